From an optimization exercise on the open Yosys and OpenROAD flow, aimed at small area and a short achievable clock period; shortcuts taken in it are not production practice. In this exercise RTL edits were held to simulation tests only and were not proved equivalent to the original. The runs stand in the order in which they began. Some may have run side by side, so a run need not build on the results above it, and the first need not be the original design. The series may have gaps, and a smaller design here may also do less where the tests do not look. Power is estimated from default activity; no workload was simulated.

==> flow/design.v <==
package fb_pkg;
    localparam logic [1:0] FB_MODE_FB      = 2'b00;
    localparam logic [1:0] FB_MODE_CONST   = 2'b01;
    localparam logic [1:0] FB_MODE_UNGATED = 2'b10;
    localparam logic [1:0] FB_MODE_OFF     = 2'b11;
    typedef enum logic [1:0] {IDLE, DELAY, ACTIVE, GAP} fb_state_t;
    function automatic int fb_latency(input int n_ch);
        fb_latency = 3 + $clog2(n_ch);
    endfunction
endpackage
module fb_window_gen
#(
    parameter int CNT_W = 8
) (
    input  logic             clk,
    input  logic             rst_n,
    input  logic             trig,
    input  logic [2:0]       no_bunches,
    input  logic [3:0]       no_samples,
    input  logic [CNT_W-1:0] sample_spacing,
    input  logic [CNT_W-1:0] start_delay,
    output logic             gate,
    output logic             busy
);
    fb_pkg::fb_state_t        state;
    logic             trig_d;
    logic             go;
    logic [2:0]       bunches;
    logic [3:0]       samples;
    logic [CNT_W-1:0] spacing;
    logic [CNT_W-1:0] cnt;
    logic [CNT_W-1:0] win;
    assign go   = trig && !trig_d && no_bunches != 3'd0 && no_samples != 4'd0;
    assign win  = CNT_W'(samples) - CNT_W'(1);
    assign gate = state == fb_pkg::ACTIVE;
    assign busy = state != fb_pkg::IDLE;
    always_ff @(posedge clk or negedge rst_n) begin
        if (!rst_n) begin
            state   <= fb_pkg::IDLE;
            trig_d  <= 1'b0;
            bunches <= '0;
            samples <= '0;
            spacing <= '0;
            cnt     <= '0;
        end else begin
            trig_d <= trig;
            case (state)
                fb_pkg::IDLE: if (go) begin
                    bunches <= no_bunches;
                    samples <= no_samples;
                    spacing <= sample_spacing;
                    state   <= start_delay == '0 ? fb_pkg::ACTIVE : fb_pkg::DELAY;
                    cnt     <= start_delay == '0 ? CNT_W'(no_samples) - CNT_W'(1) : start_delay - CNT_W'(1);
                end
                fb_pkg::DELAY: begin
                    state <= cnt == '0 ? fb_pkg::ACTIVE : fb_pkg::DELAY;
                    cnt   <= cnt == '0 ? win : cnt - CNT_W'(1);
                end
                fb_pkg::ACTIVE: begin
                    if (cnt != '0) cnt <= cnt - CNT_W'(1);
                    else if (bunches == 3'd1) state <= fb_pkg::IDLE;
                    else begin
                        bunches <= bunches - 3'd1;
                        state   <= spacing > CNT_W'(samples) ? fb_pkg::GAP : fb_pkg::ACTIVE;
                        cnt     <= spacing > CNT_W'(samples) ? spacing - CNT_W'(samples) - CNT_W'(1) : win;
                    end
                end
                fb_pkg::GAP: begin
                    state <= cnt == '0 ? fb_pkg::ACTIVE : fb_pkg::GAP;
                    cnt   <= cnt == '0 ? win : cnt - CNT_W'(1);
                end
                default: state <= fb_pkg::IDLE;
            endcase
        end
    end
endmodule
module fb_combiner_n
#(
    parameter int N_CH      = 4,
    parameter int DATA_W    = 15,
    parameter int COEF_W    = 18,
    parameter int FRAC_BITS = 14,
    parameter int OUT_W     = 13,
    parameter int CNT_W     = 8
) (
    input  logic                     clk,
    input  logic                     rst_n,
    input  logic                     trig,
    input  logic [N_CH*DATA_W-1:0]   data_in,
    input  logic [N_CH*COEF_W-1:0]   coef,
    input  logic [N_CH-1:0]          ch_en,
    input  logic [1:0]               mode,
    input  logic [OUT_W-1:0]         const_dac,
    input  logic [2:0]               no_bunches,
    input  logic [3:0]               no_samples,
    input  logic [CNT_W-1:0]         sample_spacing,
    input  logic [CNT_W-1:0]         start_delay,
    input  logic                     sat_clr,
    output logic [OUT_W-1:0]         fb_sgnl,
    output logic                     dac_cond,
    output logic                     busy,
    output logic                     sat_flag
);
    localparam int LAT = fb_pkg::fb_latency(N_CH);
    localparam int PW  = DATA_W + COEF_W;
    localparam int TW  = PW - FRAC_BITS + $clog2(N_CH);
    localparam logic signed [PW-1:0] RND  = PW'(1 << (FRAC_BITS - 1));
    localparam logic signed [TW-1:0] MAXV = TW'((1 << (OUT_W - 1)) - 1);
    localparam logic signed [TW-1:0] MINV = TW'(-(1 << (OUT_W - 1)));
    logic                    gate;
    logic                    g;
    logic [LAT-2:0]          gsr;
    logic signed [PW-1:0]    mul  [N_CH];
    logic signed [PW-1:0]    prod [N_CH];
    logic signed [TW-1:0]    node [2*N_CH-1];
    logic signed [OUT_W-1:0] clamped;
    logic                    sat;
    logic                    drive;
    fb_window_gen #(.CNT_W(CNT_W)) u_win (
        .clk            (clk),
        .rst_n          (rst_n),
        .trig           (trig),
        .no_bunches     (no_bunches),
        .no_samples     (no_samples),
        .sample_spacing (sample_spacing),
        .start_delay    (start_delay),
        .gate           (gate),
        .busy           (busy)
    );
    always_comb begin
        for (int i = 0; i < N_CH; i++)
            mul[i] = PW'($signed(data_in[i*DATA_W +: DATA_W])) * PW'($signed(coef[i*COEF_W +: COEF_W]));
    end
    always_ff @(posedge clk or negedge rst_n) begin
        if (!rst_n) begin
            for (int i = 0; i < N_CH; i++) prod[i] <= '0;
            for (int n = 0; n < 2*N_CH-1; n++) node[n] <= '0;
        end else begin
            for (int i = 0; i < N_CH; i++) begin
                prod[i]        <= ch_en[i] ? mul[i] : '0;
                node[N_CH-1+i] <= TW'((prod[i] + RND) >>> FRAC_BITS);
            end
            for (int n = 0; n < N_CH-1; n++) node[n] <= node[2*n+1] + node[2*n+2];
        end
    end
    assign g = gsr[LAT-2];
    always_comb begin
        sat     = node[0] > MAXV || node[0] < MINV;
        clamped = node[0] > MAXV ? MAXV[OUT_W-1:0] : node[0] < MINV ? MINV[OUT_W-1:0] : node[0][OUT_W-1:0];
        drive   = mode == fb_pkg::FB_MODE_UNGATED || (mode == fb_pkg::FB_MODE_FB && g);
    end
    always_ff @(posedge clk or negedge rst_n) begin
        if (!rst_n) begin
            gsr      <= '0;
            fb_sgnl  <= '0;
            dac_cond <= 1'b0;
            sat_flag <= 1'b0;
        end else begin
            gsr      <= {gsr[LAT-3:0], gate};
            fb_sgnl  <= drive ? clamped : (mode == fb_pkg::FB_MODE_CONST && g) ? const_dac : '0;
            dac_cond <= mode == fb_pkg::FB_MODE_UNGATED || (g && mode != fb_pkg::FB_MODE_OFF);
            sat_flag <= (drive && sat) || (sat_flag && !sat_clr);
        end
    end
endmodule
==> flow/run.sh <==
#!/bin/bash
# synth_recipe.tcl (not shown) runs the flow's synth.tcl, then flattens the netlist and writes it again
# the make line also repeats each setting of config.mk as NAME=value (left out here)
make -C /OpenROAD-flow-scripts/flow DESIGN_CONFIG=/design/flow/config.mk WORK_HOME=/design/flow/orfs CLKGATE_MAP_FILE= SYNTH_SCRIPT=/design/flow/synth_recipe.tcl finish
==> flow/config.mk <==
export PLATFORM = sky130hd
export DESIGN_NAME = fb_combiner_n
export DESIGN_NICKNAME = fb_combiner_n
export VERILOG_FILES = /design/flow/design.v
export SDC_FILE = /design/flow/constraint.sdc
export NUM_CORES = 4
export LEC_CHECK = 0
export CAP_MARGIN = 20
export CORE_MARGIN = 2
export CORE_UTILIZATION = 40
export SLEW_MARGIN = 20
==> flow/constraint.sdc <==
create_clock -name core_clock -period 9.0 [get_ports {clk}]
set_input_delay 1.8000 -clock core_clock [delete_from_list [all_inputs] [get_ports {clk}]]
set_output_delay 1.8000 -clock core_clock [all_outputs]
set_load 0.01 [all_outputs]
==> impl_metrics.ini, run 1 <==
[final_layout]
area_delta_synth_final_pct = 10.60
mostFrequentLayoutCells = inv_1 (1,250), fa_1 (1,044), nand2_1 (657)
drive_gt1_frac = 0.03541
final_nets = 7146
final_common_cell = inv_1
final_util = 0.4468

[setup_path]
r2r_end = node[0][10]
critPathLaunchType = primary input
worstSetupStartpoint = coef[9]
end_kind = register
criticalPathCategory = in -> reg
rr_startpoint = node[1][0]
worstPathRequired_ns = 9.47
endpoint = prod[0][32]
crit_arrival_ns = 8.53
ff2ff_path_depth = 13
crit_fanout = 8
reg2reg_slack_ns = 5.99

[sta]
drv_slew = 0
period_minus_slack_ns = 8.060
setup_violations = 0
fin_crit_sh = 0.8956
fin_skew_ns = 0.04342
fmax_mhz = 124.1
worstMarginPinSlew_ns = 0.8360
relSlewSlack = 0.4368
fin_ws_ns = 0.9396
fin_tns_setup_ns = 0
rsz0062_at_grt = false
hold_viol = 0

[status]
status = no timing/DRC/antenna violations

[global_route]
antenna_found_initial = 3
grt_overflow = 0
grt_pass1_wl_um = 190600
grt_max_degree = 136
grt_pass1_vias = 37780
gr-usage-all-layers = 0.1825

[place]
place_ws_ns = 0.2598
gp_congestion = 0.8690
numPortBuffers = 193
dp_hpwl_um = 95120

[detailed_routing]
wl_per_cell_um = 15.55
drc = 0
ant_nets = 0
routed_via_density = 4.820
dr.first_iter.drc_count = 1605
first_pass_iters = 5
routed_wl_um = 111600
vias = 34580

[die]
rows = 129
chipHeight_um = 358.1
die_x_um = 358.1
dieArea_um2 = 128200
initial_core_util = 0.4040
ios = 194
core_area_um2 = 124100

[clock_tree]
clkTransAtPathRegs_ns = 0.06
ctsResizeCount = 0
insertion_delay_ns = 0.59
numClockSinks = 262
cts_tree = done
ctsHoldBuffers = 0
cts-root-buf = clkbuf_16
cts_buffers = 30
cts_max_level = 1
cts_post_setup_buffers_inserted = 0
max-clock-path-buffers = 3

[logic_synthesis]
netlist_top_cells_area = fa_1 (42%), dfrtp_1 (13%), ha_1 (10%), inv_1 (9.4%), and2_1 (6.1%)
synth_top_cell_by_area = fa_1
synth_top_area_share = 0.4168
seq_area_frac_synth = 0.1307
async_reset_ff_frac = 1.000
ys_warn_count = 5
synth_edf_count = 0
synth_cells = 5335
syn-cell-area_um2 = 50140
synth_area_per_cell_um2 = 9.399
ys_types = 72
synth-seq-cells = 262
ys.flop_type = dfrtp_1

[hold_path]
min_from = gsr[1]
hold_path_class = reg -> reg

[job]
maxCapViolCount = 0
-- area by class of cell --
cell class / instances / area (um^2)
multi-input combinational: 3647 / 38230
clock inverter: 8 / 95.09
inverter: 1251 / 4696
fill: 12030 / 68660
antenna: 1 / 2.502
clock buffer: 47 / 904.6
sequential: 262 / 6556
tap: 1637 / 2048
timing repair buffer: 320 / 2923
-- synth_stat cells, drive strengths merged, types with 5 or more instances --
| cell type | count |
|---|---|
| xor2 | 60 |
| nand4b | 5 |
| a21oi | 123 |
| buf | 5 |
| nor4 | 7 |
| nor2b | 18 |
| a21o | 37 |
| fa | 1044 |
| nand3 | 57 |
| inv | 1250 |
| nand4 | 24 |
| a31oi | 9 |
| or3 | 13 |
| xnor2 | 161 |
| nor3 | 51 |
| o21bai | 12 |
| a21boi | 5 |
| and3 | 24 |
| o21ai | 98 |
| dfrtp | 262 |
| o211ai | 8 |
| nor3b | 11 |
| nor2 | 174 |
| mux2 | 6 |
| a211oi | 16 |
| ha | 412 |
| clkbuf | 170 |
| o21a | 20 |
| nand2b | 33 |
| and2 | 492 |
| nand2 | 657 |
-- worst min path at each step --
stage | to | slack (ns) | depth (start not counted)
3_3_place_gp | gsr[3] | 0.34 | 0
6_report | gsr[2] | 0.35 | 0
5_1_grt | gsr[2] | 0.36 | 0
3_5_place_dp | gsr[1] | 0.34 | 0
2_1_floorplan | gsr[1] | 0.33 | 0
4_1_cts | gsr[2] | 0.35 | 0
-- worst max-delay path: stages --
cell and delay, ns:
clkdlybuf4s50_1 0.58, buf_4 0.25, and2_1 0.17, fa_1 0.53
inv_1 0.05, fa_1 0.48, inv_1 0.05, fa_1 0.49
fa_1 0.51, fa_1 0.49, inv_1 0.05, fa_1 0.47
inv_1 0.04, ha_1 0.28, a21oi_1 0.15, o21ai_0 0.14
a2111oi_2 0.53, o21ai_2 0.19, a31o_4 0.29, a41o_1 0.31
o41ai_4 0.29, o21ai_1 0.13, xnor2_1 0.17, nor2_1 0.06
-- routing by layer --
layer / track usage / vias up / routed length, um
li1: - / 16190 / -
met1: 0.2444 / 17610 / 48880
met2: 0.3220 / 635 / 55950
met3: 0.01786 / 140 / 4461
met4: 0.03607 / 4 / 2247
met5: 0 / - / 27
-- logic make-up after synthesis --
logic type               share of synthesized area
AO/OA/AOI/OAI                              0.04704
adder cells (fa/ha/maj)                     0.5196
multiplexers                              0.002146
XOR/XNOR                                   0.03860
buffers and inverters                       0.1068
flip-flops                                  0.1307
AND/OR/NAND/NOR                             0.1551
-- registers in the layout, summed over array words and instances, names as in the netlist --
signal         cells
u_win.cnt          8
u_win.samples      4
node             137
u_win.trig_d       1
prod              80
gsr                4
u_win.state        2
u_win.spacing      8
fb_sgnl           13
u_win.bunches      3
dac_cond           1
sat_flag           1
-- metrics by stage --
| stage | hold WS [ns] | cell area (um^2) | cells |
|---|---|---|---|
| 6_report | 0.3539 | 55460 | 7173 |
| 5_1_grt | 0.3599 | 55460 | 7172 |
| 4_1_cts | 0.3545 | 55430 | 7171 |
| 3_5_place_dp | 0.3370 | 54430 | 7116 |
| 3_3_place_gp | 0.3382 | 54430 | 7116 |
| 2_1_floorplan | 0.3312 | 50140 | 5335 |
Power of run 1 is not shown: the default activity estimate is doubtful for this run.
==> run 2: too many edits to list; what changed since run 1 <==
flow/design.v: 165 -> 3671 lines; modules unchanged: 1
  fb_combiner_n: edited, 89 -> 3595 lines, shown in part
==> module fb_combiner_n, changes in run 2, first 60 of 3589 lines <==
@@ -27,17 +27,11 @@
 );
-    localparam int LAT = fb_pkg::fb_latency(N_CH);
-    localparam int PW  = DATA_W + COEF_W;
-    localparam int TW  = PW - FRAC_BITS + $clog2(N_CH);
-    localparam logic signed [PW-1:0] RND  = PW'(1 << (FRAC_BITS - 1));
-    localparam logic signed [TW-1:0] MAXV = TW'((1 << (OUT_W - 1)) - 1);
-    localparam logic signed [TW-1:0] MINV = TW'(-(1 << (OUT_W - 1)));
-    logic                    gate;
-    logic                    g;
-    logic [LAT-2:0]          gsr;
-    logic signed [PW-1:0]    mul  [N_CH];
-    logic signed [PW-1:0]    prod [N_CH];
-    logic signed [TW-1:0]    node [2*N_CH-1];
-    logic signed [OUT_W-1:0] clamped;
-    logic                    sat;
-    logic                    drive;
+    logic       gate;
+    logic       g;
+    logic [3:0] gsr;
+    logic [2:0] vld;         
+    logic [12:0] res_q;      
+    logic        sat_q;      
+    logic [12:0] res_d;
+    logic        sat_d;
+    logic        drive;
     fb_window_gen #(.CNT_W(CNT_W)) u_win (
@@ -53,5 +47,3522 @@
     );
+    logic [14:0] x0_q;
+    logic [8:0] one0_d, two0_d, neg0_d, one0_q, two0_q, neg0_q;
+    logic [14:0] x1_q;
+    logic [8:0] one1_d, two1_d, neg1_d, one1_q, two1_q, neg1_q;
+    logic [14:0] x2_q;
+    logic [8:0] one2_d, two2_d, neg2_d, one2_q, two2_q, neg2_q;
+    logic [14:0] x3_q;
+    logic [8:0] one3_d, two3_d, neg3_d, one3_q, two3_q, neg3_q;
+    logic pp1;
+    logic pp2;
+    logic pp3;
+    logic pp4;
+    logic pp5;
+    logic pp6;
+    logic pp7;
+    logic pp8;
+    logic pp9;
+    logic pp10;
+    logic pp11;
+    logic pp12;
+    logic pp13;
+    logic pp14;
+    logic pp15;
+    logic pp16;
+    logic pp17;
+    logic pp18;
+    logic pp19;
+    logic pp20;
+    logic pp21;
+    logic pp22;
+    logic pp23;
==> impl_metrics.ini, run 2 <==
[place]
postPlaceCellArea_um2 = 41390
dp_hpwl_um = 80940
gp_congestion = 0.9465
numPortBuffers = 193
place_ws_ns = 4.679

[logic_synthesis]
ys_types = 78
seq_area_frac_synth = 0.2837
async_reset_ff_frac = 0.1159
synth_area_per_cell_um2 = 10.36
netlist_top_cells_area = dfxtp_1 (24%), fa_1 (24%), a22oi_1 (9.7%), xor2_1 (7.8%), ha_1 (6.3%)
synth_cells = 3749
syn-cell-area_um2 = 38850
synth_top_cell_by_area = dfxtp_1
synth-seq-cells = 535
yosys-top-cells-count = a22oi_1 (504), inv_1 (480), dfxtp_1 (473), fa_1 (469), xor2_1 (346)
synth_edf_count = 0
synth_top_area_share = 0.2437
ys.flop_type = dfxtp_1
ys_warn_count = 2
synth_most_common_cell = a22oi_1

[clock_tree]
cts_post_setup_buffers_inserted = 0
cts-root-buf = clkbuf_16
ctsHoldBuffers = 0
cts_buffers = 61
insertion_delay_ns = 0.67
max-clock-path-buffers = 3
cts_max_level = 2
ctsResizeCount = 0
cts_tree = done
clkTransAtPathRegs_ns = 0.06
numClockSinks = 535

[setup_path]
criticalPathCategory = reg -> out
crit_slowest_cell = clkdlybuf4s50_1
crit_chain = nor2_1 -> inv_1 -> clkdlybuf4s50_1
ff2ff_path_depth = 8
end_kind = output pin
rr_startpoint = x3_q[4]
reg2reg_slack_ns = 5.52
r2r_end = r2[111]
crit_fanout = 11
worstSetupStartpoint = u_win.state[1]
worstPathRequired_ns = 7.20
cp.depth = 3
critPathBufInv = 2
crit_family = buffers and inverters
slowest_delay_ns = 0.61
critPathLaunchType = register
crit_arrival_ns = 2.18
endpoint = busy

[global_route]
grt_max_degree = 63
gr-usage-all-layers = 0.2168
grt_overflow = 0
antenna_found_initial = 0
grt_pass1_vias = 27290
grt_pass1_wl_um = 166100

[sta]
fin_skew_ns = 0.02529
fin_ws_ns = 5.016
timing.hold.ws_ns = 0.3445
rsz0062_at_grt = false
hold_viol = 0
setup_violations = 0
fin_crit_sh = 0.4426
fin_tns_setup_ns = 0
worstMarginPinSlew_ns = 1.179
relSlewSlack = 0.2054
period_minus_slack_ns = 3.984
fmax_mhz = 251.0
drv_slew = 0

[pwr]
power_frac_clock = 0.193
p_sw_frac = 0.4273
intPower_w = 0.008119
power_frac_comb = 0.541
powerDensity_nw_per_um2 = 324.8
p_switching_w = 0.006059
seq_power_share = 0.267
vdd_ir_drop_max_mv = 0.2324
p_leak_nw = 18.48

[final_layout]
final_nets = 4574
largest_reg_flops = 263
final_util = 0.4527
reg.largest.list = r2 (263), r3 (42)
mostFrequentLayoutCells = a22oi_1 (504), inv_1 (480), dfxtp_1 (473)
area_delta_synth_final_pct = 12.36
final_common_cell = a22oi_1
regMostFlops = r2
drive_gt1_frac = 0.04944
final_cell_area_um2 = 43650

[die]
initial_core_util = 0.4029
rows = 114
core_area_um2 = 96420
chipHeight_um = 315.7
die_x_um = 315.7
dieArea_um2 = 99640
ios = 194

[status]
status = no timing/DRC/antenna violations

[hold_path]
hold_path_class = reg -> reg

[detailed_routing]
routed_via_density = 5.267
vias = 26650
first_pass_iters = 7
routed_wl_um = 106600
wl_per_cell_um = 21.06
drc = 0
ant_nets = 0
dr.first_iter.drc_count = 2446

[job]
maxCapViolCount = 0
run 2: changes by cell type after synthesis, sizes merged, moves of 66 or more:
cell	before	now
inv	1250	480
fa	1044	469
nand2	657	125
a22oi	2	504
dfxtp	0	473
and2	492	50
xor2	60	346
ha	412	196
dfrtp	262	62
nor2	174	68
xnor2	161	255
clkbuf	170	246
a21oi	123	57
run 2: routing by layer:
layer  track usage  part of all wire
met1        0.2877              0.42
met2        0.3555              0.47
met3       0.02971             0.066
met4       0.09274             0.046
met5             0                 0
run 2: how the worst min path moves through the flow:
stage / to / slack [ns] / from / depth (start not counted)
after CTS: vld[2] / 0.35 / vld[1] / 0
after global placement: vld[1] / 0.33 / vld[0] / 0
after global routing: gsr[3] / 0.36 / gsr[2] / 0
after detailed placement: gsr[2] / 0.34 / gsr[1] / 0
final: gsr[1] / 0.34 / gsr[0] / 0
after floorplan: r2[0] / 0.33 / neg0_q[0] / 0
run 2: through the flow:
stage | power, W | std cells
detailed placement | 0.01145 | 4943
global route | 0.01573 | 5058
global placement | 0.01136 | 4943
CTS | 0.01430 | 5057
floorplan | 0.008844 | 3749
finish | 0.01418 | 5059
run 2: layout make-up:
type | instances | area (um^2)
fillers | 9203 | 52770
multi-input cells | 2441 | 24910
clock inverters | 38 | 495.5
clock buffers | 76 | 1749
well taps | 1276 | 1597
repair buffers | 211 | 2069
diodes | 1 | 2.502
inverters | 481 | 1805
flip-flops and latches | 535 | 11020
run 2: power groups by stage:
stage	Combinational [W]	Sequential, W	Clock, W
finish	0.00767	0.00378	0.00273
global route	0.00899	0.00385	0.00289
CTS	0.00772	0.00378	0.00280
detailed placement	0.00763	0.00382	0
global placement	0.00755	0.00381	0
floorplan	0.00533	0.00351	0
run 2: kinds of logic (layout without fill, tap and decap cells):
family | after synthesis | in the layout | synth area share
buffers and inverters | 773 | 806 | 0.07510
xor gates and xnor gates | 601 | 601 | 0.1355
adders and majority gates | 665 | 665 | 0.3048
and+or+nand+nor | 378 | 378 | 0.05082
DFF | 535 | 535 | 0.2837
muxes | 13 | 13 | 0.003575
other | 1 | 2 | 0.00009652
AOI/OAI and AO/OA | 783 | 783 | 0.1465
==> run 3, diff against run 2 <==
--- a/flow/design.v
+++ b/flow/design.v
@@ -24,10 +24,11 @@
 );
-    fb_pkg::fb_state_t        state;
+    fb_pkg::fb_state_t state, state_n;
     logic             trig_d;
     logic             go;
-    logic [2:0]       bunches;
-    logic [3:0]       samples;
-    logic [CNT_W-1:0] spacing;
-    logic [CNT_W-1:0] cnt;
+    logic [2:0]       bunches, bunches_n;
+    logic [3:0]       samples, samples_n;
+    logic [CNT_W-1:0] spacing, spacing_n;
+    logic [CNT_W-1:0] cnt, cnt_n;
     logic [CNT_W-1:0] win;
+    logic             busy_q;
     assign go   = trig && !trig_d && no_bunches != 3'd0 && no_samples != 4'd0;
@@ -35,3 +36,37 @@
     assign gate = state == fb_pkg::ACTIVE;
-    assign busy = state != fb_pkg::IDLE;
+    assign busy = busy_q;
+    always_comb begin
+        state_n   = state;
+        bunches_n = bunches;
+        samples_n = samples;
+        spacing_n = spacing;
+        cnt_n     = cnt;
+        case (state)
+            fb_pkg::IDLE: if (go) begin
+                bunches_n = no_bunches;
+                samples_n = no_samples;
+                spacing_n = sample_spacing;
+                state_n   = start_delay == '0 ? fb_pkg::ACTIVE : fb_pkg::DELAY;
+                cnt_n     = start_delay == '0 ? CNT_W'(no_samples) - CNT_W'(1) : start_delay - CNT_W'(1);
+            end
+            fb_pkg::DELAY: begin
+                state_n = cnt == '0 ? fb_pkg::ACTIVE : fb_pkg::DELAY;
+                cnt_n   = cnt == '0 ? win : cnt - CNT_W'(1);
+            end
+            fb_pkg::ACTIVE: begin
+                if (cnt != '0) cnt_n = cnt - CNT_W'(1);
+                else if (bunches == 3'd1) state_n = fb_pkg::IDLE;
+                else begin
+                    bunches_n = bunches - 3'd1;
+                    state_n   = spacing > CNT_W'(samples) ? fb_pkg::GAP : fb_pkg::ACTIVE;
+                    cnt_n     = spacing > CNT_W'(samples) ? spacing - CNT_W'(samples) - CNT_W'(1) : win;
+                end
+            end
+            fb_pkg::GAP: begin
+                state_n = cnt == '0 ? fb_pkg::ACTIVE : fb_pkg::GAP;
+                cnt_n   = cnt == '0 ? win : cnt - CNT_W'(1);
+            end
+            default: state_n = fb_pkg::IDLE;
+        endcase
+    end
     always_ff @(posedge clk or negedge rst_n) begin
@@ -44,31 +79,11 @@
             cnt     <= '0;
+            busy_q  <= 1'b0;
         end else begin
-            trig_d <= trig;
-            case (state)
-                fb_pkg::IDLE: if (go) begin
-                    bunches <= no_bunches;
-                    samples <= no_samples;
-                    spacing <= sample_spacing;
-                    state   <= start_delay == '0 ? fb_pkg::ACTIVE : fb_pkg::DELAY;
-                    cnt     <= start_delay == '0 ? CNT_W'(no_samples) - CNT_W'(1) : start_delay - CNT_W'(1);
-                end
-                fb_pkg::DELAY: begin
-                    state <= cnt == '0 ? fb_pkg::ACTIVE : fb_pkg::DELAY;
-                    cnt   <= cnt == '0 ? win : cnt - CNT_W'(1);
-                end
-                fb_pkg::ACTIVE: begin
-                    if (cnt != '0) cnt <= cnt - CNT_W'(1);
-                    else if (bunches == 3'd1) state <= fb_pkg::IDLE;
-                    else begin
-                        bunches <= bunches - 3'd1;
-                        state   <= spacing > CNT_W'(samples) ? fb_pkg::GAP : fb_pkg::ACTIVE;
-                        cnt     <= spacing > CNT_W'(samples) ? spacing - CNT_W'(samples) - CNT_W'(1) : win;
-                    end
-                end
-                fb_pkg::GAP: begin
-                    state <= cnt == '0 ? fb_pkg::ACTIVE : fb_pkg::GAP;
-                    cnt   <= cnt == '0 ? win : cnt - CNT_W'(1);
-                end
-                default: state <= fb_pkg::IDLE;
-            endcase
+            trig_d  <= trig;
+            state   <= state_n;
+            bunches <= bunches_n;
+            samples <= samples_n;
+            spacing <= spacing_n;
+            cnt     <= cnt_n;
+            busy_q  <= state_n != fb_pkg::IDLE;
         end
==> flow/flow/run.sh (new file) <==
#!/bin/bash
set -euo pipefail
bash standard.sh SETUP_SLACK_MARGIN=6.0 finish > flow_make.log 2>&1
==> flow/standard.sh (new file) <==
#!/bin/bash
# synth_recipe.tcl (not shown) runs the flow's synth.tcl, then flattens the netlist and writes it again
# the make line also repeats each setting of config.mk as NAME=value (left out here)
make -C /OpenROAD-flow-scripts/flow DESIGN_CONFIG=/design/flow/config.mk WORK_HOME=/design/flow/orfs CLKGATE_MAP_FILE= SYNTH_SCRIPT=/design/flow/synth_recipe.tcl "${@:-finish}"
removed: flow/run.sh
==> impl_metrics.ini, run 3 <==
[logic_synthesis]
synth_most_common_cell = a22oi_1
synth_top_area_share = 0.2443
synth_area_per_cell_um2 = 10.44
async_reset_ff_frac = 0.1175
ys.flop_type = dfxtp_1
synth_top_cell_by_area = dfxtp_1
synth-seq-cells = 536
synth_edf_count = 0
syn-cell-area_um2 = 38760
yosys-top-cells-count = a22oi_1 (506), dfxtp_1 (473), inv_1 (471), fa_1 (469), xor2_1 (354)
ys_warn_count = 2
synth_cells = 3711
ys_types = 72
seq_area_frac_synth = 0.2850
netlist_top_cells_area = dfxtp_1 (24%), fa_1 (24%), a22oi_1 (9.8%), xor2_1 (8.0%), ha_1 (6.3%)

[clock_tree]
cts_buffers = 61
insertion_delay_ns = 0.67
clkTransAtPathRegs_ns = 0.06
cts_tree = done
cts-root-buf = clkbuf_16
numClockSinks = 536
cts_max_level = 2
max-clock-path-buffers = 3

[sta]
period_minus_slack_ns = 3.493
fin_crit_sh = 0.3881
fin_tns_setup_ns = 0
fin_skew_ns = 0.01429
relSlewSlack = 0.2974
worstMarginPinSlew_ns = 1.050
rsz0062_at_grt = true
setup_violations = 0
fmax_mhz = 286.3
hold_viol = 0
timing.hold.ws_ns = 0.3506
drv_slew = 0

[setup_path]
slowest_delay_ns = 0.45
crit_fanout = 6
r2r_end = r3[3]
ff2ff_path_depth = 11
crit_path_frequent_cell = or3b_4
end_kind = register
crit_slowest_cell = or3b_4
reg2reg_slack_ns = 5.76
worstPathRequired_ns = 9.57
rr_startpoint = r2[4]
criticalPathCategory = in -> reg
worstSetupStartpoint = start_delay[0]
critPathLaunchType = primary input
crit_chain = buf_8 -> inv_6 -> ha_4 -> or3b_4 -> or3_4 -> nand2b_4 -> a32oi_4 -> or3b_4 -> and3_4 -> nor4_2
endpoint = u_win.cnt[0]
crit_arrival_ns = 4.06

[detailed_routing]
first_pass_iters = 7
ant_nets = 0
routed_wl_um = 107600
vias = 26660
routed_via_density = 5.280
wl_per_cell_um = 21.30
drc = 0
dr.first_iter.drc_count = 2556

[die]
die_x_um = 315.3
core_area_um2 = 96420
chipHeight_um = 315.3
dieArea_um2 = 99400
initial_core_util = 0.4019
rows = 114
ios = 194

[hold_path]
hold_path_class = reg -> reg

[place]
dp_hpwl_um = 80660
gp_congestion = 0.9456
dpl.cell_count = 4903
numPortBuffers = 193

[pwr]
p_leak_nw = 18.73
vdd_ir_drop_max_mv = 0.2658
powerDensity_nw_per_um2 = 322.0

[final_layout]
final_cell_count_no_fill = 5050
final_common_cell = a22oi_1
drive_gt1_frac = 0.1150
final_nets = 4568
area_delta_synth_final_pct = 14.97
regMostFlops = r2
reg.largest.list = r2 (263), r3 (42)
diodes = 0
mostFrequentLayoutCells = a22oi_1 (506), inv_1 (466), fa_1 (463)
largest_reg_flops = 263

[global_route]
grt_max_degree = 64
grt_overflow = 0
grt_pass1_vias = 27250
grt_pass1_wl_um = 166900
gr-usage-all-layers = 0.2189
antenna_found_initial = 2

[status]
status = no timing/DRC/antenna violations

[job]
maxCapViolCount = 0
## run 3: cell count changes after synthesis, moves of 9 or more
cell and delta:
nand2_1 -14, o21a_1 -14, a21oi_1 -17, nand3_1 -9, clkbuf_1 +10, inv_1 -9
## run 3: cell families after synthesis
logic type / after synthesis / synth area share
compound gates: 768 / 0.1440
buf+inv: 768 / 0.07513
fa+ha+maj: 665 / 0.3055
xor+xnor: 610 / 0.1379
flops: 536 / 0.2850
simple gates: 353 / 0.04965
mux: 10 / 0.002776
other cells: 1 / 0.00009676
## run 3: routing by layer
metal | global-route usage | wire length (um)
met1 | 0.2925 | 44900
met2 | 0.3581 | 50770
met3 | 0.02986 | 7261
met4 | 0.08822 | 4621
met5 | 0 | 11
## run 3: layout make-up
| cell class | count | area, um^2 |
|---|---|---|
| tap | 1276 | 1597 |
| inverter | 472 | 1809 |
| timing repair buffer | 245 | 2286 |
| clock buffer | 82 | 1697 |
| sequential | 536 | 11440 |
| fill | 9009 | 51860 |
| clock inverter | 30 | 409.1 |
| multi-input combinational | 2409 | 25320 |
## run 3: how the worst min path moves through the flow
stage	from	endpoint	slack (ns)	cells after the start
after floorplan	neg0_q[0]	r2[0]	0.33	0
after global placement	vld[0]	vld[1]	0.34	0
after detailed placement	gsr[2]	gsr[3]	0.34	0
after CTS	vld[0]	vld[1]	0.35	0
after global routing	gsr[0]	gsr[1]	0.37	0
final	vld[0]	vld[1]	0.35	0
## run 3: what timing repair did
item / 4_1_cts / 5_1_grt
pin swaps: 24 / 27
gates cloned: 2 / 0
setup buffers: 21 / 12
gates resized for setup: 278 / 130
setup endpoints to repair: 152 / 90
hold buffers: 0 / 0
## run 3: critical path, delay by kind of cell
family	cells	cell delay, ns
AND/OR/NAND/NOR	6	1.80
AO/OA/AOI/OAI	1	0.19
adder cells (fa/ha/maj)	1	0.12
buffers and inverters	2	0.15
## run 3: stage by stage
step | util | setup WS [ns] | power, W | area (um^2)
after global placement | 0.4294 | 3.977 | 0.01122 | 41400
after detailed placement | 0.4294 | 3.958 | 0.01140 | 41400
after global routing | 0.4621 | 5.458 | 0.01583 | 44560
final | 0.4621 | 5.507 | 0.01435 | 44560
after floorplan | - | 4.998 | 0.008676 | 39060
after CTS | 0.4573 | 5.551 | 0.01435 | 44100
## run 3: where the power goes
part | switching, W | internal, W
Sequential | 0.000524 | 0.00322
Clock | 0.00105 | 0.00155
Combinational | 0.00455 | 0.00344
Total | 0.00613 | 0.00822
==> run 4, diff against run 3 <==
==> flow/run.sh (new file) <==
#!/bin/bash
# synth_recipe.tcl (not shown) runs the flow's synth.tcl, then flattens the netlist and writes it again
# the make line also repeats each setting of config.mk as NAME=value (left out here)
make -C /OpenROAD-flow-scripts/flow DESIGN_CONFIG=/design/flow/config.mk WORK_HOME=/design/flow/orfs CLKGATE_MAP_FILE= SYNTH_SCRIPT=/design/flow/synth_recipe.tcl finish
--- a/flow/config.mk
+++ b/flow/config.mk
@@ -10,2 +10,3 @@
 export CORE_UTILIZATION = 40
+export SETUP_SLACK_MARGIN = 5
 export SLEW_MARGIN = 20
removed: flow/flow/run.sh
removed: flow/standard.sh
==> impl_metrics.ini, run 4 <==
[global_route]
grt_busiest_layer = met2
grt_pass1_wl_um = 164000
grt_use_met1 = 0.2890
antenna_found_initial = 1
gr-usage-all-layers = 0.2154
grt_max_degree = 64
grt_overflow = 0
grt_use_met2 = 0.3407
use_met3 = 0.03815
grt_pass1_vias = 26770

[setup_path]
crit_path_frequent_cell = or3b_4
slowest_delay_ns = 0.45
worstPathRequired_ns = 9.51
critPathLaunchType = primary input
criticalPathCategory = in -> reg
crit_slowest_cell = or3b_4
reg2reg_slack_ns = 5.31
crit_arrival_ns = 4.41
crit_fanout = 5
end_kind = register
crit_chain = dlygate4sd2_1 -> inv_12 -> ha_4 -> or3b_4 -> or3_4 -> nand2b_4 -> a32oi_4 -> or3b_4 -> o2111a_1 -> nor4_2

[logic_synthesis]
async_reset_ff_frac = 0.1175
seq_area_frac_synth = 0.2850
yosys-top-cells-count = a22oi_1 (506), dfxtp_1 (473), inv_1 (471), fa_1 (469), xor2_1 (354)
synth-seq-cells = 536
syn-cell-area_um2 = 38760
synth_edf_count = 0
ys_types = 72
ys.flop_type = dfxtp_1
synth_top_area_share = 0.2443
synth_cells = 3711
synth_most_common_cell = a22oi_1
synth_area_per_cell_um2 = 10.44
synth_top_cell_by_area = dfxtp_1
ys_warn_count = 2
netlist_top_cells_area = dfxtp_1 (24%), fa_1 (24%), a22oi_1 (9.8%), xor2_1 (8.0%), ha_1 (6.3%)

[clock_tree]
numClockSinks = 536
ctsHoldBuffers = 0
cts-root-buf = clkbuf_16
insertion_delay_ns = 0.64
cts_buffers = 66
cts_tree = done
cts_max_level = 3
max-clock-path-buffers = 3
clkTransAtPathRegs_ns = 0.06

[sta]
fin_crit_sh = 0.4333
rsz0062_at_grt = false
timing.hold.ws_ns = 0.3494
fmax_mhz = 256.4
fin_skew_ns = 0.03400
setup_violations = 0
fin_ws_ns = 5.100
fin_tns_setup_ns = 0
drv_slew = 0
hold_viol = 0
worstMarginPinSlew_ns = 1.131
relSlewSlack = 0.2451
period_minus_slack_ns = 3.900

[die]
core_area_um2 = 96420
rows = 114
dieArea_um2 = 99400
chipHeight_um = 315.3
ios = 194
die_x_um = 315.3
initial_core_util = 0.4019

[final_layout]
area_delta_synth_final_pct = 12.85
regMostFlops = r2
mostFrequentLayoutCells = a22oi_1 (506), dfxtp_1 (472), inv_1 (469), fa_1 (469), xor2_1 (354)
final_cell_count_no_fill = 5026
largest_reg_flops = 263
drive_gt1_frac = 0.05333
reg.largest.list = r2 (263), r3 (42)
diodes = 0
final_common_cell = a22oi_1
final_util = 0.4536
final_nets = 4543

[status]
status = no timing/DRC/antenna violations

[detailed_routing]
wl_per_cell_um = 21.16
dr.first_iter.drc_count = 2446
drc = 0
routed_via_density = 5.236
routed_wl_um = 106400
ant_nets = 0
vias = 26310
first_pass_iters = 6

[place]
numPortBuffers = 193
dp_hpwl_um = 80140
dpl.cell_count = 4905
place_ws_ns = 3.879
gp_congestion = 0.9162

[pwr]
vdd_ir_drop_max_mv = 0.3188
p_leak_nw = 18.54
powerDensity_nw_per_um2 = 323.9

[job]
maxCapViolCount = 0

[hold_path]
hold_path_class = reg -> reg
## run 4: cell counts after synthesis
Identical to the previous run, type by type.
## run 4: power by group
| group | internal [W] | total (W) | switching (W) |
|---|---|---|---|
| registers | 0.00322 | 0.00373 | 0.000512 |
| clock network | 0.00172 | 0.00281 | 0.00109 |
| logic | 0.00322 | 0.00762 | 0.00440 |
## run 4: metal layers
layer / vias up / wire, um
li1: 12160 / -
met1: 12970 / 45220
met2: 984 / 49250
met3: 198 / 7210
met4: 0 / 4688
met5: - / 0
## run 4: critical path: cells and delay by family
family | cells | cell delay, ns
AND/OR/NAND/NOR | 5 | 1.65
adder cells (fa/ha/maj) | 1 | 0.13
AO/OA/AOI/OAI | 2 | 0.42
buffers and inverters | 2 | 0.41
## run 4: final timing paths
kind,from,end,depth (start not counted)
min in group asynchronous,rst_n,u_win.samples[0],2
max reg2reg,r3[9],res_q[0],10
max,start_delay[1],u_win.cnt[0],10
min,vld[1],vld[2],0
max in group asynchronous,rst_n,vld[0],2
min reg2reg,vld[1],vld[2],0
## run 4: what timing repair did
item / CTS / global route
resized for setup: 4 / 7
pin swaps: 0 / 0
setup endpoints to repair: 11 / 22
gates cloned: 0 / 1
setup buffers: 1 / 1
## run 4: kinds of logic (layout without fill, tap and decap cells)
logic type | count (synthesis) | after routing | share of synthesized area
and+or+nand+nor | 353 | 354 | 0.04965
muxes | 10 | 10 | 0.002776
AOI/OAI and AO/OA | 768 | 768 | 0.1440
DFF | 536 | 536 | 0.2850
xor gates and xnor gates | 610 | 610 | 0.1379
other | 1 | 1 | 0.00009676
buffers and inverters | 768 | 806 | 0.07513
adders and majority gates | 665 | 665 | 0.3055
## run 4: cell type report
cell class / count / area (um^2)
clock buffer: 87 / 1883
sequential: 536 / 11050
fill: 9099 / 52690
clock inverter: 31 / 437.9
tap: 1276 / 1597
multi-input combinational: 2408 / 24880
inverter: 472 / 1789
timing repair buffer: 216 / 2101
## run 4: stage by stage
step	cell area (um^2)	power, W
floorplan	38800	0.008659
global placement	41330	0.01120
detailed placement	41340	0.01137
CTS	43680	0.01425
global route	43730	0.01554
finish	43730	0.01416
==> run 5, diff against run 4 <==
--- a/flow/design.v
+++ b/flow/design.v
@@ -27,2 +27,3 @@
     logic             go;
+    logic             last;
     logic [2:0]       bunches, bunches_n;
@@ -31,6 +32,5 @@
     logic [CNT_W-1:0] cnt, cnt_n;
-    logic [CNT_W-1:0] win;
     logic             busy_q;
     assign go   = trig && !trig_d && no_bunches != 3'd0 && no_samples != 4'd0;
-    assign win  = CNT_W'(samples) - CNT_W'(1);
+    assign last = cnt == CNT_W'(1);
     assign gate = state == fb_pkg::ACTIVE;
@@ -42,18 +42,20 @@
         spacing_n = spacing;
-        cnt_n     = cnt;
+        cnt_n     = cnt - CNT_W'(1);
         case (state)
-            fb_pkg::IDLE: if (go) begin
-                bunches_n = no_bunches;
-                samples_n = no_samples;
-                spacing_n = sample_spacing;
-                state_n   = start_delay == '0 ? fb_pkg::ACTIVE : fb_pkg::DELAY;
-                cnt_n     = start_delay == '0 ? CNT_W'(no_samples) - CNT_W'(1) : start_delay - CNT_W'(1);
+            fb_pkg::IDLE: begin
+                cnt_n = cnt;
+                if (go) begin
+                    bunches_n = no_bunches;
+                    samples_n = no_samples;
+                    spacing_n = sample_spacing;
+                    state_n   = start_delay == '0 ? fb_pkg::ACTIVE : fb_pkg::DELAY;
+                    cnt_n     = start_delay == '0 ? CNT_W'(no_samples) : start_delay;
+                end
             end
-            fb_pkg::DELAY: begin
-                state_n = cnt == '0 ? fb_pkg::ACTIVE : fb_pkg::DELAY;
-                cnt_n   = cnt == '0 ? win : cnt - CNT_W'(1);
+            fb_pkg::DELAY, fb_pkg::GAP: if (last) begin
+                state_n = fb_pkg::ACTIVE;
+                cnt_n   = CNT_W'(samples);
             end
-            fb_pkg::ACTIVE: begin
-                if (cnt != '0) cnt_n = cnt - CNT_W'(1);
-                else if (bunches == 3'd1) state_n = fb_pkg::IDLE;
+            default: if (last) begin     
+                if (bunches == 3'd1) state_n = fb_pkg::IDLE;
                 else begin
@@ -61,10 +63,5 @@
                     state_n   = spacing > CNT_W'(samples) ? fb_pkg::GAP : fb_pkg::ACTIVE;
-                    cnt_n     = spacing > CNT_W'(samples) ? spacing - CNT_W'(samples) - CNT_W'(1) : win;
+                    cnt_n     = spacing > CNT_W'(samples) ? spacing - CNT_W'(samples) : CNT_W'(samples);
                 end
             end
-            fb_pkg::GAP: begin
-                state_n = cnt == '0 ? fb_pkg::ACTIVE : fb_pkg::GAP;
-                cnt_n   = cnt == '0 ? win : cnt - CNT_W'(1);
-            end
-            default: state_n = fb_pkg::IDLE;
         endcase
==> flow/flow/run.sh (new file) <==
#!/bin/bash
set -euo pipefail
bash standard.sh SETUP_SLACK_MARGIN=6.0 finish > flow_make.log 2>&1
==> flow/standard.sh (new file) <==
#!/bin/bash
# synth_recipe.tcl (not shown) runs the flow's synth.tcl, then flattens the netlist and writes it again
# the make line also repeats each setting of config.mk as NAME=value (left out here)
make -C /OpenROAD-flow-scripts/flow DESIGN_CONFIG=/design/flow/config.mk WORK_HOME=/design/flow/orfs CLKGATE_MAP_FILE= SYNTH_SCRIPT=/design/flow/synth_recipe.tcl "${@:-finish}"
--- a/flow/config.mk
+++ b/flow/config.mk
@@ -9,4 +9,3 @@
 export CORE_MARGIN = 2
-export CORE_UTILIZATION = 40
-export SETUP_SLACK_MARGIN = 5
+export CORE_UTILIZATION = 60
 export SLEW_MARGIN = 20
removed: flow/run.sh
==> impl_metrics.ini, run 5 <==
[setup_path]
crit_chain = ha_4 -> a41o_1 -> a21o_1 -> a21o_1 -> a21o_1 -> a21o_1 -> a2111oi_2 -> o21bai_1 -> a221o_2 -> fa_2 -> fa_1
crit_slowest_cell = a221o_2
critPathLaunchType = register
crit_arrival_ns = 3.70
slowest_delay_ns = 0.45
crit_path_frequent_cell = a21o_1
reg2reg_slack_ns = 5.80
crit_fanout = 1
end_kind = register
criticalPathCategory = reg -> reg
rr_startpoint = r2[4]
r2r_end = r3[3]
worstPathRequired_ns = 9.50
ff2ff_path_depth = 11

[final_layout]
area_delta_synth_final_pct = 14.12
final_cell_count_no_fill = 4638
reg.largest.list = r2 (263), r3 (42)
final_common_cell = a22oi_1
mostFrequentLayoutCells = a22oi_1 (503), inv_1 (471), fa_1 (461)
final_nets = 4574
drive_gt1_frac = 0.1285
final_cell_area_um2 = 44140
largest_reg_flops = 263
regMostFlops = r2
diodes = 0

[pwr]
p_leak_nw = 18.88
vdd_ir_drop_max_mv = 0.3260
powerDensity_nw_per_um2 = 358.3

[job]
maxCapViolCount = 0

[die]
rows = 93
chipHeight_um = 257.9
die_x_um = 257.9
core_area_um2 = 64120
initial_core_util = 0.6033
ios = 194
dieArea_um2 = 66510

[logic_synthesis]
syn-cell-area_um2 = 38680
synth-seq-cells = 536
ys_warn_count = 2
seq_area_frac_synth = 0.2856
synth_area_per_cell_um2 = 10.42
ys.flop_type = dfxtp_1
synth_top_cell_by_area = dfxtp_1
async_reset_ff_frac = 0.1175
ys_types = 68
synth_cells = 3712
netlist_top_cells_area = dfxtp_1 (24%), fa_1 (24%), a22oi_1 (9.8%), xor2_1 (7.9%), ha_1 (6.2%)
synth_edf_count = 0
synth_top_area_share = 0.2448
yosys-top-cells-count = a22oi_1 (505), dfxtp_1 (473), inv_1 (471), fa_1 (469), xor2_1 (351)
synth_most_common_cell = a22oi_1

[global_route]
grt_max_degree = 64
grt_pass1_wl_um = 167600
grt_overflow = 0
gr-usage-all-layers = 0.3277
antenna_found_initial = 0
grt_pass1_vias = 28460

[clock_tree]
cts-root-buf = clkbuf_16
max-clock-path-buffers = 3
clkTransAtPathRegs_ns = 0.06
cts_max_level = 2
insertion_delay_ns = 0.62
numClockSinks = 536
cts_buffers = 57
cts_tree = done

[place]
gp_congestion = 1.037
numPortBuffers = 193
place_ws_ns = 4.837
dp_hpwl_um = 81390
postPlaceCellArea_um2 = 40700
dpl.cell_count = 4474

[sta]
fin_skew_ns = 0.01725
drv_slew = 0
period_minus_slack_ns = 3.200
setup_violations = 0
fmax_mhz = 312.5
worstMarginPinSlew_ns = 0.8339
fin_ws_ns = 5.800
hold_viol = 0
fin_tns_setup_ns = 0
relSlewSlack = 0.4420
rsz0062_at_grt = true
fin_crit_sh = 0.3556

[hold_path]
min_from = gsr[1]
min_to = gsr[2]
hold_path_class = reg -> reg
hold_depth = 0

[status]
status = no timing/DRC/antenna violations

[detailed_routing]
drc = 0
dr.first_iter.drc_count = 2976
routed_via_density = 5.950
first_pass_iters = 6
routed_wl_um = 108600
wl_per_cell_um = 23.43
vias = 27600
ant_nets = 0
==> run 5: layout make-up <==
class | count | area, um^2
clock inverter | 31 | 259.0
clock buffer | 76 | 1622
timing repair buffer | 259 | 2432
inverter | 471 | 1768
multi-input combinational | 2410 | 25530
tap | 855 | 1070
sequential | 536 | 11460
fill | 4839 | 19970
==> run 5: metrics by stage <==
stage | hold WS [ns] | power (W) | util
after floorplan | 0.3290 | 0.009126 | -
after global placement | 0.3372 | 0.01225 | 0.6348
after detailed placement | 0.3371 | 0.01246 | 0.6348
after CTS | 0.3538 | 0.01556 | 0.6779
after global routing | 0.3615 | 0.01722 | 0.6885
final | 0.3513 | 0.01582 | 0.6885
==> run 5: worst max path at each step <==
stage | startpoint | end | slack (ns) | cells after the start
floorplan | start_delay[7] | u_win.busy_q | 5.84 | 5
global placement | no_samples[1] | u_win.bunches[0] | 4.88 | 8
detailed placement | no_samples[1] | u_win.bunches[0] | 4.84 | 8
CTS | r2[4] | r3[3] | 5.74 | 11
global route | r2[4] | r3[3] | 5.68 | 11
finish | r2[4] | r3[3] | 5.80 | 11
==> run 5: routing by layer <==
layer  global-route usage  wire (um)  up-vias
met5                    0          0        -
met4               0.1485       5748        0
met3              0.05575       8567      276
met2               0.5411      52280     1302
met1               0.4247      42050    13790
li1                     -          -    12230
==> run 5: logic make-up after synthesis <==
kind of cell	count (synthesis)	share of synthesized area
compound gates	761	0.1426
xor+xnor	598	0.1354
fa+ha+maj	661	0.3049
buf+inv	771	0.07570
flops	536	0.2856
mux	10	0.002847
other cells	1	0.00009695
simple gates	374	0.05296
==> run 5: worst max-delay path: cells and delay by family (launching register included) <==
family                     cells  cell delay (ns)
DFF                            1             0.33
adders and majority gates      3             1.04
AOI/OAI and AO/OA              8             1.71
==> run 5: report_power, final <==
group / total [W] / switching [W] / internal (W)
Sequential: 0.00386 / 0.000587 / 0.00328
Combinational: 0.00961 / 0.00549 / 0.00412
Clock: 0.00234 / 0.000989 / 0.00135
Total: 0.0158 / 0.00707 / 0.00875
==> run 5: timing repair <==
| item | CTS | global route |
|---|---|---|
| setup buffers | 23 | 26 |
| endpoints found under the setup margin | 158 | 67 |
| hold buffers | 0 | 0 |
| gates cloned | 7 | 1 |
| hold endpoints to repair | 0 | 0 |
| pin swaps | 64 | 38 |
| resized for setup | 329 | 136 |
==> run 6: too many edits to list; what changed since run 5 <==
flow/design.v: 3683 -> 3633 lines; modules unchanged: 1
  fb_combiner_n: edited, 3595 -> 3511 lines, shown in part
  fb_fa: new, 10 lines
  fb_ao21: new, 8 lines
  fb_and2: new, 7 lines
  fb_ha: new, 9 lines
==> module fb_combiner_n, changes in run 6, first 89 of 2278 lines <==
@@ -31,6 +31,5 @@
     logic [2:0] vld;         
-    logic [12:0] res_q;      
-    logic        sat_q;      
-    logic [12:0] res_d;
-    logic        sat_d;
+    logic [20:0] sum_q;      
+    logic [12:0] res;        
+    logic        sat;        
     logic        drive;
@@ -1411,2 +1410,3 @@
     logic c1356;
+    logic [264:0] r2;
     logic s1357;
@@ -1439,3 +1439,2 @@
     logic c1384;
-    logic [262:0] r2;
     logic s1385;
@@ -1682,29 +1681,24 @@
     logic c1626;
-    logic s1627;
-    logic c1628;
-    logic s1629;
-    logic c1630;
-    logic s1631;
-    logic c1632;
-    logic s1633;
-    logic c1634;
-    logic s1635;
-    logic c1636;
-    logic lc1637;
-    logic [14:0] lw0;
-    logic lc1638;
-    logic [14:0] lw1;
-    logic lc1639;
-    logic [14:0] lw2;
-    logic lc1640;
-    logic [14:0] lw3;
-    logic s1641;
-    logic c1642;
-    logic s1643;
-    logic c1644;
-    logic s1645;
-    logic c1646;
-    logic s1647;
-    logic c1648;
-    logic [41:0] r3;
+    logic pg1627;
+    logic pg1628;
+    logic pq1629;
+    logic pg1630;
+    logic pg1631;
+    logic pg1632;
+    logic pq1633;
+    logic pg1634;
+    logic pq1635;
+    logic pq1636;
+    logic pg1637;
+    logic pg1638;
+    logic pg1639;
+    logic pq1640;
+    logic pg1641;
+    logic pg1642;
+    logic pq1643;
+    logic pg1644;
+    logic pq1645;
+    logic pq1646;
+    logic pq1647;
+    logic pg1648;
     logic s1649;
@@ -1735,11 +1729,269 @@
     logic c1674;
-    logic s1675;
-    logic c1676;
-    logic s1677;
-    logic c1678;
-    logic s1679;
-    logic c1680;
-    logic s1681;
-    logic c1682;
+    logic pg1675;
+    logic pg1676;
+    logic pq1677;
+    logic pg1678;
+    logic pg1679;
+    logic pg1680;
+    logic pq1681;
+    logic pg1682;
+    logic pq1683;
==> module fb_fa as of run 6 <==
module fb_fa (
    input  logic a,
    input  logic b,
    input  logic c,
    output logic s,
    output logic co
);
    assign s  = a ^ b ^ c;
    assign co = (a & b) | (c & (a ^ b));
endmodule
==> module fb_ao21 as of run 6 <==
module fb_ao21 (
    input  logic a,
    input  logic b,
    input  logic c,
    output logic y
);
    assign y = (a & b) | c;
endmodule
==> module fb_and2 as of run 6 <==
module fb_and2 (
    input  logic a,
    input  logic b,
    output logic y
);
    assign y = a & b;
endmodule
==> module fb_ha as of run 6 <==
module fb_ha (
    input  logic a,
    input  logic b,
    output logic s,
    output logic co
);
    assign s  = a ^ b;
    assign co = a & b;
endmodule
==> flow/flow/run.sh (replaced) <==
#!/bin/bash
set -euo pipefail
bash standard.sh SETUP_SLACK_MARGIN=6.0 "BUFFER_PORTS_ARGS=-buffer_cell sky130_fd_sc_hd__buf_1" finish > flow_make.log 2>&1
--- a/flow/config.mk
+++ b/flow/config.mk
@@ -7,2 +7,3 @@
 export LEC_CHECK = 0
+export ABC_CLOCK_PERIOD_IN_PS = 2000
 export CAP_MARGIN = 20
@@ -11 +12,3 @@
 export SLEW_MARGIN = 20
+export SYNTH_HIERARCHICAL = 1
+export SYNTH_MINIMUM_KEEP_SIZE = 0
==> impl_metrics.ini, run 6 <==
[setup_path]
crit_fanout = 16
criticalPathCategory = reg -> reg
crit_arrival_ns = 3.47
end_kind = register
reg2reg_slack_ns = 6.04
critPathLaunchType = register
worstPathRequired_ns = 9.50

[sta]
setup_violations = 0
fmax_mhz = 337.4
timing.hold.ws_ns = 0.3504
hold_viol = 0
fin_ws_ns = 6.036
fin_tns_setup_ns = 0
worstMarginPinSlew_ns = 0.9276
fin_skew_ns = 0.02511
relSlewSlack = 0.3807
rsz0062_at_grt = true
period_minus_slack_ns = 2.964
fin_crit_sh = 0.3293
drv_slew = 0

[place]
dp_hpwl_um = 79060
numPortBuffers = 193
gp_congestion = 1.020
place_ws_ns = 5.100
dpl.cell_count = 4039

[final_layout]
area_delta_synth_final_pct = 8.510
final_common_cell = xnor2_1
final_cell_count_no_fill = 4154
regMostFlops = r2
seqCellArea_um2 = 11560
final_nets = 4094
largest_reg_flops = 265
fillers = 4799
drive_gt1_frac = 0.08080
multiInputGateArea_um2 = 24760
mostFrequentLayoutCells = xnor2_1 (539), a22oi_1 (505), fa_1 (482)
reg.largest.list = r2 (265), r3 (49), sum_q (21)
diodes = 0

[logic_synthesis]
ys_warn_count = 8
synth_edf_count = 0
seq_area_frac_synth = 0.3060
syn-cell-area_um2 = 37260
netlist_top_cells_area = dfxtp_1 (26%), fa_1 (26%), xnor2_1 (13%), a22oi_1 (10%), ha_1 (5.6%)
async_reset_ff_frac = 0.1268
synth_most_common_cell = xnor2_1
synth-seq-cells = 552
synth_area_per_cell_um2 = 11.38
yosys-top-cells-count = xnor2_1 (541), a22oi_1 (505), dfxtp_1 (482), fa_1 (482), clkbuf_1 (222)
synth_top_cell_by_area = dfxtp_1
synth_top_area_share = 0.2590
ys_types = 57
synth_cells = 3273
ys.flop_type = dfxtp_1

[pwr]
power_frac_clock = 0.190
seq_power_share = 0.289
p_switching_w = 0.005666
intPower_w = 0.008339
vdd_ir_drop_max_mv = 0.3333
power_frac_comb = 0.522
p_sw_frac = 0.4046
power_w = 0.01401
powerDensity_nw_per_um2 = 346.4
p_leak_nw = 16.06

[die]
dieArea_um2 = 64100
rows = 91
initial_core_util = 0.6048
die_x_um = 253.2
chipHeight_um = 253.2
ios = 194
core_area_um2 = 61600

[clock_tree]
clkTransAtPathRegs_ns = 0.06
insertion_delay_ns = 0.65
cts_max_level = 2
ctsHoldBuffers = 0
cts-root-buf = clkbuf_16
cts_tree = done
max-clock-path-buffers = 3
cts_buffers = 61
numClockSinks = 552

[detailed_routing]
routed_via_density = 6.135
ant_nets = 0
dr.first_iter.drc_count = 3243
vias = 25490
routed_wl_um = 104200
first_pass_iters = 7
wl_per_cell_um = 25.07
drc = 0

[global_route]
grt_max_degree = 71
grt_pass1_vias = 26010
gr-usage-all-layers = 0.3304
grt_pass1_wl_um = 159700
antenna_found_initial = 0
grt_overflow = 0

[status]
status = no timing/DRC/antenna violations

[job]
maxCapViolCount = 0

[hold_path]
hold_path_class = reg -> reg
run 6: cell types whose count changed in the layout (fill, tap and decap cells not counted), sizes merged, moves of 19 or more:
| cell | previous run | this run |
|---|---|---|
| o21ai | 77 | 55 |
| nor3 | 26 | 7 |
| or3b | 28 | 1 |
| a21o | 27 | 89 |
| clkdlybuf4s50 | 161 | 0 |
| inv | 474 | 18 |
| nand2 | 113 | 133 |
| xnor2 | 247 | 541 |
| and2 | 49 | 124 |
| nor2 | 57 | 84 |
| buf | 83 | 204 |
| xor2 | 351 | 59 |
| ha | 192 | 166 |
| a21oi | 46 | 14 |
run 6: path summary, 6_finish.rpt:
path / startpoint / end / cells after the start
max: one2_q[5] / r2[209] / 5
min: gsr[0] / gsr[1] / 0
max reg2reg: one2_q[5] / r2[209] / 5
min reg2reg: gsr[0] / gsr[1] / 0
max in group asynchronous: rst_n / u_win.spacing[2] / 2
min in group asynchronous: rst_n / fb_sgnl[5] / 2
run 6: area by class of cell:
cell class | count | area share
multi-input combinational | 2437 | 0.6125
sequential | 552 | 0.2859
clock buffer | 78 | 0.04265
tap | 837 | 0.02591
timing repair buffer | 205 | 0.02052
clock inverter | 34 | 0.01148
inverter | 11 | 0.001021
run 6: cells by family after synthesis:
kind of cell / Yosys count / synth area share
flops: 552 / 0.3060
xor+xnor: 600 / 0.1411
simple gates: 422 / 0.05780
mux: 12 / 0.003526
fa+ha+maj: 648 / 0.3147
compound gates: 741 / 0.1452
other cells: 1 / 0.0001007
buf+inv: 297 / 0.03160
run 6: worst max-delay path, cell delays in order (launching register included):
cell     delay, ns
dfxtp_1       0.80
a22oi_1       0.18
xnor2_1       0.19
fa_1          0.56
fa_1          0.66
fa_1          0.44
run 6: metrics by stage:
step / utilization / cell area (um^2)
after global placement: 0.6171 / 38010
after detailed placement: 0.6171 / 38010
after floorplan: - / 37320
after CTS: 0.6548 / 40340
after global routing: 0.6563 / 40430
final: 0.6563 / 40430
run 6: timing repair:
item	in CTS	in global routing
endpoints found under the setup margin	66	56
pin swaps	1	0
hold endpoints to repair	0	0
gates resized for setup	74	59
setup buffers	3	0
run 6: routing by layer:
metal  track usage  wire length, um  up-vias  share of wire
met5             0                0        -              0
met4        0.1200             4329        0          0.042
met3       0.07021            10110      244          0.097
met2        0.5157            47250     1317           0.45
li1              -                -    11140              -
met1        0.4566            42460    12790           0.41
run 6: modules after synthesis (local to each module, per instance), a selection:
module,copies in the design,flip-flops and latches
fb_ha,126,0
fb_combiner_n,1,525
fb_fa,481,0
fb_and2,61,0
fb_ao21,88,0
run 6: power groups by stage:
stage | sequential, W | clock [W] | combinational (W)
6_report | 0.00404 | 0.00266 | 0.00731
5_1_grt | 0.00412 | 0.00280 | 0.00812
4_1_cts | 0.00403 | 0.00270 | 0.00723
3_5_place_dp | 0.00407 | 0 | 0.00721
3_3_place_gp | 0.00405 | 0 | 0.00698
2_1_floorplan | 0.00373 | 0 | 0.00465
==> run 7, diff against run 6 <==
--- a/flow/config.mk
+++ b/flow/config.mk
@@ -11,2 +11,4 @@
 export CORE_UTILIZATION = 60
+export CTS_CLUSTER_DIAMETER = 80
+export CTS_CLUSTER_SIZE = 24
 export SLEW_MARGIN = 20
==> impl_metrics.ini, run 7 <==
[global_route]
grt_pass1_vias = 25710
grt_pass1_wl_um = 158800
grt_max_degree = 71
grt_overflow = 0
gr-usage-all-layers = 0.3279
antenna_found_initial = 1

[pwr]
powerDensity_nw_per_um2 = 333.5
p_leak_nw = 15.56
vdd_ir_drop_max_mv = 0.3689

[logic_synthesis]
async_reset_ff_frac = 0.1268
seq_area_frac_synth = 0.3060
ys.flop_type = dfxtp_1
synth_cells = 3273
ys_warn_count = 8
synth_area_per_cell_um2 = 11.38
yosys-top-cells-count = xnor2_1 (541), a22oi_1 (505), dfxtp_1 (482), fa_1 (482), clkbuf_1 (222)
synth-seq-cells = 552
syn-cell-area_um2 = 37260
synth_most_common_cell = xnor2_1
synth_edf_count = 0
netlist_top_cells_area = dfxtp_1 (26%), fa_1 (26%), xnor2_1 (13%), a22oi_1 (10%), ha_1 (5.6%)
synth_top_cell_by_area = dfxtp_1
synth_top_area_share = 0.2590
ys_types = 57

[die]
core_area_um2 = 61600
die_x_um = 253.2
dieArea_um2 = 64100
initial_core_util = 0.6048
chipHeight_um = 253.2
ios = 194
rows = 91

[status]
status = no timing/DRC/antenna violations

[setup_path]
worstPathRequired_ns = 9.45
crit_arrival_ns = 3.44
crit_fanout = 1
end_kind = register
critPathLaunchType = register
criticalPathCategory = reg -> reg

[clock_tree]
insertion_delay_ns = 0.60
clkTransAtPathRegs_ns = 0.09
cts_max_level = 2
max-clock-path-buffers = 3
cts_buffers = 35
cts-root-buf = clkbuf_16
ctsHoldBuffers = 0
numClockSinks = 552
cts_tree = done

[sta]
drv_slew = 0
relSlewSlack = 0.3860
fin_skew_ns = 0.02566
fin_crit_sh = 0.3319
fin_tns_setup_ns = 0
worstMarginPinSlew_ns = 0.9198
setup_violations = 0
period_minus_slack_ns = 2.987
fmax_mhz = 334.8
rsz0062_at_grt = true
hold_viol = 0

[detailed_routing]
dr.first_iter.drc_count = 3090
ant_nets = 0
wl_per_cell_um = 25.22
vias = 25420
first_pass_iters = 8
drc = 0
routed_via_density = 6.189
routed_wl_um = 103600

[final_layout]
reg.largest.list = r2 (265), r3 (49), sum_q (21)
fillers = 4903
drive_gt1_frac = 0.06577
final_nets = 4068
final_common_cell = xnor2_1
final_cell_area_um2 = 39420
mostFrequentLayoutCells = xnor2_1 (539), a22oi_1 (505), fa_1 (482)
regMostFlops = r2
area_delta_synth_final_pct = 5.807
largest_reg_flops = 265

[hold_path]
hold_path_class = reg -> reg

[place]
gp_congestion = 1.020
dp_hpwl_um = 79060
postPlaceCellArea_um2 = 38010
numPortBuffers = 193

[job]
maxCapViolCount = 0
[run 7: cell counts after synthesis]
No cell type changed its count.
[run 7: critical path: stages, from the launching register on]
cell	delay, ns
dfxtp_1	0.33
fa_1	0.62
fa_1	0.51
fa_1	0.41
fa_1	0.52
fa_1	0.46
[run 7: modules after synthesis (local to each module, per instance), excerpt]
module	cell area, um^2	cells inside
fb_combiner_n	23190	2315
fb_fa	20.02	1
fb_ha	12.51	1
fb_ao21	7.507	1
fb_and2	6.256	1
[run 7: through the flow]
step	setup slack (ns)	cells	power (W)	hold WS (ns)	util
after floorplan	5.713	3286	0.008375	0.3290	-
final	6.013	4107	0.01314	0.3533	0.6399
after global placement	5.151	4039	0.01103	0.3338	0.6171
after CTS	5.980	4106	0.01307	0.3551	0.6385
after global routing	5.971	4106	0.01412	0.3629	0.6399
after detailed placement	5.100	4039	0.01128	0.3347	0.6171
[run 7: report_power, final]
group	internal (W)	total, W	switching (W)	leakage, nW
sequential	0.00337	0.00403	0.000664	4.93
clock	0.000805	0.00175	0.000941	0.563
combinational	0.00339	0.00737	0.00398	10.1
[run 7: routing by layer]
metal  track usage  part of all wire
met1        0.4569              0.41
met2        0.5175              0.46
met3       0.06322             0.092
met4        0.1084             0.039
met5             0           0.00014
[run 7: final cells by class]
cell class                 instances  area [um^2]  area share
inverter                          11        41.29    0.001047
antenna                            1        2.502  0.00006348
clock buffer                      43        958.4     0.02431
clock inverter                    21        224.0    0.005682
tap                              837         1047     0.02657
multi-input combinational       2437        24770      0.6283
sequential                       552        11550      0.2930
timing repair buffer             205        828.3     0.02101
[run 7: cell families (layout without fill, tap and decap cells)]
logic type,after synthesis,after routing,share of synthesized area
AO/OA/AOI/OAI,741,741,0.1452
XOR/XNOR,600,600,0.1411
adder cells (fa/ha/maj),648,648,0.3147
buffers and inverters,297,280,0.03160
flip-flops,552,552,0.3060
multiplexers,12,12,0.003526
other,1,15,0.0001007
AND/OR/NAND/NOR,422,422,0.05780
[run 7: repair_timing]
item                                    in CTS  in global routing
pin swaps                                    1                  0
gates cloned                                 0                  0
setup buffers                                3                  0
gates resized for setup                     74                 52
endpoints found under the setup margin      66                 57
[run 7: path summary, 6_finish.rpt]
check | start | slack [ns] | cells past startpoint | end
min | vld[0] | 0.35 | 0 | vld[1]
min reg2reg | vld[0] | 0.35 | 0 | vld[1]
max reg2reg | r2[26] | 6.01 | 5 | r3[6]
max | r2[26] | 6.01 | 5 | r3[6]
max in group asynchronous | rst_n | 7.01 | 2 | u_win.spacing[5]
min in group asynchronous | rst_n | 1.41 | 2 | fb_sgnl[11]
==> run 8, diff against run 7 <==
==> flow/flow/run.sh (replaced) <==
#!/bin/bash
set -euo pipefail
bash standard.sh SETUP_SLACK_MARGIN=6.15 "BUFFER_PORTS_ARGS=-buffer_cell sky130_fd_sc_hd__buf_1" finish > flow_make.log 2>&1
==> impl_metrics.ini, run 8 <==
[hold_path]
hold_path_class = reg -> reg
min_from = gsr[1]
hold_depth = 0

[global_route]
grt_overflow = 0
grt_max_degree = 71
antenna_found_initial = 2
gr-usage-all-layers = 0.3273
grt_pass1_wl_um = 158300
grt_pass1_vias = 25670

[logic_synthesis]
synth_cells = 3273
synth_simple_gate_area_frac = 0.05780
async_reset_ff_frac = 0.1268
synth_top_cell_by_area = dfxtp_1
ys_warn_count = 8
seq_area_frac_synth = 0.3060
ys_types = 57
synthMuxAreaShare = 0.003526
synth-seq-cells = 552
synth_fa_ha_area_frac = 0.3148
synth_xor_area_frac = 0.1411
synth_area_per_cell_um2 = 11.38
yosys-top-cells-count = xnor2_1 (541), a22oi_1 (505), dfxtp_1 (482), fa_1 (482), clkbuf_1 (222)
netlist_top_cells_area = dfxtp_1 (26%), fa_1 (26%), xnor2_1 (13%), a22oi_1 (10%), ha_1 (5.6%)
synth_edf_count = 0
synth_compound_area_frac = 0.1452
synth_top_area_share = 0.2590
ys.flop_type = dfxtp_1
synth_comb_area_leader = adder cells
synth_most_common_cell = xnor2_1
syn-cell-area_um2 = 37260

[final_layout]
largest_reg_flops = 265
final_cell_count_no_fill = 4112
fillers = 4884
area_delta_synth_final_pct = 6.579
final_nets = 4074
reg.largest.list = r2 (265), r3 (49), sum_q (21)
regMostFlops = r2
drive_gt1_frac = 0.08641
diodes = 0
mostFrequentLayoutCells = xnor2_1 (538), a22oi_1 (505), fa_1 (480)
final_common_cell = xnor2_1

[setup_path]
crit_fanout = 2
cp.depth = 1
ff2ff_path_depth = 5
crit_family = flip-flops
slowest_delay_ns = 0.40
critPathBufInv = 1
end_kind = output pin
worstSetupStartpoint = sat_flag
criticalPathCategory = reg -> out
worstPathRequired_ns = 7.20
critPathLaunchType = register
crit_arrival_ns = 1.12
crit_chain = clkbuf_2
crit_slowest_cell = dfrtp_1
rr_startpoint = one0_q[7]

[place]
dpl.cell_count = 4045
numPortBuffers = 193
dp_hpwl_um = 79020
gp_congestion = 1.023

[clock_tree]
max-clock-path-buffers = 3
insertion_delay_ns = 0.60
cts_tree = done
numClockSinks = 552
cts_max_level = 2
clkTransAtPathRegs_ns = 0.09
cts-root-buf = clkbuf_16
cts_buffers = 35
ctsHoldBuffers = 0

[die]
dieArea_um2 = 64100
ios = 194
chipHeight_um = 253.2
initial_core_util = 0.6048
die_x_um = 253.2
rows = 91
core_area_um2 = 61600

[sta]
fin_tns_setup_ns = 0
drv_slew = 0
fin_skew_ns = 0.03167
worstMarginPinSlew_ns = 0.9000
period_minus_slack_ns = 2.915
relSlewSlack = 0.3978
fin_crit_sh = 0.3239
fmax_mhz = 343.1
hold_viol = 0
rsz0062_at_grt = true
setup_violations = 0

[detailed_routing]
wl_per_cell_um = 25.15
first_pass_iters = 6
ant_nets = 0
routed_wl_um = 103400
vias = 25390
dr.first_iter.drc_count = 2691
drc = 0
routed_via_density = 6.175

[pwr]
powerDensity_nw_per_um2 = 329.2
vdd_ir_drop_max_mv = 0.2927
p_leak_nw = 15.73

[job]
maxCapViolCount = 0

[status]
status = no timing/DRC/antenna violations
==> run 8: cell counts after synthesis <==
Identical to the previous run, type by type.
==> run 8: worst reg2reg max path: cells and delay by family (launching register included) <==
family / cells / cell delay [ns]
adders and majority gates: 3 / 1.67
DFF: 1 / 0.56
AOI/OAI and AO/OA: 1 / 0.16
xor gates and xnor gates: 1 / 0.34
==> run 8: layout make-up <==
type                       count  area (um^2)  area share
multi-input combinational   2437        24830      0.6253
sequential                   552        11630      0.2928
tap                          837         1047     0.02637
clock buffer                  44        972.2     0.02448
timing repair buffer         211        919.6     0.02316
clock inverter                20        269.0    0.006775
inverter                      11        41.29    0.001040
==> run 8: through the flow <==
| stage | area (um^2) | setup slack [ns] | hold WS [ns] | power [W] | utilization |
|---|---|---|---|---|---|
| 5_1_grt | 39710 | 6.039 | 0.3644 | 0.01408 | 0.6446 |
| 4_1_cts | 39510 | 6.047 | 0.3582 | 0.01295 | 0.6414 |
| 2_1_floorplan | 37320 | 5.713 | 0.3290 | 0.008375 | - |
| 6_report | 39710 | 6.085 | 0.3542 | 0.01307 | 0.6446 |
| 3_3_place_gp | 38050 | 5.222 | 0.3347 | 0.01086 | 0.6177 |
| 3_5_place_dp | 38070 | 5.131 | 0.3356 | 0.01111 | 0.6180 |
==> run 8: metal layers <==
metal,part of all wire,global-route usage
met5,0,0
met4,0.045,0.1236
met3,0.095,0.06086
met2,0.45,0.5091
met1,0.41,0.4578
==> run 8: timing repair <==
item / in CTS / in global routing
setup buffers: 3 / 0
gates resized for setup: 134 / 82
pin swaps: 1 / 3
setup endpoints to repair: 151 / 73
==> run 8: power breakdown <==
group	internal, W	switching [W]	leakage (nW)
clock network	0.000871	0.000928	0.605
registers	0.00337	0.000654	4.95
logic	0.00338	0.00387	10.2
==> run 8: path summary, 6_finish.rpt <==
path                               endpoint  slack (ns)
hold reg to reg                      gsr[2]        0.35
max in group asynchronous  u_win.spacing[0]        7.01
setup / recovery                   sat_flag        6.08
min in group asynchronous        fb_sgnl[8]        1.41
setup reg to reg                    r2[136]        6.16
hold / removal                       gsr[2]        0.35
==> run 8: cells by family (layout without fill, tap and decap cells) <==
logic type / after synthesis / after routing
AO/OA/AOI/OAI: 741 / 741
AND/OR/NAND/NOR: 422 / 422
buffers and inverters: 297 / 286
adder cells (fa/ha/maj): 648 / 648
multiplexers: 12 / 12
other: 1 / 14
flip-flops: 552 / 552
XOR/XNOR: 600 / 600
==> run 8: modules after synthesis (local to each module, per instance), excerpt <==
module | cells inside | flops+latches
fb_combiner_n | 2315 | 525
fb_ha | 1 | 0
fb_ao21 | 1 | 0
fb_fa | 1 | 0
fb_and2 | 1 | 0
==> run 9, diff against run 8 <==
--- a/flow/config.mk
+++ b/flow/config.mk
@@ -10,3 +10,3 @@
 export CORE_MARGIN = 2
-export CORE_UTILIZATION = 60
+export CORE_UTILIZATION = 70
 export CTS_CLUSTER_DIAMETER = 80
==> impl_metrics.ini, run 9 <==
[sta]
fin_skew_ns = 0.05214
timing.hold.ws_ns = 0.3565
rsz0062_at_grt = true
setup_violations = 0
worstMarginPinSlew_ns = 0.8571
period_minus_slack_ns = 2.980
relSlewSlack = 0.4286
hold_viol = 0
drv_slew = 0
fin_tns_setup_ns = 0
fin_crit_sh = 0.3311
fmax_mhz = 335.5

[die]
core_area_um2 = 52550
die_x_um = 234.7
ios = 194
dieArea_um2 = 55080
initial_core_util = 0.7090
chipHeight_um = 234.7
rows = 84

[final_layout]
area_delta_synth_final_pct = 5.172
fillers = 3487
mostFrequentLayoutCells = xnor2_1 (535), a22oi_1 (505), fa_1 (480)
drive_gt1_frac = 0.08198
final_nets = 4065
reg.largest.list = r2 (265), r3 (49), sum_q (21)
final_common_cell = xnor2_1
multiInputGateArea_um2 = 24850
largest_reg_flops = 265
seqCellArea_um2 = 11620
regMostFlops = r2

[logic_synthesis]
ys_types = 57
async_reset_ff_frac = 0.1268
syn-cell-area_um2 = 37260
synth-seq-cells = 552
seq_area_frac_synth = 0.3060
yosys-top-cells-count = xnor2_1 (541), a22oi_1 (505), dfxtp_1 (482), fa_1 (482), clkbuf_1 (222)
synth_area_per_cell_um2 = 11.38
netlist_top_cells_area = dfxtp_1 (26%), fa_1 (26%), xnor2_1 (13%), a22oi_1 (10%), ha_1 (5.6%)
synth_most_common_cell = xnor2_1
synth_edf_count = 0
synth_top_area_share = 0.2590
ys_warn_count = 8
synth_top_cell_by_area = dfxtp_1
synth_cells = 3273
ys.flop_type = dfxtp_1

[global_route]
antenna_found_initial = 5
grt_pass1_wl_um = 155300
grt_max_degree = 71
grt_pass1_vias = 25860
gr-usage-all-layers = 0.3665
grt_overflow = 0

[setup_path]
slowest_delay_ns = 0.40
crit_chain = buf_1
crit_fanout = 1
r2r_end = r2[125]
crit_family = flip-flops
ff2ff_path_depth = 5
crit_arrival_ns = 1.18
worstPathRequired_ns = 7.20
critPathBufInv = 1
criticalPathCategory = reg -> out
critPathLaunchType = register
crit_slowest_cell = dfrtp_1
worstSetupStartpoint = u_win.busy_q
end_kind = output pin
rr_startpoint = x2_q[14]
reg2reg_slack_ns = 6.15

[pwr]
power_w = 0.01267
intPower_w = 0.007355
p_leak_nw = 15.55
p_sw_frac = 0.4195
power_frac_clock = 0.119
seq_power_share = 0.318
powerDensity_nw_per_um2 = 323.4
vdd_ir_drop_max_mv = 0.3282
p_switching_w = 0.005315
power_frac_comb = 0.562

[hold_path]
hold_depth = 0
min_to = vld[1]
min_from = vld[0]
hold_path_class = reg -> reg

[clock_tree]
cts_max_level = 1
max-clock-path-buffers = 3
cts-root-buf = clkbuf_16
numClockSinks = 552
cts_tree = done
clkTransAtPathRegs_ns = 0.10
insertion_delay_ns = 0.66
cts_buffers = 30

[detailed_routing]
wl_per_cell_um = 25.64
vias = 25700
ant_nets = 0
routed_via_density = 6.513
routed_wl_um = 101200
first_pass_iters = 8
drc = 0
dr.first_iter.drc_count = 3320

[place]
gp_congestion = 1.004
dp_hpwl_um = 76700
numPortBuffers = 193

[job]
maxCapViolCount = 0

[status]
status = no timing/DRC/antenna violations
run 9: cell counts after synthesis:
Identical to the previous run, type by type.
run 9: how the worst max path moves through the flow:
stage | endpoint | slack [ns] | cells past startpoint
after floorplan | u_win.samples[0] | 5.71 | 6
after global placement | u_win.bunches[0] | 5.29 | 7
after detailed placement | u_win.bunches[0] | 5.20 | 7
after CTS | busy | 6.00 | 1
after global routing | busy | 6.00 | 1
final | busy | 6.02 | 1
run 9: metrics by stage:
step / worst slack (ns) / utilization / area (um^2) / cells
after floorplan: 5.713 / - / 37320 / 3286
after global placement: 5.285 / 0.7197 / 37820 / 3889
after detailed placement: 5.201 / 0.7197 / 37820 / 3889
after CTS: 6.000 / 0.7429 / 39040 / 3944
after global routing: 5.998 / 0.7456 / 39180 / 3945
final: 6.020 / 0.7456 / 39180 / 3946
run 9: logic make-up (layout without fill, tap and decap cells):
family / Yosys count / in the layout / share of synthesized area
adder cells (fa/ha/maj): 648 / 648 / 0.3147
XOR/XNOR: 600 / 600 / 0.1411
other: 1 / 15 / 0.0001007
multiplexers: 12 / 12 / 0.003526
flip-flops: 552 / 552 / 0.3060
AO/OA/AOI/OAI: 741 / 741 / 0.1452
buffers and inverters: 297 / 268 / 0.03160
AND/OR/NAND/NOR: 422 / 422 / 0.05780
run 9: cell type report:
cell class | count | share of cell area
Antenna cell | 1 | 0.00006387
Clock buffer | 37 | 0.02037
Sequential cell | 552 | 0.2967
Inverter | 11 | 0.001054
Timing Repair Buffer | 207 | 0.02187
Clock inverter | 13 | 0.003704
Multi-Input combinational cell | 2437 | 0.6343
Tap cell | 688 | 0.02197
run 9: power by group through the flow:
stage	sequential [W]	clock [W]	combinational, W
after floorplan	0.00373	0	0.00465
after global placement	0.00402	0	0.00647
after detailed placement	0.00407	0	0.00683
after CTS	0.00402	0.00154	0.00701
after global routing	0.00411	0.00162	0.00786
final	0.00404	0.00151	0.00712
run 9: timing repair:
| item | in CTS | in global routing |
|---|---|---|
| setup buffers | 5 | 1 |
| hold buffers | 0 | 0 |
| pin swaps | 4 | 1 |
| endpoints found under the setup margin | 142 | 64 |
| gates resized for setup | 142 | 58 |
run 9: metal layers:
metal,global-route usage,wire (um)
met5,0,13
met2,0.5912,47470
met1,0.4881,38000
met4,0.1465,5032
met3,0.07695,10690
run 9: Yosys stat by module (local to each module, per instance), excerpt:
module	copies in the design	flip-flops and latches	area (um^2)
fb_and2	61	0	6.256
fb_ha	126	0	12.51
fb_ao21	88	0	7.507
fb_fa	481	0	20.02
fb_combiner_n	1	525	23190
==> run 10: too many edits to list; what changed since run 9 <==
flow/design.v: 3633 -> 3583 lines; modules unchanged: 5
  fb_combiner_n: edited, 3511 -> 3461 lines, shown in part
==> module fb_combiner_n, changes in run 10, first 93 of 1988 lines <==
@@ -30,3 +30,3 @@
     logic [3:0] gsr;
-    logic [2:0] vld;         
+    logic [3:0] vld;         
     logic [20:0] sum_q;      
@@ -1410,3 +1410,2 @@
     logic c1356;
-    logic [264:0] r2;
     logic s1357;
@@ -1441,2 +1440,3 @@
     logic c1386;
+    logic [239:0] r2;
     logic s1387;
@@ -1675,30 +1675,30 @@
     logic c1620;
-    logic s1621;
-    logic c1622;
-    logic s1623;
-    logic c1624;
-    logic s1625;
-    logic c1626;
-    logic pg1627;
-    logic pg1628;
-    logic pq1629;
+    logic pg1621;
+    logic pq1622;
+    logic pg1623;
+    logic pg1624;
+    logic pq1625;
+    logic pg1626;
+    logic pq1627;
+    logic pq1628;
+    logic pg1629;
     logic pg1630;
     logic pg1631;
-    logic pg1632;
-    logic pq1633;
+    logic pq1632;
+    logic pg1633;
     logic pg1634;
     logic pq1635;
-    logic pq1636;
-    logic pg1637;
-    logic pg1638;
-    logic pg1639;
-    logic pq1640;
-    logic pg1641;
-    logic pg1642;
-    logic pq1643;
-    logic pg1644;
-    logic pq1645;
-    logic pq1646;
-    logic pq1647;
-    logic pg1648;
+    logic pg1636;
+    logic pq1637;
+    logic pq1638;
+    logic pq1639;
+    logic pg1640;
+    logic s1641;
+    logic c1642;
+    logic s1643;
+    logic c1644;
+    logic s1645;
+    logic c1646;
+    logic s1647;
+    logic c1648;
     logic s1649;
@@ -1715,38 +1715,38 @@
     logic c1660;
-    logic s1661;
-    logic c1662;
-    logic s1663;
-    logic c1664;
-    logic s1665;
-    logic c1666;
-    logic s1667;
-    logic c1668;
-    logic s1669;
-    logic c1670;
-    logic s1671;
-    logic c1672;
-    logic s1673;
-    logic c1674;
-    logic pg1675;
+    logic pg1661;
+    logic pq1662;
+    logic pg1663;
+    logic pg1664;
+    logic pq1665;
+    logic pg1666;
+    logic pq1667;
+    logic pq1668;
--- a/flow/config.mk
+++ b/flow/config.mk
@@ -10,3 +10,3 @@
 export CORE_MARGIN = 2
-export CORE_UTILIZATION = 70
+export CORE_UTILIZATION = 60
 export CTS_CLUSTER_DIAMETER = 80
==> impl_metrics.ini, run 10 <==
[status]
status = no timing/DRC/antenna violations

[final_layout]
final_cell_count_no_fill = 3995
regMostFlops = r2
largest_reg_flops = 240
final_nets = 4000
area_delta_synth_final_pct = 5.925
reg.largest.list = r2 (240), r3 (49), sum_q (21)
drive_gt1_frac = 0.08904
mostFrequentLayoutCells = xnor2_1 (540), a22oi_1 (504), fa_1 (493)
final_common_cell = xnor2_1

[logic_synthesis]
netlist_top_cells_area = fa_1 (27%), dfxtp_1 (26%), xnor2_1 (13%), a22oi_1 (10%), ha_1 (4.8%)
synth_most_common_cell = xnor2_1
seq_area_frac_synth = 0.2953
synth-seq-cells = 528
synth_edf_count = 0
synth_top_area_share = 0.2699
synth_cells = 3211
async_reset_ff_frac = 0.09470
syn-cell-area_um2 = 36640
yosys-top-cells-count = xnor2_1 (543), a22oi_1 (504), fa_1 (494), dfxtp_1 (478), buf_2 (155)
synth_top_cell_by_area = fa_1
ys_warn_count = 8
ys.flop_type = dfxtp_1
ys_types = 68
synth_area_per_cell_um2 = 11.41

[die]
dieArea_um2 = 63060
die_x_um = 251.1
initial_core_util = 0.6070
rows = 90
ios = 194
chipHeight_um = 251.1
core_area_um2 = 60360

[global_route]
grt_pass1_vias = 25270
grt_max_degree = 51
antenna_found_initial = 3
grt_pass1_wl_um = 158200
gr-usage-all-layers = 0.3323
grt_overflow = 0

[sta]
fin_tns_setup_ns = 0
relSlewSlack = 0.3838
fin_crit_sh = 0.3200
worstMarginPinSlew_ns = 0.9243
fin_skew_ns = 0.02582
setup_violations = 0
period_minus_slack_ns = 2.880
hold_viol = 0
fmax_mhz = 347.2
rsz0062_at_grt = true
drv_slew = 0

[pwr]
p_leak_nw = 15.26
powerDensity_nw_per_um2 = 303.7
vdd_ir_drop_max_mv = 0.2308

[detailed_routing]
ant_nets = 0
vias = 24580
first_pass_iters = 6
dr.first_iter.drc_count = 2642
routed_wl_um = 103300
drc = 0
routed_via_density = 6.152
wl_per_cell_um = 25.85

[clock_tree]
ctsHoldBuffers = 0
cts_tree = done
numClockSinks = 528
clkTransAtPathRegs_ns = 0.08
cts-root-buf = clkbuf_16
cts_buffers = 36
max-clock-path-buffers = 3
insertion_delay_ns = 0.59
cts_max_level = 2

[place]
numPortBuffers = 193
dp_hpwl_um = 79220
gp_congestion = 0.9759
dpl.cell_count = 3926

[setup_path]
crit_chain = clkbuf_2
reg2reg_slack_ns = 6.15
slowest_delay_ns = 0.38
critPathLaunchType = register
worstPathRequired_ns = 7.20
crit_fanout = 2
crit_slowest_cell = dfrtp_1
end_kind = output pin
crit_family = flip-flops
critPathBufInv = 1
crit_arrival_ns = 1.08
criticalPathCategory = reg -> out

[hold_path]
hold_path_class = reg -> reg

[job]
maxCapViolCount = 0
run 10: modules after synthesis, one instance, submodules excluded, excerpt:
module	cell area, um^2	copies in the design	flip-flops and latches	cells
fb_ha	12.51	102	0	1
fb_and2	6.256	65	0	1
fb_ao21	7.507	76	0	1
fb_combiner_n	22620	1	501	2277
fb_fa	20.02	493	0	1
run 10: what timing repair did:
item / 4_1_cts / 5_1_grt
gates resized for setup: 150 / 46
pin swaps: 1 / 2
setup buffers: 1 / 3
setup endpoints to repair: 154 / 69
run 10: path summary, 6_finish.rpt:
path | startpoint | to | cells past startpoint
max | sat_flag | sat_flag | 1
min | r2[238] | r3[46] | 0
max reg2reg | one1_q[5] | r2[216] | 5
min reg2reg | r2[238] | r3[46] | 0
max in group asynchronous | rst_n | u_win.cnt[3] | 2
min in group asynchronous | rst_n | fb_sgnl[9] | 2
run 10: cells by family (layout without fill, tap and decap cells):
| family | Yosys count | count (layout) | share of synthesized area |
|---|---|---|---|
| other | 1 | 15 | 0.0001023 |
| AOI/OAI and AO/OA | 724 | 724 | 0.1438 |
| adders and majority gates | 636 | 636 | 0.3184 |
| muxes | 15 | 15 | 0.004439 |
| DFF | 528 | 528 | 0.2953 |
| buffers and inverters | 294 | 282 | 0.03650 |
| and+or+nand+nor | 410 | 410 | 0.05727 |
| xor gates and xnor gates | 603 | 603 | 0.1441 |
run 10: cell type report:
cell class	count	area (um^2)
fillers	4822	21550
diodes	1	2.502
flip-flops and latches	528	11060
inverters	13	48.80
repair buffers	205	845.8
clock buffers	43	991.0
multi-input cells	2402	24590
well taps	782	978.4
clock inverters	21	294.0
run 10: routing by layer:
| layer | track usage | wire, um |
|---|---|---|
| met3 | 0.05995 | 8699 |
| met2 | 0.5236 | 47490 |
| met1 | 0.4617 | 42920 |
| met4 | 0.1243 | 4130 |
| met5 | 0 | 38 |
run 10: through the flow:
step | area [um^2] | util | setup WS, ns | hold slack, ns | power, W
2_1_floorplan | 36720 | - | 5.858 | 0.3096 | 0.007716
3_3_place_gp | 37190 | 0.6162 | 5.430 | 0.3119 | 0.009761
3_5_place_dp | 37190 | 0.6162 | 5.367 | 0.3175 | 0.009963
4_1_cts | 38700 | 0.6412 | 6.087 | 0.3378 | 0.01182
5_1_grt | 38810 | 0.6430 | 6.080 | 0.3387 | 0.01276
6_report | 38810 | 0.6430 | 6.120 | 0.3349 | 0.01179
run 10: report_power, final:
group / internal [W] / switching, W
clock network: 0.000878 / 0.000943
registers: 0.00322 / 0.000630
logic: 0.00289 / 0.00323
==> run 11, diff against run 10 <==
--- a/flow/design.v
+++ b/flow/design.v
@@ -72,6 +72,2 @@
             trig_d  <= 1'b0;
-            bunches <= '0;
-            samples <= '0;
-            spacing <= '0;
-            cnt     <= '0;
             busy_q  <= 1'b0;
@@ -80,6 +76,2 @@
             state   <= state_n;
-            bunches <= bunches_n;
-            samples <= samples_n;
-            spacing <= spacing_n;
-            cnt     <= cnt_n;
             busy_q  <= state_n != fb_pkg::IDLE;
@@ -87,2 +79,8 @@
     end
+    always_ff @(posedge clk) begin
+        bunches <= bunches_n;
+        samples <= samples_n;
+        spacing <= spacing_n;
+        cnt     <= cnt_n;
+    end
 endmodule
==> impl_metrics.ini, run 11 <==
[logic_synthesis]
synth_top_area_share = 0.2720
synthMuxAreaShare = 0.0003097
synth_xor_area_frac = 0.1457
synth_edf_count = 23
yosys-top-cells-count = xnor2_1 (546), a22oi_1 (505), fa_1 (494), dfxtp_1 (478), buf_2 (154)
synth_cells = 3160
synth_top_cell_by_area = fa_1
synth_simple_gate_area_frac = 0.05361
async_reset_ff_frac = 0.05114
seq_area_frac_synth = 0.3007
ys_warn_count = 8
synth_most_common_cell = xnor2_1
ys_types = 59
syn-cell-area_um2 = 36360
synth_comb_area_leader = adder cells
ys.flop_type = dfxtp_1
synth-seq-cells = 528
netlist_top_cells_area = fa_1 (27%), dfxtp_1 (26%), xnor2_1 (13%), a22oi_1 (10%), ha_1 (4.9%)
synth_area_per_cell_um2 = 11.51
synth_compound_area_frac = 0.1427
synth_fa_ha_area_frac = 0.3208

[clock_tree]
max-clock-path-buffers = 3
cts-root-buf = clkbuf_16
cts_max_level = 1
insertion_delay_ns = 0.65
cts_buffers = 31
cts_tree = done
clkTransAtPathRegs_ns = 0.09
ctsHoldBuffers = 0
numClockSinks = 528

[detailed_routing]
ant_nets = 0
vias = 24360
wl_per_cell_um = 25.28
first_pass_iters = 6
drc = 0
routed_wl_um = 99410
routed_via_density = 6.194
dr.first_iter.drc_count = 2884

[sta]
fin_tns_setup_ns = 0
fmax_mhz = 335.8
fin_crit_sh = 0.3309
setup_violations = 0
period_minus_slack_ns = 2.978
relSlewSlack = 0.4436
rsz0062_at_grt = true
worstMarginPinSlew_ns = 0.8346
hold_viol = 0
fin_skew_ns = 0.02811
drv_slew = 0

[hold_path]
hold_path_class = reg -> reg
hold_depth = 0
min_from = r2[238]
min_to = r3[46]

[global_route]
antenna_found_initial = 3
grt_max_degree = 28
grt_pass1_vias = 24700
grt_overflow = 0
gr-usage-all-layers = 0.3200
grt_pass1_wl_um = 152900

[setup_path]
crit_chain = clkbuf_2
end_kind = output pin
critPathLaunchType = register
crit_family = flip-flops
criticalPathCategory = reg -> out
crit_fanout = 2
ff2ff_path_depth = 5
slowest_delay_ns = 0.40
r2r_end = r2[190]
crit_arrival_ns = 1.18
reg2reg_slack_ns = 6.19
worstPathRequired_ns = 7.20
crit_slowest_cell = dfrtp_1
rr_startpoint = x2_q[13]
critPathBufInv = 1

[final_layout]
area_delta_synth_final_pct = 5.168
regMostFlops = r2
reg.largest.list = r2 (240), r3 (49), sum_q (21)
final_common_cell = xnor2_1
multiInputGateArea_um2 = 24220
largest_reg_flops = 240
seqCellArea_um2 = 11170
mostFrequentLayoutCells = xnor2_1 (543), a22oi_1 (505), fa_1 (493)
final_util = 0.6360
fillers = 4777
final_nets = 3944
drive_gt1_frac = 0.07968

[pwr]
power_frac_comb = 0.538
vdd_ir_drop_max_mv = 0.2875
p_switching_w = 0.004919
p_sw_frac = 0.4136
intPower_w = 0.006974
powerDensity_nw_per_um2 = 311.0
power_frac_clock = 0.131
seq_power_share = 0.330
p_leak_nw = 14.95

[place]
numPortBuffers = 193
gp_congestion = 0.9416
dp_hpwl_um = 75110

[status]
status = no timing/DRC/antenna violations

[die]
ios = 194
dieArea_um2 = 62590
die_x_um = 250.2
initial_core_util = 0.6047
rows = 90
chipHeight_um = 250.2
core_area_um2 = 60130

[job]
maxCapViolCount = 0
run 11: changes by cell type after synthesis, moves of 4 or more:
cell,change
nor2_1,+5
nand2_1,-11
edfxtp_1,+23
o21ai_0,-9
a221o_1,+6
nor4_1,-4
mux2_2,-9
nand3b_1,-5
mux2i_1,-5
dfrtp_1,-23
o211ai_1,-5
run 11: modules after synthesis, one instance, submodules excluded, a selection:
module	area [um^2]	cells inside	flip-flops and latches	times used
fb_ao21	7.507	1	0	76
fb_combiner_n	22620	2277	501	1
fb_fa	20.02	1	0	493
fb_and2	6.256	1	0	65
fb_ha	12.51	1	0	102
run 11: logic make-up after synthesis:
| family | Yosys count |
|---|---|
| other | 1 |
| buffers and inverters | 293 |
| adder cells (fa/ha/maj) | 636 |
| AO/OA/AOI/OAI | 706 |
| XOR/XNOR | 605 |
| AND/OR/NAND/NOR | 390 |
| flip-flops | 528 |
| multiplexers | 1 |
run 11: power by group through the flow:
| stage | sequential, W | combinational (W) | clock [W] |
|---|---|---|---|
| final | 0.00393 | 0.00640 | 0.00156 |
| after CTS | 0.00393 | 0.00638 | 0.00160 |
| after detailed placement | 0.00397 | 0.00635 | 0 |
| after floorplan | 0.00362 | 0.00429 | 0 |
| after global placement | 0.00394 | 0.00616 | 0 |
| after global routing | 0.00401 | 0.00722 | 0.00167 |
run 11: how the worst max path moves through the flow:
stage | startpoint | end | depth (start not counted)
floorplan | no_samples[3] | u_win.busy_q | 6
global placement | no_samples[3] | u_win.busy_q | 7
detailed placement | no_samples[3] | u_win.busy_q | 7
CTS | sat_flag | sat_flag | 1
global route | sat_flag | sat_flag | 1
finish | sat_flag | sat_flag | 1
run 11: layer usage:
| layer | global-route usage | routed length [um] | vias to the layer above |
|---|---|---|---|
| met4 | 0.09855 | 3549 | 4 |
| met3 | 0.04874 | 8490 | 155 |
| met5 | 0 | 26 | - |
| met1 | 0.4480 | 40620 | 12310 |
| li1 | - | - | 10640 |
| met2 | 0.5171 | 46720 | 1255 |
run 11: final cells by class:
cell class / count / share of cell area
sequential: 528 / 0.2920
tap: 782 / 0.02559
clock buffer: 37 / 0.02114
inverter: 16 / 0.001636
timing repair buffer: 201 / 0.02094
clock inverter: 16 / 0.005431
antenna: 1 / 0.00006544
multi-input combinational: 2352 / 0.6332
run 11: timing repair:
item	4_1_cts	5_1_grt
gates resized for setup	146	42
pin swaps	0	0
setup buffers	0	2
setup endpoints to repair	136	64
run 11: per-stage QoR:
stage / instance area [um^2] / hold WS (ns) / std cells / power [W] / setup slack [ns]
floorplan: 36430 / 0.3096 / 3173 / 0.007911 / 5.769
global placement: 36930 / 0.3156 / 3877 / 0.01011 / 5.551
detailed placement: 36930 / 0.3128 / 3877 / 0.01033 / 5.501
CTS: 38140 / 0.3350 / 3930 / 0.01191 / 6.017
global route: 38240 / 0.3465 / 3932 / 0.01290 / 5.977
finish: 38240 / 0.3347 / 3933 / 0.01189 / 6.022
==> run 12, diff against run 11 <==
==> flow/flow/run.sh (replaced) <==
#!/bin/bash
set -euo pipefail
bash standard.sh SETUP_SLACK_MARGIN=6.3 "BUFFER_PORTS_ARGS=-buffer_cell sky130_fd_sc_hd__buf_1" finish > flow_make.log 2>&1
==> impl_metrics.ini, run 12 <==
[status]
status = no timing/DRC/antenna violations

[setup_path]
crit_chain = clkbuf_2
worstPathRequired_ns = 7.20
crit_arrival_ns = 1.10
crit_family = flip-flops
end_kind = output pin
critPathLaunchType = register
critPathBufInv = 1
criticalPathCategory = reg -> out
crit_slowest_cell = dfrtp_1
crit_fanout = 2
slowest_delay_ns = 0.39

[clock_tree]
numClockSinks = 528
cts_buffers = 35
max-clock-path-buffers = 3
cts_tree = done
cts-root-buf = clkbuf_16
cts_max_level = 2
clkTransAtPathRegs_ns = 0.09
insertion_delay_ns = 0.59

[logic_synthesis]
synth-seq-cells = 528
synth_most_common_cell = xnor2_1
ys_warn_count = 8
synth_edf_count = 23
async_reset_ff_frac = 0.05114
ys.flop_type = dfxtp_1
synth_top_area_share = 0.2720
synth_area_per_cell_um2 = 11.51
ys_types = 59
yosys-top-cells-count = xnor2_1 (546), a22oi_1 (505), fa_1 (494), dfxtp_1 (478), buf_2 (154)
synth_cells = 3160
seq_area_frac_synth = 0.3007
synth_top_cell_by_area = fa_1
netlist_top_cells_area = fa_1 (27%), dfxtp_1 (26%), xnor2_1 (13%), a22oi_1 (10%), ha_1 (4.9%)
syn-cell-area_um2 = 36360

[final_layout]
final_nets = 3968
drive_gt1_frac = 0.09380
area_delta_synth_final_pct = 7.295
regMostFlops = r2
reg.largest.list = r2 (240), r3 (49), sum_q (21)
final_common_cell = xnor2_1
final_util = 0.6488
largest_reg_flops = 240
fillers = 4776
mostFrequentLayoutCells = xnor2_1 (538), a22oi_1 (504), fa_1 (486)

[global_route]
use_met3 = 0.06235
grt_busiest_layer = met2
grt_pass1_wl_um = 152900
grt_use_met1 = 0.4434
grt_use_met2 = 0.5145
antenna_found_initial = 1
grt_pass1_vias = 25010
grt_max_degree = 28
grt_overflow = 0
gr-usage-all-layers = 0.3210

[hold_path]
hold_path_class = reg -> reg

[die]
initial_core_util = 0.6047
core_area_um2 = 60130
chipHeight_um = 250.2
die_x_um = 250.2
rows = 90
ios = 194
dieArea_um2 = 62590

[detailed_routing]
drc = 0
routed_via_density = 6.174
vias = 24450
ant_nets = 0
first_pass_iters = 7
dr.first_iter.drc_count = 2745
routed_wl_um = 99040
wl_per_cell_um = 25.01

[place]
dp_hpwl_um = 74680
gp_congestion = 0.9531
numPortBuffers = 193

[sta]
fin_skew_ns = 0.02150
drv_slew = 0
period_minus_slack_ns = 2.904
hold_viol = 0
rsz0062_at_grt = true
fin_tns_setup_ns = 0
setup_violations = 0
relSlewSlack = 0.4391
fmax_mhz = 344.4
worstMarginPinSlew_ns = 0.8414
fin_crit_sh = 0.3227

[pwr]
p_leak_nw = 15.21
vdd_ir_drop_max_mv = 0.3088
powerDensity_nw_per_um2 = 315.5

[job]
maxCapViolCount = 0
-- run 12: cell counts after synthesis --
Identical to the previous run, type by type.
-- run 12: area by class of cell --
| class | instances | area (um^2) | share of cell area |
|---|---|---|---|
| Multi-Input combinational cell | 2352 | 24360 | 0.6244 |
| Sequential cell | 528 | 11430 | 0.2929 |
| Tap cell | 782 | 978.4 | 0.02508 |
| Timing Repair Buffer | 221 | 973.4 | 0.02495 |
| Clock buffer | 43 | 968.4 | 0.02482 |
| Clock inverter | 17 | 239.0 | 0.006125 |
| Inverter | 16 | 62.56 | 0.001603 |
| Antenna cell | 1 | 2.502 | 0.00006414 |
-- run 12: timing repair --
action                                  CTS  global route
setup buffers                             1            11
hold buffers                              0             0
cloned                                    0             0
pin swaps                                 2             5
resized for setup                       205           113
endpoints found under the setup margin  181            76
-- run 12: path summary, 6_finish.rpt --
check,startpoint,to,slack [ns],cells past startpoint
worst max register to register,one3_q[4],r2[134],6.31,5
max in group asynchronous,rst_n,u_win.trig_d,7.54,2
worst min-delay path,r2[239],r3[48],0.34,0
worst max-delay path,sat_flag,sat_flag,6.10,1
min in group asynchronous,rst_n,fb_sgnl[9],1.19,2
worst min register to register,r2[239],r3[48],0.34,0
-- run 12: power by group --
group / switching [W] / total (W) / internal [W]
sequential: 0.000625 / 0.00389 / 0.00327
clock: 0.000925 / 0.00174 / 0.000819
combinational: 0.00355 / 0.00668 / 0.00313
total: 0.00510 / 0.0123 / 0.00722
-- run 12: kinds of logic (layout without fill, tap and decap cells) --
kind of cell / after synthesis / count (layout) / share of synthesized area
compound gates: 706 / 706 / 0.1427
xor+xnor: 605 / 605 / 0.1457
fa+ha+maj: 636 / 636 / 0.3208
buf+inv: 293 / 297 / 0.03596
flops: 528 / 528 / 0.3007
mux: 1 / 1 / 0.0003097
other cells: 1 / 15 / 0.0001031
simple gates: 390 / 390 / 0.05361
-- run 12: per-stage QoR --
step | hold WS, ns | total power [W] | instances | cell area (um^2) | worst slack, ns
2_1_floorplan | 0.3096 | 0.007912 | 3173 | 36460 | 5.769
3_3_place_gp | 0.3178 | 0.01016 | 3887 | 37030 | 5.544
3_5_place_dp | 0.3240 | 0.01045 | 3887 | 37030 | 5.463
4_1_cts | 0.3459 | 0.01221 | 3948 | 38610 | 6.059
5_1_grt | 0.3562 | 0.01327 | 3959 | 39010 | 6.053
6_report | 0.3416 | 0.01231 | 3960 | 39010 | 6.096
-- run 12: Yosys stat by module, one instance, submodules excluded, a selection --
module / cells / cell area [um^2] / copies in the design / flops+latches
fb_ao21: 1 / 7.507 / 76 / 0
fb_ha: 1 / 12.51 / 102 / 0
fb_combiner_n: 2277 / 22620 / 1 / 501
fb_fa: 1 / 20.02 / 493 / 0
fb_and2: 1 / 6.256 / 65 / 0
-- run 12: per-layer routing --
metal | vias up | routed length [um]
li1 | 10700 | -
met5 | - | 0
met4 | 0 | 3662
met3 | 184 | 8850
met2 | 1161 | 46660
met1 | 12410 | 39870
==> run 13: too many edits to list; what changed since run 12 <==
flow/design.v: 3581 -> 3635 lines; modules unchanged: 5
  fb_combiner_n: edited, 3461 -> 3515 lines, shown in part
==> module fb_combiner_n, changes in run 13, first 95 of 1844 lines <==
@@ -1440,3 +1440,2 @@
     logic c1386;
-    logic [239:0] r2;
     logic s1387;
@@ -1457,2 +1456,3 @@
     logic c1402;
+    logic [231:0] r2;
     logic s1403;
@@ -1675,22 +1675,22 @@
     logic c1620;
-    logic pg1621;
-    logic pq1622;
-    logic pg1623;
-    logic pg1624;
-    logic pq1625;
-    logic pg1626;
-    logic pq1627;
-    logic pq1628;
-    logic pg1629;
-    logic pg1630;
-    logic pg1631;
-    logic pq1632;
-    logic pg1633;
-    logic pg1634;
-    logic pq1635;
-    logic pg1636;
-    logic pq1637;
-    logic pq1638;
-    logic pq1639;
-    logic pg1640;
+    logic s1621;
+    logic c1622;
+    logic s1623;
+    logic c1624;
+    logic s1625;
+    logic c1626;
+    logic s1627;
+    logic c1628;
+    logic s1629;
+    logic c1630;
+    logic s1631;
+    logic c1632;
+    logic s1633;
+    logic c1634;
+    logic s1635;
+    logic c1636;
+    logic s1637;
+    logic c1638;
+    logic s1639;
+    logic c1640;
     logic s1641;
@@ -1715,12 +1715,12 @@
     logic c1660;
-    logic pg1661;
-    logic pq1662;
-    logic pg1663;
-    logic pg1664;
-    logic pq1665;
-    logic pg1666;
-    logic pq1667;
-    logic pq1668;
-    logic pg1669;
-    logic pg1670;
+    logic s1661;
+    logic c1662;
+    logic s1663;
+    logic c1664;
+    logic s1665;
+    logic c1666;
+    logic s1667;
+    logic c1668;
+    logic s1669;
+    logic c1670;
     logic pg1671;
@@ -1730,36 +1730,36 @@
     logic pq1675;
-    logic pg1676;
+    logic pq1676;
     logic pq1677;
-    logic pq1678;
-    logic pq1679;
+    logic pg1678;
+    logic pg1679;
     logic pg1680;
-    logic s1681;
-    logic c1682;
-    logic s1683;
-    logic c1684;
-    logic s1685;
-    logic c1686;
-    logic s1687;
-    logic c1688;
-    logic s1689;
-    logic c1690;
-    logic s1691;
==> flow/flow/run.sh (replaced) <==
#!/bin/bash
set -euo pipefail
bash standard.sh SETUP_SLACK_MARGIN=6.2 "BUFFER_PORTS_ARGS=-buffer_cell sky130_fd_sc_hd__buf_1" finish > flow_make.log 2>&1
==> impl_metrics.ini, run 13 <==
[logic_synthesis]
ys_types = 59
seq_area_frac_synth = 0.2929
async_reset_ff_frac = 0.05263
netlist_top_cells_area = fa_1 (27%), dfxtp_1 (26%), xnor2_1 (13%), a22oi_1 (10%), ha_1 (5.5%)
synth_most_common_cell = xnor2_1
ys_warn_count = 8
synth_edf_count = 23
synth_top_cell_by_area = fa_1
synth_top_area_share = 0.2740
yosys-top-cells-count = xnor2_1 (547), a22oi_1 (505), fa_1 (497), dfxtp_1 (463), ha_1 (159)
synth-seq-cells = 513
synth_area_per_cell_um2 = 11.49
synth_cells = 3161
ys.flop_type = dfxtp_1
syn-cell-area_um2 = 36310

[die]
die_x_um = 250
chipHeight_um = 250
ios = 194
rows = 90
initial_core_util = 0.6038
dieArea_um2 = 62500
core_area_um2 = 60130

[setup_path]
slowest_delay_ns = 0.39
crit_slowest_cell = dfrtp_1
reg2reg_slack_ns = 6.16
crit_chain = clkbuf_2
worstSetupStartpoint = sat_flag
critPathLaunchType = register
crit_arrival_ns = 1.15
critPathBufInv = 1
crit_fanout = 2
rr_startpoint = r2[160]
end_kind = output pin
criticalPathCategory = reg -> out
crit_family = flip-flops
worstPathRequired_ns = 7.20

[final_layout]
area_delta_synth_final_pct = 6.592
fillers = 4624
drive_gt1_frac = 0.09453
final_cell_area_um2 = 38700
final_nets = 3978
diodes = 0
final_cell_count_no_fill = 3945
reg.largest.list = r2 (232), r3 (42), sum_q (21)
largest_reg_flops = 232
final_common_cell = xnor2_1
regMostFlops = r2
mostFrequentLayoutCells = xnor2_1 (539), a22oi_1 (503), fa_1 (473)

[sta]
worstMarginPinSlew_ns = 0.8335
rsz0062_at_grt = true
hold_viol = 0
fin_ws_ns = 6.054
period_minus_slack_ns = 2.946
relSlewSlack = 0.4444
fmax_mhz = 339.4
setup_violations = 0
drv_slew = 0
fin_crit_sh = 0.3274
fin_tns_setup_ns = 0
fin_skew_ns = 0.02227

[status]
status = no timing/DRC/antenna violations

[clock_tree]
clkTransAtPathRegs_ns = 0.09
cts_tree = done
max-clock-path-buffers = 3
insertion_delay_ns = 0.64
cts_max_level = 1
numClockSinks = 513
cts-root-buf = clkbuf_16
cts_buffers = 31

[place]
dpl.cell_count = 3885
dp_hpwl_um = 79900
postPlaceCellArea_um2 = 36930
place_ws_ns = 5.519
gp_congestion = 0.9995
numPortBuffers = 193

[global_route]
use_met3 = 0.08417
grt_pass1_wl_um = 160400
grt_busiest_layer = met2
antenna_found_initial = 2
gr-usage-all-layers = 0.3398
grt_use_met1 = 0.4628
grt_overflow = 0
grt_max_degree = 28
grt_pass1_vias = 25470
grt_use_met2 = 0.5424

[pwr]
power_w = 0.01231
powerDensity_nw_per_um2 = 318.2
vdd_ir_drop_max_mv = 0.2948
p_leak_nw = 15.13

[hold_path]
min_from = r2[231]
hold_path_class = reg -> reg

[detailed_routing]
first_pass_iters = 6
vias = 24890
ant_nets = 0
routed_wl_um = 104900
drc = 0
wl_per_cell_um = 26.60
routed_via_density = 6.308
dr.first_iter.drc_count = 2941

[job]
maxCapViolCount = 0
run 13: changes by cell type after synthesis, sizes merged:
cell	before	now
a21o	78	74
buf	179	170
clkbuf	98	107
dfxtp	478	463
fa	494	497
ha	142	159
inv	16	15
xnor2	546	547
run 13: power by group:
part	leakage (nW)	switching [W]	internal, W
Sequential	4.52	0.000611	0.00320
Combinational	10.1	0.00367	0.00327
Clock	0.509	0.000840	0.000718
Total	15.1	0.00513	0.00719
run 13: layout make-up:
cell class	instances	area [um^2]	share of cell area
timing repair buffer	214	914.6	0.02363
clock inverter	14	177.7	0.004591
inverter	15	61.31	0.001584
multi-input combinational	2369	24580	0.6350
sequential	513	11130	0.2876
tap	782	978.4	0.02528
clock buffer	38	864.6	0.02234
run 13: logic make-up after synthesis:
| group | synth area share |
|---|---|
| compound gates | 0.1421 |
| fa+ha+maj | 0.3288 |
| xor+xnor | 0.1462 |
| flops | 0.2929 |
| simple gates | 0.05369 |
| buf+inv | 0.03591 |
| other cells | 0.0001033 |
| mux | 0.0003101 |
run 13: worst paths after layout:
check | depth (start not counted) | end
setup / recovery | 1 | sat_flag
hold / removal | 0 | r3[40]
setup reg to reg | 5 | r3[17]
hold reg to reg | 0 | r3[40]
max in group asynchronous | 2 | vld[3]
min in group asynchronous | 2 | fb_sgnl[0]
run 13: worst register-to-register path, delay by kind of cell, from the launching register on:
kind,cells,cell delay [ns]
flip-flops,1,0.36
adder cells (fa/ha/maj),5,2.44
run 13: routing by layer:
metal	share of wire	wire, um
met5	0	0
met4	0.033	3497
met3	0.11	11580
met2	0.46	48370
met1	0.40	41490
run 13: Yosys stat by module, one instance, submodules excluded, excerpt:
module         copies in the design  cell area [um^2]  cells  flops+latches
fb_and2                          65             6.256      1              0
fb_ao21                          72             7.507      1              0
fb_combiner_n                     1             22320   2262            486
fb_fa                           496             20.02      1              0
fb_ha                           119             12.51      1              0
run 13: what timing repair did:
item / 4_1_cts / 5_1_grt
endpoints found under the setup margin: 182 / 74
resized for setup: 198 / 137
pin swaps: 3 / 5
endpoints found under the hold margin: 0 / 0
cloned: 0 / 0
setup buffers: 1 / 7
hold buffers: 0 / 0
run 13: through the flow:
step / hold slack, ns / utilization
after floorplan: 0.3096 / -
after global placement: 0.3119 / 0.6141
after detailed placement: 0.3121 / 0.6142
after CTS: 0.3351 / 0.6371
after global routing: 0.3524 / 0.6436
final: 0.3336 / 0.6436
==> run 14, diff against run 13 <==
==> flow/flow/run.sh (replaced) <==
#!/bin/bash
set -euo pipefail
bash standard.sh SETUP_SLACK_MARGIN=6.3 "BUFFER_PORTS_ARGS=-buffer_cell sky130_fd_sc_hd__buf_1" finish > flow_make.log 2>&1
==> impl_metrics.ini, run 14 <==
[status]
status = no timing/DRC/antenna violations

[die]
chipHeight_um = 250
core_area_um2 = 60130
ios = 194
rows = 90
initial_core_util = 0.6038
dieArea_um2 = 62500
die_x_um = 250

[sta]
drv_slew = 0
hold_viol = 0
fin_crit_sh = 0.3223
fin_ws_ns = 6.099
rsz0062_at_grt = true
fin_tns_setup_ns = 0
period_minus_slack_ns = 2.901
relSlewSlack = 0.4202
fmax_mhz = 344.7
fin_skew_ns = 0.04316
setup_violations = 0
worstMarginPinSlew_ns = 0.8697

[pwr]
vdd_ir_drop_max_mv = 0.3009
power_frac_clock = 0.129
p_leak_nw = 16.06
p_sw_frac = 0.4172
intPower_w = 0.007485
p_switching_w = 0.005359
seq_power_share = 0.296
powerDensity_nw_per_um2 = 315.0
power_frac_comb = 0.575

[logic_synthesis]
synth_top_cell_by_area = fa_1
synth_fa_ha_area_frac = 0.3288
synth_top_area_share = 0.2740
synth_edf_count = 23
synth_compound_area_frac = 0.1421
synth_cells = 3161
netlist_top_cells_area = fa_1 (27%), dfxtp_1 (26%), xnor2_1 (13%), a22oi_1 (10%), ha_1 (5.5%)
synth_comb_area_leader = adder cells
synthMuxAreaShare = 0.0003101
synth_area_per_cell_um2 = 11.49
synth_xor_area_frac = 0.1462
ys_types = 59
synth-seq-cells = 513
ys_warn_count = 8
synth_most_common_cell = xnor2_1
ys.flop_type = dfxtp_1
seq_area_frac_synth = 0.2929
synth_simple_gate_area_frac = 0.05369
async_reset_ff_frac = 0.05263
syn-cell-area_um2 = 36310
yosys-top-cells-count = xnor2_1 (547), a22oi_1 (505), fa_1 (497), dfxtp_1 (463), ha_1 (159)

[clock_tree]
max-clock-path-buffers = 3
cts_buffers = 34
cts-root-buf = clkbuf_16
cts_max_level = 2
cts_tree = done
numClockSinks = 513
insertion_delay_ns = 0.60
clkTransAtPathRegs_ns = 0.09

[detailed_routing]
vias = 25640
ant_nets = 0
drc = 0
routed_via_density = 6.256
first_pass_iters = 9
routed_wl_um = 108500
dr.first_iter.drc_count = 3047
wl_per_cell_um = 26.47

[setup_path]
end_kind = output pin
slowest_delay_ns = 0.39
crit_slowest_cell = dfrtp_1
rr_startpoint = r2[117]
crit_chain = clkbuf_2
critPathBufInv = 1
worstPathRequired_ns = 7.20
crit_family = flip-flops
criticalPathCategory = reg -> out
worstSetupStartpoint = sat_flag
crit_fanout = 2
critPathLaunchType = register
crit_arrival_ns = 1.10

[place]
place_ws_ns = 5.539
gp_congestion = 1.033
dp_hpwl_um = 78790
numPortBuffers = 193

[global_route]
grt_pass1_vias = 25360
gr-usage-all-layers = 0.3366
grt_max_degree = 27
antenna_found_initial = 2
grt_pass1_wl_um = 158400
grt_overflow = 0

[job]
maxCapViolCount = 0

[final_layout]
final_common_cell = xnor2_1
final_util = 0.6780
reg.largest.list = r2 (232), r3 (42), sum_q (21)
fillers = 4475
regMostFlops = r2
largest_reg_flops = 232
drive_gt1_frac = 0.1719
mostFrequentLayoutCells = xnor2_1 (524), a22oi_1 (466), fa_1 (431)
final_nets = 4130
area_delta_synth_final_pct = 12.28
diodes = 0

[hold_path]
min_from = r2[231]
hold_path_class = reg -> reg
==> run 14: cell counts after synthesis <==
Identical to the previous run, type by type.
==> run 14: final timing paths <==
path / to / slack [ns] / cells past startpoint
max: sat_flag / 6.10 / 1
min: r3[40] / 0.35 / 0
max reg2reg: r3[8] / 6.24 / 5
min reg2reg: r3[40] / 0.35 / 0
max in group asynchronous: gsr[1] / 7.36 / 2
min in group asynchronous: u_win.state[1] / 1.06 / 1
==> run 14: power groups by stage <==
stage | registers (W) | logic, W | clock network (W)
2_1_floorplan | 0.00353 | 0.00464 | 0
3_3_place_gp | 0.00384 | 0.00656 | 0
3_5_place_dp | 0.00387 | 0.00678 | 0
4_1_cts | 0.00381 | 0.00697 | 0.00169
5_1_grt | 0.00387 | 0.00837 | 0.00177
6_report | 0.00380 | 0.00738 | 0.00166
==> run 14: final cells by class <==
class | instances | area (um^2) | share of cell area
clock buffers | 38 | 875.8 | 0.02148
clock inverters | 18 | 255.2 | 0.006261
inverters | 15 | 58.81 | 0.001442
multi-input cells | 2369 | 25110 | 0.6158
flip-flops and latches | 513 | 11230 | 0.2753
well taps | 782 | 978.4 | 0.02400
repair buffers | 363 | 2268 | 0.05564
==> run 14: kinds of logic (layout without fill, tap and decap cells) <==
logic type / count (synthesis) / count (layout)
muxes: 1 / 1
AOI/OAI and AO/OA: 702 / 702
and+or+nand+nor: 390 / 390
buffers and inverters: 292 / 434
adders and majority gates: 656 / 656
DFF: 513 / 513
other: 1 / 14
xor gates and xnor gates: 606 / 606
==> run 14: what timing repair did <==
item	4_1_cts	5_1_grt
endpoints found under the setup margin	204	97
endpoints found under the hold margin	0	0
resized for setup	305	200
pin swaps	8	62
hold buffers	0	0
setup buffers	23	137
==> run 14: stage by stage <==
| step | total power [W] | cell area, um^2 | hold slack [ns] | std cells |
|---|---|---|---|---|
| after floorplan | 0.008177 | 36450 | 0.3096 | 3174 |
| after global placement | 0.01040 | 36940 | 0.3174 | 3882 |
| after detailed placement | 0.01065 | 36940 | 0.3266 | 3882 |
| after CTS | 0.01248 | 38910 | 0.3493 | 3961 |
| after global routing | 0.01401 | 40770 | 0.3518 | 4098 |
| final | 0.01284 | 40770 | 0.3483 | 4098 |
==> run 14: modules after synthesis, one instance, submodules excluded, a selection <==
module,times used,cells inside,flip-flops and latches,cell area (um^2)
fb_ao21,72,1,0,7.507
fb_and2,65,1,0,6.256
fb_ha,119,1,0,12.51
fb_fa,496,1,0,20.02
fb_combiner_n,1,2262,486,22320
==> run 14: per-layer routing <==
metal  wire (um)  vias to the layer above  track usage
met5           0                        -            0
met4        4662                        0      0.09940
met3       11610                      316      0.07645
met2       49880                     1530       0.5370
met1       42340                    12810       0.4622
li1            -                    10990            -
==> run 15: too many edits to list; what changed since run 14 <==
flow/design.v: 3635 -> 3577 lines; modules unchanged: 5
  fb_combiner_n: edited, 3515 -> 3457 lines, shown in part
==> module fb_combiner_n, changes in run 15, first 96 of 1897 lines <==
@@ -1442,21 +1442,21 @@
     logic c1388;
-    logic s1389;
-    logic c1390;
-    logic s1391;
-    logic c1392;
-    logic s1393;
-    logic c1394;
-    logic s1395;
-    logic c1396;
+    logic pg1389;
+    logic pq1390;
+    logic pg1391;
+    logic s1392;
+    logic c1393;
+    logic pg1394;
+    logic pq1395;
+    logic pg1396;
     logic s1397;
     logic c1398;
-    logic s1399;
-    logic c1400;
-    logic s1401;
-    logic c1402;
-    logic [231:0] r2;
-    logic s1403;
-    logic c1404;
-    logic s1405;
-    logic c1406;
+    logic pg1399;
+    logic pq1400;
+    logic pg1401;
+    logic s1402;
+    logic c1403;
+    logic pg1404;
+    logic pq1405;
+    logic pg1406;
+    logic [223:0] r2;
     logic s1407;
@@ -1695,114 +1695,114 @@
     logic c1640;
-    logic s1641;
-    logic c1642;
-    logic s1643;
-    logic c1644;
-    logic s1645;
-    logic c1646;
-    logic s1647;
-    logic c1648;
-    logic s1649;
-    logic c1650;
-    logic s1651;
-    logic c1652;
-    logic s1653;
-    logic c1654;
-    logic s1655;
-    logic c1656;
-    logic s1657;
-    logic c1658;
-    logic s1659;
-    logic c1660;
-    logic s1661;
-    logic c1662;
-    logic s1663;
-    logic c1664;
-    logic s1665;
-    logic c1666;
-    logic s1667;
-    logic c1668;
-    logic s1669;
-    logic c1670;
-    logic pg1671;
-    logic pq1672;
-    logic pg1673;
-    logic pg1674;
-    logic pq1675;
-    logic pq1676;
-    logic pq1677;
-    logic pg1678;
+    logic pg1641;
+    logic pg1642;
+    logic pq1643;
+    logic pg1644;
+    logic pg1645;
+    logic pg1646;
+    logic pq1647;
+    logic pg1648;
+    logic pg1649;
+    logic pq1650;
+    logic pg1651;
+    logic pq1652;
+    logic pq1653;
+    logic pq1654;
+    logic pg1655;
+    logic s1656;
+    logic c1657;
==> flow/flow/run.sh (replaced) <==
#!/bin/bash
set -euo pipefail
bash standard.sh SETUP_SLACK_MARGIN=6.15 "BUFFER_PORTS_ARGS=-buffer_cell sky130_fd_sc_hd__buf_1" finish > flow_make.log 2>&1
==> impl_metrics.ini, run 15 <==
[sta]
fin_ws_ns = 6.057
drv_slew = 0
rsz0062_at_grt = true
fin_skew_ns = 0.02100
fin_tns_setup_ns = 0
period_minus_slack_ns = 2.943
setup_violations = 0
fin_crit_sh = 0.3270
hold_viol = 0
fmax_mhz = 339.8
worstMarginPinSlew_ns = 0.8097
timing.hold.ws_ns = 0.3346
relSlewSlack = 0.4602

[setup_path]
critPathLaunchType = register
end_kind = output pin
rr_startpoint = x0_q[3]
reg2reg_slack_ns = 6.20
worstSetupStartpoint = sat_flag
r2r_end = r2[158]
crit_fanout = 2
crit_arrival_ns = 1.14
slowest_delay_ns = 0.39
worstPathRequired_ns = 7.20
critPathBufInv = 1
crit_slowest_cell = dfrtp_1
crit_chain = clkbuf_2
crit_family = flip-flops
ff2ff_path_depth = 5
criticalPathCategory = reg -> out

[final_layout]
area_delta_synth_final_pct = 5.568
regMostFlops = r2
final_util = 0.6423
final_nets = 3935
seqCellArea_um2 = 10830
drive_gt1_frac = 0.08442
fillers = 4768
mostFrequentLayoutCells = xnor2_1 (541), a22oi_1 (505), fa_1 (493)
final_cell_count_no_fill = 3912
multiInputGateArea_um2 = 24250
final_common_cell = xnor2_1
diodes = 0
largest_reg_flops = 224
reg.largest.list = r2 (224), r3 (49), sum_q (21)

[detailed_routing]
first_pass_iters = 9
routed_wl_um = 98750
routed_via_density = 6.162
wl_per_cell_um = 25.24
vias = 24100
ant_nets = 0
dr.first_iter.drc_count = 2531
drc = 0

[clock_tree]
numClockSinks = 512
cts_tree = done
cts_buffers = 31
cts_max_level = 1
max-clock-path-buffers = 3
insertion_delay_ns = 0.64
cts-root-buf = clkbuf_16
clkTransAtPathRegs_ns = 0.09

[job]
maxCapViolCount = 0

[global_route]
grt_pass1_wl_um = 151800
grt_max_degree = 28
antenna_found_initial = 2
grt_overflow = 0
gr-usage-all-layers = 0.3185
grt_pass1_vias = 24830

[logic_synthesis]
netlist_top_cells_area = fa_1 (27%), dfxtp_1 (26%), xnor2_1 (13%), a22oi_1 (11%), ha_1 (5.1%)
synth_top_area_share = 0.2744
synth-seq-cells = 512
synth_most_common_cell = xnor2_1
async_reset_ff_frac = 0.05273
ys_warn_count = 8
synth_top_cell_by_area = fa_1
ys_types = 59
synth_cells = 3140
synth_edf_count = 23
yosys-top-cells-count = xnor2_1 (546), a22oi_1 (505), fa_1 (494), dfxtp_1 (462), buf_2 (154)
seq_area_frac_synth = 0.2945
ys.flop_type = dfxtp_1
synth_area_per_cell_um2 = 11.48
syn-cell-area_um2 = 36040

[place]
gp_congestion = 0.9467
numPortBuffers = 193
place_ws_ns = 5.506
dpl.cell_count = 3854
dp_hpwl_um = 74730

[die]
core_area_um2 = 59240
dieArea_um2 = 62050
ios = 194
die_x_um = 249.1
initial_core_util = 0.6084
rows = 89
chipHeight_um = 249.1

[hold_path]
hold_path_class = reg -> reg
min_from = r2[223]
hold_depth = 0
min_to = r3[48]

[pwr]
powerDensity_nw_per_um2 = 309.6
p_leak_nw = 14.93
vdd_ir_drop_max_mv = 0.2146

[status]
status = no timing/DRC/antenna violations
## run 15: cell count changes in the layout (fill, tap and decap cells not counted), moves of 17 or more
cell,change
a22oi_2,-39
a22oi_1,+39
buf_12,-17
buf_4,-123
fa_1,+62
xnor2_2,-18
fa_2,-65
xnor2_1,+17
dfxtp_2,+126
dfxtp_4,-141
## run 15: how the worst max path moves through the flow
stage / slack, ns / to / depth (start not counted)
after global placement: 5.53 / u_win.busy_q / 7
final: 6.06 / sat_flag / 1
after CTS: 6.03 / sat_flag / 1
after global routing: 6.01 / sat_flag / 1
after detailed placement: 5.51 / u_win.busy_q / 7
after floorplan: 5.77 / u_win.busy_q / 6
## run 15: layout make-up
| type | instances | share of cell area |
|---|---|---|
| clock buffers | 34 | 0.02124 |
| flip-flops and latches | 512 | 0.2847 |
| well taps | 773 | 0.02542 |
| repair buffers | 208 | 0.02282 |
| clock inverters | 21 | 0.006774 |
| multi-input cells | 2348 | 0.6373 |
| inverters | 16 | 0.001710 |
## run 15: through the flow
step	area (um^2)	power, W
after floorplan	36110	0.007809
after detailed placement	36640	0.01019
after global routing	38050	0.01275
after CTS	37900	0.01180
final	38050	0.01178
after global placement	36640	0.009961
## run 15: kinds of logic after synthesis
logic type | after synthesis | synth area share
fa+ha+maj | 640 | 0.3251
other cells | 1 | 0.0001040
mux | 1 | 0.0003124
simple gates | 382 | 0.05270
flops | 512 | 0.2945
compound gates | 706 | 0.1440
xor+xnor | 605 | 0.1470
buf+inv | 293 | 0.03628
## run 15: repair_timing
| item | 4_1_cts | 5_1_grt |
|---|---|---|
| resized for setup | 143 | 51 |
| setup buffers | 0 | 3 |
| pin swaps | 0 | 5 |
| endpoints found under the setup margin | 136 | 64 |
| hold buffers | 0 | 0 |
| hold endpoints to repair | 0 | 0 |
| cloned | 0 | 0 |
## run 15: Yosys stat by module (local to each module, per instance), excerpt
module	cells inside	area, um^2	times used
fb_fa	1	20.02	493
fb_ao21	1	7.507	76
fb_ha	1	12.51	106
fb_and2	1	6.256	57
fb_combiner_n	2261	22300	1
## run 15: metal layers
metal  GRT usage  part of all wire  vias to the layer above
li1            -                 -                    10590
met1      0.4472              0.41                    12230
met2      0.5216              0.48                     1145
met3     0.04242             0.085                      135
met4     0.09019             0.030                        0
met5           0                 0                        -
## run 15: report_power, final
part,switching [W],internal (W)
logic,0.00338,0.00298
clock network,0.000850,0.000740
registers,0.000640,0.00319
==> run 16, diff against run 15 <==
==> flow/flow/run.sh (replaced) <==
#!/bin/bash
set -euo pipefail
bash standard.sh SETUP_SLACK_MARGIN=6.15 "BUFFER_PORTS_ARGS=-buffer_cell sky130_fd_sc_hd__buf_1" \
  "CTS_ARGS=-sink_clustering_enable -repair_clock_nets -sink_clustering_size 24 -sink_clustering_max_diameter 80 -dont_use_dummy_load" \
  finish > flow_make.log 2>&1
==> impl_metrics.ini, run 16 <==
[logic_synthesis]
synth_comb_area_leader = adder cells
synth-seq-cells = 512
async_reset_ff_frac = 0.05273
seq_area_frac_synth = 0.2945
synth_cells = 3140
synth_area_per_cell_um2 = 11.48
syn-cell-area_um2 = 36040
netlist_top_cells_area = fa_1 (27%), dfxtp_1 (26%), xnor2_1 (13%), a22oi_1 (11%), ha_1 (5.1%)
synth_top_cell_by_area = fa_1
synth_edf_count = 23
ys.flop_type = dfxtp_1
synthMuxAreaShare = 0.0003124
synth_top_area_share = 0.2744
synth_compound_area_frac = 0.1440
synth_xor_area_frac = 0.1470
yosys-top-cells-count = xnor2_1 (546), a22oi_1 (505), fa_1 (494), dfxtp_1 (462), buf_2 (154)
synth_most_common_cell = xnor2_1
ys_types = 59
synth_fa_ha_area_frac = 0.3251
ys_warn_count = 8
synth_simple_gate_area_frac = 0.05270

[sta]
worstMarginPinSlew_ns = 0.8162
fin_crit_sh = 0.3265
setup_violations = 0
hold_viol = 0
fin_skew_ns = 0.04488
drv_slew = 0
fin_tns_setup_ns = 0
fmax_mhz = 340.3
period_minus_slack_ns = 2.939
rsz0062_at_grt = true
relSlewSlack = 0.4559

[detailed_routing]
drc = 0
ant_nets = 0
routed_wl_um = 98520
dr.first_iter.drc_count = 2353
wl_per_cell_um = 25.34
vias = 24040
first_pass_iters = 7
routed_via_density = 6.184

[setup_path]
worstPathRequired_ns = 7.20
crit_fanout = 2
criticalPathCategory = reg -> out
crit_chain = clkbuf_2
critPathLaunchType = register
slowest_delay_ns = 0.38
crit_slowest_cell = dfrtp_1
end_kind = output pin
critPathBufInv = 1
crit_arrival_ns = 1.14
crit_family = flip-flops

[die]
initial_core_util = 0.6084
core_area_um2 = 59240
rows = 89
ios = 194
die_x_um = 249.1
dieArea_um2 = 62050
chipHeight_um = 249.1

[place]
dp_hpwl_um = 74730
numPortBuffers = 193
gp_congestion = 0.9467

[final_layout]
regMostFlops = r2
final_common_cell = xnor2_1
largest_reg_flops = 224
fillers = 4790
diodes = 0
final_util = 0.6374
mostFrequentLayoutCells = xnor2_1 (541), a22oi_1 (505), fa_1 (494)
final_nets = 3935
drive_gt1_frac = 0.07801
reg.largest.list = r2 (224), r3 (49), sum_q (21)
area_delta_synth_final_pct = 4.766

[job]
maxCapViolCount = 0

[global_route]
gr-usage-all-layers = 0.3182
grt_pass1_vias = 24760
grt_max_degree = 28
grt_overflow = 0
grt_pass1_wl_um = 151500
antenna_found_initial = 2

[pwr]
powerDensity_nw_per_um2 = 304.9
vdd_ir_drop_max_mv = 0.2106
p_leak_nw = 14.78

[clock_tree]
numClockSinks = 512
cts_buffers = 31
cts_max_level = 1
insertion_delay_ns = 0.64
max-clock-path-buffers = 3
clkTransAtPathRegs_ns = 0.08
cts-root-buf = clkbuf_16
cts_tree = done

[hold_path]
hold_path_class = reg -> reg

[status]
status = no timing/DRC/antenna violations
-- run 16: final timing paths --
| check | from | end | slack [ns] | depth (start not counted) |
|---|---|---|---|---|
| worst max-delay path | sat_flag | sat_flag | 6.06 | 1 |
| worst min-delay path | r2[223] | r3[48] | 0.33 | 0 |
| worst max register to register | x0_q[9] | r2[97] | 6.15 | 5 |
| worst min register to register | r2[223] | r3[48] | 0.33 | 0 |
| max in group asynchronous | rst_n | u_win.busy_q | 7.58 | 2 |
| min in group asynchronous | rst_n | vld[2] | 1.14 | 2 |
-- run 16: logic make-up after synthesis --
group                      Yosys count
xor gates and xnor gates           605
buffers and inverters              293
and+or+nand+nor                    382
muxes                                1
other                                1
AOI/OAI and AO/OA                  706
adders and majority gates          640
DFF                                512
-- run 16: layer usage --
| metal | track usage | vias to the layer above | wire [um] |
|---|---|---|---|
| li1 | - | 10560 | - |
| met1 | 0.4457 | 12220 | 40380 |
| met2 | 0.5214 | 1123 | 46830 |
| met3 | 0.04378 | 143 | 8227 |
| met4 | 0.09036 | 0 | 3085 |
| met5 | 0 | - | 0 |
-- run 16: layout make-up --
cell class,count,area (um^2),share of cell area
clock buffer,31,775.7,0.02054
sequential,512,10840,0.2870
tap,773,967.2,0.02561
inverter,16,65.06,0.001723
multi-input combinational,2348,24250,0.6421
timing repair buffer,208,868.3,0.02300
-- run 16: modules after synthesis (local to each module, per instance), excerpt --
module	cell area [um^2]	flip-flops and latches	cells
fb_combiner_n	22300	485	2261
fb_fa	20.02	0	1
fb_ha	12.51	0	1
fb_ao21	7.507	0	1
fb_and2	6.256	0	1
-- run 16: per-stage QoR --
stage | setup WS, ns | total power (W) | cell area [um^2] | cells | hold WS [ns]
detailed placement | 5.506 | 0.01019 | 36640 | 3854 | 0.3205
global route | 6.017 | 0.01249 | 37760 | 3888 | 0.3380
finish | 6.061 | 0.01151 | 37760 | 3888 | 0.3264
floorplan | 5.769 | 0.007809 | 36110 | 3153 | 0.3096
global placement | 5.532 | 0.009961 | 36640 | 3854 | 0.3154
CTS | 6.030 | 0.01154 | 37630 | 3885 | 0.3274
-- run 16: where the power goes --
part	switching, W	internal [W]
clock network	0.000733	0.000605
registers	0.000638	0.00320
logic	0.00337	0.00297
total	0.00474	0.00677
-- run 16: what timing repair did --
action                     in CTS  in global routing
gates resized for setup       147                 47
hold buffers                    0                  0
setup buffers                   0                  3
setup endpoints to repair     138                 60
pin swaps                       0                  5
==> run 17, diff against run 16 <==
==> flow/flow/run.sh (replaced) <==
#!/bin/bash
set -euo pipefail
bash standard.sh SETUP_SLACK_MARGIN=6.08 "BUFFER_PORTS_ARGS=-buffer_cell sky130_fd_sc_hd__buf_1" \
  "CTS_ARGS=-sink_clustering_enable -repair_clock_nets -sink_clustering_size 24 -sink_clustering_max_diameter 80 -dont_use_dummy_load" \
  finish > flow_make.log 2>&1
==> impl_metrics.ini, run 17 <==
[status]
status = no timing/DRC/antenna violations

[final_layout]
reg.largest.list = r2 (224), r3 (49), sum_q (21)
multiInputGateArea_um2 = 24200
final_common_cell = xnor2_1
final_nets = 3933
mostFrequentLayoutCells = xnor2_1 (543), a22oi_1 (505), fa_1 (494)
final_cell_count_no_fill = 3887
regMostFlops = r2
area_delta_synth_final_pct = 4.405
final_util = 0.6352
drive_gt1_frac = 0.07131
fillers = 4734
largest_reg_flops = 224
seqCellArea_um2 = 10800

[sta]
fin_crit_sh = 0.3261
period_minus_slack_ns = 2.935
rsz0062_at_grt = true
relSlewSlack = 0.4367
fin_tns_setup_ns = 0
fin_skew_ns = 0.03372
drv_slew = 0
hold_viol = 0
worstMarginPinSlew_ns = 0.8449
setup_violations = 0
fmax_mhz = 340.8
fin_ws_ns = 6.065

[die]
ios = 194
dieArea_um2 = 62050
initial_core_util = 0.6084
die_x_um = 249.1
core_area_um2 = 59240
rows = 89
chipHeight_um = 249.1

[clock_tree]
cts_max_level = 1
cts_tree = done
clkTransAtPathRegs_ns = 0.08
cts-root-buf = clkbuf_16
numClockSinks = 512
cts_buffers = 30
insertion_delay_ns = 0.63
max-clock-path-buffers = 3

[global_route]
gr-usage-all-layers = 0.3163
antenna_found_initial = 1
grt_overflow = 0
grt_max_degree = 28
grt_pass1_vias = 24600
grt_pass1_wl_um = 150400

[detailed_routing]
dr.first_iter.drc_count = 2633
vias = 23970
routed_wl_um = 97670
ant_nets = 0
first_pass_iters = 6
wl_per_cell_um = 25.13
drc = 0
routed_via_density = 6.166

[logic_synthesis]
syn-cell-area_um2 = 36040
synth_compound_area_frac = 0.1440
synth-seq-cells = 512
seq_area_frac_synth = 0.2945
async_reset_ff_frac = 0.05273
synth_top_cell_by_area = fa_1
synth_edf_count = 23
ys_warn_count = 8
yosys-top-cells-count = xnor2_1 (546), a22oi_1 (505), fa_1 (494), dfxtp_1 (462), buf_2 (154)
synth_cells = 3140
synth_simple_gate_area_frac = 0.05270
ys.flop_type = dfxtp_1
synth_xor_area_frac = 0.1470
synth_fa_ha_area_frac = 0.3251
ys_types = 59
synthMuxAreaShare = 0.0003124
netlist_top_cells_area = fa_1 (27%), dfxtp_1 (26%), xnor2_1 (13%), a22oi_1 (11%), ha_1 (5.1%)
synth_most_common_cell = xnor2_1
synth_area_per_cell_um2 = 11.48
synth_comb_area_leader = adder cells
synth_top_area_share = 0.2744

[setup_path]
criticalPathCategory = reg -> out
reg2reg_slack_ns = 6.12
crit_chain = clkbuf_2
crit_family = flip-flops
crit_fanout = 2
end_kind = output pin
slowest_delay_ns = 0.39
critPathBufInv = 1
rr_startpoint = x3_q[12]
critPathLaunchType = register
r2r_end = r2[118]
ff2ff_path_depth = 5
worstPathRequired_ns = 7.20
crit_slowest_cell = dfrtp_1
crit_arrival_ns = 1.13

[hold_path]
hold_path_class = reg -> reg
hold_depth = 0
min_to = r3[48]
min_from = r2[223]

[place]
gp_congestion = 0.9560
place_ws_ns = 5.466
numPortBuffers = 193
dpl.cell_count = 3854
dp_hpwl_um = 74600

[pwr]
powerDensity_nw_per_um2 = 304.7
vdd_ir_drop_max_mv = 0.2244
p_leak_nw = 14.73
power_w = 0.01146

[job]
maxCapViolCount = 0
run 17: cell counts after synthesis:
No cell type changed its count.
run 17: cell type report:
cell class	instances	area share
Antenna cell	1	0.00006650
Sequential cell	512	0.2870
Clock buffer	30	0.01995
Tap cell	773	0.02570
Inverter	16	0.001729
Timing Repair Buffer	207	0.02241
Multi-Input combinational cell	2348	0.6432
run 17: cell families after synthesis:
family                     count (synthesis)
AOI/OAI and AO/OA                        706
and+or+nand+nor                          382
xor gates and xnor gates                 605
muxes                                      1
other                                      1
adders and majority gates                640
DFF                                      512
buffers and inverters                    293
run 17: metal layers:
| layer | global-route usage | vias to the layer above | routed length [um] |
|---|---|---|---|
| li1 | - | 10560 | - |
| met1 | 0.4398 | 12150 | 39910 |
| met2 | 0.5172 | 1109 | 46160 |
| met3 | 0.04734 | 146 | 8397 |
| met4 | 0.09380 | 2 | 3185 |
| met5 | 0 | - | 13 |
run 17: worst max-delay path by stage:
stage | startpoint | to | slack [ns] | depth (start not counted)
after floorplan | no_samples[3] | u_win.busy_q | 5.77 | 6
after global placement | no_samples[3] | u_win.busy_q | 5.53 | 7
after detailed placement | no_samples[3] | u_win.busy_q | 5.47 | 7
after CTS | sat_flag | sat_flag | 6.03 | 1
after global routing | sat_flag | sat_flag | 6.01 | 1
final | sat_flag | sat_flag | 6.07 | 1
run 17: through the flow:
step	area, um^2	hold slack, ns
after floorplan	36110	0.3096
after global placement	36640	0.3144
after detailed placement	36640	0.3121
after CTS	37530	0.3331
after global routing	37630	0.3378
final	37630	0.3325
run 17: timing repair:
item / CTS / global route
hold buffers: 0 / 0
endpoints found under the setup margin: 107 / 77
resized for setup: 100 / 61
setup buffers: 0 / 2
run 17: Yosys stat by module, one instance, submodules excluded, a selection:
module | cell area (um^2) | copies in the design | cells
fb_and2 | 6.256 | 57 | 1
fb_ao21 | 7.507 | 76 | 1
fb_combiner_n | 22300 | 1 | 2261
fb_fa | 20.02 | 493 | 1
fb_ha | 12.51 | 106 | 1
run 17: power breakdown:
part | internal, W | switching (W) | leakage, nW
clock | 0.000587 | 0.000732 | 0.370
sequential | 0.00320 | 0.000632 | 4.47
combinational | 0.00295 | 0.00337 | 9.89
==> run 18, diff against run 17 <==
==> flow/run.sh (new file) <==
#!/bin/bash
# synth_recipe.tcl (not shown) runs the flow's synth.tcl, then flattens the netlist and writes it again
# the make line also repeats each setting of config.mk as NAME=value (left out here)
make -C /OpenROAD-flow-scripts/flow DESIGN_CONFIG=/design/flow/config.mk WORK_HOME=/design/flow/orfs CLKGATE_MAP_FILE= SYNTH_SCRIPT=/design/flow/synth_recipe.tcl finish
--- a/flow/config.mk
+++ b/flow/config.mk
@@ -13,2 +13,3 @@
 export CTS_CLUSTER_SIZE = 24
+export SETUP_SLACK_MARGIN = 5
 export SLEW_MARGIN = 20
removed: flow/flow/run.sh
removed: flow/standard.sh
==> impl_metrics.ini, run 18 <==
[setup_path]
rr_startpoint = one2_q[4]
ff2ff_path_depth = 5
reg2reg_slack_ns = 5.73
endpoint = u_win.busy_q
r2r_end = r2[174]
worstSetupStartpoint = no_samples[3]
worstPathRequired_ns = 9.50
crit_chain = clkdlybuf4s50_1 -> or4_1 -> nand4_1 -> inv_1 -> a221oi_1 -> a31oi_1 -> or2_2
crit_arrival_ns = 4.07
slowest_delay_ns = 0.61
crit_fanout = 13
criticalPathCategory = in -> reg
end_kind = register
crit_slowest_cell = or4_1
critPathLaunchType = primary input

[clock_tree]
ctsResizeCount = 0
cts_post_setup_buffers_inserted = 0
max-clock-path-buffers = 3
cts_max_level = 1
insertion_delay_ns = 0.63
clkTransAtPathRegs_ns = 0.09
ctsHoldBuffers = 0
cts_buffers = 30
numClockSinks = 512
cts-root-buf = clkbuf_16
cts_tree = done

[status]
status = no timing/DRC/antenna violations

[logic_synthesis]
synth_cells = 3140
syn-cell-area_um2 = 36040
synth-seq-cells = 512
async_reset_ff_frac = 0.05273
yosys-top-cells-count = xnor2_1 (546), a22oi_1 (505), fa_1 (494), dfxtp_1 (462), buf_2 (154)
synth_area_per_cell_um2 = 11.48
synth_most_common_cell = xnor2_1
ys.flop_type = dfxtp_1
synth_top_area_share = 0.2744
synth_top_cell_by_area = fa_1
netlist_top_cells_area = fa_1 (27%), dfxtp_1 (26%), xnor2_1 (13%), a22oi_1 (11%), ha_1 (5.1%)
seq_area_frac_synth = 0.2945
ys_types = 59
ys_warn_count = 8
synth_edf_count = 23

[sta]
setup_violations = 0
fin_crit_sh = 0.3972
period_minus_slack_ns = 3.574
worstMarginPinSlew_ns = 1.163
drv_slew = 0
hold_viol = 0
fin_skew_ns = 0.03296
rsz0062_at_grt = false
fin_ws_ns = 5.426
relSlewSlack = 0.2239
timing.hold.ws_ns = 0.3471
fmax_mhz = 279.8
fin_tns_setup_ns = 0

[detailed_routing]
drc = 0
wl_per_cell_um = 25.13
first_pass_iters = 7
ant_nets = 0
dr.first_iter.drc_count = 2927
routed_via_density = 6.210
vias = 24270
routed_wl_um = 98200

[final_layout]
drive_gt1_frac = 0.02648
seqCellArea_um2 = 10620
multiInputGateArea_um2 = 24170
reg.largest.list = r2 (224), r3 (49), sum_q (21)
final_nets = 3932
final_cell_area_um2 = 38910
fillers = 4649
regMostFlops = r2
final_common_cell = xnor2_1
area_delta_synth_final_pct = 7.953
largest_reg_flops = 224
diodes = 0
mostFrequentLayoutCells = xnor2_1 (546), a22oi_1 (505), fa_1 (494)

[die]
dieArea_um2 = 62050
initial_core_util = 0.6084
chipHeight_um = 249.1
die_x_um = 249.1
rows = 89
ios = 194
core_area_um2 = 59240

[job]
maxCapViolCount = 0

[hold_path]
hold_path_class = reg -> reg

[global_route]
antenna_found_initial = 0
gr-usage-all-layers = 0.3172
grt_max_degree = 27
grt_pass1_vias = 24830
grt_pass1_wl_um = 151600
grt_overflow = 0

[place]
place_ws_ns = 4.819
postPlaceCellArea_um2 = 37850
dp_hpwl_um = 74370
gp_congestion = 0.9168
numPortBuffers = 193

[pwr]
power_w = 0.01179
powerDensity_nw_per_um2 = 303.1
vdd_ir_drop_max_mv = 0.2276
p_leak_nw = 15.30
-- run 18: area by class of cell --
class | count | share of cell area
multi-input cells | 2348 | 0.6212
clock buffers | 33 | 0.02013
inverters | 16 | 0.001544
clock inverters | 20 | 0.007010
well taps | 773 | 0.02486
flip-flops and latches | 512 | 0.2730
repair buffers | 206 | 0.05235
-- run 18: worst max-delay path, delay by kind of cell --
kind	cells	cell delay [ns]
AND/OR/NAND/NOR	3	1.07
AO/OA/AOI/OAI	2	0.46
buffers and inverters	2	0.74
-- run 18: Yosys stat by module, one instance, submodules excluded, a selection --
module,flip-flops and latches,cells inside
fb_and2,0,1
fb_combiner_n,485,2261
fb_ha,0,1
fb_fa,0,1
fb_ao21,0,1
-- run 18: worst min path at each step --
stage | cells after the start | slack, ns | endpoint | from
2_1_floorplan | 0 | 0.31 | r3[46] | r2[222]
3_3_place_gp | 0 | 0.32 | r3[46] | r2[222]
3_5_place_dp | 0 | 0.34 | vld[2] | vld[1]
4_1_cts | 0 | 0.35 | r3[46] | r2[222]
5_1_grt | 0 | 0.35 | r3[46] | r2[222]
6_report | 0 | 0.35 | r3[48] | r2[223]
-- run 18: metrics by stage --
step	instances	util
4_1_cts	3908	0.6567
5_1_grt	3908	0.6568
3_5_place_dp	3855	0.6389
3_3_place_gp	3854	0.6386
2_1_floorplan	3153	-
6_report	3908	0.6568
-- run 18: kinds of logic after synthesis --
family,count (synthesis),synth area share
compound gates,706,0.1440
xor+xnor,605,0.1470
fa+ha+maj,640,0.3251
buf+inv,293,0.03628
flops,512,0.2945
mux,1,0.0003124
other cells,1,0.0001040
simple gates,382,0.05270
-- run 18: routing by layer --
layer,wire length [um],global-route usage,up-vias
li1,-,-,10600
met1,39780,0.4408,12300
met2,46510,0.5212,1221
met3,8334,0.04013,150
met4,3575,0.1014,0
met5,0,0,-
-- run 18: where the power goes --
group          internal, W  leakage [nW]  switching [W]
Sequential         0.00319          4.44       0.000629
Combinational      0.00301          10.4        0.00337
Clock             0.000768         0.507       0.000831
==> run 19, diff against run 18 <==
==> flow/flow/run.sh (new file) <==
#!/bin/bash
set -euo pipefail
bash standard.sh SETUP_SLACK_MARGIN=6.08 "BUFFER_PORTS_ARGS=-buffer_cell sky130_fd_sc_hd__buf_1" \
  "CTS_ARGS=-sink_clustering_enable -repair_clock_nets -sink_clustering_size 24 -sink_clustering_max_diameter 80 -dont_use_dummy_load" \
  finish > flow_make.log 2>&1
==> flow/standard.sh (new file) <==
#!/bin/bash
# synth_recipe.tcl (not shown) runs the flow's synth.tcl, then flattens the netlist and writes it again
# the make line also repeats each setting of config.mk as NAME=value (left out here)
make -C /OpenROAD-flow-scripts/flow DESIGN_CONFIG=/design/flow/config.mk WORK_HOME=/design/flow/orfs CLKGATE_MAP_FILE= SYNTH_SCRIPT=/design/flow/synth_recipe.tcl "${@:-finish}"
--- a/flow/config.mk
+++ b/flow/config.mk
@@ -10,6 +10,5 @@
 export CORE_MARGIN = 2
-export CORE_UTILIZATION = 60
+export CORE_UTILIZATION = 70
 export CTS_CLUSTER_DIAMETER = 80
 export CTS_CLUSTER_SIZE = 24
-export SETUP_SLACK_MARGIN = 5
 export SLEW_MARGIN = 20
removed: flow/run.sh
==> impl_metrics.ini, run 19 <==
[status]
status = no timing/DRC/antenna violations

[setup_path]
crit_family = flip-flops
crit_slowest_cell = dfrtp_1
crit_arrival_ns = 1.12
crit_chain = clkbuf_2
criticalPathCategory = reg -> out
critPathLaunchType = register
critPathBufInv = 1
slowest_delay_ns = 0.38
crit_fanout = 2
end_kind = output pin
worstPathRequired_ns = 7.20

[detailed_routing]
dr.first_iter.drc_count = 2735
drc = 0
routed_via_density = 6.479
vias = 24540
routed_wl_um = 96250
ant_nets = 0
wl_per_cell_um = 25.41
first_pass_iters = 6

[logic_synthesis]
netlist_top_cells_area = fa_1 (27%), dfxtp_1 (26%), xnor2_1 (13%), a22oi_1 (11%), ha_1 (5.1%)
seq_area_frac_synth = 0.2945
synth-seq-cells = 512
ys_warn_count = 8
synth_most_common_cell = xnor2_1
synth_area_per_cell_um2 = 11.48
syn-cell-area_um2 = 36040
synth_edf_count = 23
yosys-top-cells-count = xnor2_1 (546), a22oi_1 (505), fa_1 (494), dfxtp_1 (462), buf_2 (154)
ys.flop_type = dfxtp_1
async_reset_ff_frac = 0.05273
synth_cells = 3140
synth_top_cell_by_area = fa_1
ys_types = 59
synth_top_area_share = 0.2744

[die]
ios = 194
dieArea_um2 = 53320
chipHeight_um = 230.9
initial_core_util = 0.7054
rows = 83
core_area_um2 = 51090
die_x_um = 230.9

[place]
dp_hpwl_um = 72300
gp_congestion = 0.9784
numPortBuffers = 193
place_ws_ns = 5.518

[pwr]
power_frac_clock = 0.114
p_leak_nw = 14.71
vdd_ir_drop_max_mv = 0.2583
p_switching_w = 0.004827
p_sw_frac = 0.4160
intPower_w = 0.006777
power_frac_comb = 0.555
powerDensity_nw_per_um2 = 309.7
seq_power_share = 0.331

[global_route]
gr-usage-all-layers = 0.3670
grt_max_degree = 28
grt_pass1_wl_um = 149000
grt_overflow = 0
grt_pass1_vias = 25100
antenna_found_initial = 0

[clock_tree]
cts-root-buf = clkbuf_16
cts_buffers = 30
cts_tree = done
max-clock-path-buffers = 3
insertion_delay_ns = 0.63
clkTransAtPathRegs_ns = 0.09
cts_max_level = 1
cts_post_setup_buffers_inserted = 0
numClockSinks = 512

[final_layout]
fillers = 3681
regMostFlops = r2
final_util = 0.7333
diodes = 0
multiInputGateArea_um2 = 24200
seqCellArea_um2 = 10790
drive_gt1_frac = 0.06950
final_common_cell = xnor2_1
largest_reg_flops = 224
area_delta_synth_final_pct = 3.961
mostFrequentLayoutCells = xnor2_1 (544), a22oi_1 (505), fa_1 (494)
final_nets = 3928
reg.largest.list = r2 (224), r3 (49), sum_q (21)

[sta]
relSlewSlack = 0.4000
drv_slew = 0
timing.hold.ws_ns = 0.3400
fin_skew_ns = 0.05378
fin_tns_setup_ns = 0
fin_ws_ns = 6.075
fmax_mhz = 341.9
hold_viol = 0
setup_violations = 0
rsz0062_at_grt = true
period_minus_slack_ns = 2.925
fin_crit_sh = 0.3250
worstMarginPinSlew_ns = 0.8988

[hold_path]
hold_path_class = reg -> reg

[job]
maxCapViolCount = 0
[run 19: cells by family after synthesis]
family | share of synthesized area
DFF | 0.2945
muxes | 0.0003124
buffers and inverters | 0.03628
AOI/OAI and AO/OA | 0.1440
adders and majority gates | 0.3251
other | 0.0001040
xor gates and xnor gates | 0.1470
and+or+nand+nor | 0.05270
[run 19: timing repair]
action / in CTS / in global routing
resized for setup: 89 / 70
hold buffers: 0 / 0
endpoints found under the hold margin: 0 / 0
setup endpoints to repair: 100 / 71
[run 19: power by group through the flow]
| stage | registers [W] | logic [W] | clock network, W |
|---|---|---|---|
| floorplan | 0.00353 | 0.00427 | 0 |
| global placement | 0.00383 | 0.00601 | 0 |
| detailed placement | 0.00387 | 0.00635 | 0 |
| CTS | 0.00382 | 0.00641 | 0.00134 |
| global route | 0.00391 | 0.00715 | 0.00142 |
| finish | 0.00384 | 0.00644 | 0.00132 |
[run 19: layout make-up]
class / count / area share
Multi-Input combinational cell: 2348 / 0.6459
Sequential cell: 512 / 0.2880
Tap cell: 680 / 0.02271
Timing Repair Buffer: 202 / 0.02164
Clock buffer: 30 / 0.02004
Inverter: 16 / 0.001670
[run 19: stage by stage]
step	instance area, um^2	std cells	total power (W)
4_1_cts	37380	3788	0.01157
3_3_place_gp	36500	3758	0.009842
6_report	37470	3788	0.01160
2_1_floorplan	36110	3153	0.007809
3_5_place_dp	36500	3758	0.01021
5_1_grt	37470	3788	0.01248
[run 19: per-module statistics from Yosys, one instance, submodules excluded, a selection]
module         times used  area (um^2)  cells  flip-flops and latches
fb_and2                57        6.256      1                       0
fb_ao21                76        7.507      1                       0
fb_combiner_n           1        22300   2261                     485
fb_fa                 493        20.02      1                       0
fb_ha                 106        12.51      1                       0
[run 19: final timing paths]
kind	startpoint	slack [ns]	depth (start not counted)	endpoint
setup reg to reg	one2_q[1]	6.09	5	r2[118]
max in group asynchronous	rst_n	7.60	2	u_win.state[0]
hold / removal	r2[223]	0.34	0	r3[48]
setup / recovery	sat_flag	6.08	1	sat_flag
hold reg to reg	r2[223]	0.34	0	r3[48]
min in group asynchronous	rst_n	1.15	2	vld[0]
[run 19: layer usage]
layer	vias to the layer above	share of wire	global-route usage	wire length, um
li1	10550	-	-	-
met1	12320	0.38	0.4972	36940
met2	1433	0.47	0.5947	45440
met3	240	0.097	0.06546	9376
met4	0	0.047	0.1373	4503
met5	-	0	0	0
--- run 20: outline of the changes from run 19 ---
flow/design.v: 3577 -> 3639 lines; modules unchanged: 5
  fb_combiner_n: edited, 3457 -> 3519 lines, shown in part
==> module fb_combiner_n, changes in run 20, first 96 of 1957 lines <==
@@ -1442,37 +1442,37 @@
     logic c1388;
-    logic pg1389;
-    logic pq1390;
-    logic pg1391;
-    logic s1392;
-    logic c1393;
-    logic pg1394;
-    logic pq1395;
-    logic pg1396;
+    logic s1389;
+    logic c1390;
+    logic s1391;
+    logic c1392;
+    logic s1393;
+    logic c1394;
+    logic s1395;
+    logic c1396;
     logic s1397;
     logic c1398;
-    logic pg1399;
-    logic pq1400;
-    logic pg1401;
-    logic s1402;
-    logic c1403;
-    logic pg1404;
-    logic pq1405;
-    logic pg1406;
-    logic [223:0] r2;
-    logic s1407;
-    logic c1408;
-    logic s1409;
-    logic c1410;
-    logic s1411;
-    logic c1412;
+    logic s1399;
+    logic c1400;
+    logic s1401;
+    logic c1402;
+    logic s1403;
+    logic c1404;
+    logic pg1405;
+    logic pq1406;
+    logic pg1407;
+    logic s1408;
+    logic c1409;
+    logic pg1410;
+    logic pq1411;
+    logic pg1412;
     logic s1413;
     logic c1414;
-    logic s1415;
-    logic c1416;
-    logic s1417;
-    logic c1418;
-    logic s1419;
-    logic c1420;
-    logic s1421;
-    logic c1422;
+    logic pg1415;
+    logic pq1416;
+    logic pg1417;
+    logic s1418;
+    logic c1419;
+    logic pg1420;
+    logic pq1421;
+    logic pg1422;
+    logic [215:0] r2;
     logic s1423;
@@ -1695,167 +1695,166 @@
     logic c1640;
-    logic pg1641;
-    logic pg1642;
-    logic pq1643;
-    logic pg1644;
-    logic pg1645;
-    logic pg1646;
-    logic pq1647;
-    logic pg1648;
-    logic pg1649;
-    logic pq1650;
-    logic pg1651;
-    logic pq1652;
-    logic pq1653;
-    logic pq1654;
-    logic pg1655;
-    logic s1656;
-    logic c1657;
-    logic s1658;
-    logic c1659;
-    logic s1660;
-    logic c1661;
-    logic s1662;
-    logic c1663;
-    logic s1664;
-    logic c1665;
--- a/flow/config.mk
+++ b/flow/config.mk
@@ -10,3 +10,3 @@
 export CORE_MARGIN = 2
-export CORE_UTILIZATION = 70
+export CORE_UTILIZATION = 60
 export CTS_CLUSTER_DIAMETER = 80
==> impl_metrics.ini, run 20 <==
[logic_synthesis]
netlist_top_cells_area = fa_1 (28%), dfxtp_1 (25%), xnor2_1 (13%), a22oi_1 (11%), ha_1 (5.7%)
synth_top_cell_by_area = fa_1
ys.flop_type = dfxtp_1
syn-cell-area_um2 = 36010
ys_warn_count = 8
synth_area_per_cell_um2 = 11.45
yosys-top-cells-count = xnor2_1 (547), a22oi_1 (505), fa_1 (497), dfxtp_1 (447), ha_1 (163)
synth_cells = 3145
seq_area_frac_synth = 0.2864
synth_most_common_cell = xnor2_1
ys_types = 59
async_reset_ff_frac = 0.05433
synth_top_area_share = 0.2763
synth-seq-cells = 497
synth_edf_count = 23

[sta]
period_minus_slack_ns = 2.936
timing.hold.ws_ns = 0.3444
fmax_mhz = 340.5
fin_tns_setup_ns = 0
fin_crit_sh = 0.3263
worstMarginPinSlew_ns = 0.8475
drv_slew = 0
setup_violations = 0
relSlewSlack = 0.4350
hold_viol = 0
fin_skew_ns = 0.07274
rsz0062_at_grt = true

[global_route]
grt_max_degree = 28
grt_overflow = 0
grt_pass1_vias = 25330
gr-usage-all-layers = 0.3327
antenna_found_initial = 0
grt_pass1_wl_um = 157200

[clock_tree]
clkTransAtPathRegs_ns = 0.09
cts-root-buf = clkbuf_16
cts_tree = done
max-clock-path-buffers = 3
cts_max_level = 2
numClockSinks = 497
insertion_delay_ns = 0.58
cts_buffers = 34

[detailed_routing]
dr.first_iter.drc_count = 2605
first_pass_iters = 7
vias = 24390
ant_nets = 0
routed_via_density = 6.251
wl_per_cell_um = 25.84
drc = 0
routed_wl_um = 100800

[setup_path]
crit_chain = o21ai_0 -> xor2_1 -> fa_1 -> fa_1 -> fa_1 -> fa_1
r2r_end = r2[202]
crit_fanout = 16
criticalPathCategory = reg -> reg
crit_arrival_ns = 3.40
rr_startpoint = one1_q[5]
worstPathRequired_ns = 9.46
reg2reg_slack_ns = 6.06
ff2ff_path_depth = 6
critPathLaunchType = register
end_kind = register
crit_path_frequent_cell = fa_1
slowest_delay_ns = 0.59
crit_slowest_cell = dfxtp_2

[die]
core_area_um2 = 59130
chipHeight_um = 249
initial_core_util = 0.6091
rows = 89
dieArea_um2 = 62000
ios = 194
die_x_um = 249

[place]
gp_congestion = 0.9907
numPortBuffers = 193
dp_hpwl_um = 77920

[final_layout]
final_common_cell = xnor2_1
reg.largest.list = r2 (216), r3 (42), sum_q (21)
largest_reg_flops = 216
drive_gt1_frac = 0.07225
fillers = 4729
regMostFlops = r2
area_delta_synth_final_pct = 5.013
seqCellArea_um2 = 10560
multiInputGateArea_um2 = 24500
mostFrequentLayoutCells = xnor2_1 (543), a22oi_1 (505), fa_1 (495)
final_nets = 3968

[hold_path]
min_to = vld[1]
min_from = vld[0]
hold_depth = 0
hold_path_class = reg -> reg

[pwr]
power_w = 0.01212
vdd_ir_drop_max_mv = 0.3242
powerDensity_nw_per_um2 = 320.4
p_leak_nw = 14.84

[status]
status = no timing/DRC/antenna violations

[job]
maxCapViolCount = 0
-- run 20: cell types whose count changed in the layout (fill, tap and decap cells not counted), moves of 2 or more --
cell       previous run  this run
dfxtp_1             321       301
clkbuf_2             15         0
dfxtp_4               0        26
a21o_1               78        73
buf_4                 9        20
fa_2                  0         2
clkbuf_16            30        34
and2_1              130       134
dfxtp_2             141       120
ha_1                146       163
buf_1               178       193
xnor2_2               2         4
-- run 20: worst max-delay path by stage --
stage / from / to / cells after the start
after detailed placement: no_samples[3] / u_win.busy_q / 7
after CTS: one0_q[0] / r2[102] / 6
after global placement: no_samples[3] / u_win.busy_q / 7
after floorplan: no_samples[3] / u_win.busy_q / 6
after global routing: neg0_q[0] / r2[102] / 5
final: one1_q[5] / r2[202] / 6
-- run 20: per-layer routing --
metal / global-route usage / share of wire
met4: 0.1056 / 0.037
met5: 0 / 0
met2: 0.5339 / 0.46
met1: 0.4454 / 0.40
met3: 0.08339 / 0.10
-- run 20: per-stage QoR --
stage / utilization / setup WS [ns] / instance area [um^2] / cells
after floorplan: - / 5.769 / 36080 / 3158
after global placement: 0.6201 / 5.537 / 36670 / 3866
after detailed placement: 0.6201 / 5.528 / 36670 / 3866
after CTS: 0.6372 / 6.036 / 37680 / 3900
after global routing: 0.6396 / 6.066 / 37820 / 3901
final: 0.6396 / 6.064 / 37820 / 3902
-- run 20: repair_timing --
action                     4_1_cts  5_1_grt
setup buffers                    0        1
gates resized for setup        128       53
hold buffers                     0        0
setup endpoints to repair      125       56
-- run 20: cell type report --
cell class              instances  share of cell area
repair buffers                213             0.02313
clock buffers                  34             0.02250
inverters                      15            0.001621
flip-flops and latches        497              0.2793
diodes                          1          0.00006617
well taps                     773             0.02557
multi-input cells            2369              0.6478
-- run 20: kinds of logic after synthesis --
| family | synth area share |
|---|---|
| flops | 0.2864 |
| mux | 0.0003127 |
| compound gates | 0.1433 |
| simple gates | 0.05343 |
| fa+ha+maj | 0.3329 |
| other cells | 0.0001041 |
| xor+xnor | 0.1474 |
| buf+inv | 0.03620 |
-- run 20: modules after synthesis (local to each module, per instance), a selection --
module         times used  flip-flops and latches  cell area, um^2
fb_ao21                72                       0            7.507
fb_ha                 123                       0            12.51
fb_combiner_n           1                     470            22000
fb_fa                 496                       0            20.02
fb_and2                61                       0            6.256
-- run 20: power breakdown --
part / internal (W) / switching, W
Clock: 0.000671 / 0.000733
Combinational: 0.00324 / 0.00377
Sequential: 0.00313 / 0.000575
-- run 20: critical path: cells and delay by family (launching register included) --
family / cells / cell delay (ns)
flip-flops: 1 / 0.59
adder cells (fa/ha/maj): 4 / 1.83
AO/OA/AOI/OAI: 1 / 0.19
XOR/XNOR: 1 / 0.23
==> run 21, diff against run 20 <==
--- a/flow/design.v
+++ b/flow/design.v
@@ -117,5 +117,4 @@
     logic [3:0] vld;         
-    logic [20:0] sum_q;      
-    logic [12:0] res;        
-    logic        sat;        
+    logic [12:0] res_d, res_q, res;    
+    logic        sat_d, sat_q, sat;    
     logic        drive;
@@ -3568,16 +3567,16 @@
         r3 <= {c1672, r2[215], c1670, s1671, s1669, c1668, c1666, s1667, s1665, c1664, c1662, s1663, s1661, c1660, c1658, s1659, s1657, c1656, c1654, s1655, s1653, c1652, c1650, s1651, s1649, c1648, s1647, c1646, s1645, c1614, c1644, s1613, c1612, s1643, c1812, c1642, s1811, s1641, s1809, c1808, s1807, s1805};
-        sum_q <= sum_w;
+        res_q <= res_d;
+        sat_q <= sat_d;
     end
     always_comb begin
-        if (!vld[3]) begin       
-            sat = 1'b0;
-            res = '0;
-        end else if (sum_q[20:12] != 9'h000 && sum_q[20:12] != 9'h1ff) begin
-            sat = 1'b1;
-            res = sum_q[20] ? 13'h1000 : 13'h0fff;
+        if (sum_w[20:12] != 9'h000 && sum_w[20:12] != 9'h1ff) begin
+            sat_d = 1'b1;
+            res_d = sum_w[20] ? 13'h1000 : 13'h0fff;
         end else begin
-            sat = 1'b0;
-            res = sum_q[12:0];
+            sat_d = 1'b0;
+            res_d = sum_w[12:0];
         end
     end
+    assign res = vld[3] ? res_q : '0;
+    assign sat = vld[3] & sat_q;
     always_ff @(posedge clk or negedge rst_n) begin
==> impl_metrics.ini, run 21 <==
[detailed_routing]
drc = 0
first_pass_iters = 6
dr.first_iter.drc_count = 2550
wl_met1_um = 40710
wl_met2_um = 46440
vias = 24350
maxUsedRoutingLayer = met5
wl_per_cell_um = 25.67
routed_via_density = 6.232
ant_nets = 0
wl_met3_um = 8990
routed_wl_um = 100300

[clock_tree]
insertion_delay_ns = 0.64
clkTransAtPathRegs_ns = 0.08
max-clock-path-buffers = 3
cts_tree = done
cts_max_level = 1
cts-root-buf = clkbuf_16
numClockSinks = 490
cts_buffers = 31
ctsHoldBuffers = 0

[logic_synthesis]
synth_cells = 3153
seq_area_frac_synth = 0.2838
ys.flop_type = dfxtp_1
synth-seq-cells = 490
syn-cell-area_um2 = 35860
synth_top_cell_by_area = fa_1
ys_warn_count = 8
synth_edf_count = 23
yosys-top-cells-count = xnor2_1 (568), a22oi_1 (504), fa_1 (497), dfxtp_1 (440), ha_1 (163)
async_reset_ff_frac = 0.05510
netlist_top_cells_area = fa_1 (28%), dfxtp_1 (25%), xnor2_1 (14%), a22oi_1 (11%), ha_1 (5.7%)
synth_area_per_cell_um2 = 11.37
synth_top_area_share = 0.2775
synth_most_common_cell = xnor2_1
ys_types = 49

[sta]
worstMarginPinSlew_ns = 0.8482
fin_crit_sh = 0.3254
relSlewSlack = 0.4321
rsz0062_at_grt = true
drv_slew = 0
period_minus_slack_ns = 2.928
fmax_mhz = 341.5
fin_tns_setup_ns = 0
setup_violations = 0
fin_skew_ns = 0.05127
timing.hold.ws_ns = 0.3523
hold_viol = 0

[final_layout]
largest_reg_flops = 216
drive_gt1_frac = 0.08389
area_delta_synth_final_pct = 5.461
mostFrequentLayoutCells = xnor2_1 (556), a22oi_1 (504), fa_1 (496)
final_cell_count_no_fill = 3908
final_common_cell = xnor2_1
final_nets = 3975
fillers = 4722
reg.largest.list = r2 (216), r3 (42)
diodes = 0
regMostFlops = r2
multiInputGateArea_um2 = 24650
seqCellArea_um2 = 10440

[pwr]
vdd_ir_drop_max_mv = 0.2780
p_leak_nw = 14.76
powerDensity_nw_per_um2 = 318.7

[setup_path]
worstSetupStartpoint = r3[11]
worstPathRequired_ns = 9.52
crit_fanout = 7
critPathLaunchType = register
criticalPathCategory = reg -> reg
end_kind = register
crit_arrival_ns = 3.45
rr_startpoint = r3[11]

[die]
dieArea_um2 = 61730
die_x_um = 248.5
core_area_um2 = 59020
ios = 194
rows = 89
initial_core_util = 0.6075
chipHeight_um = 248.5

[place]
numPortBuffers = 193
gp_congestion = 0.9946
dp_hpwl_um = 76860
dpl.cell_count = 3866

[global_route]
grt_pass1_wl_um = 153200
antenna_found_initial = 1
grt_max_degree = 28
grt_pass1_vias = 24740
gr-usage-all-layers = 0.3233
grt_overflow = 0

[status]
status = no timing/DRC/antenna violations

[hold_path]
hold_path_class = reg -> reg
min_from = gsr[2]

[job]
maxCapViolCount = 0
[run 21: changes by cell type in the layout (fill, tap and decap cells not counted), moves of 11 or more]
cell,delta
xor2_1,-20
dfxtp_1,-17
a221o_1,-15
o21ai_2,+11
nand2_1,+14
a22o_1,+12
xnor2_1,+13
[run 21: timing repair]
item / 4_1_cts / 5_1_grt
gates cloned: 1 / 0
gates resized for setup: 162 / 66
pin swaps: 6 / 20
setup buffers: 8 / 2
endpoints found under the setup margin: 157 / 68
[run 21: critical path, stage by stage (launching register included)]
cell,delay (ns)
dfxtp_2,0.33
fa_2,0.58
ha_4,0.20
and2_4,0.13
and2_4,0.13
a21o_4,0.21
a21o_4,0.22
a21o_1,0.20
xnor2_2,0.15
nor4_2,0.27
a21oi_2,0.12
buf_6,0.16
nand2b_4,0.13
[run 21: cell type report]
class	count	area share
Clock buffer	31	0.02051
Inverter	14	0.001588
Multi-Input combinational cell	2385	0.6520
Sequential cell	490	0.2760
Tap cell	773	0.02558
Timing Repair Buffer	215	0.02435
[run 21: worst paths after layout]
kind | endpoint | slack [ns] | depth (start not counted)
setup / recovery | sat_q | 6.07 | 12
hold / removal | gsr[3] | 0.35 | 0
setup reg to reg | sat_q | 6.07 | 12
hold reg to reg | gsr[3] | 0.35 | 0
max in group asynchronous | u_win.busy_q | 7.54 | 2
min in group asynchronous | sat_flag | 1.17 | 2
[run 21: routing by layer]
metal  vias up  global-route usage
met4         2              0.1134
met3       198             0.05276
met5         -                   0
met2      1230              0.5139
met1     12310              0.4514
li1      10610                   -
[run 21: kinds of logic after synthesis]
| kind of cell | Yosys count | synth area share |
|---|---|---|
| and+or+nand+nor | 397 | 0.05419 |
| AOI/OAI and AO/OA | 704 | 0.1428 |
| xor gates and xnor gates | 608 | 0.1485 |
| DFF | 490 | 0.2838 |
| muxes | 2 | 0.0005583 |
| buffers and inverters | 291 | 0.03573 |
| adders and majority gates | 660 | 0.3344 |
| other | 1 | 0.0001046 |
[run 21: metrics by stage]
stage	instance area, um^2	setup WS, ns	total power [W]	util
6_report	37820	6.072	0.01205	0.6407
3_5_place_dp	36460	5.410	0.01049	0.6177
4_1_cts	37630	6.051	0.01201	0.6377
2_1_floorplan	35920	5.620	0.008043	-
3_3_place_gp	36460	5.473	0.01022	0.6177
5_1_grt	37820	5.958	0.01311	0.6407
[run 21: power by group]
group	switching (W)	internal, W	total (W)
clock	0.000709	0.000603	0.00131
sequential	0.000543	0.00302	0.00356
combinational	0.00377	0.00341	0.00717
total	0.00502	0.00703	0.0120
[run 21: modules after synthesis, one instance, submodules excluded, excerpt]
module,copies in the design,cells
fb_and2,61,1
fb_combiner_n,1,2254
fb_ao21,72,1
fb_fa,496,1
fb_ha,123,1

## what the ideal ports hide
The results above use ideal ports. As a check the final layouts listed here were re-extracted and re-timed, cells and wires unchanged. Step 1 sets driving cells, clkbuf_16 on the clock port and buf_2 on the other inputs (assumed; they add their load-dependent delay and slew). Step 2, shift: input delay + t, output delay - t, t = (earliest + latest rising clock arrival at the registers) / 2. This alone moves slack from input paths to output paths. Slacks: no drivers / after step 1 / after step 2; pairs: no drivers / after step 1.
run	shift t [ns]	setup WS [ns]	worst setup path after step 2	clock arrival spread, ns	worst register clock-pin slew, ns
run 1	0.637	0.940 / 0.982 / 0.345	input to register	0.045 / 0.044	0.06 / 0.06
run 2	0.731	5.016 / 4.947 / 4.664	input to register	0.027 / 0.028	0.07 / 0.07
run 3	0.729	5.507 / 5.535 / 4.806	input to register	0.018 / 0.018	0.07 / 0.07
run 4	0.691	5.100 / 5.153 / 4.462	input to register	0.036 / 0.036	0.07 / 0.07
run 5	0.685	5.800 / 5.800 / 5.398	input to register	0.019 / 0.019	0.07 / 0.07
run 6	0.704	6.036 / 5.989 / 5.488	input to register	0.027 / 0.027	0.07 / 0.07
run 7	0.654	6.013 / 6.013 / 5.535	input to register	0.032 / 0.032	0.09 / 0.09
run 8	0.647	6.085 / 6.023 / 5.558	input to register	0.032 / 0.032	0.10 / 0.10
run 9	0.699	6.020 / 5.954 / 5.576	input to register	0.053 / 0.053	0.10 / 0.10
run 10	0.644	6.120 / 6.055 / 5.646	input to register	0.026 / 0.026	0.10 / 0.10
run 11	0.702	6.022 / 5.957 / 5.519	input to register	0.029 / 0.030	0.10 / 0.10
run 12	0.646	6.096 / 6.034 / 5.571	input to register	0.022 / 0.022	0.10 / 0.10
run 13	0.695	6.054 / 5.984 / 5.565	input to register	0.025 / 0.025	0.09 / 0.09
run 14	0.647	6.099 / 6.033 / 5.644	input to register	0.046 / 0.046	0.09 / 0.09
run 15	0.696	6.057 / 5.991 / 5.469	input to register	0.024 / 0.024	0.10 / 0.10
run 16	0.680	6.061 / 5.996 / 5.460	input to register	0.050 / 0.049	0.10 / 0.10
run 17	0.675	6.065 / 6.001 / 5.499	input to register	0.037 / 0.037	0.10 / 0.10
run 18	0.683	5.426 / 5.466 / 4.782	input to register	0.033 / 0.033	0.10 / 0.10
run 19	0.666	6.075 / 6.012 / 5.521	input to register	0.053 / 0.054	0.10 / 0.10
run 20	0.610	6.064 / 6.059 / 5.574	input to register	0.074 / 0.074	0.09 / 0.09
run 21	0.670	6.072 / 6.012 / 5.436	input to register	0.082 / 0.081	0.10 / 0.10
After both steps every run listed still meets setup and hold. The setup slack of run 3, which loses most, moves by +0.028 ns with the drivers and by -0.701 ns with both steps.
